This is an optimization exercise on Yosys and OpenROAD, whose aim is small area, a short achievable clock period and few clock cycles, not a production implementation.
RTL that was checked went through simulation tests only; none was proved equivalent to the original.
Order is by start time. A run may have started before the one above it ended, and the first run may already hold edits.
Not every run is shown, and edits may drop behaviour that the tests do not exercise.
For runs 3 to 5, only the layout was checked, not whether the RTL still works.
Power is estimated from default activity; no workload was simulated.

==> design.v <==
package ooo_pkg;
  localparam int WORD_W = 32;
  localparam int TAG_W = 5;
  localparam int NZCV_W = 4;
  localparam int RS_SIZE = 8;
  localparam int RS_IDX_W = 3;
  localparam int FLAG_N = 3;
  localparam int FLAG_Z = 2;
  localparam int FLAG_C = 1;
  localparam int FLAG_V = 0;
  typedef logic [WORD_W-1:0] word_t;
  typedef logic [TAG_W-1:0] tag_t;
  typedef logic [NZCV_W-1:0] nzcv_t;
  typedef logic [RS_IDX_W-1:0] rs_idx_t;
  typedef logic [1:0] lat_t;
  localparam lat_t MUL_LATENCY = 2'd3;
  localparam lat_t BASE_LATENCY = 2'd1;
  typedef enum logic [2:0] {
    ADD,
    SUB,
    ADC,
    AND,
    ORR,
    EOR,
    MUL
  } alu_op_t;
  typedef enum logic {
    ISSUE_IDLE,
    ISSUE_EXEC
  } issue_state_t;
endpackage
module rs_entry_array (
  input  logic             in_clk,
  input  logic             in_rst,
  input  logic             flush,
  input  logic             dispatch_valid,
  input  logic [2:0]       dispatch_op,
  input  logic             src_a_ready,
  input  ooo_pkg::word_t   src_a_value,
  input  ooo_pkg::tag_t    src_a_tag,
  input  logic             src_b_ready,
  input  ooo_pkg::word_t   src_b_value,
  input  ooo_pkg::tag_t    src_b_tag,
  input  logic             flags_ready,
  input  ooo_pkg::nzcv_t   flags_value,
  input  ooo_pkg::tag_t    flags_tag,
  input  logic             set_nzcv,
  input  ooo_pkg::tag_t    dst_tag,
  input  logic             bcast_valid,
  input  ooo_pkg::tag_t    bcast_tag,
  input  ooo_pkg::word_t   bcast_value,
  input  logic             bcast_set_nzcv,
  input  ooo_pkg::nzcv_t   bcast_nzcv,
  input  logic             ib_valid,
  input  ooo_pkg::tag_t    ib_tag,
  input  ooo_pkg::word_t   ib_value,
  input  logic             ib_set_nzcv,
  input  ooo_pkg::nzcv_t   ib_nzcv,
  input  logic             xb_valid,
  input  logic             e_valid,
  input  ooo_pkg::tag_t    xb_tag,
  input  ooo_pkg::word_t   xb_value,
  input  logic             xb_set_nzcv,
  input  ooo_pkg::nzcv_t   xb_nzcv,
  input  logic             res_valid,
  input  ooo_pkg::tag_t    res_tag,
  input  ooo_pkg::word_t   res_value,
  input  logic             res_set_nzcv,
  input  ooo_pkg::nzcv_t   res_nzcv,
  output logic             full,
  output logic             issue,
  output logic             iss_any,
  output logic [2:0]       iss_op,
  output ooo_pkg::word_t   iss_a,
  output ooo_pkg::word_t   iss_b,
  output ooo_pkg::nzcv_t   iss_f,
  output logic             iss_set_nzcv,
  output ooo_pkg::tag_t    iss_dst
);
  localparam int N = ooo_pkg::RS_SIZE;
  logic           accept;
  logic           f_need;
  logic           bq_v;
  ooo_pkg::tag_t  bq_tag;
  ooo_pkg::word_t bq_value;
  logic           bq_set;
  ooo_pkg::nzcv_t bq_nzcv;
  logic           dq_v;
  logic [2:0]     dq_op;
  logic           dq_set;
  ooo_pkg::tag_t  dq_dst;
  logic           dq_a_rdy, dq_b_rdy, dq_f_rdy;
  logic           dq_a_hr, dq_b_hr, dq_f_hr;
  ooo_pkg::tag_t  dq_a_tag, dq_b_tag, dq_f_tag;
  ooo_pkg::word_t dq_a_val, dq_b_val;
  ooo_pkg::nzcv_t dq_f_val;
  assign f_need = set_nzcv || (dispatch_op == 3'd2);
  always_ff @(posedge in_clk) begin
    if (in_rst || flush) begin
      bq_v <= 1'b0;
      dq_v <= 1'b0;
    end else begin
      bq_v <= bcast_valid;
      dq_v <= accept;
    end
  end
  always_ff @(posedge in_clk) begin
    bq_tag <= bcast_tag;
    bq_value <= bcast_value;
    bq_set <= bcast_set_nzcv;
    bq_nzcv <= bcast_nzcv;
    dq_op <= dispatch_op;
    dq_set <= set_nzcv;
    dq_dst <= dst_tag;
    dq_a_tag <= src_a_tag;
    dq_b_tag <= src_b_tag;
    dq_f_tag <= flags_tag;
    dq_a_rdy <= src_a_ready;
    dq_b_rdy <= src_b_ready;
    dq_f_rdy <= flags_ready || !f_need;
    dq_a_hr <= !src_a_ready && res_valid && (src_a_tag == res_tag);
    dq_b_hr <= !src_b_ready && res_valid && (src_b_tag == res_tag);
    dq_f_hr <= !flags_ready && f_need && res_valid && res_set_nzcv && (flags_tag == res_tag);
    dq_a_val <= src_a_ready ? src_a_value : res_value;
    dq_b_val <= src_b_ready ? src_b_value : res_value;
    dq_f_val <= (flags_ready || !f_need) ? flags_value : res_nzcv;
  end
  logic           d_a_rdy, d_b_rdy, d_f_rdy;
  logic           d_a_eq, d_b_eq, d_f_eq;
  ooo_pkg::word_t d_a_val, d_b_val;
  ooo_pkg::nzcv_t d_f_val;
  always_comb begin
    logic hb, hr, hi;
    hb = bq_v && (bq_tag == dq_a_tag);
    hr = res_valid && (res_tag == dq_a_tag);
    hi = ib_valid && (ib_tag == dq_a_tag);
    d_a_rdy = dq_a_rdy || dq_a_hr || hb || hr || hi;
    d_a_val = (dq_a_rdy || dq_a_hr) ? dq_a_val : hb ? bq_value : hr ? res_value : ib_value;
    d_a_eq = e_valid && (dq_a_tag == xb_tag);
    hb = bq_v && (bq_tag == dq_b_tag);
    hr = res_valid && (res_tag == dq_b_tag);
    hi = ib_valid && (ib_tag == dq_b_tag);
    d_b_rdy = dq_b_rdy || dq_b_hr || hb || hr || hi;
    d_b_val = (dq_b_rdy || dq_b_hr) ? dq_b_val : hb ? bq_value : hr ? res_value : ib_value;
    d_b_eq = e_valid && (dq_b_tag == xb_tag);
    hb = bq_v && bq_set && (bq_tag == dq_f_tag);
    hr = res_valid && res_set_nzcv && (res_tag == dq_f_tag);
    hi = ib_valid && ib_set_nzcv && (ib_tag == dq_f_tag);
    d_f_rdy = dq_f_rdy || dq_f_hr || hb || hr || hi;
    d_f_val = (dq_f_rdy || dq_f_hr) ? dq_f_val : hb ? bq_nzcv : hr ? res_nzcv : ib_nzcv;
    d_f_eq = e_valid && xb_set_nzcv && (dq_f_tag == xb_tag);
  end
  logic [N-1:0] ent_v;
  logic [N-1:0] ent_set;
  logic [N-1:0] a_rdy;
  logic [N-1:0] b_rdy;
  logic [N-1:0] f_rdy;
  logic [2:0]             ent_op [N];
  ooo_pkg::tag_t          ent_dst [N];
  ooo_pkg::tag_t          a_tag [N];
  ooo_pkg::tag_t          b_tag [N];
  ooo_pkg::tag_t          f_tag [N];
  ooo_pkg::word_t         a_val [N];
  ooo_pkg::word_t         b_val [N];
  ooo_pkg::nzcv_t         f_val [N];
  logic [N-1:0] a_ib, b_ib, f_ib;
  logic [N-1:0] a_xb, b_xb, f_xb;
  logic [N-1:0] a_e, b_e, f_e;
  logic [N-1:0] a_eq, b_eq, f_eq;
  logic [N-1:0] a_bc, b_bc, f_bc;
  logic [N-1:0] rdy_now;
  logic [N-1:0] sel;
  logic [N-1:0] alloc;
  logic         place;
  always_comb begin
    for (int i = 0; i < N; i++) begin
      a_e[i] = (a_tag[i] == xb_tag);
      b_e[i] = (b_tag[i] == xb_tag);
      f_e[i] = (f_tag[i] == xb_tag);
      a_ib[i] = !a_rdy[i] && a_eq[i];
      b_ib[i] = !b_rdy[i] && b_eq[i];
      f_ib[i] = !f_rdy[i] && f_eq[i];
      a_bc[i] = !a_rdy[i] && bq_v && (a_tag[i] == bq_tag);
      b_bc[i] = !b_rdy[i] && bq_v && (b_tag[i] == bq_tag);
      f_bc[i] = !f_rdy[i] && bq_v && bq_set && (f_tag[i] == bq_tag);
      a_xb[i] = !a_rdy[i] && xb_valid && a_e[i];
      b_xb[i] = !b_rdy[i] && xb_valid && b_e[i];
      f_xb[i] = !f_rdy[i] && xb_valid && xb_set_nzcv && f_e[i];
      rdy_now[i] = ent_v[i] && (a_rdy[i] || a_ib[i] || a_xb[i])
                   && (b_rdy[i] || b_ib[i] || b_xb[i]) && (f_rdy[i] || f_ib[i] || f_xb[i]);
    end
  end
  logic [N-1:0] ord [N];
  logic [N-1:0] older [N];
  always_comb begin
    for (int i = 0; i < N; i++) begin
      for (int j = 0; j < N; j++) begin
        if (i < j) older[i][j] = ord[i][j];
        else if (i > j) older[i][j] = !ord[j][i];
        else older[i][j] = 1'b0;
      end
    end
  end
  always_comb begin
    for (int i = 0; i < N; i++) begin
      logic beaten;
      beaten = 1'b0;
      for (int j = 0; j < N; j++) begin
        if (j != i && rdy_now[j] && older[j][i]) beaten = 1'b1;
      end
      sel[i] = rdy_now[i] && !beaten;
    end
  end
  always_ff @(posedge in_clk) begin
    for (int i = 0; i < N; i++) begin
      for (int j = i + 1; j < N; j++) begin
        if (place && alloc[j]) ord[i][j] <= 1'b1;
        else if (place && alloc[i]) ord[i][j] <= 1'b0;
      end
    end
  end
  always_comb begin
    alloc = '0;
    for (int i = N - 1; i >= 0; i--) begin
      if (!ent_v[i]) alloc = N'(1) << i;
    end
  end
  logic [N-1:0] rdy_early;
  logic         all_v;
  logic         one_free;
  always_comb begin
    for (int i = 0; i < N; i++) begin
      rdy_early[i] = ent_v[i] && (a_rdy[i] || a_eq[i]) && (b_rdy[i] || b_eq[i])
                     && (f_rdy[i] || f_eq[i]);
    end
  end
  assign all_v = &ent_v;
  logic [N-1:0] only_free;
  always_comb begin
    for (int i = 0; i < N; i++) begin
      only_free[i] = 1'b1;
      for (int j = 0; j < N; j++) begin
        if (j == i) only_free[i] = only_free[i] && !ent_v[j];
        else only_free[i] = only_free[i] && ent_v[j];
      end
    end
  end
  assign one_free = |only_free;
  assign full = (all_v || (dq_v && one_free)) && !(|rdy_early);
  assign accept = dispatch_valid && !full && !flush && !in_rst;
  assign place = dq_v && !flush && !in_rst;
  assign iss_any = |rdy_now;
  assign issue = iss_any && !flush && !in_rst;
  always_comb begin
    logic a_fwd, b_fwd, f_fwd;
    logic a_fx, b_fx, f_fx;
    ooo_pkg::word_t a_m, b_m;
    ooo_pkg::nzcv_t f_m;
    iss_op = '0;
    iss_set_nzcv = 1'b0;
    iss_dst = '0;
    a_m = '0;
    b_m = '0;
    f_m = '0;
    a_fwd = 1'b0;
    b_fwd = 1'b0;
    f_fwd = 1'b0;
    a_fx = 1'b0;
    b_fx = 1'b0;
    f_fx = 1'b0;
    for (int i = 0; i < N; i++) begin
      if (sel[i]) begin
        iss_op = iss_op | ent_op[i];
        iss_set_nzcv = iss_set_nzcv | ent_set[i];
        iss_dst = iss_dst | ent_dst[i];
        a_m = a_m | a_val[i];
        b_m = b_m | b_val[i];
        f_m = f_m | f_val[i];
        a_fwd = a_fwd | a_ib[i];
        b_fwd = b_fwd | b_ib[i];
        f_fwd = f_fwd | f_ib[i];
        a_fx = a_fx | a_xb[i];
        b_fx = b_fx | b_xb[i];
        f_fx = f_fx | f_xb[i];
      end
    end
    iss_a = a_fx ? xb_value : a_fwd ? ib_value : a_m;
    iss_b = b_fx ? xb_value : b_fwd ? ib_value : b_m;
    iss_f = f_fx ? xb_nzcv : f_fwd ? ib_nzcv : f_m;
  end
  always_ff @(posedge in_clk) begin
    if (in_rst || flush) begin
      ent_v <= '0;
    end else begin
      for (int i = 0; i < N; i++) begin
        if (issue && sel[i]) ent_v[i] <= 1'b0;
        if (place && alloc[i]) ent_v[i] <= 1'b1;
      end
    end
  end
  always_ff @(posedge in_clk) begin
    for (int i = 0; i < N; i++) begin
      if (alloc[i]) begin
        ent_op[i] <= dq_op;
        ent_set[i] <= dq_set;
        ent_dst[i] <= dq_dst;
        a_tag[i] <= dq_a_tag;
        b_tag[i] <= dq_b_tag;
        f_tag[i] <= dq_f_tag;
        a_eq[i] <= d_a_eq;
        b_eq[i] <= d_b_eq;
        f_eq[i] <= d_f_eq;
        a_rdy[i] <= d_a_rdy;
        b_rdy[i] <= d_b_rdy;
        f_rdy[i] <= d_f_rdy;
        a_val[i] <= d_a_val;
        b_val[i] <= d_b_val;
        f_val[i] <= d_f_val;
      end else begin
        if (a_ib[i]) a_val[i] <= ib_value;
        else if (a_bc[i]) a_val[i] <= bq_value;
        if (b_ib[i]) b_val[i] <= ib_value;
        else if (b_bc[i]) b_val[i] <= bq_value;
        if (f_ib[i]) f_val[i] <= ib_nzcv;
        else if (f_bc[i]) f_val[i] <= bq_nzcv;
        a_eq[i] <= e_valid && a_e[i];
        b_eq[i] <= e_valid && b_e[i];
        f_eq[i] <= e_valid && xb_set_nzcv && f_e[i];
        a_rdy[i] <= a_rdy[i] || a_ib[i] || a_bc[i];
        b_rdy[i] <= b_rdy[i] || b_ib[i] || b_bc[i];
        f_rdy[i] <= f_rdy[i] || f_ib[i] || f_bc[i];
      end
    end
  end
endmodule
module mul_pp_tree (
  input  logic [31:0] a,
  input  logic [31:0] b,
  output logic [127:0] r
);
  logic [31:0] pp0;
  logic [30:0] pp1;
  logic [29:0] pp2;
  logic [28:0] pp3;
  logic [27:0] pp4;
  logic [26:0] pp5;
  logic [25:0] pp6;
  logic [24:0] pp7;
  logic [23:0] pp8;
  logic [22:0] pp9;
  logic [21:0] pp10;
  logic [20:0] pp11;
  logic [19:0] pp12;
  logic [18:0] pp13;
  logic [17:0] pp14;
  logic [16:0] pp15;
  logic [15:0] pp16;
  logic [14:0] pp17;
  logic [13:0] pp18;
  logic [12:0] pp19;
  logic [11:0] pp20;
  logic [10:0] pp21;
  logic [9:0] pp22;
  logic [8:0] pp23;
  logic [7:0] pp24;
  logic [6:0] pp25;
  logic [5:0] pp26;
  logic [4:0] pp27;
  logic [3:0] pp28;
  logic [2:0] pp29;
  logic [1:0] pp30;
  logic [0:0] pp31;
  logic s0, c0;
  logic s1, c1;
  logic s2, c2;
  logic s3, c3;
  logic s4, c4;
  logic s5, c5;
  logic s6, c6;
  logic s7, c7;
  logic s8, c8;
  logic s9, c9;
  logic s10, c10;
  logic s11, c11;
  logic s12, c12;
  logic s13, c13;
  logic s14, c14;
  logic s15, c15;
  logic s16, c16;
  logic s17, c17;
  logic s18, c18;
  logic s19, c19;
  logic s20, c20;
  logic s21, c21;
  logic s22, c22;
  logic s23, c23;
  logic s24, c24;
  logic s25, c25;
  logic s26, c26;
  logic s27, c27;
  logic s28, c28;
  logic s29, c29;
  logic s30, c30;
  logic s31, c31;
  logic s32, c32;
  logic s33, c33;
  logic s34, c34;
  logic s35, c35;
  logic s36, c36;
  logic s37, c37;
  logic s38, c38;
  logic s39, c39;
  logic s40, c40;
  logic s41, c41;
  logic s42, c42;
  logic s43, c43;
  logic s44, c44;
  logic s45, c45;
  logic s46, c46;
  logic s47, c47;
  logic s48, c48;
  logic s49, c49;
  logic s50, c50;
  logic s51, c51;
  logic s52, c52;
  logic s53, c53;
  logic s54, c54;
  logic s55, c55;
  logic s56, c56;
  logic s57, c57;
  logic s58, c58;
  logic s59, c59;
  logic s60, c60;
  logic s61, c61;
  logic s62, c62;
  logic s63, c63;
  logic s64, c64;
  logic s65, c65;
  logic s66, c66;
  logic s67, c67;
  logic s68, c68;
  logic s69, c69;
  logic s70, c70;
  logic s71, c71;
  logic s72, c72;
  logic s73, c73;
  logic s74, c74;
  logic s75, c75;
  logic s76, c76;
  logic s77, c77;
  logic s78, c78;
  logic s79, c79;
  logic s80, c80;
  logic s81, c81;
  logic s82, c82;
  logic s83, c83;
  logic s84, c84;
  logic s85, c85;
  logic s86, c86;
  logic s87, c87;
  logic s88, c88;
  logic s89, c89;
  logic s90, c90;
  logic s91, c91;
  logic s92, c92;
  logic s93, c93;
  logic s94, c94;
  logic s95, c95;
  logic s96, c96;
  logic s97, c97;
  logic s98, c98;
  logic s99, c99;
  logic s100, c100;
  logic s101, c101;
  logic s102, c102;
  logic s103, c103;
  logic s104, c104;
  logic s105, c105;
  logic s106, c106;
  logic s107, c107;
  logic s108, c108;
  logic s109, c109;
  logic s110, c110;
  logic s111, c111;
  logic s112, c112;
  logic s113, c113;
  logic s114, c114;
  logic s115, c115;
  logic s116, c116;
  logic s117, c117;
  logic s118, c118;
  logic s119, c119;
  logic s120, c120;
  logic s121, c121;
  logic s122, c122;
  logic s123, c123;
  logic s124, c124;
  logic s125, c125;
  logic s126, c126;
  logic s127, c127;
  logic s128, c128;
  logic s129, c129;
  logic s130, c130;
  logic s131, c131;
  logic s132, c132;
  logic s133, c133;
  logic s134, c134;
  logic s135, c135;
  logic s136, c136;
  logic s137, c137;
  logic s138, c138;
  logic s139, c139;
  logic s140, c140;
  logic s141, c141;
  logic s142, c142;
  logic s143, c143;
  logic s144, c144;
  logic s145, c145;
  logic s146, c146;
  logic s147, c147;
  logic s148, c148;
  logic s149, c149;
  logic s150, c150;
  logic s151, c151;
  logic s152, c152;
  logic s153, c153;
  logic s154, c154;
  logic s155, c155;
  logic s156, c156;
  logic s157, c157;
  logic s158, c158;
  logic s159, c159;
  logic s160, c160;
  logic s161, c161;
  logic s162, c162;
  logic s163, c163;
  logic s164, c164;
  logic s165, c165;
  logic s166, c166;
  logic s167, c167;
  logic s168, c168;
  logic s169, c169;
  logic s170, c170;
  logic s171, c171;
  logic s172, c172;
  logic s173, c173;
  logic s174, c174;
  logic s175, c175;
  logic s176, c176;
  logic s177, c177;
  logic s178, c178;
  logic s179, c179;
  logic s180, c180;
  logic s181, c181;
  logic s182, c182;
  logic s183, c183;
  logic s184, c184;
  logic s185, c185;
  logic s186, c186;
  logic s187, c187;
  logic s188, c188;
  logic s189, c189;
  logic s190, c190;
  logic s191, c191;
  logic s192, c192;
  logic s193, c193;
  logic s194, c194;
  logic s195, c195;
  logic s196, c196;
  logic s197, c197;
  logic s198, c198;
  logic s199, c199;
  logic s200, c200;
  logic s201, c201;
  logic s202, c202;
  logic s203, c203;
  logic s204, c204;
  logic s205, c205;
  logic s206, c206;
  logic s207, c207;
  logic s208, c208;
  logic s209, c209;
  logic s210, c210;
  logic s211, c211;
  logic s212, c212;
  logic s213, c213;
  logic s214, c214;
  logic s215, c215;
  logic s216, c216;
  logic s217, c217;
  logic s218, c218;
  logic s219, c219;
  logic s220, c220;
  logic s221, c221;
  logic s222, c222;
  logic s223, c223;
  logic s224, c224;
  logic s225, c225;
  logic s226, c226;
  logic s227, c227;
  logic s228, c228;
  logic s229, c229;
  logic s230, c230;
  logic s231, c231;
  logic s232, c232;
  logic s233, c233;
  logic s234, c234;
  logic s235, c235;
  logic s236, c236;
  logic s237, c237;
  logic s238, c238;
  logic s239, c239;
  logic s240, c240;
  logic s241, c241;
  logic s242, c242;
  logic s243, c243;
  logic s244, c244;
  logic s245, c245;
  logic s246, c246;
  logic s247, c247;
  logic s248, c248;
  logic s249, c249;
  logic s250, c250;
  logic s251, c251;
  logic s252, c252;
  logic s253, c253;
  logic s254, c254;
  logic s255, c255;
  logic s256, c256;
  logic s257, c257;
  logic s258, c258;
  logic s259, c259;
  logic s260, c260;
  logic s261, c261;
  logic s262, c262;
  logic s263, c263;
  logic s264, c264;
  logic s265, c265;
  logic s266, c266;
  logic s267, c267;
  logic s268, c268;
  logic s269, c269;
  logic s270, c270;
  logic s271, c271;
  logic s272, c272;
  logic s273, c273;
  logic s274, c274;
  logic s275, c275;
  logic s276, c276;
  logic s277, c277;
  logic s278, c278;
  logic s279, c279;
  logic s280, c280;
  logic s281, c281;
  logic s282, c282;
  logic s283, c283;
  logic s284, c284;
  logic s285, c285;
  logic s286, c286;
  logic s287, c287;
  logic s288, c288;
  logic s289, c289;
  logic s290, c290;
  logic s291, c291;
  logic s292, c292;
  logic s293, c293;
  logic s294, c294;
  logic s295, c295;
  logic s296, c296;
  logic s297, c297;
  logic s298, c298;
  logic s299, c299;
  logic s300, c300;
  logic s301, c301;
  logic s302, c302;
  logic s303, c303;
  logic s304, c304;
  logic s305, c305;
  logic s306, c306;
  logic s307, c307;
  logic s308, c308;
  logic s309, c309;
  logic s310, c310;
  logic s311, c311;
  logic s312, c312;
  logic s313, c313;
  logic s314, c314;
  logic s315, c315;
  logic s316, c316;
  logic s317, c317;
  logic s318, c318;
  logic s319, c319;
  logic s320, c320;
  logic s321, c321;
  logic s322, c322;
  logic s323, c323;
  logic s324, c324;
  logic s325, c325;
  logic s326, c326;
  logic s327, c327;
  logic s328, c328;
  logic s329, c329;
  logic s330, c330;
  logic s331, c331;
  logic s332, c332;
  logic s333, c333;
  logic s334, c334;
  logic s335, c335;
  logic s336, c336;
  logic s337, c337;
  logic s338, c338;
  logic s339, c339;
  logic s340, c340;
  logic s341, c341;
  logic s342, c342;
  logic s343, c343;
  logic s344, c344;
  logic s345, c345;
  logic s346, c346;
  logic s347, c347;
  logic s348, c348;
  logic s349, c349;
  logic s350, c350;
  logic s351, c351;
  logic s352, c352;
  logic s353, c353;
  logic s354, c354;
  logic s355, c355;
  logic s356, c356;
  logic s357, c357;
  logic s358, c358;
  logic s359, c359;
  logic s360, c360;
  logic s361, c361;
  logic s362, c362;
  logic s363, c363;
  logic s364, c364;
  logic s365, c365;
  logic s366, c366;
  logic s367, c367;
  logic s368, c368;
  logic s369, c369;
  logic s370, c370;
  logic s371, c371;
  logic s372, c372;
  logic s373, c373;
  logic s374, c374;
  logic s375, c375;
  logic s376, c376;
  logic s377, c377;
  logic s378, c378;
  logic s379, c379;
  logic s380, c380;
  logic s381, c381;
  logic s382, c382;
  logic s383, c383;
  logic s384, c384;
  logic s385, c385;
  logic s386, c386;
  logic s387, c387;
  logic s388, c388;
  logic s389, c389;
  logic s390, c390;
  logic s391, c391;
  logic s392, c392;
  logic s393, c393;
  logic s394, c394;
  logic s395, c395;
  logic s396, c396;
  logic s397, c397;
  logic s398, c398;
  logic s399, c399;
  logic s400, c400;
  logic s401, c401;
  logic s402, c402;
  logic s403, c403;
  logic s404, c404;
  logic s405, c405;
  assign pp0 = a[31:0] & {32{b[0]}};
  assign pp1 = a[30:0] & {31{b[1]}};
  assign pp2 = a[29:0] & {30{b[2]}};
  assign pp3 = a[28:0] & {29{b[3]}};
  assign pp4 = a[27:0] & {28{b[4]}};
  assign pp5 = a[26:0] & {27{b[5]}};
  assign pp6 = a[25:0] & {26{b[6]}};
  assign pp7 = a[24:0] & {25{b[7]}};
  assign pp8 = a[23:0] & {24{b[8]}};
  assign pp9 = a[22:0] & {23{b[9]}};
  assign pp10 = a[21:0] & {22{b[10]}};
  assign pp11 = a[20:0] & {21{b[11]}};
  assign pp12 = a[19:0] & {20{b[12]}};
  assign pp13 = a[18:0] & {19{b[13]}};
  assign pp14 = a[17:0] & {18{b[14]}};
  assign pp15 = a[16:0] & {17{b[15]}};
  assign pp16 = a[15:0] & {16{b[16]}};
  assign pp17 = a[14:0] & {15{b[17]}};
  assign pp18 = a[13:0] & {14{b[18]}};
  assign pp19 = a[12:0] & {13{b[19]}};
  assign pp20 = a[11:0] & {12{b[20]}};
  assign pp21 = a[10:0] & {11{b[21]}};
  assign pp22 = a[9:0] & {10{b[22]}};
  assign pp23 = a[8:0] & {9{b[23]}};
  assign pp24 = a[7:0] & {8{b[24]}};
  assign pp25 = a[6:0] & {7{b[25]}};
  assign pp26 = a[5:0] & {6{b[26]}};
  assign pp27 = a[4:0] & {5{b[27]}};
  assign pp28 = a[3:0] & {4{b[28]}};
  assign pp29 = a[2:0] & {3{b[29]}};
  assign pp30 = a[1:0] & {2{b[30]}};
  assign pp31 = a[0:0] & {1{b[31]}};
  assign s0 = pp0[28] ^ pp1[27];
  assign c0 = pp0[28] & pp1[27];
  assign s1 = pp0[29] ^ pp1[28] ^ pp2[27];
  assign c1 = (pp0[29] & pp1[28]) | (pp0[29] & pp2[27]) | (pp1[28] & pp2[27]);
  assign s2 = pp3[26] ^ pp4[25];
  assign c2 = pp3[26] & pp4[25];
  assign s3 = pp0[30] ^ pp1[29] ^ pp2[28];
  assign c3 = (pp0[30] & pp1[29]) | (pp0[30] & pp2[28]) | (pp1[29] & pp2[28]);
  assign s4 = pp3[27] ^ pp4[26] ^ pp5[25];
  assign c4 = (pp3[27] & pp4[26]) | (pp3[27] & pp5[25]) | (pp4[26] & pp5[25]);
  assign s5 = pp6[24] ^ pp7[23];
  assign c5 = pp6[24] & pp7[23];
  assign s6 = pp0[31] ^ pp1[30] ^ pp2[29];
  assign c6 = (pp0[31] & pp1[30]) | (pp0[31] & pp2[29]) | (pp1[30] & pp2[29]);
  assign s7 = pp3[28] ^ pp4[27] ^ pp5[26];
  assign c7 = (pp3[28] & pp4[27]) | (pp3[28] & pp5[26]) | (pp4[27] & pp5[26]);
  assign s8 = pp6[25] ^ pp7[24] ^ pp8[23];
  assign c8 = (pp6[25] & pp7[24]) | (pp6[25] & pp8[23]) | (pp7[24] & pp8[23]);
  assign s9 = pp9[22] ^ pp10[21];
  assign c9 = pp9[22] & pp10[21];
  assign s10 = pp0[19] ^ pp1[18];
  assign c10 = pp0[19] & pp1[18];
  assign s11 = pp0[20] ^ pp1[19] ^ pp2[18];
  assign c11 = (pp0[20] & pp1[19]) | (pp0[20] & pp2[18]) | (pp1[19] & pp2[18]);
  assign s12 = pp3[17] ^ pp4[16];
  assign c12 = pp3[17] & pp4[16];
  assign s13 = pp0[21] ^ pp1[20] ^ pp2[19];
  assign c13 = (pp0[21] & pp1[20]) | (pp0[21] & pp2[19]) | (pp1[20] & pp2[19]);
  assign s14 = pp3[18] ^ pp4[17] ^ pp5[16];
  assign c14 = (pp3[18] & pp4[17]) | (pp3[18] & pp5[16]) | (pp4[17] & pp5[16]);
  assign s15 = pp6[15] ^ pp7[14];
  assign c15 = pp6[15] & pp7[14];
  assign s16 = pp0[22] ^ pp1[21] ^ pp2[20];
  assign c16 = (pp0[22] & pp1[21]) | (pp0[22] & pp2[20]) | (pp1[21] & pp2[20]);
  assign s17 = pp3[19] ^ pp4[18] ^ pp5[17];
  assign c17 = (pp3[19] & pp4[18]) | (pp3[19] & pp5[17]) | (pp4[18] & pp5[17]);
  assign s18 = pp6[16] ^ pp7[15] ^ pp8[14];
  assign c18 = (pp6[16] & pp7[15]) | (pp6[16] & pp8[14]) | (pp7[15] & pp8[14]);
  assign s19 = pp9[13] ^ pp10[12];
  assign c19 = pp9[13] & pp10[12];
  assign s20 = pp0[23] ^ pp1[22] ^ pp2[21];
  assign c20 = (pp0[23] & pp1[22]) | (pp0[23] & pp2[21]) | (pp1[22] & pp2[21]);
  assign s21 = pp3[20] ^ pp4[19] ^ pp5[18];
  assign c21 = (pp3[20] & pp4[19]) | (pp3[20] & pp5[18]) | (pp4[19] & pp5[18]);
  assign s22 = pp6[17] ^ pp7[16] ^ pp8[15];
  assign c22 = (pp6[17] & pp7[16]) | (pp6[17] & pp8[15]) | (pp7[16] & pp8[15]);
  assign s23 = pp9[14] ^ pp10[13] ^ pp11[12];
  assign c23 = (pp9[14] & pp10[13]) | (pp9[14] & pp11[12]) | (pp10[13] & pp11[12]);
  assign s24 = pp12[11] ^ pp13[10];
  assign c24 = pp12[11] & pp13[10];
  assign s25 = pp0[24] ^ pp1[23] ^ pp2[22];
  assign c25 = (pp0[24] & pp1[23]) | (pp0[24] & pp2[22]) | (pp1[23] & pp2[22]);
  assign s26 = pp3[21] ^ pp4[20] ^ pp5[19];
  assign c26 = (pp3[21] & pp4[20]) | (pp3[21] & pp5[19]) | (pp4[20] & pp5[19]);
  assign s27 = pp6[18] ^ pp7[17] ^ pp8[16];
  assign c27 = (pp6[18] & pp7[17]) | (pp6[18] & pp8[16]) | (pp7[17] & pp8[16]);
  assign s28 = pp9[15] ^ pp10[14] ^ pp11[13];
  assign c28 = (pp9[15] & pp10[14]) | (pp9[15] & pp11[13]) | (pp10[14] & pp11[13]);
  assign s29 = pp12[12] ^ pp13[11] ^ pp14[10];
  assign c29 = (pp12[12] & pp13[11]) | (pp12[12] & pp14[10]) | (pp13[11] & pp14[10]);
  assign s30 = pp15[9] ^ pp16[8];
  assign c30 = pp15[9] & pp16[8];
  assign s31 = pp0[25] ^ pp1[24] ^ pp2[23];
  assign c31 = (pp0[25] & pp1[24]) | (pp0[25] & pp2[23]) | (pp1[24] & pp2[23]);
  assign s32 = pp3[22] ^ pp4[21] ^ pp5[20];
  assign c32 = (pp3[22] & pp4[21]) | (pp3[22] & pp5[20]) | (pp4[21] & pp5[20]);
  assign s33 = pp6[19] ^ pp7[18] ^ pp8[17];
  assign c33 = (pp6[19] & pp7[18]) | (pp6[19] & pp8[17]) | (pp7[18] & pp8[17]);
  assign s34 = pp9[16] ^ pp10[15] ^ pp11[14];
  assign c34 = (pp9[16] & pp10[15]) | (pp9[16] & pp11[14]) | (pp10[15] & pp11[14]);
  assign s35 = pp12[13] ^ pp13[12] ^ pp14[11];
  assign c35 = (pp12[13] & pp13[12]) | (pp12[13] & pp14[11]) | (pp13[12] & pp14[11]);
  assign s36 = pp15[10] ^ pp16[9] ^ pp17[8];
  assign c36 = (pp15[10] & pp16[9]) | (pp15[10] & pp17[8]) | (pp16[9] & pp17[8]);
  assign s37 = pp18[7] ^ pp19[6];
  assign c37 = pp18[7] & pp19[6];
  assign s38 = pp0[26] ^ pp1[25] ^ pp2[24];
  assign c38 = (pp0[26] & pp1[25]) | (pp0[26] & pp2[24]) | (pp1[25] & pp2[24]);
  assign s39 = pp3[23] ^ pp4[22] ^ pp5[21];
  assign c39 = (pp3[23] & pp4[22]) | (pp3[23] & pp5[21]) | (pp4[22] & pp5[21]);
  assign s40 = pp6[20] ^ pp7[19] ^ pp8[18];
  assign c40 = (pp6[20] & pp7[19]) | (pp6[20] & pp8[18]) | (pp7[19] & pp8[18]);
  assign s41 = pp9[17] ^ pp10[16] ^ pp11[15];
  assign c41 = (pp9[17] & pp10[16]) | (pp9[17] & pp11[15]) | (pp10[16] & pp11[15]);
  assign s42 = pp12[14] ^ pp13[13] ^ pp14[12];
  assign c42 = (pp12[14] & pp13[13]) | (pp12[14] & pp14[12]) | (pp13[13] & pp14[12]);
  assign s43 = pp15[11] ^ pp16[10] ^ pp17[9];
  assign c43 = (pp15[11] & pp16[10]) | (pp15[11] & pp17[9]) | (pp16[10] & pp17[9]);
  assign s44 = pp18[8] ^ pp19[7] ^ pp20[6];
  assign c44 = (pp18[8] & pp19[7]) | (pp18[8] & pp20[6]) | (pp19[7] & pp20[6]);
  assign s45 = pp21[5] ^ pp22[4];
  assign c45 = pp21[5] & pp22[4];
  assign s46 = pp0[27] ^ pp1[26] ^ pp2[25];
  assign c46 = (pp0[27] & pp1[26]) | (pp0[27] & pp2[25]) | (pp1[26] & pp2[25]);
  assign s47 = pp3[24] ^ pp4[23] ^ pp5[22];
  assign c47 = (pp3[24] & pp4[23]) | (pp3[24] & pp5[22]) | (pp4[23] & pp5[22]);
  assign s48 = pp6[21] ^ pp7[20] ^ pp8[19];
  assign c48 = (pp6[21] & pp7[20]) | (pp6[21] & pp8[19]) | (pp7[20] & pp8[19]);
  assign s49 = pp9[18] ^ pp10[17] ^ pp11[16];
  assign c49 = (pp9[18] & pp10[17]) | (pp9[18] & pp11[16]) | (pp10[17] & pp11[16]);
  assign s50 = pp12[15] ^ pp13[14] ^ pp14[13];
  assign c50 = (pp12[15] & pp13[14]) | (pp12[15] & pp14[13]) | (pp13[14] & pp14[13]);
  assign s51 = pp15[12] ^ pp16[11] ^ pp17[10];
  assign c51 = (pp15[12] & pp16[11]) | (pp15[12] & pp17[10]) | (pp16[11] & pp17[10]);
  assign s52 = pp18[9] ^ pp19[8] ^ pp20[7];
  assign c52 = (pp18[9] & pp19[8]) | (pp18[9] & pp20[7]) | (pp19[8] & pp20[7]);
  assign s53 = pp21[6] ^ pp22[5] ^ pp23[4];
  assign c53 = (pp21[6] & pp22[5]) | (pp21[6] & pp23[4]) | (pp22[5] & pp23[4]);
  assign s54 = pp24[3] ^ pp25[2];
  assign c54 = pp24[3] & pp25[2];
  assign s55 = pp2[26] ^ pp3[25] ^ pp4[24];
  assign c55 = (pp2[26] & pp3[25]) | (pp2[26] & pp4[24]) | (pp3[25] & pp4[24]);
  assign s56 = pp5[23] ^ pp6[22] ^ pp7[21];
  assign c56 = (pp5[23] & pp6[22]) | (pp5[23] & pp7[21]) | (pp6[22] & pp7[21]);
  assign s57 = pp8[20] ^ pp9[19] ^ pp10[18];
  assign c57 = (pp8[20] & pp9[19]) | (pp8[20] & pp10[18]) | (pp9[19] & pp10[18]);
  assign s58 = pp11[17] ^ pp12[16] ^ pp13[15];
  assign c58 = (pp11[17] & pp12[16]) | (pp11[17] & pp13[15]) | (pp12[16] & pp13[15]);
  assign s59 = pp14[14] ^ pp15[13] ^ pp16[12];
  assign c59 = (pp14[14] & pp15[13]) | (pp14[14] & pp16[12]) | (pp15[13] & pp16[12]);
  assign s60 = pp17[11] ^ pp18[10] ^ pp19[9];
  assign c60 = (pp17[11] & pp18[10]) | (pp17[11] & pp19[9]) | (pp18[10] & pp19[9]);
  assign s61 = pp20[8] ^ pp21[7] ^ pp22[6];
  assign c61 = (pp20[8] & pp21[7]) | (pp20[8] & pp22[6]) | (pp21[7] & pp22[6]);
  assign s62 = pp23[5] ^ pp24[4] ^ pp25[3];
  assign c62 = (pp23[5] & pp24[4]) | (pp23[5] & pp25[3]) | (pp24[4] & pp25[3]);
  assign s63 = pp26[2] ^ pp27[1] ^ pp28[0];
  assign c63 = (pp26[2] & pp27[1]) | (pp26[2] & pp28[0]) | (pp27[1] & pp28[0]);
  assign s64 = pp5[24] ^ pp6[23] ^ pp7[22];
  assign c64 = (pp5[24] & pp6[23]) | (pp5[24] & pp7[22]) | (pp6[23] & pp7[22]);
  assign s65 = pp8[21] ^ pp9[20] ^ pp10[19];
  assign c65 = (pp8[21] & pp9[20]) | (pp8[21] & pp10[19]) | (pp9[20] & pp10[19]);
  assign s66 = pp11[18] ^ pp12[17] ^ pp13[16];
  assign c66 = (pp11[18] & pp12[17]) | (pp11[18] & pp13[16]) | (pp12[17] & pp13[16]);
  assign s67 = pp14[15] ^ pp15[14] ^ pp16[13];
  assign c67 = (pp14[15] & pp15[14]) | (pp14[15] & pp16[13]) | (pp15[14] & pp16[13]);
  assign s68 = pp17[12] ^ pp18[11] ^ pp19[10];
  assign c68 = (pp17[12] & pp18[11]) | (pp17[12] & pp19[10]) | (pp18[11] & pp19[10]);
  assign s69 = pp20[9] ^ pp21[8] ^ pp22[7];
  assign c69 = (pp20[9] & pp21[8]) | (pp20[9] & pp22[7]) | (pp21[8] & pp22[7]);
  assign s70 = pp23[6] ^ pp24[5] ^ pp25[4];
  assign c70 = (pp23[6] & pp24[5]) | (pp23[6] & pp25[4]) | (pp24[5] & pp25[4]);
  assign s71 = pp26[3] ^ pp27[2] ^ pp28[1];
  assign c71 = (pp26[3] & pp27[2]) | (pp26[3] & pp28[1]) | (pp27[2] & pp28[1]);
  assign s72 = pp29[0] ^ s1 ^ s2;
  assign c72 = (pp29[0] & s1) | (pp29[0] & s2) | (s1 & s2);
  assign s73 = pp8[22] ^ pp9[21] ^ pp10[20];
  assign c73 = (pp8[22] & pp9[21]) | (pp8[22] & pp10[20]) | (pp9[21] & pp10[20]);
  assign s74 = pp11[19] ^ pp12[18] ^ pp13[17];
  assign c74 = (pp11[19] & pp12[18]) | (pp11[19] & pp13[17]) | (pp12[18] & pp13[17]);
  assign s75 = pp14[16] ^ pp15[15] ^ pp16[14];
  assign c75 = (pp14[16] & pp15[15]) | (pp14[16] & pp16[14]) | (pp15[15] & pp16[14]);
  assign s76 = pp17[13] ^ pp18[12] ^ pp19[11];
  assign c76 = (pp17[13] & pp18[12]) | (pp17[13] & pp19[11]) | (pp18[12] & pp19[11]);
  assign s77 = pp20[10] ^ pp21[9] ^ pp22[8];
  assign c77 = (pp20[10] & pp21[9]) | (pp20[10] & pp22[8]) | (pp21[9] & pp22[8]);
  assign s78 = pp23[7] ^ pp24[6] ^ pp25[5];
  assign c78 = (pp23[7] & pp24[6]) | (pp23[7] & pp25[5]) | (pp24[6] & pp25[5]);
  assign s79 = pp26[4] ^ pp27[3] ^ pp28[2];
  assign c79 = (pp26[4] & pp27[3]) | (pp26[4] & pp28[2]) | (pp27[3] & pp28[2]);
  assign s80 = pp29[1] ^ pp30[0] ^ s3;
  assign c80 = (pp29[1] & pp30[0]) | (pp29[1] & s3) | (pp30[0] & s3);
  assign s81 = s4 ^ s5 ^ c1;
  assign c81 = (s4 & s5) | (s4 & c1) | (s5 & c1);
  assign s82 = pp11[20] ^ pp12[19] ^ pp13[18];
  assign c82 = (pp11[20] & pp12[19]) | (pp11[20] & pp13[18]) | (pp12[19] & pp13[18]);
  assign s83 = pp14[17] ^ pp15[16] ^ pp16[15];
  assign c83 = (pp14[17] & pp15[16]) | (pp14[17] & pp16[15]) | (pp15[16] & pp16[15]);
  assign s84 = pp17[14] ^ pp18[13] ^ pp19[12];
  assign c84 = (pp17[14] & pp18[13]) | (pp17[14] & pp19[12]) | (pp18[13] & pp19[12]);
  assign s85 = pp20[11] ^ pp21[10] ^ pp22[9];
  assign c85 = (pp20[11] & pp21[10]) | (pp20[11] & pp22[9]) | (pp21[10] & pp22[9]);
  assign s86 = pp23[8] ^ pp24[7] ^ pp25[6];
  assign c86 = (pp23[8] & pp24[7]) | (pp23[8] & pp25[6]) | (pp24[7] & pp25[6]);
  assign s87 = pp26[5] ^ pp27[4] ^ pp28[3];
  assign c87 = (pp26[5] & pp27[4]) | (pp26[5] & pp28[3]) | (pp27[4] & pp28[3]);
  assign s88 = pp29[2] ^ pp30[1] ^ pp31[0];
  assign c88 = (pp29[2] & pp30[1]) | (pp29[2] & pp31[0]) | (pp30[1] & pp31[0]);
  assign s89 = s6 ^ s7 ^ s8;
  assign c89 = (s6 & s7) | (s6 & s8) | (s7 & s8);
  assign s90 = s9 ^ c3 ^ c4;
  assign c90 = (s9 & c3) | (s9 & c4) | (c3 & c4);
  assign s91 = pp0[13] ^ pp1[12];
  assign c91 = pp0[13] & pp1[12];
  assign s92 = pp0[14] ^ pp1[13] ^ pp2[12];
  assign c92 = (pp0[14] & pp1[13]) | (pp0[14] & pp2[12]) | (pp1[13] & pp2[12]);
  assign s93 = pp3[11] ^ pp4[10];
  assign c93 = pp3[11] & pp4[10];
  assign s94 = pp0[15] ^ pp1[14] ^ pp2[13];
  assign c94 = (pp0[15] & pp1[14]) | (pp0[15] & pp2[13]) | (pp1[14] & pp2[13]);
  assign s95 = pp3[12] ^ pp4[11] ^ pp5[10];
  assign c95 = (pp3[12] & pp4[11]) | (pp3[12] & pp5[10]) | (pp4[11] & pp5[10]);
  assign s96 = pp6[9] ^ pp7[8];
  assign c96 = pp6[9] & pp7[8];
  assign s97 = pp0[16] ^ pp1[15] ^ pp2[14];
  assign c97 = (pp0[16] & pp1[15]) | (pp0[16] & pp2[14]) | (pp1[15] & pp2[14]);
  assign s98 = pp3[13] ^ pp4[12] ^ pp5[11];
  assign c98 = (pp3[13] & pp4[12]) | (pp3[13] & pp5[11]) | (pp4[12] & pp5[11]);
  assign s99 = pp6[10] ^ pp7[9] ^ pp8[8];
  assign c99 = (pp6[10] & pp7[9]) | (pp6[10] & pp8[8]) | (pp7[9] & pp8[8]);
  assign s100 = pp9[7] ^ pp10[6];
  assign c100 = pp9[7] & pp10[6];
  assign s101 = pp0[17] ^ pp1[16] ^ pp2[15];
  assign c101 = (pp0[17] & pp1[16]) | (pp0[17] & pp2[15]) | (pp1[16] & pp2[15]);
  assign s102 = pp3[14] ^ pp4[13] ^ pp5[12];
  assign c102 = (pp3[14] & pp4[13]) | (pp3[14] & pp5[12]) | (pp4[13] & pp5[12]);
  assign s103 = pp6[11] ^ pp7[10] ^ pp8[9];
  assign c103 = (pp6[11] & pp7[10]) | (pp6[11] & pp8[9]) | (pp7[10] & pp8[9]);
  assign s104 = pp9[8] ^ pp10[7] ^ pp11[6];
  assign c104 = (pp9[8] & pp10[7]) | (pp9[8] & pp11[6]) | (pp10[7] & pp11[6]);
  assign s105 = pp12[5] ^ pp13[4];
  assign c105 = pp12[5] & pp13[4];
  assign s106 = pp0[18] ^ pp1[17] ^ pp2[16];
  assign c106 = (pp0[18] & pp1[17]) | (pp0[18] & pp2[16]) | (pp1[17] & pp2[16]);
  assign s107 = pp3[15] ^ pp4[14] ^ pp5[13];
  assign c107 = (pp3[15] & pp4[14]) | (pp3[15] & pp5[13]) | (pp4[14] & pp5[13]);
  assign s108 = pp6[12] ^ pp7[11] ^ pp8[10];
  assign c108 = (pp6[12] & pp7[11]) | (pp6[12] & pp8[10]) | (pp7[11] & pp8[10]);
  assign s109 = pp9[9] ^ pp10[8] ^ pp11[7];
  assign c109 = (pp9[9] & pp10[8]) | (pp9[9] & pp11[7]) | (pp10[8] & pp11[7]);
  assign s110 = pp12[6] ^ pp13[5] ^ pp14[4];
  assign c110 = (pp12[6] & pp13[5]) | (pp12[6] & pp14[4]) | (pp13[5] & pp14[4]);
  assign s111 = pp15[3] ^ pp16[2];
  assign c111 = pp15[3] & pp16[2];
  assign s112 = pp2[17] ^ pp3[16] ^ pp4[15];
  assign c112 = (pp2[17] & pp3[16]) | (pp2[17] & pp4[15]) | (pp3[16] & pp4[15]);
  assign s113 = pp5[14] ^ pp6[13] ^ pp7[12];
  assign c113 = (pp5[14] & pp6[13]) | (pp5[14] & pp7[12]) | (pp6[13] & pp7[12]);
  assign s114 = pp8[11] ^ pp9[10] ^ pp10[9];
  assign c114 = (pp8[11] & pp9[10]) | (pp8[11] & pp10[9]) | (pp9[10] & pp10[9]);
  assign s115 = pp11[8] ^ pp12[7] ^ pp13[6];
  assign c115 = (pp11[8] & pp12[7]) | (pp11[8] & pp13[6]) | (pp12[7] & pp13[6]);
  assign s116 = pp14[5] ^ pp15[4] ^ pp16[3];
  assign c116 = (pp14[5] & pp15[4]) | (pp14[5] & pp16[3]) | (pp15[4] & pp16[3]);
  assign s117 = pp17[2] ^ pp18[1] ^ pp19[0];
  assign c117 = (pp17[2] & pp18[1]) | (pp17[2] & pp19[0]) | (pp18[1] & pp19[0]);
  assign s118 = pp5[15] ^ pp6[14] ^ pp7[13];
  assign c118 = (pp5[15] & pp6[14]) | (pp5[15] & pp7[13]) | (pp6[14] & pp7[13]);
  assign s119 = pp8[12] ^ pp9[11] ^ pp10[10];
  assign c119 = (pp8[12] & pp9[11]) | (pp8[12] & pp10[10]) | (pp9[11] & pp10[10]);
  assign s120 = pp11[9] ^ pp12[8] ^ pp13[7];
  assign c120 = (pp11[9] & pp12[8]) | (pp11[9] & pp13[7]) | (pp12[8] & pp13[7]);
  assign s121 = pp14[6] ^ pp15[5] ^ pp16[4];
  assign c121 = (pp14[6] & pp15[5]) | (pp14[6] & pp16[4]) | (pp15[5] & pp16[4]);
  assign s122 = pp17[3] ^ pp18[2] ^ pp19[1];
  assign c122 = (pp17[3] & pp18[2]) | (pp17[3] & pp19[1]) | (pp18[2] & pp19[1]);
  assign s123 = pp20[0] ^ s11 ^ s12;
  assign c123 = (pp20[0] & s11) | (pp20[0] & s12) | (s11 & s12);
  assign s124 = pp8[13] ^ pp9[12] ^ pp10[11];
  assign c124 = (pp8[13] & pp9[12]) | (pp8[13] & pp10[11]) | (pp9[12] & pp10[11]);
  assign s125 = pp11[10] ^ pp12[9] ^ pp13[8];
  assign c125 = (pp11[10] & pp12[9]) | (pp11[10] & pp13[8]) | (pp12[9] & pp13[8]);
  assign s126 = pp14[7] ^ pp15[6] ^ pp16[5];
  assign c126 = (pp14[7] & pp15[6]) | (pp14[7] & pp16[5]) | (pp15[6] & pp16[5]);
  assign s127 = pp17[4] ^ pp18[3] ^ pp19[2];
  assign c127 = (pp17[4] & pp18[3]) | (pp17[4] & pp19[2]) | (pp18[3] & pp19[2]);
  assign s128 = pp20[1] ^ pp21[0] ^ s13;
  assign c128 = (pp20[1] & pp21[0]) | (pp20[1] & s13) | (pp21[0] & s13);
  assign s129 = s14 ^ s15 ^ c11;
  assign c129 = (s14 & s15) | (s14 & c11) | (s15 & c11);
  assign s130 = pp11[11] ^ pp12[10] ^ pp13[9];
  assign c130 = (pp11[11] & pp12[10]) | (pp11[11] & pp13[9]) | (pp12[10] & pp13[9]);
  assign s131 = pp14[8] ^ pp15[7] ^ pp16[6];
  assign c131 = (pp14[8] & pp15[7]) | (pp14[8] & pp16[6]) | (pp15[7] & pp16[6]);
  assign s132 = pp17[5] ^ pp18[4] ^ pp19[3];
  assign c132 = (pp17[5] & pp18[4]) | (pp17[5] & pp19[3]) | (pp18[4] & pp19[3]);
  assign s133 = pp20[2] ^ pp21[1] ^ pp22[0];
  assign c133 = (pp20[2] & pp21[1]) | (pp20[2] & pp22[0]) | (pp21[1] & pp22[0]);
  assign s134 = s16 ^ s17 ^ s18;
  assign c134 = (s16 & s17) | (s16 & s18) | (s17 & s18);
  assign s135 = s19 ^ c13 ^ c14;
  assign c135 = (s19 & c13) | (s19 & c14) | (c13 & c14);
  assign s136 = pp14[9] ^ pp15[8] ^ pp16[7];
  assign c136 = (pp14[9] & pp15[8]) | (pp14[9] & pp16[7]) | (pp15[8] & pp16[7]);
  assign s137 = pp17[6] ^ pp18[5] ^ pp19[4];
  assign c137 = (pp17[6] & pp18[5]) | (pp17[6] & pp19[4]) | (pp18[5] & pp19[4]);
  assign s138 = pp20[3] ^ pp21[2] ^ pp22[1];
  assign c138 = (pp20[3] & pp21[2]) | (pp20[3] & pp22[1]) | (pp21[2] & pp22[1]);
  assign s139 = pp23[0] ^ s20 ^ s21;
  assign c139 = (pp23[0] & s20) | (pp23[0] & s21) | (s20 & s21);
  assign s140 = s22 ^ s23 ^ s24;
  assign c140 = (s22 & s23) | (s22 & s24) | (s23 & s24);
  assign s141 = c16 ^ c17 ^ c18;
  assign c141 = (c16 & c17) | (c16 & c18) | (c17 & c18);
  assign s142 = pp17[7] ^ pp18[6] ^ pp19[5];
  assign c142 = (pp17[7] & pp18[6]) | (pp17[7] & pp19[5]) | (pp18[6] & pp19[5]);
  assign s143 = pp20[4] ^ pp21[3] ^ pp22[2];
  assign c143 = (pp20[4] & pp21[3]) | (pp20[4] & pp22[2]) | (pp21[3] & pp22[2]);
  assign s144 = pp23[1] ^ pp24[0] ^ s25;
  assign c144 = (pp23[1] & pp24[0]) | (pp23[1] & s25) | (pp24[0] & s25);
  assign s145 = s26 ^ s27 ^ s28;
  assign c145 = (s26 & s27) | (s26 & s28) | (s27 & s28);
  assign s146 = s29 ^ s30 ^ c20;
  assign c146 = (s29 & s30) | (s29 & c20) | (s30 & c20);
  assign s147 = c21 ^ c22 ^ c23;
  assign c147 = (c21 & c22) | (c21 & c23) | (c22 & c23);
  assign s148 = pp20[5] ^ pp21[4] ^ pp22[3];
  assign c148 = (pp20[5] & pp21[4]) | (pp20[5] & pp22[3]) | (pp21[4] & pp22[3]);
  assign s149 = pp23[2] ^ pp24[1] ^ pp25[0];
  assign c149 = (pp23[2] & pp24[1]) | (pp23[2] & pp25[0]) | (pp24[1] & pp25[0]);
  assign s150 = s31 ^ s32 ^ s33;
  assign c150 = (s31 & s32) | (s31 & s33) | (s32 & s33);
  assign s151 = s34 ^ s35 ^ s36;
  assign c151 = (s34 & s35) | (s34 & s36) | (s35 & s36);
  assign s152 = s37 ^ c25 ^ c26;
  assign c152 = (s37 & c25) | (s37 & c26) | (c25 & c26);
  assign s153 = c27 ^ c28 ^ c29;
  assign c153 = (c27 & c28) | (c27 & c29) | (c28 & c29);
  assign s154 = pp23[3] ^ pp24[2] ^ pp25[1];
  assign c154 = (pp23[3] & pp24[2]) | (pp23[3] & pp25[1]) | (pp24[2] & pp25[1]);
  assign s155 = pp26[0] ^ s38 ^ s39;
  assign c155 = (pp26[0] & s38) | (pp26[0] & s39) | (s38 & s39);
  assign s156 = s40 ^ s41 ^ s42;
  assign c156 = (s40 & s41) | (s40 & s42) | (s41 & s42);
  assign s157 = s43 ^ s44 ^ s45;
  assign c157 = (s43 & s44) | (s43 & s45) | (s44 & s45);
  assign s158 = c31 ^ c32 ^ c33;
  assign c158 = (c31 & c32) | (c31 & c33) | (c32 & c33);
  assign s159 = c34 ^ c35 ^ c36;
  assign c159 = (c34 & c35) | (c34 & c36) | (c35 & c36);
  assign s160 = pp26[1] ^ pp27[0] ^ s46;
  assign c160 = (pp26[1] & pp27[0]) | (pp26[1] & s46) | (pp27[0] & s46);
  assign s161 = s47 ^ s48 ^ s49;
  assign c161 = (s47 & s48) | (s47 & s49) | (s48 & s49);
  assign s162 = s50 ^ s51 ^ s52;
  assign c162 = (s50 & s51) | (s50 & s52) | (s51 & s52);
  assign s163 = s53 ^ s54 ^ c38;
  assign c163 = (s53 & s54) | (s53 & c38) | (s54 & c38);
  assign s164 = c39 ^ c40 ^ c41;
  assign c164 = (c39 & c40) | (c39 & c41) | (c40 & c41);
  assign s165 = c42 ^ c43 ^ c44;
  assign c165 = (c42 & c43) | (c42 & c44) | (c43 & c44);
  assign s166 = s0 ^ s55 ^ s56;
  assign c166 = (s0 & s55) | (s0 & s56) | (s55 & s56);
  assign s167 = s57 ^ s58 ^ s59;
  assign c167 = (s57 & s58) | (s57 & s59) | (s58 & s59);
  assign s168 = s60 ^ s61 ^ s62;
  assign c168 = (s60 & s61) | (s60 & s62) | (s61 & s62);
  assign s169 = s63 ^ c46 ^ c47;
  assign c169 = (s63 & c46) | (s63 & c47) | (c46 & c47);
  assign s170 = c48 ^ c49 ^ c50;
  assign c170 = (c48 & c49) | (c48 & c50) | (c49 & c50);
  assign s171 = c51 ^ c52 ^ c53;
  assign c171 = (c51 & c52) | (c51 & c53) | (c52 & c53);
  assign s172 = c0 ^ s64 ^ s65;
  assign c172 = (c0 & s64) | (c0 & s65) | (s64 & s65);
  assign s173 = s66 ^ s67 ^ s68;
  assign c173 = (s66 & s67) | (s66 & s68) | (s67 & s68);
  assign s174 = s69 ^ s70 ^ s71;
  assign c174 = (s69 & s70) | (s69 & s71) | (s70 & s71);
  assign s175 = s72 ^ c55 ^ c56;
  assign c175 = (s72 & c55) | (s72 & c56) | (c55 & c56);
  assign s176 = c57 ^ c58 ^ c59;
  assign c176 = (c57 & c58) | (c57 & c59) | (c58 & c59);
  assign s177 = c60 ^ c61 ^ c62;
  assign c177 = (c60 & c61) | (c60 & c62) | (c61 & c62);
  assign s178 = c2 ^ s73 ^ s74;
  assign c178 = (c2 & s73) | (c2 & s74) | (s73 & s74);
  assign s179 = s75 ^ s76 ^ s77;
  assign c179 = (s75 & s76) | (s75 & s77) | (s76 & s77);
  assign s180 = s78 ^ s79 ^ s80;
  assign c180 = (s78 & s79) | (s78 & s80) | (s79 & s80);
  assign s181 = s81 ^ c64 ^ c65;
  assign c181 = (s81 & c64) | (s81 & c65) | (c64 & c65);
  assign s182 = c66 ^ c67 ^ c68;
  assign c182 = (c66 & c67) | (c66 & c68) | (c67 & c68);
  assign s183 = c69 ^ c70 ^ c71;
  assign c183 = (c69 & c70) | (c69 & c71) | (c70 & c71);
  assign s184 = c5 ^ s82 ^ s83;
  assign c184 = (c5 & s82) | (c5 & s83) | (s82 & s83);
  assign s185 = s84 ^ s85 ^ s86;
  assign c185 = (s84 & s85) | (s84 & s86) | (s85 & s86);
  assign s186 = s87 ^ s88 ^ s89;
  assign c186 = (s87 & s88) | (s87 & s89) | (s88 & s89);
  assign s187 = s90 ^ c73 ^ c74;
  assign c187 = (s90 & c73) | (s90 & c74) | (c73 & c74);
  assign s188 = c75 ^ c76 ^ c77;
  assign c188 = (c75 & c76) | (c75 & c77) | (c76 & c77);
  assign s189 = c78 ^ c79 ^ c80;
  assign c189 = (c78 & c79) | (c78 & c80) | (c79 & c80);
  assign s190 = pp0[9] ^ pp1[8];
  assign c190 = pp0[9] & pp1[8];
  assign s191 = pp0[10] ^ pp1[9] ^ pp2[8];
  assign c191 = (pp0[10] & pp1[9]) | (pp0[10] & pp2[8]) | (pp1[9] & pp2[8]);
  assign s192 = pp3[7] ^ pp4[6];
  assign c192 = pp3[7] & pp4[6];
  assign s193 = pp0[11] ^ pp1[10] ^ pp2[9];
  assign c193 = (pp0[11] & pp1[10]) | (pp0[11] & pp2[9]) | (pp1[10] & pp2[9]);
  assign s194 = pp3[8] ^ pp4[7] ^ pp5[6];
  assign c194 = (pp3[8] & pp4[7]) | (pp3[8] & pp5[6]) | (pp4[7] & pp5[6]);
  assign s195 = pp6[5] ^ pp7[4];
  assign c195 = pp6[5] & pp7[4];
  assign s196 = pp0[12] ^ pp1[11] ^ pp2[10];
  assign c196 = (pp0[12] & pp1[11]) | (pp0[12] & pp2[10]) | (pp1[11] & pp2[10]);
  assign s197 = pp3[9] ^ pp4[8] ^ pp5[7];
  assign c197 = (pp3[9] & pp4[8]) | (pp3[9] & pp5[7]) | (pp4[8] & pp5[7]);
  assign s198 = pp6[6] ^ pp7[5] ^ pp8[4];
  assign c198 = (pp6[6] & pp7[5]) | (pp6[6] & pp8[4]) | (pp7[5] & pp8[4]);
  assign s199 = pp9[3] ^ pp10[2];
  assign c199 = pp9[3] & pp10[2];
  assign s200 = pp2[11] ^ pp3[10] ^ pp4[9];
  assign c200 = (pp2[11] & pp3[10]) | (pp2[11] & pp4[9]) | (pp3[10] & pp4[9]);
  assign s201 = pp5[8] ^ pp6[7] ^ pp7[6];
  assign c201 = (pp5[8] & pp6[7]) | (pp5[8] & pp7[6]) | (pp6[7] & pp7[6]);
  assign s202 = pp8[5] ^ pp9[4] ^ pp10[3];
  assign c202 = (pp8[5] & pp9[4]) | (pp8[5] & pp10[3]) | (pp9[4] & pp10[3]);
  assign s203 = pp11[2] ^ pp12[1] ^ pp13[0];
  assign c203 = (pp11[2] & pp12[1]) | (pp11[2] & pp13[0]) | (pp12[1] & pp13[0]);
  assign s204 = pp5[9] ^ pp6[8] ^ pp7[7];
  assign c204 = (pp5[9] & pp6[8]) | (pp5[9] & pp7[7]) | (pp6[8] & pp7[7]);
  assign s205 = pp8[6] ^ pp9[5] ^ pp10[4];
  assign c205 = (pp8[6] & pp9[5]) | (pp8[6] & pp10[4]) | (pp9[5] & pp10[4]);
  assign s206 = pp11[3] ^ pp12[2] ^ pp13[1];
  assign c206 = (pp11[3] & pp12[2]) | (pp11[3] & pp13[1]) | (pp12[2] & pp13[1]);
  assign s207 = pp14[0] ^ s92 ^ s93;
  assign c207 = (pp14[0] & s92) | (pp14[0] & s93) | (s92 & s93);
  assign s208 = pp8[7] ^ pp9[6] ^ pp10[5];
  assign c208 = (pp8[7] & pp9[6]) | (pp8[7] & pp10[5]) | (pp9[6] & pp10[5]);
  assign s209 = pp11[4] ^ pp12[3] ^ pp13[2];
  assign c209 = (pp11[4] & pp12[3]) | (pp11[4] & pp13[2]) | (pp12[3] & pp13[2]);
  assign s210 = pp14[1] ^ pp15[0] ^ s94;
  assign c210 = (pp14[1] & pp15[0]) | (pp14[1] & s94) | (pp15[0] & s94);
  assign s211 = s95 ^ s96 ^ c92;
  assign c211 = (s95 & s96) | (s95 & c92) | (s96 & c92);
  assign s212 = pp11[5] ^ pp12[4] ^ pp13[3];
  assign c212 = (pp11[5] & pp12[4]) | (pp11[5] & pp13[3]) | (pp12[4] & pp13[3]);
  assign s213 = pp14[2] ^ pp15[1] ^ pp16[0];
  assign c213 = (pp14[2] & pp15[1]) | (pp14[2] & pp16[0]) | (pp15[1] & pp16[0]);
  assign s214 = s97 ^ s98 ^ s99;
  assign c214 = (s97 & s98) | (s97 & s99) | (s98 & s99);
  assign s215 = s100 ^ c94 ^ c95;
  assign c215 = (s100 & c94) | (s100 & c95) | (c94 & c95);
  assign s216 = pp14[3] ^ pp15[2] ^ pp16[1];
  assign c216 = (pp14[3] & pp15[2]) | (pp14[3] & pp16[1]) | (pp15[2] & pp16[1]);
  assign s217 = pp17[0] ^ s101 ^ s102;
  assign c217 = (pp17[0] & s101) | (pp17[0] & s102) | (s101 & s102);
  assign s218 = s103 ^ s104 ^ s105;
  assign c218 = (s103 & s104) | (s103 & s105) | (s104 & s105);
  assign s219 = c97 ^ c98 ^ c99;
  assign c219 = (c97 & c98) | (c97 & c99) | (c98 & c99);
  assign s220 = pp17[1] ^ pp18[0] ^ s106;
  assign c220 = (pp17[1] & pp18[0]) | (pp17[1] & s106) | (pp18[0] & s106);
  assign s221 = s107 ^ s108 ^ s109;
  assign c221 = (s107 & s108) | (s107 & s109) | (s108 & s109);
  assign s222 = s110 ^ s111 ^ c101;
  assign c222 = (s110 & s111) | (s110 & c101) | (s111 & c101);
  assign s223 = c102 ^ c103 ^ c104;
  assign c223 = (c102 & c103) | (c102 & c104) | (c103 & c104);
  assign s224 = s10 ^ s112 ^ s113;
  assign c224 = (s10 & s112) | (s10 & s113) | (s112 & s113);
  assign s225 = s114 ^ s115 ^ s116;
  assign c225 = (s114 & s115) | (s114 & s116) | (s115 & s116);
  assign s226 = s117 ^ c106 ^ c107;
  assign c226 = (s117 & c106) | (s117 & c107) | (c106 & c107);
  assign s227 = c108 ^ c109 ^ c110;
  assign c227 = (c108 & c109) | (c108 & c110) | (c109 & c110);
  assign s228 = c10 ^ s118 ^ s119;
  assign c228 = (c10 & s118) | (c10 & s119) | (s118 & s119);
  assign s229 = s120 ^ s121 ^ s122;
  assign c229 = (s120 & s121) | (s120 & s122) | (s121 & s122);
  assign s230 = s123 ^ c112 ^ c113;
  assign c230 = (s123 & c112) | (s123 & c113) | (c112 & c113);
  assign s231 = c114 ^ c115 ^ c116;
  assign c231 = (c114 & c115) | (c114 & c116) | (c115 & c116);
  assign s232 = c12 ^ s124 ^ s125;
  assign c232 = (c12 & s124) | (c12 & s125) | (s124 & s125);
  assign s233 = s126 ^ s127 ^ s128;
  assign c233 = (s126 & s127) | (s126 & s128) | (s127 & s128);
  assign s234 = s129 ^ c118 ^ c119;
  assign c234 = (s129 & c118) | (s129 & c119) | (c118 & c119);
  assign s235 = c120 ^ c121 ^ c122;
  assign c235 = (c120 & c121) | (c120 & c122) | (c121 & c122);
  assign s236 = c15 ^ s130 ^ s131;
  assign c236 = (c15 & s130) | (c15 & s131) | (s130 & s131);
  assign s237 = s132 ^ s133 ^ s134;
  assign c237 = (s132 & s133) | (s132 & s134) | (s133 & s134);
  assign s238 = s135 ^ c124 ^ c125;
  assign c238 = (s135 & c124) | (s135 & c125) | (c124 & c125);
  assign s239 = c126 ^ c127 ^ c128;
  assign c239 = (c126 & c127) | (c126 & c128) | (c127 & c128);
  assign s240 = c19 ^ s136 ^ s137;
  assign c240 = (c19 & s136) | (c19 & s137) | (s136 & s137);
  assign s241 = s138 ^ s139 ^ s140;
  assign c241 = (s138 & s139) | (s138 & s140) | (s139 & s140);
  assign s242 = s141 ^ c130 ^ c131;
  assign c242 = (s141 & c130) | (s141 & c131) | (c130 & c131);
  assign s243 = c132 ^ c133 ^ c134;
  assign c243 = (c132 & c133) | (c132 & c134) | (c133 & c134);
  assign s244 = c24 ^ s142 ^ s143;
  assign c244 = (c24 & s142) | (c24 & s143) | (s142 & s143);
  assign s245 = s144 ^ s145 ^ s146;
  assign c245 = (s144 & s145) | (s144 & s146) | (s145 & s146);
  assign s246 = s147 ^ c136 ^ c137;
  assign c246 = (s147 & c136) | (s147 & c137) | (c136 & c137);
  assign s247 = c138 ^ c139 ^ c140;
  assign c247 = (c138 & c139) | (c138 & c140) | (c139 & c140);
  assign s248 = c30 ^ s148 ^ s149;
  assign c248 = (c30 & s148) | (c30 & s149) | (s148 & s149);
  assign s249 = s150 ^ s151 ^ s152;
  assign c249 = (s150 & s151) | (s150 & s152) | (s151 & s152);
  assign s250 = s153 ^ c142 ^ c143;
  assign c250 = (s153 & c142) | (s153 & c143) | (c142 & c143);
  assign s251 = c144 ^ c145 ^ c146;
  assign c251 = (c144 & c145) | (c144 & c146) | (c145 & c146);
  assign s252 = c37 ^ s154 ^ s155;
  assign c252 = (c37 & s154) | (c37 & s155) | (s154 & s155);
  assign s253 = s156 ^ s157 ^ s158;
  assign c253 = (s156 & s157) | (s156 & s158) | (s157 & s158);
  assign s254 = s159 ^ c148 ^ c149;
  assign c254 = (s159 & c148) | (s159 & c149) | (c148 & c149);
  assign s255 = c150 ^ c151 ^ c152;
  assign c255 = (c150 & c151) | (c150 & c152) | (c151 & c152);
  assign s256 = c45 ^ s160 ^ s161;
  assign c256 = (c45 & s160) | (c45 & s161) | (s160 & s161);
  assign s257 = s162 ^ s163 ^ s164;
  assign c257 = (s162 & s163) | (s162 & s164) | (s163 & s164);
  assign s258 = s165 ^ c154 ^ c155;
  assign c258 = (s165 & c154) | (s165 & c155) | (c154 & c155);
  assign s259 = c156 ^ c157 ^ c158;
  assign c259 = (c156 & c157) | (c156 & c158) | (c157 & c158);
  assign s260 = c54 ^ s166 ^ s167;
  assign c260 = (c54 & s166) | (c54 & s167) | (s166 & s167);
  assign s261 = s168 ^ s169 ^ s170;
  assign c261 = (s168 & s169) | (s168 & s170) | (s169 & s170);
  assign s262 = s171 ^ c160 ^ c161;
  assign c262 = (s171 & c160) | (s171 & c161) | (c160 & c161);
  assign s263 = c162 ^ c163 ^ c164;
  assign c263 = (c162 & c163) | (c162 & c164) | (c163 & c164);
  assign s264 = c63 ^ s172 ^ s173;
  assign c264 = (c63 & s172) | (c63 & s173) | (s172 & s173);
  assign s265 = s174 ^ s175 ^ s176;
  assign c265 = (s174 & s175) | (s174 & s176) | (s175 & s176);
  assign s266 = s177 ^ c166 ^ c167;
  assign c266 = (s177 & c166) | (s177 & c167) | (c166 & c167);
  assign s267 = c168 ^ c169 ^ c170;
  assign c267 = (c168 & c169) | (c168 & c170) | (c169 & c170);
  assign s268 = c72 ^ s178 ^ s179;
  assign c268 = (c72 & s178) | (c72 & s179) | (s178 & s179);
  assign s269 = s180 ^ s181 ^ s182;
  assign c269 = (s180 & s181) | (s180 & s182) | (s181 & s182);
  assign s270 = s183 ^ c172 ^ c173;
  assign c270 = (s183 & c172) | (s183 & c173) | (c172 & c173);
  assign s271 = c174 ^ c175 ^ c176;
  assign c271 = (c174 & c175) | (c174 & c176) | (c175 & c176);
  assign s272 = c81 ^ s184 ^ s185;
  assign c272 = (c81 & s184) | (c81 & s185) | (s184 & s185);
  assign s273 = s186 ^ s187 ^ s188;
  assign c273 = (s186 & s187) | (s186 & s188) | (s187 & s188);
  assign s274 = s189 ^ c178 ^ c179;
  assign c274 = (s189 & c178) | (s189 & c179) | (c178 & c179);
  assign s275 = c180 ^ c181 ^ c182;
  assign c275 = (c180 & c181) | (c180 & c182) | (c181 & c182);
  assign s276 = pp0[6] ^ pp1[5];
  assign c276 = pp0[6] & pp1[5];
  assign s277 = pp0[7] ^ pp1[6] ^ pp2[5];
  assign c277 = (pp0[7] & pp1[6]) | (pp0[7] & pp2[5]) | (pp1[6] & pp2[5]);
  assign s278 = pp3[4] ^ pp4[3];
  assign c278 = pp3[4] & pp4[3];
  assign s279 = pp0[8] ^ pp1[7] ^ pp2[6];
  assign c279 = (pp0[8] & pp1[7]) | (pp0[8] & pp2[6]) | (pp1[7] & pp2[6]);
  assign s280 = pp3[5] ^ pp4[4] ^ pp5[3];
  assign c280 = (pp3[5] & pp4[4]) | (pp3[5] & pp5[3]) | (pp4[4] & pp5[3]);
  assign s281 = pp6[2] ^ pp7[1];
  assign c281 = pp6[2] & pp7[1];
  assign s282 = pp2[7] ^ pp3[6] ^ pp4[5];
  assign c282 = (pp2[7] & pp3[6]) | (pp2[7] & pp4[5]) | (pp3[6] & pp4[5]);
  assign s283 = pp5[4] ^ pp6[3] ^ pp7[2];
  assign c283 = (pp5[4] & pp6[3]) | (pp5[4] & pp7[2]) | (pp6[3] & pp7[2]);
  assign s284 = pp8[1] ^ pp9[0] ^ s190;
  assign c284 = (pp8[1] & pp9[0]) | (pp8[1] & s190) | (pp9[0] & s190);
  assign s285 = pp5[5] ^ pp6[4] ^ pp7[3];
  assign c285 = (pp5[5] & pp6[4]) | (pp5[5] & pp7[3]) | (pp6[4] & pp7[3]);
  assign s286 = pp8[2] ^ pp9[1] ^ pp10[0];
  assign c286 = (pp8[2] & pp9[1]) | (pp8[2] & pp10[0]) | (pp9[1] & pp10[0]);
  assign s287 = s191 ^ s192 ^ c190;
  assign c287 = (s191 & s192) | (s191 & c190) | (s192 & c190);
  assign s288 = pp8[3] ^ pp9[2] ^ pp10[1];
  assign c288 = (pp8[3] & pp9[2]) | (pp8[3] & pp10[1]) | (pp9[2] & pp10[1]);
  assign s289 = pp11[0] ^ s193 ^ s194;
  assign c289 = (pp11[0] & s193) | (pp11[0] & s194) | (s193 & s194);
  assign s290 = s195 ^ c191 ^ c192;
  assign c290 = (s195 & c191) | (s195 & c192) | (c191 & c192);
  assign s291 = pp11[1] ^ pp12[0] ^ s196;
  assign c291 = (pp11[1] & pp12[0]) | (pp11[1] & s196) | (pp12[0] & s196);
  assign s292 = s197 ^ s198 ^ s199;
  assign c292 = (s197 & s198) | (s197 & s199) | (s198 & s199);
  assign s293 = c193 ^ c194 ^ c195;
  assign c293 = (c193 & c194) | (c193 & c195) | (c194 & c195);
  assign s294 = s91 ^ s200 ^ s201;
  assign c294 = (s91 & s200) | (s91 & s201) | (s200 & s201);
  assign s295 = s202 ^ s203 ^ c196;
  assign c295 = (s202 & s203) | (s202 & c196) | (s203 & c196);
  assign s296 = c197 ^ c198 ^ c199;
  assign c296 = (c197 & c198) | (c197 & c199) | (c198 & c199);
  assign s297 = c91 ^ s204 ^ s205;
  assign c297 = (c91 & s204) | (c91 & s205) | (s204 & s205);
  assign s298 = s206 ^ s207 ^ c200;
  assign c298 = (s206 & s207) | (s206 & c200) | (s207 & c200);
  assign s299 = c201 ^ c202 ^ c203;
  assign c299 = (c201 & c202) | (c201 & c203) | (c202 & c203);
  assign s300 = c93 ^ s208 ^ s209;
  assign c300 = (c93 & s208) | (c93 & s209) | (s208 & s209);
  assign s301 = s210 ^ s211 ^ c204;
  assign c301 = (s210 & s211) | (s210 & c204) | (s211 & c204);
  assign s302 = c205 ^ c206 ^ c207;
  assign c302 = (c205 & c206) | (c205 & c207) | (c206 & c207);
  assign s303 = c96 ^ s212 ^ s213;
  assign c303 = (c96 & s212) | (c96 & s213) | (s212 & s213);
  assign s304 = s214 ^ s215 ^ c208;
  assign c304 = (s214 & s215) | (s214 & c208) | (s215 & c208);
  assign s305 = c209 ^ c210 ^ c211;
  assign c305 = (c209 & c210) | (c209 & c211) | (c210 & c211);
  assign s306 = c100 ^ s216 ^ s217;
  assign c306 = (c100 & s216) | (c100 & s217) | (s216 & s217);
  assign s307 = s218 ^ s219 ^ c212;
  assign c307 = (s218 & s219) | (s218 & c212) | (s219 & c212);
  assign s308 = c213 ^ c214 ^ c215;
  assign c308 = (c213 & c214) | (c213 & c215) | (c214 & c215);
  assign s309 = c105 ^ s220 ^ s221;
  assign c309 = (c105 & s220) | (c105 & s221) | (s220 & s221);
  assign s310 = s222 ^ s223 ^ c216;
  assign c310 = (s222 & s223) | (s222 & c216) | (s223 & c216);
  assign s311 = c217 ^ c218 ^ c219;
  assign c311 = (c217 & c218) | (c217 & c219) | (c218 & c219);
  assign s312 = c111 ^ s224 ^ s225;
  assign c312 = (c111 & s224) | (c111 & s225) | (s224 & s225);
  assign s313 = s226 ^ s227 ^ c220;
  assign c313 = (s226 & s227) | (s226 & c220) | (s227 & c220);
  assign s314 = c221 ^ c222 ^ c223;
  assign c314 = (c221 & c222) | (c221 & c223) | (c222 & c223);
  assign s315 = c117 ^ s228 ^ s229;
  assign c315 = (c117 & s228) | (c117 & s229) | (s228 & s229);
  assign s316 = s230 ^ s231 ^ c224;
  assign c316 = (s230 & s231) | (s230 & c224) | (s231 & c224);
  assign s317 = c225 ^ c226 ^ c227;
  assign c317 = (c225 & c226) | (c225 & c227) | (c226 & c227);
  assign s318 = c123 ^ s232 ^ s233;
  assign c318 = (c123 & s232) | (c123 & s233) | (s232 & s233);
  assign s319 = s234 ^ s235 ^ c228;
  assign c319 = (s234 & s235) | (s234 & c228) | (s235 & c228);
  assign s320 = c229 ^ c230 ^ c231;
  assign c320 = (c229 & c230) | (c229 & c231) | (c230 & c231);
  assign s321 = c129 ^ s236 ^ s237;
  assign c321 = (c129 & s236) | (c129 & s237) | (s236 & s237);
  assign s322 = s238 ^ s239 ^ c232;
  assign c322 = (s238 & s239) | (s238 & c232) | (s239 & c232);
  assign s323 = c233 ^ c234 ^ c235;
  assign c323 = (c233 & c234) | (c233 & c235) | (c234 & c235);
  assign s324 = c135 ^ s240 ^ s241;
  assign c324 = (c135 & s240) | (c135 & s241) | (s240 & s241);
  assign s325 = s242 ^ s243 ^ c236;
  assign c325 = (s242 & s243) | (s242 & c236) | (s243 & c236);
  assign s326 = c237 ^ c238 ^ c239;
  assign c326 = (c237 & c238) | (c237 & c239) | (c238 & c239);
  assign s327 = c141 ^ s244 ^ s245;
  assign c327 = (c141 & s244) | (c141 & s245) | (s244 & s245);
  assign s328 = s246 ^ s247 ^ c240;
  assign c328 = (s246 & s247) | (s246 & c240) | (s247 & c240);
  assign s329 = c241 ^ c242 ^ c243;
  assign c329 = (c241 & c242) | (c241 & c243) | (c242 & c243);
  assign s330 = c147 ^ s248 ^ s249;
  assign c330 = (c147 & s248) | (c147 & s249) | (s248 & s249);
  assign s331 = s250 ^ s251 ^ c244;
  assign c331 = (s250 & s251) | (s250 & c244) | (s251 & c244);
  assign s332 = c245 ^ c246 ^ c247;
  assign c332 = (c245 & c246) | (c245 & c247) | (c246 & c247);
  assign s333 = c153 ^ s252 ^ s253;
  assign c333 = (c153 & s252) | (c153 & s253) | (s252 & s253);
  assign s334 = s254 ^ s255 ^ c248;
  assign c334 = (s254 & s255) | (s254 & c248) | (s255 & c248);
  assign s335 = c249 ^ c250 ^ c251;
  assign c335 = (c249 & c250) | (c249 & c251) | (c250 & c251);
  assign s336 = c159 ^ s256 ^ s257;
  assign c336 = (c159 & s256) | (c159 & s257) | (s256 & s257);
  assign s337 = s258 ^ s259 ^ c252;
  assign c337 = (s258 & s259) | (s258 & c252) | (s259 & c252);
  assign s338 = c253 ^ c254 ^ c255;
  assign c338 = (c253 & c254) | (c253 & c255) | (c254 & c255);
  assign s339 = c165 ^ s260 ^ s261;
  assign c339 = (c165 & s260) | (c165 & s261) | (s260 & s261);
  assign s340 = s262 ^ s263 ^ c256;
  assign c340 = (s262 & s263) | (s262 & c256) | (s263 & c256);
  assign s341 = c257 ^ c258 ^ c259;
  assign c341 = (c257 & c258) | (c257 & c259) | (c258 & c259);
  assign s342 = c171 ^ s264 ^ s265;
  assign c342 = (c171 & s264) | (c171 & s265) | (s264 & s265);
  assign s343 = s266 ^ s267 ^ c260;
  assign c343 = (s266 & s267) | (s266 & c260) | (s267 & c260);
  assign s344 = c261 ^ c262 ^ c263;
  assign c344 = (c261 & c262) | (c261 & c263) | (c262 & c263);
  assign s345 = c177 ^ s268 ^ s269;
  assign c345 = (c177 & s268) | (c177 & s269) | (s268 & s269);
  assign s346 = s270 ^ s271 ^ c264;
  assign c346 = (s270 & s271) | (s270 & c264) | (s271 & c264);
  assign s347 = c265 ^ c266 ^ c267;
  assign c347 = (c265 & c266) | (c265 & c267) | (c266 & c267);
  assign s348 = c183 ^ s272 ^ s273;
  assign c348 = (c183 & s272) | (c183 & s273) | (s272 & s273);
  assign s349 = s274 ^ s275 ^ c268;
  assign c349 = (s274 & s275) | (s274 & c268) | (s275 & c268);
  assign s350 = c269 ^ c270 ^ c271;
  assign c350 = (c269 & c270) | (c269 & c271) | (c270 & c271);
  assign s351 = pp0[4] ^ pp1[3];
  assign c351 = pp0[4] & pp1[3];
  assign s352 = pp0[5] ^ pp1[4] ^ pp2[3];
  assign c352 = (pp0[5] & pp1[4]) | (pp0[5] & pp2[3]) | (pp1[4] & pp2[3]);
  assign s353 = pp3[2] ^ pp4[1];
  assign c353 = pp3[2] & pp4[1];
  assign s354 = pp2[4] ^ pp3[3] ^ pp4[2];
  assign c354 = (pp2[4] & pp3[3]) | (pp2[4] & pp4[2]) | (pp3[3] & pp4[2]);
  assign s355 = pp5[1] ^ pp6[0] ^ s276;
  assign c355 = (pp5[1] & pp6[0]) | (pp5[1] & s276) | (pp6[0] & s276);
  assign s356 = pp5[2] ^ pp6[1] ^ pp7[0];
  assign c356 = (pp5[2] & pp6[1]) | (pp5[2] & pp7[0]) | (pp6[1] & pp7[0]);
  assign s357 = s277 ^ s278 ^ c276;
  assign c357 = (s277 & s278) | (s277 & c276) | (s278 & c276);
  assign s358 = pp8[0] ^ s279 ^ s280;
  assign c358 = (pp8[0] & s279) | (pp8[0] & s280) | (s279 & s280);
  assign s359 = s281 ^ c277 ^ c278;
  assign c359 = (s281 & c277) | (s281 & c278) | (c277 & c278);
  assign s360 = s282 ^ s283 ^ s284;
  assign c360 = (s282 & s283) | (s282 & s284) | (s283 & s284);
  assign s361 = c279 ^ c280 ^ c281;
  assign c361 = (c279 & c280) | (c279 & c281) | (c280 & c281);
  assign s362 = s285 ^ s286 ^ s287;
  assign c362 = (s285 & s286) | (s285 & s287) | (s286 & s287);
  assign s363 = c282 ^ c283 ^ c284;
  assign c363 = (c282 & c283) | (c282 & c284) | (c283 & c284);
  assign s364 = s288 ^ s289 ^ s290;
  assign c364 = (s288 & s289) | (s288 & s290) | (s289 & s290);
  assign s365 = c285 ^ c286 ^ c287;
  assign c365 = (c285 & c286) | (c285 & c287) | (c286 & c287);
  assign s366 = s291 ^ s292 ^ s293;
  assign c366 = (s291 & s292) | (s291 & s293) | (s292 & s293);
  assign s367 = c288 ^ c289 ^ c290;
  assign c367 = (c288 & c289) | (c288 & c290) | (c289 & c290);
  assign s368 = s294 ^ s295 ^ s296;
  assign c368 = (s294 & s295) | (s294 & s296) | (s295 & s296);
  assign s369 = c291 ^ c292 ^ c293;
  assign c369 = (c291 & c292) | (c291 & c293) | (c292 & c293);
  assign s370 = s297 ^ s298 ^ s299;
  assign c370 = (s297 & s298) | (s297 & s299) | (s298 & s299);
  assign s371 = c294 ^ c295 ^ c296;
  assign c371 = (c294 & c295) | (c294 & c296) | (c295 & c296);
  assign s372 = s300 ^ s301 ^ s302;
  assign c372 = (s300 & s301) | (s300 & s302) | (s301 & s302);
  assign s373 = c297 ^ c298 ^ c299;
  assign c373 = (c297 & c298) | (c297 & c299) | (c298 & c299);
  assign s374 = s303 ^ s304 ^ s305;
  assign c374 = (s303 & s304) | (s303 & s305) | (s304 & s305);
  assign s375 = c300 ^ c301 ^ c302;
  assign c375 = (c300 & c301) | (c300 & c302) | (c301 & c302);
  assign s376 = s306 ^ s307 ^ s308;
  assign c376 = (s306 & s307) | (s306 & s308) | (s307 & s308);
  assign s377 = c303 ^ c304 ^ c305;
  assign c377 = (c303 & c304) | (c303 & c305) | (c304 & c305);
  assign s378 = s309 ^ s310 ^ s311;
  assign c378 = (s309 & s310) | (s309 & s311) | (s310 & s311);
  assign s379 = c306 ^ c307 ^ c308;
  assign c379 = (c306 & c307) | (c306 & c308) | (c307 & c308);
  assign s380 = s312 ^ s313 ^ s314;
  assign c380 = (s312 & s313) | (s312 & s314) | (s313 & s314);
  assign s381 = c309 ^ c310 ^ c311;
  assign c381 = (c309 & c310) | (c309 & c311) | (c310 & c311);
  assign s382 = s315 ^ s316 ^ s317;
  assign c382 = (s315 & s316) | (s315 & s317) | (s316 & s317);
  assign s383 = c312 ^ c313 ^ c314;
  assign c383 = (c312 & c313) | (c312 & c314) | (c313 & c314);
  assign s384 = s318 ^ s319 ^ s320;
  assign c384 = (s318 & s319) | (s318 & s320) | (s319 & s320);
  assign s385 = c315 ^ c316 ^ c317;
  assign c385 = (c315 & c316) | (c315 & c317) | (c316 & c317);
  assign s386 = s321 ^ s322 ^ s323;
  assign c386 = (s321 & s322) | (s321 & s323) | (s322 & s323);
  assign s387 = c318 ^ c319 ^ c320;
  assign c387 = (c318 & c319) | (c318 & c320) | (c319 & c320);
  assign s388 = s324 ^ s325 ^ s326;
  assign c388 = (s324 & s325) | (s324 & s326) | (s325 & s326);
  assign s389 = c321 ^ c322 ^ c323;
  assign c389 = (c321 & c322) | (c321 & c323) | (c322 & c323);
  assign s390 = s327 ^ s328 ^ s329;
  assign c390 = (s327 & s328) | (s327 & s329) | (s328 & s329);
  assign s391 = c324 ^ c325 ^ c326;
  assign c391 = (c324 & c325) | (c324 & c326) | (c325 & c326);
  assign s392 = s330 ^ s331 ^ s332;
  assign c392 = (s330 & s331) | (s330 & s332) | (s331 & s332);
  assign s393 = c327 ^ c328 ^ c329;
  assign c393 = (c327 & c328) | (c327 & c329) | (c328 & c329);
  assign s394 = s333 ^ s334 ^ s335;
  assign c394 = (s333 & s334) | (s333 & s335) | (s334 & s335);
  assign s395 = c330 ^ c331 ^ c332;
  assign c395 = (c330 & c331) | (c330 & c332) | (c331 & c332);
  assign s396 = s336 ^ s337 ^ s338;
  assign c396 = (s336 & s337) | (s336 & s338) | (s337 & s338);
  assign s397 = c333 ^ c334 ^ c335;
  assign c397 = (c333 & c334) | (c333 & c335) | (c334 & c335);
  assign s398 = s339 ^ s340 ^ s341;
  assign c398 = (s339 & s340) | (s339 & s341) | (s340 & s341);
  assign s399 = c336 ^ c337 ^ c338;
  assign c399 = (c336 & c337) | (c336 & c338) | (c337 & c338);
  assign s400 = s342 ^ s343 ^ s344;
  assign c400 = (s342 & s343) | (s342 & s344) | (s343 & s344);
  assign s401 = c339 ^ c340 ^ c341;
  assign c401 = (c339 & c340) | (c339 & c341) | (c340 & c341);
  assign s402 = s345 ^ s346 ^ s347;
  assign c402 = (s345 & s346) | (s345 & s347) | (s346 & s347);
  assign s403 = c342 ^ c343 ^ c344;
  assign c403 = (c342 & c343) | (c342 & c344) | (c343 & c344);
  assign s404 = s348 ^ s349 ^ s350;
  assign c404 = (s348 & s349) | (s348 & s350) | (s349 & s350);
  assign s405 = c345 ^ c346 ^ c347;
  assign c405 = (c345 & c346) | (c345 & c347) | (c346 & c347);
  assign r[31:0] = {s404, s402, s400, s398, s396, s394, s392, s390, s388, s386, s384, s382, s380, s378, s376, s374, s372, s370, s368, s366, s364, s362, s360, s358, s356, s354, pp5[0], pp2[2], pp0[3], pp0[2], pp0[1], pp0[0]};
  assign r[63:32] = {s405, s403, s401, s399, s397, s395, s393, s391, s389, s387, s385, s383, s381, s379, s377, s375, s373, s371, s369, s367, s365, s363, s361, s359, s357, s355, s352, pp3[1], pp1[2], pp1[1], pp1[0], 1'b0};
  assign r[95:64] = {c402, c400, c398, c396, c394, c392, c390, c388, c386, c384, c382, c380, c378, c376, c374, c372, c370, c368, c366, c364, c362, c360, c358, c356, c354, c352, s353, pp4[0], pp2[1], pp2[0], 1'b0, 1'b0};
  assign r[127:96] = {c403, c401, c399, c397, c395, c393, c391, c389, c387, c385, c383, c381, c379, c377, c375, c373, c371, c369, c367, c365, c363, c361, c359, c357, c355, c353, c351, s351, pp3[0], 1'b0, 1'b0, 1'b0};
endmodule
module mul_row_tree (
  input  logic [127:0] r,
  output logic [31:0] s,
  output logic [31:0] c
);
  logic s0, c0;
  logic s1, c1;
  logic s2, c2;
  logic s3, c3;
  logic s4, c4;
  logic s5, c5;
  logic s6, c6;
  logic s7, c7;
  logic s8, c8;
  logic s9, c9;
  logic s10, c10;
  logic s11, c11;
  logic s12, c12;
  logic s13, c13;
  logic s14, c14;
  logic s15, c15;
  logic s16, c16;
  logic s17, c17;
  logic s18, c18;
  logic s19, c19;
  logic s20, c20;
  logic s21, c21;
  logic s22, c22;
  logic s23, c23;
  logic s24, c24;
  logic s25, c25;
  logic s26, c26;
  logic s27, c27;
  logic s28, c28;
  logic s29, c29;
  logic s30, c30;
  logic s31, c31;
  logic s32, c32;
  logic s33, c33;
  logic s34, c34;
  logic s35, c35;
  logic s36, c36;
  logic s37, c37;
  logic s38, c38;
  logic s39, c39;
  logic s40, c40;
  logic s41, c41;
  logic s42, c42;
  logic s43, c43;
  logic s44, c44;
  logic s45, c45;
  logic s46, c46;
  logic s47, c47;
  logic s48, c48;
  logic s49, c49;
  logic s50, c50;
  logic s51, c51;
  logic s52, c52;
  logic s53, c53;
  logic s54, c54;
  logic s55, c55;
  logic s56, c56;
  logic s57, c57;
  logic s58, c58;
  logic s59, c59;
  logic s60, c60;
  logic s61, c61;
  logic s62, c62;
  logic s63, c63;
  assign s0 = r[0] ^ r[32];
  assign c0 = r[0] & r[32];
  assign s1 = r[1] ^ r[33] ^ r[65];
  assign c1 = (r[1] & r[33]) | (r[1] & r[65]) | (r[33] & r[65]);
  assign s2 = r[2] ^ r[34] ^ r[66];
  assign c2 = (r[2] & r[34]) | (r[2] & r[66]) | (r[34] & r[66]);
  assign s3 = r[3] ^ r[35] ^ r[67];
  assign c3 = (r[3] & r[35]) | (r[3] & r[67]) | (r[35] & r[67]);
  assign s4 = r[4] ^ r[36] ^ r[68];
  assign c4 = (r[4] & r[36]) | (r[4] & r[68]) | (r[36] & r[68]);
  assign s5 = r[5] ^ r[37] ^ r[69];
  assign c5 = (r[5] & r[37]) | (r[5] & r[69]) | (r[37] & r[69]);
  assign s6 = r[6] ^ r[38] ^ r[70];
  assign c6 = (r[6] & r[38]) | (r[6] & r[70]) | (r[38] & r[70]);
  assign s7 = r[7] ^ r[39] ^ r[71];
  assign c7 = (r[7] & r[39]) | (r[7] & r[71]) | (r[39] & r[71]);
  assign s8 = r[8] ^ r[40] ^ r[72];
  assign c8 = (r[8] & r[40]) | (r[8] & r[72]) | (r[40] & r[72]);
  assign s9 = r[9] ^ r[41] ^ r[73];
  assign c9 = (r[9] & r[41]) | (r[9] & r[73]) | (r[41] & r[73]);
  assign s10 = r[10] ^ r[42] ^ r[74];
  assign c10 = (r[10] & r[42]) | (r[10] & r[74]) | (r[42] & r[74]);
  assign s11 = r[11] ^ r[43] ^ r[75];
  assign c11 = (r[11] & r[43]) | (r[11] & r[75]) | (r[43] & r[75]);
  assign s12 = r[12] ^ r[44] ^ r[76];
  assign c12 = (r[12] & r[44]) | (r[12] & r[76]) | (r[44] & r[76]);
  assign s13 = r[13] ^ r[45] ^ r[77];
  assign c13 = (r[13] & r[45]) | (r[13] & r[77]) | (r[45] & r[77]);
  assign s14 = r[14] ^ r[46] ^ r[78];
  assign c14 = (r[14] & r[46]) | (r[14] & r[78]) | (r[46] & r[78]);
  assign s15 = r[15] ^ r[47] ^ r[79];
  assign c15 = (r[15] & r[47]) | (r[15] & r[79]) | (r[47] & r[79]);
  assign s16 = r[16] ^ r[48] ^ r[80];
  assign c16 = (r[16] & r[48]) | (r[16] & r[80]) | (r[48] & r[80]);
  assign s17 = r[17] ^ r[49] ^ r[81];
  assign c17 = (r[17] & r[49]) | (r[17] & r[81]) | (r[49] & r[81]);
  assign s18 = r[18] ^ r[50] ^ r[82];
  assign c18 = (r[18] & r[50]) | (r[18] & r[82]) | (r[50] & r[82]);
  assign s19 = r[19] ^ r[51] ^ r[83];
  assign c19 = (r[19] & r[51]) | (r[19] & r[83]) | (r[51] & r[83]);
  assign s20 = r[20] ^ r[52] ^ r[84];
  assign c20 = (r[20] & r[52]) | (r[20] & r[84]) | (r[52] & r[84]);
  assign s21 = r[21] ^ r[53] ^ r[85];
  assign c21 = (r[21] & r[53]) | (r[21] & r[85]) | (r[53] & r[85]);
  assign s22 = r[22] ^ r[54] ^ r[86];
  assign c22 = (r[22] & r[54]) | (r[22] & r[86]) | (r[54] & r[86]);
  assign s23 = r[23] ^ r[55] ^ r[87];
  assign c23 = (r[23] & r[55]) | (r[23] & r[87]) | (r[55] & r[87]);
  assign s24 = r[24] ^ r[56] ^ r[88];
  assign c24 = (r[24] & r[56]) | (r[24] & r[88]) | (r[56] & r[88]);
  assign s25 = r[25] ^ r[57] ^ r[89];
  assign c25 = (r[25] & r[57]) | (r[25] & r[89]) | (r[57] & r[89]);
  assign s26 = r[26] ^ r[58] ^ r[90];
  assign c26 = (r[26] & r[58]) | (r[26] & r[90]) | (r[58] & r[90]);
  assign s27 = r[27] ^ r[59] ^ r[91];
  assign c27 = (r[27] & r[59]) | (r[27] & r[91]) | (r[59] & r[91]);
  assign s28 = r[28] ^ r[60] ^ r[92];
  assign c28 = (r[28] & r[60]) | (r[28] & r[92]) | (r[60] & r[92]);
  assign s29 = r[29] ^ r[61] ^ r[93];
  assign c29 = (r[29] & r[61]) | (r[29] & r[93]) | (r[61] & r[93]);
  assign s30 = r[30] ^ r[62] ^ r[94];
  assign c30 = (r[30] & r[62]) | (r[30] & r[94]) | (r[62] & r[94]);
  assign s31 = r[31] ^ r[63] ^ r[95];
  assign c31 = (r[31] & r[63]) | (r[31] & r[95]) | (r[63] & r[95]);
  assign s32 = r[64] ^ r[96];
  assign c32 = r[64] & r[96];
  assign s33 = r[97] ^ s1 ^ c0;
  assign c33 = (r[97] & s1) | (r[97] & c0) | (s1 & c0);
  assign s34 = r[98] ^ s2 ^ c1;
  assign c34 = (r[98] & s2) | (r[98] & c1) | (s2 & c1);
  assign s35 = r[99] ^ s3 ^ c2;
  assign c35 = (r[99] & s3) | (r[99] & c2) | (s3 & c2);
  assign s36 = r[100] ^ s4 ^ c3;
  assign c36 = (r[100] & s4) | (r[100] & c3) | (s4 & c3);
  assign s37 = r[101] ^ s5 ^ c4;
  assign c37 = (r[101] & s5) | (r[101] & c4) | (s5 & c4);
  assign s38 = r[102] ^ s6 ^ c5;
  assign c38 = (r[102] & s6) | (r[102] & c5) | (s6 & c5);
  assign s39 = r[103] ^ s7 ^ c6;
  assign c39 = (r[103] & s7) | (r[103] & c6) | (s7 & c6);
  assign s40 = r[104] ^ s8 ^ c7;
  assign c40 = (r[104] & s8) | (r[104] & c7) | (s8 & c7);
  assign s41 = r[105] ^ s9 ^ c8;
  assign c41 = (r[105] & s9) | (r[105] & c8) | (s9 & c8);
  assign s42 = r[106] ^ s10 ^ c9;
  assign c42 = (r[106] & s10) | (r[106] & c9) | (s10 & c9);
  assign s43 = r[107] ^ s11 ^ c10;
  assign c43 = (r[107] & s11) | (r[107] & c10) | (s11 & c10);
  assign s44 = r[108] ^ s12 ^ c11;
  assign c44 = (r[108] & s12) | (r[108] & c11) | (s12 & c11);
  assign s45 = r[109] ^ s13 ^ c12;
  assign c45 = (r[109] & s13) | (r[109] & c12) | (s13 & c12);
  assign s46 = r[110] ^ s14 ^ c13;
  assign c46 = (r[110] & s14) | (r[110] & c13) | (s14 & c13);
  assign s47 = r[111] ^ s15 ^ c14;
  assign c47 = (r[111] & s15) | (r[111] & c14) | (s15 & c14);
  assign s48 = r[112] ^ s16 ^ c15;
  assign c48 = (r[112] & s16) | (r[112] & c15) | (s16 & c15);
  assign s49 = r[113] ^ s17 ^ c16;
  assign c49 = (r[113] & s17) | (r[113] & c16) | (s17 & c16);
  assign s50 = r[114] ^ s18 ^ c17;
  assign c50 = (r[114] & s18) | (r[114] & c17) | (s18 & c17);
  assign s51 = r[115] ^ s19 ^ c18;
  assign c51 = (r[115] & s19) | (r[115] & c18) | (s19 & c18);
  assign s52 = r[116] ^ s20 ^ c19;
  assign c52 = (r[116] & s20) | (r[116] & c19) | (s20 & c19);
  assign s53 = r[117] ^ s21 ^ c20;
  assign c53 = (r[117] & s21) | (r[117] & c20) | (s21 & c20);
  assign s54 = r[118] ^ s22 ^ c21;
  assign c54 = (r[118] & s22) | (r[118] & c21) | (s22 & c21);
  assign s55 = r[119] ^ s23 ^ c22;
  assign c55 = (r[119] & s23) | (r[119] & c22) | (s23 & c22);
  assign s56 = r[120] ^ s24 ^ c23;
  assign c56 = (r[120] & s24) | (r[120] & c23) | (s24 & c23);
  assign s57 = r[121] ^ s25 ^ c24;
  assign c57 = (r[121] & s25) | (r[121] & c24) | (s25 & c24);
  assign s58 = r[122] ^ s26 ^ c25;
  assign c58 = (r[122] & s26) | (r[122] & c25) | (s26 & c25);
  assign s59 = r[123] ^ s27 ^ c26;
  assign c59 = (r[123] & s27) | (r[123] & c26) | (s27 & c26);
  assign s60 = r[124] ^ s28 ^ c27;
  assign c60 = (r[124] & s28) | (r[124] & c27) | (s28 & c27);
  assign s61 = r[125] ^ s29 ^ c28;
  assign c61 = (r[125] & s29) | (r[125] & c28) | (s29 & c28);
  assign s62 = r[126] ^ s30 ^ c29;
  assign c62 = (r[126] & s30) | (r[126] & c29) | (s30 & c29);
  assign s63 = r[127] ^ s31 ^ c30;
  assign c63 = (r[127] & s31) | (r[127] & c30) | (s31 & c30);
  assign s = {s63, s62, s61, s60, s59, s58, s57, s56, s55, s54, s53, s52, s51, s50, s49, s48, s47, s46, s45, s44, s43, s42, s41, s40, s39, s38, s37, s36, s35, s34, s33, s0};
  assign c = {c62, c61, c60, c59, c58, c57, c56, c55, c54, c53, c52, c51, c50, c49, c48, c47, c46, c45, c44, c43, c42, c41, c40, c39, c38, c37, c36, c35, c34, c33, c32, s32};
endmodule
module alu_exec (
  input  logic             in_clk,
  input  logic             in_rst,
  input  logic             flush,
  input  logic             issue,
  input  logic             iss_any,
  input  logic [2:0]       iss_op,
  input  ooo_pkg::word_t   iss_a,
  input  ooo_pkg::word_t   iss_b,
  input  ooo_pkg::nzcv_t   iss_f,
  input  logic             iss_set_nzcv,
  input  ooo_pkg::tag_t    iss_dst,
  output logic             xb_valid,
  output logic             e_valid,
  output ooo_pkg::tag_t    xb_tag,
  output ooo_pkg::word_t   xb_value,
  output logic             xb_set_nzcv,
  output ooo_pkg::nzcv_t   xb_nzcv,
  output logic             ib_valid,
  output ooo_pkg::tag_t    ib_tag,
  output ooo_pkg::word_t   ib_value,
  output logic             ib_set_nzcv,
  output ooo_pkg::nzcv_t   ib_nzcv,
  output logic             result_valid,
  output ooo_pkg::tag_t    result_tag,
  output ooo_pkg::word_t   result_value,
  output logic             result_set_nzcv,
  output ooo_pkg::nzcv_t   result_nzcv
);
  logic           e_v;
  logic           e_mul;
  logic [2:0]     e_op;
  ooo_pkg::word_t e_a;
  ooo_pkg::word_t e_b;
  ooo_pkg::nzcv_t e_f;
  logic           e_set;
  ooo_pkg::tag_t  e_dst;
  logic           f_v;
  logic [127:0]   f_r;
  logic [1:0]     f_cv;
  logic           f_set;
  ooo_pkg::tag_t  f_dst;
  always_ff @(posedge in_clk) begin
    if (in_rst || flush) begin
      e_v <= 1'b0;
      f_v <= 1'b0;
      result_valid <= 1'b0;
    end else begin
      e_v <= issue;
      f_v <= e_v;
      result_valid <= f_v;
    end
  end
  always_ff @(posedge in_clk) begin
    if (iss_any) begin
      e_mul <= (iss_op == 3'd6);
      e_op <= iss_op;
      e_a <= iss_a;
      e_b <= iss_b;
      e_f <= iss_f;
      e_set <= iss_set_nzcv;
      e_dst <= iss_dst;
    end
  end
  logic [127:0] t_r;
  mul_pp_tree u_mul_pp_tree (.a(e_a), .b(e_b), .r(t_r));
  logic                     sub;
  logic                     cin;
  ooo_pkg::word_t           add_b;
  logic [ooo_pkg::WORD_W:0] sum;
  ooo_pkg::word_t           alu_val;
  logic                     arith;
  logic [1:0]               cv;
  logic                     z_add, z_log;
  always_comb begin
    sub = (e_op == 3'd1);
    add_b = sub ? ~e_b : e_b;
    cin = sub || (e_op == 3'd2 && e_f[ooo_pkg::FLAG_C]);
    sum = {1'b0, e_a} + {1'b0, add_b} + {{ooo_pkg::WORD_W{1'b0}}, cin};
    arith = (e_op == 3'd0) || (e_op == 3'd1) || (e_op == 3'd2);
    case (e_op)
      3'd3: alu_val = e_a & e_b;
      3'd4: alu_val = e_a | e_b;
      3'd5: alu_val = e_a ^ e_b;
      default: alu_val = sum[ooo_pkg::WORD_W-1:0];
    endcase
  end
  assign cv = arith ? {sum[ooo_pkg::WORD_W],
                       (e_a[ooo_pkg::WORD_W-1] == add_b[ooo_pkg::WORD_W-1])
                       && (alu_val[ooo_pkg::WORD_W-1] != e_a[ooo_pkg::WORD_W-1])}
                    : e_f[1:0];
  assign z_add = &((e_a ^ add_b) ~^ {e_a[30:0] | add_b[30:0], cin});
  assign z_log = (alu_val == '0);
  assign xb_valid = e_v && !e_mul;
  assign e_valid = e_v;
  assign xb_tag = e_dst;
  assign xb_value = alu_val;
  assign xb_set_nzcv = e_set;
  assign xb_nzcv = {alu_val[ooo_pkg::WORD_W-1], arith ? z_add : z_log, cv};
  always_ff @(posedge in_clk) begin
    f_r <= e_mul ? t_r : {96'd0, alu_val};
    f_cv <= cv;
    f_set <= e_set;
    f_dst <= e_dst;
  end
  ooo_pkg::word_t f_s, f_c;
  mul_row_tree u_mul_row_tree (.r(f_r), .s(f_s), .c(f_c));
  logic z_fin;
  assign z_fin = &((f_s ^ f_c) ~^ {f_s[30:0] | f_c[30:0], 1'b0});
  assign ib_valid = f_v;
  assign ib_tag = f_dst;
  assign ib_value = f_s + f_c;
  assign ib_set_nzcv = f_set;
  assign ib_nzcv = {ib_value[ooo_pkg::WORD_W-1], z_fin, f_cv};
  always_ff @(posedge in_clk) begin
    result_tag <= ib_tag;
    result_value <= ib_value;
    result_set_nzcv <= ib_set_nzcv;
    result_nzcv <= ib_nzcv;
  end
endmodule
module rs_alu_top (
  input  logic             in_clk,
  input  logic             in_rst,
  input  logic             dispatch_valid,
  input  logic [2:0]       dispatch_op,
  input  logic             src_a_ready,
  input  ooo_pkg::word_t   src_a_value,
  input  ooo_pkg::tag_t    src_a_tag,
  input  logic             src_b_ready,
  input  ooo_pkg::word_t   src_b_value,
  input  ooo_pkg::tag_t    src_b_tag,
  input  logic             flags_ready,
  input  ooo_pkg::nzcv_t   flags_value,
  input  ooo_pkg::tag_t    flags_tag,
  input  logic             set_nzcv,
  input  ooo_pkg::tag_t    dst_tag,
  input  logic             bcast_valid,
  input  ooo_pkg::tag_t    bcast_tag,
  input  ooo_pkg::word_t   bcast_value,
  input  logic             bcast_set_nzcv,
  input  ooo_pkg::nzcv_t   bcast_nzcv,
  input  logic             flush,
  output logic             full,
  output logic             result_valid,
  output ooo_pkg::tag_t    result_tag,
  output ooo_pkg::word_t   result_value,
  output logic             result_set_nzcv,
  output ooo_pkg::nzcv_t   result_nzcv
);
  logic           issue;
  logic           iss_any;
  logic [2:0]     iss_op;
  ooo_pkg::word_t iss_a;
  ooo_pkg::word_t iss_b;
  ooo_pkg::nzcv_t iss_f;
  logic           iss_set_nzcv;
  ooo_pkg::tag_t  iss_dst;
  logic           xb_valid;
  logic           e_valid;
  ooo_pkg::tag_t  xb_tag;
  ooo_pkg::word_t xb_value;
  logic           xb_set_nzcv;
  ooo_pkg::nzcv_t xb_nzcv;
  logic           ib_valid;
  ooo_pkg::tag_t  ib_tag;
  ooo_pkg::word_t ib_value;
  logic           ib_set_nzcv;
  ooo_pkg::nzcv_t ib_nzcv;
  rs_entry_array u_entry_array (
    .*,
    .res_valid    (result_valid),
    .res_tag      (result_tag),
    .res_value    (result_value),
    .res_set_nzcv (result_set_nzcv),
    .res_nzcv     (result_nzcv)
  );
  alu_exec u_alu_exec (.*);
endmodule
==> flow/run.sh <==
#!/bin/bash
set -euo pipefail
bash standard.sh SETUP_SLACK_MARGIN=8 finish > standard_make.log 2>&1
==> standard.sh <==
#!/bin/bash
# synth_recipe.tcl (not shown) runs the flow's synth.tcl, then flattens the netlist and writes it again
# the make line also repeats each setting of config.mk as NAME=value (left out here)
make -C /OpenROAD-flow-scripts/flow DESIGN_CONFIG=/design/flow/config.mk WORK_HOME=/design/flow/orfs CLKGATE_MAP_FILE= SYNTH_SCRIPT=/design/flow/synth_recipe.tcl "${@:-finish}"
==> config.mk <==
export PLATFORM = sky130hd
export DESIGN_NAME = rs_alu_top
export DESIGN_NICKNAME = rs_alu_top
export VERILOG_FILES = /design/flow/design.v
export SDC_FILE = /design/flow/constraint.sdc
export NUM_CORES = 4
export LEC_CHECK = 0
export ABC_CLOCK_PERIOD_IN_PS = 3000
export CAP_MARGIN = 20
export CORE_MARGIN = 2
export CORE_UTILIZATION = 40
export SETUP_SLACK_MARGIN = 5
export SLEW_MARGIN = 20
export TNS_END_PERCENT = 5
==> constraint.sdc <==
create_clock -name core_clock -period 12.0 [get_ports {in_clk}]
set_input_delay 2.4000 -clock core_clock [delete_from_list [all_inputs] [get_ports {in_clk}]]
set_output_delay 2.4000 -clock core_clock [all_outputs]
set_load 0.01 [all_outputs]
==> results.toml, run 1 <==
[run_status]
status = "timing/DRC/antenna clean"

[critical_path]
start_kind = "register"
end_kind = "primary output"
rr_startpoint = "u_alu_exec.f_r[3]"
worstPathArrival_ns = 2.81
crit_end = "full"
crit_path_start = "u_entry_array.ent_v[1]"
worstPathCellList = "nand2b_4 -> inv_16 -> o21ai_2 -> a21boi_2 -> o21ai_2 -> o21ai_1 -> o2bb2ai_1 -> a21oi_1 -> o21ai_1 -> a2bb2oi_2 -> a211oi_2 -> buf_4 -> buf_6"
slowest_stage = "dfxtp_4"
critPathRequiredTime_ns = 9.60
worstSetupPathType = "register to primary output"
critPathMaxFanout = 7
cp_slowest_stage_delay_ns = 0.40
rrSetupSlack_ns = 7.02
r2r_cells = 21
reg2reg_to = "u_entry_array.b_val[2][23]"

[route]
via_count = 65000
finalWirelength_um = 318000
dr_wl_met3_um = 39600
drc = 0
dr.max_layer_used = "met5"
drt_iter0_drc = 9786
drt-met1-wl_um = 114000
wl_per_cell_um = 30.5
final_antenna_net_count = 0
route.met2.wl_um = 138000
via_per_inst = 6.24
drt-pass1-iter-count = 21

[finish]
final_core_util = 0.473
instances_no_fill = 10400
area_growth_pct = 17.4
drive_gt1_frac = 0.148
layout.nets = 8535
ff_latch_area_mm2 = 0.0318
multi_input_area_mm2 = 0.0407
n_fill_cell = 17100
postLayoutCellArea_mm2 = 0.0888

[cts]
cts_tree = "built"
clk_latency_ns = 0.84
cts_root_buf = "clkbuf_16"
cts_sinks = 1192
cts.clk_slew.worst_paths_ns = 0.06
ctsHoldBuffers = 0
clock_path_buffers = 3
h-tree-depth = 4
cts_buffers = 139

[logic_synthesis]
yosys.area.top_type_share = 0.316
syn_inst = 7672
netlist-cell-type-count = 92
synthTopCellsByCount = "nor2_1, edfxtp_1, nand2_1, inv_1"
yosysMostFrequentCell = "nor2_1"
ys_ff_latch = 1192
syn_area_per_cell_um2 = 9.86
yosysWarningCount = 12
ys_seq_area_frac = 0.421
syn_area_mm2 = 0.0757
synthFlopType = "edfxtp_1"
synth_edf_count = 796
syn_nets = 8405
async_flop_share = 0
yosys.area.top_type = "edfxtp_1"
yosys-top-cells-area = "edfxtp_1, fa_1, dfxtp_1"

[placed_design]
placed_area_mm2 = 0.0799
gp_congestion = 0.962
port_buffers = 181
post-dp-hpwl_um = 193000
dp.cells = 9915

[die]
die_x_um = 439
start_util = 0.403
std_cell_rows = 159
core_area_mm2 = 0.188
fp.dieH_um = 439
ios = 186
dieArea_mm2 = 0.193

[timing]
worstMarginPinSlew_ns = 1.22
post-route-min-period_ns = 5.21
maxSlewViolCount = 0
grt_setup_unrepaired = "yes"
setup_viol = 0
final.period_utilization = 0.435
fin_worst_skew_ns = 0.0618
fin_setup_tns_ns = 0
max_freq_mhz = 192
slew_headroom = 0.179
hold_viol = 0

[power_and_ir_drop]
power_mw = 9.83
leakage_nw = 34.6
pwr_density_cell_mw_per_mm2 = 111
peakVddDrop_uv = 176

[grt]
grt_pass1_vias = 62400
grt_pass1_wl_um = 449000
grt_remaining_overflow = 0
antenna_found_initial = 24
track_usage = 0.323
grt_max_degree = 74

[min_path]
holdPathStages = 0
min-delay-start = "u_alu_exec.f_set"
worst_hold_path_type = "register to register"

[flow_run]
max_cap_violations = 0
-- area by class of cell --
| class | instances | area share |
|---|---|---|
| multi-input combinational | 5317 | 0.458 |
| sequential | 1192 | 0.358 |
| timing repair buffer | 595 | 0.0695 |
| clock buffer | 182 | 0.0436 |
| tap | 2495 | 0.0351 |
| inverter | 554 | 0.0254 |
| clock inverter | 73 | 0.00976 |
| timing repair inverter | 3 | 0.000296 |
| antenna | 6 | 0.000169 |
-- repair_timing --
item	4_1_cts	5_1_grt
setup buffers	194	25
resized for setup	361	80
pin swaps	58	28
hold endpoints to repair	0	0
cloned	20	1
endpoints found under the setup margin	702	707
-- power by group --
part	internal (mW)	switching (mW)	total [mW]	leakage [nW]
Clock	2.55	1.89	4.43	2.30
Sequential	4.46	0.113	4.58	10.5
Combinational	0.351	0.476	0.828	21.7
Total	7.36	2.48	9.83	34.6
-- cell families after synthesis --
kind of cell / after synthesis / share of synthesized area
simple gates: 2068 / 0.118
compound gates: 1851 / 0.159
flops: 1192 / 0.421
buf+inv: 1164 / 0.0599
fa+ha+maj: 591 / 0.139
xor+xnor: 456 / 0.0528
mux: 350 / 0.0512
-- layout by cell type, fill, tap and decap left out, types with 23 or more instances in the layout --
| cell | count |
|---|---|
| nor2_1 | 935 |
| edfxtp_1 | 796 |
| nand2_1 | 619 |
| inv_1 | 495 |
| a21oi_1 | 460 |
| fa_1 | 402 |
| dfxtp_1 | 392 |
| o21ai_0 | 351 |
| a211oi_1 | 318 |
| buf_4 | 294 |
| mux2_2 | 238 |
| xor2_1 | 231 |
| xnor2_1 | 216 |
| a22oi_1 | 197 |
| clkdlybuf4s50_1 | 178 |
| ha_1 | 170 |
| clkbuf_16 | 142 |
| nand3_1 | 122 |
| and2_1 | 91 |
| a221oi_1 | 89 |
| a22o_1 | 78 |
| mux2i_1 | 66 |
| buf_12 | 48 |
| nor4_1 | 47 |
| o211ai_1 | 45 |
| buf_6 | 41 |
| o22ai_1 | 39 |
| nor3_1 | 39 |
| mux2_1 | 34 |
| a21o_1 | 32 |
| a31oi_1 | 32 |
| clkinv_2 | 24 |
| clkinv_1 | 23 |
| clkbuf_1 | 23 |
-- per-stage QoR --
step	hold slack, ns	setup WS, ns
CTS	0.399	6.72
finish	0.406	6.79
detailed placement	0.380	5.73
global route	0.400	6.67
floorplan	0.329	7.61
global placement	0.374	5.77
-- state kept, by name, summed over array words and instances (netlist names), 16 cells and up --
name,flops
u_entry_array.a_val,256
u_entry_array.bq_value,32
u_alu_exec.f_r,122
u_alu_exec.e_b,32
u_entry_array.ord,28
u_entry_array.ent_dst,40
u_alu_exec.e_a,32
u_entry_array.b_val,256
u_entry_array.ent_op,24
u_entry_array.a_tag,40
u_entry_array.f_val,16
u_entry_array.f_tag,40
u_entry_array.dq_b_val,32
u_entry_array.b_tag,40
u_alu_exec.result_value,32
u_entry_array.dq_a_val,32
-- metal layers --
metal	vias up	global-route usage
met5	-	0
met4	24	0.222
met3	1209	0.0816
met2	4731	0.488
met1	31900	0.407
li1	27100	-
-- how the worst min path moves through the flow --
| stage | to | slack (ns) |
|---|---|---|
| 2_1_floorplan | u_alu_exec.result_nzcv[0] | 0.33 |
| 3_3_place_gp | u_alu_exec.result_set_nzcv | 0.37 |
| 3_5_place_dp | u_alu_exec.result_set_nzcv | 0.38 |
| 4_1_cts | u_alu_exec.result_set_nzcv | 0.40 |
| 5_1_grt | u_alu_exec.result_set_nzcv | 0.40 |
| 6_report | u_alu_exec.result_set_nzcv | 0.41 |
-- critical path: cells and delay by family (launching register included) --
kind	cells	cell delay [ns]
compound gates	9	1.02
flops	1	0.40
buf+inv	3	0.34
simple gates	1	0.20
Testbench counts, summed over its fixed seeds: cycles 25,834.
==> inputs of run 2 (changes only) <==
--- a/design.v
+++ b/design.v
@@ -80,74 +80,2 @@
   localparam int N = ooo_pkg::RS_SIZE;
-  logic           accept;
-  logic           f_need;
-  logic           bq_v;
-  ooo_pkg::tag_t  bq_tag;
-  ooo_pkg::word_t bq_value;
-  logic           bq_set;
-  ooo_pkg::nzcv_t bq_nzcv;
-  logic           dq_v;
-  logic [2:0]     dq_op;
-  logic           dq_set;
-  ooo_pkg::tag_t  dq_dst;
-  logic           dq_a_rdy, dq_b_rdy, dq_f_rdy;
-  logic           dq_a_hr, dq_b_hr, dq_f_hr;
-  ooo_pkg::tag_t  dq_a_tag, dq_b_tag, dq_f_tag;
-  ooo_pkg::word_t dq_a_val, dq_b_val;
-  ooo_pkg::nzcv_t dq_f_val;
-  assign f_need = set_nzcv || (dispatch_op == 3'd2);
-  always_ff @(posedge in_clk) begin
-    if (in_rst || flush) begin
-      bq_v <= 1'b0;
-      dq_v <= 1'b0;
-    end else begin
-      bq_v <= bcast_valid;
-      dq_v <= accept;
-    end
-  end
-  always_ff @(posedge in_clk) begin
-    bq_tag <= bcast_tag;
-    bq_value <= bcast_value;
-    bq_set <= bcast_set_nzcv;
-    bq_nzcv <= bcast_nzcv;
-    dq_op <= dispatch_op;
-    dq_set <= set_nzcv;
-    dq_dst <= dst_tag;
-    dq_a_tag <= src_a_tag;
-    dq_b_tag <= src_b_tag;
-    dq_f_tag <= flags_tag;
-    dq_a_rdy <= src_a_ready;
-    dq_b_rdy <= src_b_ready;
-    dq_f_rdy <= flags_ready || !f_need;
-    dq_a_hr <= !src_a_ready && res_valid && (src_a_tag == res_tag);
-    dq_b_hr <= !src_b_ready && res_valid && (src_b_tag == res_tag);
-    dq_f_hr <= !flags_ready && f_need && res_valid && res_set_nzcv && (flags_tag == res_tag);
-    dq_a_val <= src_a_ready ? src_a_value : res_value;
-    dq_b_val <= src_b_ready ? src_b_value : res_value;
-    dq_f_val <= (flags_ready || !f_need) ? flags_value : res_nzcv;
-  end
-  logic           d_a_rdy, d_b_rdy, d_f_rdy;
-  logic           d_a_eq, d_b_eq, d_f_eq;
-  ooo_pkg::word_t d_a_val, d_b_val;
-  ooo_pkg::nzcv_t d_f_val;
-  always_comb begin
-    logic hb, hr, hi;
-    hb = bq_v && (bq_tag == dq_a_tag);
-    hr = res_valid && (res_tag == dq_a_tag);
-    hi = ib_valid && (ib_tag == dq_a_tag);
-    d_a_rdy = dq_a_rdy || dq_a_hr || hb || hr || hi;
-    d_a_val = (dq_a_rdy || dq_a_hr) ? dq_a_val : hb ? bq_value : hr ? res_value : ib_value;
-    d_a_eq = e_valid && (dq_a_tag == xb_tag);
-    hb = bq_v && (bq_tag == dq_b_tag);
-    hr = res_valid && (res_tag == dq_b_tag);
-    hi = ib_valid && (ib_tag == dq_b_tag);
-    d_b_rdy = dq_b_rdy || dq_b_hr || hb || hr || hi;
-    d_b_val = (dq_b_rdy || dq_b_hr) ? dq_b_val : hb ? bq_value : hr ? res_value : ib_value;
-    d_b_eq = e_valid && (dq_b_tag == xb_tag);
-    hb = bq_v && bq_set && (bq_tag == dq_f_tag);
-    hr = res_valid && res_set_nzcv && (res_tag == dq_f_tag);
-    hi = ib_valid && ib_set_nzcv && (ib_tag == dq_f_tag);
-    d_f_rdy = dq_f_rdy || dq_f_hr || hb || hr || hi;
-    d_f_val = (dq_f_rdy || dq_f_hr) ? dq_f_val : hb ? bq_nzcv : hr ? res_nzcv : ib_nzcv;
-    d_f_eq = e_valid && xb_set_nzcv && (dq_f_tag == xb_tag);
-  end
   logic [N-1:0] ent_v;
@@ -171,5 +99,6 @@
   logic [N-1:0] rdy_now;
+  logic [N-1:0] elig;
   logic [N-1:0] sel;
   logic [N-1:0] alloc;
-  logic         place;
+  logic         accept;
   always_comb begin
@@ -182,5 +111,5 @@
       f_ib[i] = !f_rdy[i] && f_eq[i];
-      a_bc[i] = !a_rdy[i] && bq_v && (a_tag[i] == bq_tag);
-      b_bc[i] = !b_rdy[i] && bq_v && (b_tag[i] == bq_tag);
-      f_bc[i] = !f_rdy[i] && bq_v && bq_set && (f_tag[i] == bq_tag);
+      a_bc[i] = !a_rdy[i] && bcast_valid && (a_tag[i] == bcast_tag);
+      b_bc[i] = !b_rdy[i] && bcast_valid && (b_tag[i] == bcast_tag);
+      f_bc[i] = !f_rdy[i] && bcast_valid && bcast_set_nzcv && (f_tag[i] == bcast_tag);
       a_xb[i] = !a_rdy[i] && xb_valid && a_e[i];
@@ -190,2 +119,3 @@
                    && (b_rdy[i] || b_ib[i] || b_xb[i]) && (f_rdy[i] || f_ib[i] || f_xb[i]);
+      elig[i] = rdy_now[i];
     end
@@ -208,5 +138,5 @@
       for (int j = 0; j < N; j++) begin
-        if (j != i && rdy_now[j] && older[j][i]) beaten = 1'b1;
+        if (j != i && elig[j] && older[j][i]) beaten = 1'b1;
       end
-      sel[i] = rdy_now[i] && !beaten;
+      sel[i] = elig[i] && !beaten;
     end
@@ -216,4 +146,4 @@
       for (int j = i + 1; j < N; j++) begin
-        if (place && alloc[j]) ord[i][j] <= 1'b1;
-        else if (place && alloc[i]) ord[i][j] <= 1'b0;
+        if (accept && alloc[j]) ord[i][j] <= 1'b1;
+        else if (accept && alloc[i]) ord[i][j] <= 1'b0;
       end
@@ -221,11 +151,13 @@
   end
+  logic [N-1:0] free_low;
+  logic         all_v;
   always_comb begin
-    alloc = '0;
+    free_low = '0;
     for (int i = N - 1; i >= 0; i--) begin
-      if (!ent_v[i]) alloc = N'(1) << i;
+      if (!ent_v[i]) free_low = N'(1) << i;
     end
   end
+  assign all_v = &ent_v;
+  assign alloc = all_v ? sel : free_low;
   logic [N-1:0] rdy_early;
-  logic         all_v;
-  logic         one_free;
   always_comb begin
@@ -236,18 +168,5 @@
   end
-  assign all_v = &ent_v;
-  logic [N-1:0] only_free;
-  always_comb begin
-    for (int i = 0; i < N; i++) begin
-      only_free[i] = 1'b1;
-      for (int j = 0; j < N; j++) begin
-        if (j == i) only_free[i] = only_free[i] && !ent_v[j];
-        else only_free[i] = only_free[i] && ent_v[j];
-      end
-    end
-  end
-  assign one_free = |only_free;
-  assign full = (all_v || (dq_v && one_free)) && !(|rdy_early);
+  assign full = all_v && !(|rdy_early);
   assign accept = dispatch_valid && !full && !flush && !in_rst;
-  assign place = dq_v && !flush && !in_rst;
-  assign iss_any = |rdy_now;
+  assign iss_any = |elig;
   assign issue = iss_any && !flush && !in_rst;
@@ -286,6 +205,34 @@
     end
-    iss_a = a_fx ? xb_value : a_fwd ? ib_value : a_m;
-    iss_b = b_fx ? xb_value : b_fwd ? ib_value : b_m;
-    iss_f = f_fx ? xb_nzcv : f_fwd ? ib_nzcv : f_m;
+    iss_a = a_fwd ? ib_value : a_fx ? xb_value : a_m;
+    iss_b = b_fwd ? ib_value : b_fx ? xb_value : b_m;
+    iss_f = f_fwd ? ib_nzcv : f_fx ? xb_nzcv : f_m;
   end
+  logic           d_f_need;
+  logic           d_a_rdy, d_b_rdy, d_f_rdy;
+  ooo_pkg::word_t d_a_val, d_b_val;
+  ooo_pkg::nzcv_t d_f_val;
+  assign d_f_need = set_nzcv || (dispatch_op == 3'd2);
+  logic d_a_bc, d_a_rs, d_a_ib;
+  logic d_b_bc, d_b_rs, d_b_ib;
+  logic d_f_bc, d_f_rs, d_f_ib;
+  assign d_a_bc = bcast_valid && (bcast_tag == src_a_tag);
+  assign d_a_rs = res_valid && (res_tag == src_a_tag);
+  assign d_a_ib = ib_valid && (ib_tag == src_a_tag);
+  assign d_a_rdy = src_a_ready || d_a_bc || d_a_rs || d_a_ib;
+  assign d_a_val = (src_a_ready || d_a_bc || d_a_rs)
+                   ? (src_a_ready ? src_a_value : d_a_bc ? bcast_value : res_value) : ib_value;
+  assign d_b_bc = bcast_valid && (bcast_tag == src_b_tag);
+  assign d_b_rs = res_valid && (res_tag == src_b_tag);
+  assign d_b_ib = ib_valid && (ib_tag == src_b_tag);
+  assign d_b_rdy = src_b_ready || d_b_bc || d_b_rs || d_b_ib;
+  assign d_b_val = (src_b_ready || d_b_bc || d_b_rs)
+                   ? (src_b_ready ? src_b_value : d_b_bc ? bcast_value : res_value) : ib_value;
+  logic d_f_in;
+  assign d_f_in = flags_ready || !d_f_need;
+  assign d_f_bc = bcast_valid && bcast_set_nzcv && (bcast_tag == flags_tag);
+  assign d_f_rs = res_valid && res_set_nzcv && (res_tag == flags_tag);
+  assign d_f_ib = ib_valid && ib_set_nzcv && (ib_tag == flags_tag);
+  assign d_f_rdy = d_f_in || d_f_bc || d_f_rs || d_f_ib;
+  assign d_f_val = (d_f_in || d_f_bc || d_f_rs)
+                   ? (d_f_in ? flags_value : d_f_bc ? bcast_nzcv : res_nzcv) : ib_nzcv;
   always_ff @(posedge in_clk) begin
@@ -296,3 +243,3 @@
         if (issue && sel[i]) ent_v[i] <= 1'b0;
-        if (place && alloc[i]) ent_v[i] <= 1'b1;
+        if (accept && alloc[i]) ent_v[i] <= 1'b1;
       end
@@ -303,11 +250,11 @@
       if (alloc[i]) begin
-        ent_op[i] <= dq_op;
-        ent_set[i] <= dq_set;
-        ent_dst[i] <= dq_dst;
-        a_tag[i] <= dq_a_tag;
-        b_tag[i] <= dq_b_tag;
-        f_tag[i] <= dq_f_tag;
-        a_eq[i] <= d_a_eq;
-        b_eq[i] <= d_b_eq;
-        f_eq[i] <= d_f_eq;
+        ent_op[i] <= dispatch_op;
+        ent_set[i] <= set_nzcv;
+        ent_dst[i] <= dst_tag;
+        a_tag[i] <= src_a_tag;
+        b_tag[i] <= src_b_tag;
+        f_tag[i] <= flags_tag;
+        a_eq[i] <= !src_a_ready && e_valid && (src_a_tag == xb_tag);
+        b_eq[i] <= !src_b_ready && e_valid && (src_b_tag == xb_tag);
+        f_eq[i] <= e_valid && xb_set_nzcv && (flags_tag == xb_tag);
         a_rdy[i] <= d_a_rdy;
@@ -320,7 +267,7 @@
         if (a_ib[i]) a_val[i] <= ib_value;
-        else if (a_bc[i]) a_val[i] <= bq_value;
+        else if (a_bc[i]) a_val[i] <= bcast_value;
         if (b_ib[i]) b_val[i] <= ib_value;
-        else if (b_bc[i]) b_val[i] <= bq_value;
+        else if (b_bc[i]) b_val[i] <= bcast_value;
         if (f_ib[i]) f_val[i] <= ib_nzcv;
-        else if (f_bc[i]) f_val[i] <= bq_nzcv;
+        else if (f_bc[i]) f_val[i] <= bcast_nzcv;
         a_eq[i] <= e_valid && a_e[i];
@@ -1881,11 +1828,9 @@
   always_ff @(posedge in_clk) begin
-    if (iss_any) begin
-      e_mul <= (iss_op == 3'd6);
-      e_op <= iss_op;
-      e_a <= iss_a;
-      e_b <= iss_b;
-      e_f <= iss_f;
-      e_set <= iss_set_nzcv;
-      e_dst <= iss_dst;
-    end
+    e_mul <= (iss_op == 3'd6);
+    e_op <= iss_op;
+    e_a <= iss_a;
+    e_b <= iss_b;
+    e_f <= iss_f;
+    e_set <= iss_set_nzcv;
+    e_dst <= iss_dst;
   end
==> flow/run.sh (replaced) <==
#!/bin/bash
set -euo pipefail
bash standard.sh SETUP_SLACK_MARGIN=7 "BUFFER_PORTS_ARGS=-buffer_cell sky130_fd_sc_hd__buf_2" finish > standard_make.log 2>&1
==> run 2 against run 1 <==
Compared with the run above:
- still clean
- total power down 10%
- utilization down 2.4 points
- worst hold slack worse by 0.012 ns
- combinational power up 15%
- flip-flop and latch count down 138
- critical endpoint is now u_alu_exec.e_a[1]
- largest cell class unchanged
- largest power group unchanged
==> results.toml, run 2 <==
[cts]
cts_tree = "built"
cts_buffers = 116
clk_latency_ns = 0.78
ctsHoldBuffers = 0
clock_path_buffers = 3
cts_root_buf = "clkbuf_16"
cts_sinks = 1054
cts.clk_slew.worst_paths_ns = 0.06
h-tree-depth = 3

[finish]
multi_input_area_mm2 = 0.0402
final_core_util = 0.449
layout.nets = 8365
area_growth_pct = 11.5
drive_gt1_frac = 0.109
top_regs = "u_entry_array.a_val x256, u_entry_array.b_val x256, u_alu_exec.f_r x122"
final_common_cell = "nor2_1"
final_cell_mix = "nor2_1, nand2_1, edfxtp_1, a21oi_1, inv_1"
n_fill_cell = 17000
instances_no_fill = 10100
ff_latch_area_mm2 = 0.0283

[critical_path]
crit_path_start = "u_alu_exec.e_mul"
end_kind = "register"
worstSetupPathType = "register to register"
r2r_cells = 15
worstPathArrival_ns = 5.90
rr_startpoint = "u_alu_exec.e_mul"
critPathRequiredTime_ns = 12.66
start_kind = "register"
critPathMaxFanout = 53

[die]
std_cell_rows = 155
start_util = 0.403
die_x_um = 429
dieArea_mm2 = 0.184
ios = 186
core_area_mm2 = 0.179
fp.dieH_um = 429

[logic_synthesis]
synth_edf_count = 720
yosysMostFrequentCell = "nor2_1"
ys_seq_area_frac = 0.393
async_flop_share = 0
synthFlopType = "edfxtp_1"
netlist-cell-type-count = 104
syn_area_per_cell_um2 = 9.30
yosys-top-cells-area = "edfxtp_1, fa_1, dfxtp_1"
syn_nets = 8484
syn_inst = 7751
synthTopCellsByCount = "nor2_1, nand2_1, edfxtp_1, a21oi_1, inv_1"
yosys.area.top_type = "edfxtp_1"
yosysWarningCount = 12
ys_ff_latch = 1054
syn_area_mm2 = 0.0721
yosys.area.top_type_share = 0.300

[min_path]
holdPathStages = 0
min-delay-start = "u_alu_exec.f_set"
worst_hold_path_type = "register to register"

[placed_design]
place_ws_ns = 5.25
dp.cells = 9846
gp_congestion = 1.01
post-dp-hpwl_um = 199000
port_buffers = 181

[grt]
grt_pass1_vias = 60400
grt_pass1_wl_um = 438000
track_usage = 0.329
grt_max_degree = 75
antenna_found_initial = 27
grt_remaining_overflow = 0

[route]
wl_per_cell_um = 30.8
final_antenna_net_count = 0
drt-pass1-iter-count = 8
via_count = 63700
finalWirelength_um = 311000
via_per_inst = 6.31
drc = 0
drt_iter0_drc = 9563

[timing]
hold_viol = 0
fin_setup_tns_ns = 0
grt_setup_unrepaired = "yes"
max_freq_mhz = 191
fin_ws_ns = 6.76
post-route-min-period_ns = 5.24
worstMarginPinSlew_ns = 1.26
final.period_utilization = 0.437
setup_viol = 0
slew_headroom = 0.161
fin_worst_skew_ns = 0.0306
maxSlewViolCount = 0

[power_and_ir_drop]
leakage_nw = 30.1
peakVddDrop_uv = 120
pwr_density_cell_mw_per_mm2 = 110

[flow_run]
max_cap_violations = 0

[run_status]
status = "timing/DRC/antenna clean"
-- run 2: changes by cell type after synthesis, moves of 76 or more --
cell and change:
mux2_2 -226, o21ai_0 -165, a21oi_1 +145, nand2_1 +138, a211oi_1 -102, a31oi_1 +85
nor2_1 +78, edfxtp_1 -76
-- run 2: final cells by class --
class                      count  area share
inverter                     515      0.0250
timing repair buffer         405      0.0362
tap                         2355      0.0367
clock inverter                65     0.00914
sequential                  1054       0.353
multi-input combinational   5540       0.500
clock buffer                 151      0.0400
antenna                       12    0.000374
-- run 2: per-layer routing --
layer / vias up / share of wire / wire, µm / global-route usage
li1: 26800 / - / - / -
met1: 31100 / 0.37 / 116000 / 0.430
met2: 4660 / 0.42 / 132000 / 0.486
met3: 1037 / 0.12 / 38800 / 0.0756
met4: 24 / 0.080 / 24800 / 0.219
met5: - / 0.00052 / 161 / 0
-- run 2: path summary, 6_finish.rpt --
path / endpoint / slack [ns]
max: u_alu_exec.e_a[1] / 6.76
min: u_alu_exec.result_set_nzcv / 0.39
max reg2reg: u_alu_exec.e_a[1] / 6.76
min reg2reg: u_alu_exec.result_set_nzcv / 0.39
-- run 2: stage by stage --
step	hold slack, ns	power (mW)	instance area, µm²
final	0.394	8.81	80400
after global routing	0.394	9.01	80300
after CTS	0.397	8.78	80000
after detailed placement	0.387	5.02	75400
after global placement	0.381	5.00	75400
after floorplan	0.329	4.64	72200
-- run 2: critical path: stages (launching register included) --
cell       delay, ns
dfxtp_4         0.40
buf_8           0.22
inv_2           0.09
buf_6           0.40
o21ai_0         0.23
or2_2           0.31
nor4bb_1        0.82
a2111oi_1       0.13
buf_4           0.24
nand2_1         0.18
o32ai_2         0.14
a2111oi_4       0.41
buf_4           0.44
buf_6           0.41
nand4_2         0.36
a31o_1          0.33
-- run 2: cell families (layout without fill, tap and decap cells) --
family,count (synthesis),count (layout),share of synthesized area
buf+inv,1161,1136,0.0639
xor+xnor,461,461,0.0561
flops,1054,1054,0.393
compound gates,1867,1867,0.172
other cells,0,12,0
fa+ha+maj,591,591,0.145
simple gates,2515,2519,0.155
mux,102,102,0.0144
-- run 2: what timing repair did --
item,in CTS,in global routing
endpoints found under the setup margin,1041,494
cloned,3,4
setup buffers,13,3
pin swaps,9,8
gates resized for setup,123,56
-- run 2: power by group --
| group | total [mW] | switching, mW | leakage (nW) | internal, mW |
|---|---|---|---|---|
| logic | 0.949 | 0.662 | 18.8 | 0.287 |
| clock network | 3.81 | 1.61 | 1.95 | 2.20 |
| registers | 4.05 | 0.0677 | 9.37 | 3.98 |
| total | 8.81 | 2.34 | 30.1 | 6.47 |
Testbench counts for the RTL of run 2, summed over its fixed seeds: cycles 25,331.
==> inputs of run 3 (changes only) <==
--- a/design.v
+++ b/design.v
@@ -97,2 +97,3 @@
   logic [N-1:0] a_eq, b_eq, f_eq;
+  logic [N-1:0] a_rq, b_rq, f_rq;
   logic [N-1:0] a_bc, b_bc, f_bc;
@@ -108,5 +109,5 @@
       f_e[i] = (f_tag[i] == xb_tag);
-      a_ib[i] = !a_rdy[i] && a_eq[i];
-      b_ib[i] = !b_rdy[i] && b_eq[i];
-      f_ib[i] = !f_rdy[i] && f_eq[i];
+      a_ib[i] = !a_rdy[i] && a_rq[i];
+      b_ib[i] = !b_rdy[i] && b_rq[i];
+      f_ib[i] = !f_rdy[i] && f_rq[i];
       a_bc[i] = !a_rdy[i] && bcast_valid && (a_tag[i] == bcast_tag);
@@ -119,3 +120,2 @@
                    && (b_rdy[i] || b_ib[i] || b_xb[i]) && (f_rdy[i] || f_ib[i] || f_xb[i]);
-      elig[i] = rdy_now[i];
     end
@@ -133,2 +133,29 @@
   end
+  logic [N-1:0] rdy_early;
+  logic [N-1:0] early_old;
+  logic         all_v;
+  logic         force_early;
+  always_comb begin
+    for (int i = 0; i < N; i++) begin
+      rdy_early[i] = ent_v[i] && (a_rdy[i] || a_rq[i]) && (b_rdy[i] || b_rq[i])
+                     && (f_rdy[i] || f_rq[i]);
+    end
+  end
+  always_comb begin
+    for (int i = 0; i < N; i++) begin
+      logic beaten;
+      beaten = 1'b0;
+      for (int j = 0; j < N; j++) begin
+        if (j != i && rdy_early[j] && older[j][i]) beaten = 1'b1;
+      end
+      early_old[i] = rdy_early[i] && !beaten;
+    end
+  end
+  assign all_v = &ent_v;
+  assign force_early = all_v && |rdy_early;
+  always_comb begin
+    for (int i = 0; i < N; i++) begin
+      elig[i] = rdy_now[i] && (rdy_early[i] || !force_early);
+    end
+  end
   always_comb begin
@@ -152,3 +179,2 @@
   logic [N-1:0] free_low;
-  logic         all_v;
   always_comb begin
@@ -159,12 +185,35 @@
   end
-  assign all_v = &ent_v;
-  assign alloc = all_v ? sel : free_low;
-  logic [N-1:0] rdy_early;
+  assign alloc = all_v ? early_old : free_low;
+  logic         full_q;
+  logic [N-1:0] ent_v_n;
+  logic [N-1:0] a_rdy_n, b_rdy_n, f_rdy_n;
+  logic [N-1:0] a_rq_n, b_rq_n, f_rq_n;
+  logic [N-1:0] rdy_early_n;
   always_comb begin
     for (int i = 0; i < N; i++) begin
-      rdy_early[i] = ent_v[i] && (a_rdy[i] || a_eq[i]) && (b_rdy[i] || b_eq[i])
-                     && (f_rdy[i] || f_eq[i]);
+      if (in_rst || flush) ent_v_n[i] = 1'b0;
+      else ent_v_n[i] = (ent_v[i] && !(issue && sel[i])) || (accept && alloc[i]);
+      if (alloc[i]) begin
+        a_rdy_n[i] = d_a_rdy;
+        b_rdy_n[i] = d_b_rdy;
+        f_rdy_n[i] = d_f_rdy;
+        a_rq_n[i] = !src_a_ready && d_a_ib;
+        b_rq_n[i] = !src_b_ready && d_b_ib;
+        f_rq_n[i] = d_f_ib;
+      end else begin
+        a_rdy_n[i] = a_rdy[i] || a_ib[i] || a_bc[i];
+        b_rdy_n[i] = b_rdy[i] || b_ib[i] || b_bc[i];
+        f_rdy_n[i] = f_rdy[i] || f_ib[i] || f_bc[i];
+        a_rq_n[i] = a_eq[i];
+        b_rq_n[i] = b_eq[i];
+        f_rq_n[i] = f_eq[i];
+      end
+      rdy_early_n[i] = ent_v_n[i] && !alloc[i] && (a_rdy[i] || a_rq[i] || a_eq[i])
+                       && (b_rdy[i] || b_rq[i] || b_eq[i]) && (f_rdy[i] || f_rq[i] || f_eq[i]);
     end
   end
-  assign full = all_v && !(|rdy_early);
+  always_ff @(posedge in_clk) begin
+    full_q <= (&ent_v_n) && !(|rdy_early_n);
+  end
+  assign full = full_q;
   assign accept = dispatch_valid && !full && !flush && !in_rst;
@@ -205,5 +254,5 @@
     end
-    iss_a = a_fwd ? ib_value : a_fx ? xb_value : a_m;
-    iss_b = b_fwd ? ib_value : b_fx ? xb_value : b_m;
-    iss_f = f_fwd ? ib_nzcv : f_fx ? xb_nzcv : f_m;
+    iss_a = a_fx ? xb_value : a_fwd ? res_value : a_m;
+    iss_b = b_fx ? xb_value : b_fwd ? res_value : b_m;
+    iss_f = f_fx ? xb_nzcv : f_fwd ? res_nzcv : f_m;
   end
@@ -220,5 +269,4 @@
   assign d_a_ib = ib_valid && (ib_tag == src_a_tag);
-  assign d_a_rdy = src_a_ready || d_a_bc || d_a_rs || d_a_ib;
-  assign d_a_val = (src_a_ready || d_a_bc || d_a_rs)
-                   ? (src_a_ready ? src_a_value : d_a_bc ? bcast_value : res_value) : ib_value;
+  assign d_a_rdy = src_a_ready || d_a_bc || d_a_rs;
+  assign d_a_val = src_a_ready ? src_a_value : d_a_bc ? bcast_value : res_value;
   assign d_b_bc = bcast_valid && (bcast_tag == src_b_tag);
@@ -226,5 +274,4 @@
   assign d_b_ib = ib_valid && (ib_tag == src_b_tag);
-  assign d_b_rdy = src_b_ready || d_b_bc || d_b_rs || d_b_ib;
-  assign d_b_val = (src_b_ready || d_b_bc || d_b_rs)
-                   ? (src_b_ready ? src_b_value : d_b_bc ? bcast_value : res_value) : ib_value;
+  assign d_b_rdy = src_b_ready || d_b_bc || d_b_rs;
+  assign d_b_val = src_b_ready ? src_b_value : d_b_bc ? bcast_value : res_value;
   logic d_f_in;
@@ -234,14 +281,12 @@
   assign d_f_ib = ib_valid && ib_set_nzcv && (ib_tag == flags_tag);
-  assign d_f_rdy = d_f_in || d_f_bc || d_f_rs || d_f_ib;
-  assign d_f_val = (d_f_in || d_f_bc || d_f_rs)
-                   ? (d_f_in ? flags_value : d_f_bc ? bcast_nzcv : res_nzcv) : ib_nzcv;
+  assign d_f_rdy = d_f_in || d_f_bc || d_f_rs;
+  assign d_f_val = d_f_in ? flags_value : d_f_bc ? bcast_nzcv : res_nzcv;
   always_ff @(posedge in_clk) begin
-    if (in_rst || flush) begin
-      ent_v <= '0;
-    end else begin
-      for (int i = 0; i < N; i++) begin
-        if (issue && sel[i]) ent_v[i] <= 1'b0;
-        if (accept && alloc[i]) ent_v[i] <= 1'b1;
-      end
-    end
+    ent_v <= ent_v_n;
+    a_rdy <= a_rdy_n;
+    b_rdy <= b_rdy_n;
+    f_rdy <= f_rdy_n;
+    a_rq <= a_rq_n;
+    b_rq <= b_rq_n;
+    f_rq <= f_rq_n;
   end
@@ -259,5 +304,2 @@
         f_eq[i] <= e_valid && xb_set_nzcv && (flags_tag == xb_tag);
-        a_rdy[i] <= d_a_rdy;
-        b_rdy[i] <= d_b_rdy;
-        f_rdy[i] <= d_f_rdy;
         a_val[i] <= d_a_val;
@@ -266,7 +308,7 @@
       end else begin
-        if (a_ib[i]) a_val[i] <= ib_value;
+        if (a_ib[i]) a_val[i] <= res_value;
         else if (a_bc[i]) a_val[i] <= bcast_value;
-        if (b_ib[i]) b_val[i] <= ib_value;
+        if (b_ib[i]) b_val[i] <= res_value;
         else if (b_bc[i]) b_val[i] <= bcast_value;
-        if (f_ib[i]) f_val[i] <= ib_nzcv;
+        if (f_ib[i]) f_val[i] <= res_nzcv;
         else if (f_bc[i]) f_val[i] <= bcast_nzcv;
@@ -275,5 +317,2 @@
         f_eq[i] <= e_valid && xb_set_nzcv && f_e[i];
-        a_rdy[i] <= a_rdy[i] || a_ib[i] || a_bc[i];
-        b_rdy[i] <= b_rdy[i] || b_ib[i] || b_bc[i];
-        f_rdy[i] <= f_rdy[i] || f_ib[i] || f_bc[i];
       end
@@ -285,3 +324,3 @@
   input  logic [31:0] b,
-  output logic [127:0] r
+  output logic [191:0] r
 );
@@ -670,57 +709,2 @@
   logic s350, c350;
-  logic s351, c351;
-  logic s352, c352;
-  logic s353, c353;
-  logic s354, c354;
-  logic s355, c355;
-  logic s356, c356;
-  logic s357, c357;
-  logic s358, c358;
-  logic s359, c359;
-  logic s360, c360;
-  logic s361, c361;
-  logic s362, c362;
-  logic s363, c363;
-  logic s364, c364;
-  logic s365, c365;
-  logic s366, c366;
-  logic s367, c367;
-  logic s368, c368;
-  logic s369, c369;
-  logic s370, c370;
-  logic s371, c371;
-  logic s372, c372;
-  logic s373, c373;
-  logic s374, c374;
-  logic s375, c375;
-  logic s376, c376;
-  logic s377, c377;
-  logic s378, c378;
-  logic s379, c379;
-  logic s380, c380;
-  logic s381, c381;
-  logic s382, c382;
-  logic s383, c383;
-  logic s384, c384;
-  logic s385, c385;
-  logic s386, c386;
-  logic s387, c387;
-  logic s388, c388;
-  logic s389, c389;
-  logic s390, c390;
-  logic s391, c391;
-  logic s392, c392;
-  logic s393, c393;
-  logic s394, c394;
-  logic s395, c395;
-  logic s396, c396;
-  logic s397, c397;
-  logic s398, c398;
-  logic s399, c399;
-  logic s400, c400;
-  logic s401, c401;
-  logic s402, c402;
-  logic s403, c403;
-  logic s404, c404;
-  logic s405, c405;
   assign pp0 = a[31:0] & {32{b[0]}};
@@ -1459,119 +1443,11 @@
   assign c350 = (c269 & c270) | (c269 & c271) | (c270 & c271);
-  assign s351 = pp0[4] ^ pp1[3];
-  assign c351 = pp0[4] & pp1[3];
-  assign s352 = pp0[5] ^ pp1[4] ^ pp2[3];
-  assign c352 = (pp0[5] & pp1[4]) | (pp0[5] & pp2[3]) | (pp1[4] & pp2[3]);
-  assign s353 = pp3[2] ^ pp4[1];
-  assign c353 = pp3[2] & pp4[1];
-  assign s354 = pp2[4] ^ pp3[3] ^ pp4[2];
-  assign c354 = (pp2[4] & pp3[3]) | (pp2[4] & pp4[2]) | (pp3[3] & pp4[2]);
-  assign s355 = pp5[1] ^ pp6[0] ^ s276;
-  assign c355 = (pp5[1] & pp6[0]) | (pp5[1] & s276) | (pp6[0] & s276);
-  assign s356 = pp5[2] ^ pp6[1] ^ pp7[0];
-  assign c356 = (pp5[2] & pp6[1]) | (pp5[2] & pp7[0]) | (pp6[1] & pp7[0]);
-  assign s357 = s277 ^ s278 ^ c276;
-  assign c357 = (s277 & s278) | (s277 & c276) | (s278 & c276);
-  assign s358 = pp8[0] ^ s279 ^ s280;
-  assign c358 = (pp8[0] & s279) | (pp8[0] & s280) | (s279 & s280);
-  assign s359 = s281 ^ c277 ^ c278;
-  assign c359 = (s281 & c277) | (s281 & c278) | (c277 & c278);
-  assign s360 = s282 ^ s283 ^ s284;
-  assign c360 = (s282 & s283) | (s282 & s284) | (s283 & s284);
-  assign s361 = c279 ^ c280 ^ c281;
-  assign c361 = (c279 & c280) | (c279 & c281) | (c280 & c281);
-  assign s362 = s285 ^ s286 ^ s287;
-  assign c362 = (s285 & s286) | (s285 & s287) | (s286 & s287);
-  assign s363 = c282 ^ c283 ^ c284;
-  assign c363 = (c282 & c283) | (c282 & c284) | (c283 & c284);
-  assign s364 = s288 ^ s289 ^ s290;
-  assign c364 = (s288 & s289) | (s288 & s290) | (s289 & s290);
-  assign s365 = c285 ^ c286 ^ c287;
-  assign c365 = (c285 & c286) | (c285 & c287) | (c286 & c287);
-  assign s366 = s291 ^ s292 ^ s293;
-  assign c366 = (s291 & s292) | (s291 & s293) | (s292 & s293);
-  assign s367 = c288 ^ c289 ^ c290;
-  assign c367 = (c288 & c289) | (c288 & c290) | (c289 & c290);
-  assign s368 = s294 ^ s295 ^ s296;
-  assign c368 = (s294 & s295) | (s294 & s296) | (s295 & s296);
-  assign s369 = c291 ^ c292 ^ c293;
-  assign c369 = (c291 & c292) | (c291 & c293) | (c292 & c293);
-  assign s370 = s297 ^ s298 ^ s299;
-  assign c370 = (s297 & s298) | (s297 & s299) | (s298 & s299);
-  assign s371 = c294 ^ c295 ^ c296;
-  assign c371 = (c294 & c295) | (c294 & c296) | (c295 & c296);
-  assign s372 = s300 ^ s301 ^ s302;
-  assign c372 = (s300 & s301) | (s300 & s302) | (s301 & s302);
-  assign s373 = c297 ^ c298 ^ c299;
-  assign c373 = (c297 & c298) | (c297 & c299) | (c298 & c299);
-  assign s374 = s303 ^ s304 ^ s305;
-  assign c374 = (s303 & s304) | (s303 & s305) | (s304 & s305);
-  assign s375 = c300 ^ c301 ^ c302;
-  assign c375 = (c300 & c301) | (c300 & c302) | (c301 & c302);
-  assign s376 = s306 ^ s307 ^ s308;
-  assign c376 = (s306 & s307) | (s306 & s308) | (s307 & s308);
-  assign s377 = c303 ^ c304 ^ c305;
-  assign c377 = (c303 & c304) | (c303 & c305) | (c304 & c305);
-  assign s378 = s309 ^ s310 ^ s311;
-  assign c378 = (s309 & s310) | (s309 & s311) | (s310 & s311);
-  assign s379 = c306 ^ c307 ^ c308;
-  assign c379 = (c306 & c307) | (c306 & c308) | (c307 & c308);
-  assign s380 = s312 ^ s313 ^ s314;
-  assign c380 = (s312 & s313) | (s312 & s314) | (s313 & s314);
-  assign s381 = c309 ^ c310 ^ c311;
-  assign c381 = (c309 & c310) | (c309 & c311) | (c310 & c311);
-  assign s382 = s315 ^ s316 ^ s317;
-  assign c382 = (s315 & s316) | (s315 & s317) | (s316 & s317);
-  assign s383 = c312 ^ c313 ^ c314;
-  assign c383 = (c312 & c313) | (c312 & c314) | (c313 & c314);
-  assign s384 = s318 ^ s319 ^ s320;
-  assign c384 = (s318 & s319) | (s318 & s320) | (s319 & s320);
-  assign s385 = c315 ^ c316 ^ c317;
-  assign c385 = (c315 & c316) | (c315 & c317) | (c316 & c317);
-  assign s386 = s321 ^ s322 ^ s323;
-  assign c386 = (s321 & s322) | (s321 & s323) | (s322 & s323);
-  assign s387 = c318 ^ c319 ^ c320;
-  assign c387 = (c318 & c319) | (c318 & c320) | (c319 & c320);
-  assign s388 = s324 ^ s325 ^ s326;
-  assign c388 = (s324 & s325) | (s324 & s326) | (s325 & s326);
-  assign s389 = c321 ^ c322 ^ c323;
-  assign c389 = (c321 & c322) | (c321 & c323) | (c322 & c323);
-  assign s390 = s327 ^ s328 ^ s329;
-  assign c390 = (s327 & s328) | (s327 & s329) | (s328 & s329);
-  assign s391 = c324 ^ c325 ^ c326;
-  assign c391 = (c324 & c325) | (c324 & c326) | (c325 & c326);
-  assign s392 = s330 ^ s331 ^ s332;
-  assign c392 = (s330 & s331) | (s330 & s332) | (s331 & s332);
-  assign s393 = c327 ^ c328 ^ c329;
-  assign c393 = (c327 & c328) | (c327 & c329) | (c328 & c329);
-  assign s394 = s333 ^ s334 ^ s335;
-  assign c394 = (s333 & s334) | (s333 & s335) | (s334 & s335);
-  assign s395 = c330 ^ c331 ^ c332;
-  assign c395 = (c330 & c331) | (c330 & c332) | (c331 & c332);
-  assign s396 = s336 ^ s337 ^ s338;
-  assign c396 = (s336 & s337) | (s336 & s338) | (s337 & s338);
-  assign s397 = c333 ^ c334 ^ c335;
-  assign c397 = (c333 & c334) | (c333 & c335) | (c334 & c335);
-  assign s398 = s339 ^ s340 ^ s341;
-  assign c398 = (s339 & s340) | (s339 & s341) | (s340 & s341);
-  assign s399 = c336 ^ c337 ^ c338;
-  assign c399 = (c336 & c337) | (c336 & c338) | (c337 & c338);
-  assign s400 = s342 ^ s343 ^ s344;
-  assign c400 = (s342 & s343) | (s342 & s344) | (s343 & s344);
-  assign s401 = c339 ^ c340 ^ c341;
-  assign c401 = (c339 & c340) | (c339 & c341) | (c340 & c341);
-  assign s402 = s345 ^ s346 ^ s347;
-  assign c402 = (s345 & s346) | (s345 & s347) | (s346 & s347);
-  assign s403 = c342 ^ c343 ^ c344;
-  assign c403 = (c342 & c343) | (c342 & c344) | (c343 & c344);
-  assign s404 = s348 ^ s349 ^ s350;
-  assign c404 = (s348 & s349) | (s348 & s350) | (s349 & s350);
-  assign s405 = c345 ^ c346 ^ c347;
-  assign c405 = (c345 & c346) | (c345 & c347) | (c346 & c347);
-  assign r[31:0] = {s404, s402, s400, s398, s396, s394, s392, s390, s388, s386, s384, s382, s380, s378, s376, s374, s372, s370, s368, s366, s364, s362, s360, s358, s356, s354, pp5[0], pp2[2], pp0[3], pp0[2], pp0[1], pp0[0]};
-  assign r[63:32] = {s405, s403, s401, s399, s397, s395, s393, s391, s389, s387, s385, s383, s381, s379, s377, s375, s373, s371, s369, s367, s365, s363, s361, s359, s357, s355, s352, pp3[1], pp1[2], pp1[1], pp1[0], 1'b0};
-  assign r[95:64] = {c402, c400, c398, c396, c394, c392, c390, c388, c386, c384, c382, c380, c378, c376, c374, c372, c370, c368, c366, c364, c362, c360, c358, c356, c354, c352, s353, pp4[0], pp2[1], pp2[0], 1'b0, 1'b0};
-  assign r[127:96] = {c403, c401, c399, c397, c395, c393, c391, c389, c387, c385, c383, c381, c379, c377, c375, c373, c371, c369, c367, c365, c363, c361, c359, c357, c355, c353, c351, s351, pp3[0], 1'b0, 1'b0, 1'b0};
+  assign r[31:0] = {s348, s345, s342, s339, s336, s333, s330, s327, s324, s321, s318, s315, s312, s309, s306, s303, s300, s297, s294, s291, s288, s285, s282, pp8[0], pp5[2], pp2[4], pp0[5], pp0[4], pp0[3], pp0[2], pp0[1], pp0[0]};
+  assign r[63:32] = {s349, s346, s343, s340, s337, s334, s331, s328, s325, s322, s319, s316, s313, s310, s307, s304, s301, s298, s295, s292, s289, s286, s283, s279, pp6[1], pp3[3], pp1[4], pp1[3], pp1[2], pp1[1], pp1[0], 1'b0};
+  assign r[95:64] = {s350, s347, s344, s341, s338, s335, s332, s329, s326, s323, s320, s317, s314, s311, s308, s305, s302, s299, s296, s293, s290, s287, s284, s280, pp7[0], pp4[2], pp2[3], pp2[2], pp2[1], pp2[0], 1'b0, 1'b0};
+  assign r[127:96] = {c345, c342, c339, c336, c333, c330, c327, c324, c321, c318, c315, c312, c309, c306, c303, c300, c297, c294, c291, c288, c285, c282, c279, s281, s277, pp5[1], pp3[2], pp3[1], pp3[0], 1'b0, 1'b0, 1'b0};
+  assign r[159:128] = {c346, c343, c340, c337, c334, c331, c328, c325, c322, c319, c316, c313, c310, c307, c304, c301, c298, c295, c292, c289, c286, c283, c280, c277, s278, pp6[0], pp4[1], pp4[0], 1'b0, 1'b0, 1'b0, 1'b0};
+  assign r[191:160] = {c347, c344, c341, c338, c335, c332, c329, c326, c323, c320, c317, c314, c311, c308, c305, c302, c299, c296, c293, c290, c287, c284, c281, c278, c276, s276, pp5[0], 1'b0, 1'b0, 1'b0, 1'b0, 1'b0};
 endmodule
 module mul_row_tree (
-  input  logic [127:0] r,
+  input  logic [191:0] r,
   output logic [31:0] s,
@@ -1643,132 +1519,321 @@
   logic s63, c63;
-  assign s0 = r[0] ^ r[32];
-  assign c0 = r[0] & r[32];
+  logic s64, c64;
+  logic s65, c65;
+  logic s66, c66;
+  logic s67, c67;
+  logic s68, c68;
+  logic s69, c69;
+  logic s70, c70;
+  logic s71, c71;
+  logic s72, c72;
+  logic s73, c73;
+  logic s74, c74;
+  logic s75, c75;
+  logic s76, c76;
+  logic s77, c77;
+  logic s78, c78;
+  logic s79, c79;
+  logic s80, c80;
+  logic s81, c81;
+  logic s82, c82;
+  logic s83, c83;
+  logic s84, c84;
+  logic s85, c85;
+  logic s86, c86;
+  logic s87, c87;
+  logic s88, c88;
+  logic s89, c89;
+  logic s90, c90;
+  logic s91, c91;
+  logic s92, c92;
+  logic s93, c93;
+  logic s94, c94;
+  logic s95, c95;
+  logic s96, c96;
+  logic s97, c97;
+  logic s98, c98;
+  logic s99, c99;
+  logic s100, c100;
+  logic s101, c101;
+  logic s102, c102;
+  logic s103, c103;
+  logic s104, c104;
+  logic s105, c105;
+  logic s106, c106;
+  logic s107, c107;
+  logic s108, c108;
+  logic s109, c109;
+  logic s110, c110;
+  logic s111, c111;
+  logic s112, c112;
+  logic s113, c113;
+  logic s114, c114;
+  logic s115, c115;
+  logic s116, c116;
+  logic s117, c117;
+  logic s118, c118;
+  logic s119, c119;
+  logic s120, c120;
+  logic s121, c121;
+  logic s122, c122;
+  logic s123, c123;
+  logic s124, c124;
+  logic s125, c125;
+  logic s126, c126;
+  assign s0 = r[0] ^ r[32] ^ r[64];
+  assign c0 = (r[0] & r[32]) | (r[0] & r[64]) | (r[32] & r[64]);
   assign s1 = r[1] ^ r[33] ^ r[65];
   assign c1 = (r[1] & r[33]) | (r[1] & r[65]) | (r[33] & r[65]);
-  assign s2 = r[2] ^ r[34] ^ r[66];
-  assign c2 = (r[2] & r[34]) | (r[2] & r[66]) | (r[34] & r[66]);
-  assign s3 = r[3] ^ r[35] ^ r[67];
-  assign c3 = (r[3] & r[35]) | (r[3] & r[67]) | (r[35] & r[67]);
-  assign s4 = r[4] ^ r[36] ^ r[68];
-  assign c4 = (r[4] & r[36]) | (r[4] & r[68]) | (r[36] & r[68]);
-  assign s5 = r[5] ^ r[37] ^ r[69];
-  assign c5 = (r[5] & r[37]) | (r[5] & r[69]) | (r[37] & r[69]);
-  assign s6 = r[6] ^ r[38] ^ r[70];
-  assign c6 = (r[6] & r[38]) | (r[6] & r[70]) | (r[38] & r[70]);
-  assign s7 = r[7] ^ r[39] ^ r[71];
-  assign c7 = (r[7] & r[39]) | (r[7] & r[71]) | (r[39] & r[71]);
-  assign s8 = r[8] ^ r[40] ^ r[72];
-  assign c8 = (r[8] & r[40]) | (r[8] & r[72]) | (r[40] & r[72]);
-  assign s9 = r[9] ^ r[41] ^ r[73];
-  assign c9 = (r[9] & r[41]) | (r[9] & r[73]) | (r[41] & r[73]);
-  assign s10 = r[10] ^ r[42] ^ r[74];
-  assign c10 = (r[10] & r[42]) | (r[10] & r[74]) | (r[42] & r[74]);
-  assign s11 = r[11] ^ r[43] ^ r[75];
-  assign c11 = (r[11] & r[43]) | (r[11] & r[75]) | (r[43] & r[75]);
-  assign s12 = r[12] ^ r[44] ^ r[76];
-  assign c12 = (r[12] & r[44]) | (r[12] & r[76]) | (r[44] & r[76]);
-  assign s13 = r[13] ^ r[45] ^ r[77];
-  assign c13 = (r[13] & r[45]) | (r[13] & r[77]) | (r[45] & r[77]);
-  assign s14 = r[14] ^ r[46] ^ r[78];
-  assign c14 = (r[14] & r[46]) | (r[14] & r[78]) | (r[46] & r[78]);
-  assign s15 = r[15] ^ r[47] ^ r[79];
-  assign c15 = (r[15] & r[47]) | (r[15] & r[79]) | (r[47] & r[79]);
-  assign s16 = r[16] ^ r[48] ^ r[80];
-  assign c16 = (r[16] & r[48]) | (r[16] & r[80]) | (r[48] & r[80]);
-  assign s17 = r[17] ^ r[49] ^ r[81];
-  assign c17 = (r[17] & r[49]) | (r[17] & r[81]) | (r[49] & r[81]);
-  assign s18 = r[18] ^ r[50] ^ r[82];
-  assign c18 = (r[18] & r[50]) | (r[18] & r[82]) | (r[50] & r[82]);
-  assign s19 = r[19] ^ r[51] ^ r[83];
-  assign c19 = (r[19] & r[51]) | (r[19] & r[83]) | (r[51] & r[83]);
-  assign s20 = r[20] ^ r[52] ^ r[84];
-  assign c20 = (r[20] & r[52]) | (r[20] & r[84]) | (r[52] & r[84]);
-  assign s21 = r[21] ^ r[53] ^ r[85];
-  assign c21 = (r[21] & r[53]) | (r[21] & r[85]) | (r[53] & r[85]);
-  assign s22 = r[22] ^ r[54] ^ r[86];
-  assign c22 = (r[22] & r[54]) | (r[22] & r[86]) | (r[54] & r[86]);
-  assign s23 = r[23] ^ r[55] ^ r[87];
-  assign c23 = (r[23] & r[55]) | (r[23] & r[87]) | (r[55] & r[87]);
-  assign s24 = r[24] ^ r[56] ^ r[88];
-  assign c24 = (r[24] & r[56]) | (r[24] & r[88]) | (r[56] & r[88]);
-  assign s25 = r[25] ^ r[57] ^ r[89];
-  assign c25 = (r[25] & r[57]) | (r[25] & r[89]) | (r[57] & r[89]);
-  assign s26 = r[26] ^ r[58] ^ r[90];
-  assign c26 = (r[26] & r[58]) | (r[26] & r[90]) | (r[58] & r[90]);
-  assign s27 = r[27] ^ r[59] ^ r[91];
-  assign c27 = (r[27] & r[59]) | (r[27] & r[91]) | (r[59] & r[91]);
-  assign s28 = r[28] ^ r[60] ^ r[92];
-  assign c28 = (r[28] & r[60]) | (r[28] & r[92]) | (r[60] & r[92]);
-  assign s29 = r[29] ^ r[61] ^ r[93];
-  assign c29 = (r[29] & r[61]) | (r[29] & r[93]) | (r[61] & r[93]);
-  assign s30 = r[30] ^ r[62] ^ r[94];
-  assign c30 = (r[30] & r[62]) | (r[30] & r[94]) | (r[62] & r[94]);
-  assign s31 = r[31] ^ r[63] ^ r[95];
-  assign c31 = (r[31] & r[63]) | (r[31] & r[95]) | (r[63] & r[95]);
-  assign s32 = r[64] ^ r[96];
-  assign c32 = r[64] & r[96];
-  assign s33 = r[97] ^ s1 ^ c0;
-  assign c33 = (r[97] & s1) | (r[97] & c0) | (s1 & c0);
-  assign s34 = r[98] ^ s2 ^ c1;
-  assign c34 = (r[98] & s2) | (r[98] & c1) | (s2 & c1);
-  assign s35 = r[99] ^ s3 ^ c2;
-  assign c35 = (r[99] & s3) | (r[99] & c2) | (s3 & c2);
-  assign s36 = r[100] ^ s4 ^ c3;
-  assign c36 = (r[100] & s4) | (r[100] & c3) | (s4 & c3);
-  assign s37 = r[101] ^ s5 ^ c4;
-  assign c37 = (r[101] & s5) | (r[101] & c4) | (s5 & c4);
-  assign s38 = r[102] ^ s6 ^ c5;
-  assign c38 = (r[102] & s6) | (r[102] & c5) | (s6 & c5);
-  assign s39 = r[103] ^ s7 ^ c6;
-  assign c39 = (r[103] & s7) | (r[103] & c6) | (s7 & c6);
-  assign s40 = r[104] ^ s8 ^ c7;
-  assign c40 = (r[104] & s8) | (r[104] & c7) | (s8 & c7);
-  assign s41 = r[105] ^ s9 ^ c8;
-  assign c41 = (r[105] & s9) | (r[105] & c8) | (s9 & c8);
-  assign s42 = r[106] ^ s10 ^ c9;
-  assign c42 = (r[106] & s10) | (r[106] & c9) | (s10 & c9);
-  assign s43 = r[107] ^ s11 ^ c10;
-  assign c43 = (r[107] & s11) | (r[107] & c10) | (s11 & c10);
-  assign s44 = r[108] ^ s12 ^ c11;
-  assign c44 = (r[108] & s12) | (r[108] & c11) | (s12 & c11);
-  assign s45 = r[109] ^ s13 ^ c12;
-  assign c45 = (r[109] & s13) | (r[109] & c12) | (s13 & c12);
-  assign s46 = r[110] ^ s14 ^ c13;
-  assign c46 = (r[110] & s14) | (r[110] & c13) | (s14 & c13);
-  assign s47 = r[111] ^ s15 ^ c14;
-  assign c47 = (r[111] & s15) | (r[111] & c14) | (s15 & c14);
-  assign s48 = r[112] ^ s16 ^ c15;
-  assign c48 = (r[112] & s16) | (r[112] & c15) | (s16 & c15);
-  assign s49 = r[113] ^ s17 ^ c16;
-  assign c49 = (r[113] & s17) | (r[113] & c16) | (s17 & c16);
-  assign s50 = r[114] ^ s18 ^ c17;
-  assign c50 = (r[114] & s18) | (r[114] & c17) | (s18 & c17);
-  assign s51 = r[115] ^ s19 ^ c18;
-  assign c51 = (r[115] & s19) | (r[115] & c18) | (s19 & c18);
-  assign s52 = r[116] ^ s20 ^ c19;
-  assign c52 = (r[116] & s20) | (r[116] & c19) | (s20 & c19);
-  assign s53 = r[117] ^ s21 ^ c20;
-  assign c53 = (r[117] & s21) | (r[117] & c20) | (s21 & c20);
-  assign s54 = r[118] ^ s22 ^ c21;
-  assign c54 = (r[118] & s22) | (r[118] & c21) | (s22 & c21);
-  assign s55 = r[119] ^ s23 ^ c22;
-  assign c55 = (r[119] & s23) | (r[119] & c22) | (s23 & c22);
-  assign s56 = r[120] ^ s24 ^ c23;
-  assign c56 = (r[120] & s24) | (r[120] & c23) | (s24 & c23);
-  assign s57 = r[121] ^ s25 ^ c24;
-  assign c57 = (r[121] & s25) | (r[121] & c24) | (s25 & c24);
-  assign s58 = r[122] ^ s26 ^ c25;
-  assign c58 = (r[122] & s26) | (r[122] & c25) | (s26 & c25);
-  assign s59 = r[123] ^ s27 ^ c26;
-  assign c59 = (r[123] & s27) | (r[123] & c26) | (s27 & c26);
-  assign s60 = r[124] ^ s28 ^ c27;
-  assign c60 = (r[124] & s28) | (r[124] & c27) | (s28 & c27);
-  assign s61 = r[125] ^ s29 ^ c28;
-  assign c61 = (r[125] & s29) | (r[125] & c28) | (s29 & c28);
-  assign s62 = r[126] ^ s30 ^ c29;
-  assign c62 = (r[126] & s30) | (r[126] & c29) | (s30 & c29);
-  assign s63 = r[127] ^ s31 ^ c30;
-  assign c63 = (r[127] & s31) | (r[127] & c30) | (s31 & c30);
-  assign s = {s63, s62, s61, s60, s59, s58, s57, s56, s55, s54, s53, s52, s51, s50, s49, s48, s47, s46, s45, s44, s43, s42, s41, s40, s39, s38, s37, s36, s35, s34, s33, s0};
-  assign c = {c62, c61, c60, c59, c58, c57, c56, c55, c54, c53, c52, c51, c50, c49, c48, c47, c46, c45, c44, c43, c42, c41, c40, c39, c38, c37, c36, c35, c34, c33, c32, s32};
+  assign s2 = r[97] ^ r[129];
+  assign c2 = r[97] & r[129];
+  assign s3 = r[2] ^ r[34] ^ r[66];
+  assign c3 = (r[2] & r[34]) | (r[2] & r[66]) | (r[34] & r[66]);
+  assign s4 = r[98] ^ r[130] ^ r[162];
+  assign c4 = (r[98] & r[130]) | (r[98] & r[162]) | (r[130] & r[162]);
+  assign s5 = r[3] ^ r[35] ^ r[67];
+  assign c5 = (r[3] & r[35]) | (r[3] & r[67]) | (r[35] & r[67]);
+  assign s6 = r[99] ^ r[131] ^ r[163];
+  assign c6 = (r[99] & r[131]) | (r[99] & r[163]) | (r[131] & r[163]);
+  assign s7 = r[4] ^ r[36] ^ r[68];
+  assign c7 = (r[4] & r[36]) | (r[4] & r[68]) | (r[36] & r[68]);
+  assign s8 = r[100] ^ r[132] ^ r[164];
+  assign c8 = (r[100] & r[132]) | (r[100] & r[164]) | (r[132] & r[164]);
+  assign s9 = r[5] ^ r[37] ^ r[69];
+  assign c9 = (r[5] & r[37]) | (r[5] & r[69]) | (r[37] & r[69]);
+  assign s10 = r[101] ^ r[133] ^ r[165];
+  assign c10 = (r[101] & r[133]) | (r[101] & r[165]) | (r[133] & r[165]);
+  assign s11 = r[6] ^ r[38] ^ r[70];
+  assign c11 = (r[6] & r[38]) | (r[6] & r[70]) | (r[38] & r[70]);
+  assign s12 = r[102] ^ r[134] ^ r[166];
+  assign c12 = (r[102] & r[134]) | (r[102] & r[166]) | (r[134] & r[166]);
+  assign s13 = r[7] ^ r[39] ^ r[71];
+  assign c13 = (r[7] & r[39]) | (r[7] & r[71]) | (r[39] & r[71]);
+  assign s14 = r[103] ^ r[135] ^ r[167];
+  assign c14 = (r[103] & r[135]) | (r[103] & r[167]) | (r[135] & r[167]);
+  assign s15 = r[8] ^ r[40] ^ r[72];
+  assign c15 = (r[8] & r[40]) | (r[8] & r[72]) | (r[40] & r[72]);
+  assign s16 = r[104] ^ r[136] ^ r[168];
+  assign c16 = (r[104] & r[136]) | (r[104] & r[168]) | (r[136] & r[168]);
+  assign s17 = r[9] ^ r[41] ^ r[73];
+  assign c17 = (r[9] & r[41]) | (r[9] & r[73]) | (r[41] & r[73]);
+  assign s18 = r[105] ^ r[137] ^ r[169];
+  assign c18 = (r[105] & r[137]) | (r[105] & r[169]) | (r[137] & r[169]);
+  assign s19 = r[10] ^ r[42] ^ r[74];
+  assign c19 = (r[10] & r[42]) | (r[10] & r[74]) | (r[42] & r[74]);
+  assign s20 = r[106] ^ r[138] ^ r[170];
+  assign c20 = (r[106] & r[138]) | (r[106] & r[170]) | (r[138] & r[170]);
+  assign s21 = r[11] ^ r[43] ^ r[75];
+  assign c21 = (r[11] & r[43]) | (r[11] & r[75]) | (r[43] & r[75]);
+  assign s22 = r[107] ^ r[139] ^ r[171];
+  assign c22 = (r[107] & r[139]) | (r[107] & r[171]) | (r[139] & r[171]);
+  assign s23 = r[12] ^ r[44] ^ r[76];
+  assign c23 = (r[12] & r[44]) | (r[12] & r[76]) | (r[44] & r[76]);
+  assign s24 = r[108] ^ r[140] ^ r[172];
+  assign c24 = (r[108] & r[140]) | (r[108] & r[172]) | (r[140] & r[172]);
+  assign s25 = r[13] ^ r[45] ^ r[77];
+  assign c25 = (r[13] & r[45]) | (r[13] & r[77]) | (r[45] & r[77]);
+  assign s26 = r[109] ^ r[141] ^ r[173];
+  assign c26 = (r[109] & r[141]) | (r[109] & r[173]) | (r[141] & r[173]);
+  assign s27 = r[14] ^ r[46] ^ r[78];
+  assign c27 = (r[14] & r[46]) | (r[14] & r[78]) | (r[46] & r[78]);
+  assign s28 = r[110] ^ r[142] ^ r[174];
+  assign c28 = (r[110] & r[142]) | (r[110] & r[174]) | (r[142] & r[174]);
+  assign s29 = r[15] ^ r[47] ^ r[79];
+  assign c29 = (r[15] & r[47]) | (r[15] & r[79]) | (r[47] & r[79]);
+  assign s30 = r[111] ^ r[143] ^ r[175];
+  assign c30 = (r[111] & r[143]) | (r[111] & r[175]) | (r[143] & r[175]);
+  assign s31 = r[16] ^ r[48] ^ r[80];
+  assign c31 = (r[16] & r[48]) | (r[16] & r[80]) | (r[48] & r[80]);
+  assign s32 = r[112] ^ r[144] ^ r[176];
+  assign c32 = (r[112] & r[144]) | (r[112] & r[176]) | (r[144] & r[176]);
+  assign s33 = r[17] ^ r[49] ^ r[81];
+  assign c33 = (r[17] & r[49]) | (r[17] & r[81]) | (r[49] & r[81]);
+  assign s34 = r[113] ^ r[145] ^ r[177];
+  assign c34 = (r[113] & r[145]) | (r[113] & r[177]) | (r[145] & r[177]);
+  assign s35 = r[18] ^ r[50] ^ r[82];
+  assign c35 = (r[18] & r[50]) | (r[18] & r[82]) | (r[50] & r[82]);
+  assign s36 = r[114] ^ r[146] ^ r[178];
+  assign c36 = (r[114] & r[146]) | (r[114] & r[178]) | (r[146] & r[178]);
+  assign s37 = r[19] ^ r[51] ^ r[83];
+  assign c37 = (r[19] & r[51]) | (r[19] & r[83]) | (r[51] & r[83]);
+  assign s38 = r[115] ^ r[147] ^ r[179];
+  assign c38 = (r[115] & r[147]) | (r[115] & r[179]) | (r[147] & r[179]);
+  assign s39 = r[20] ^ r[52] ^ r[84];
+  assign c39 = (r[20] & r[52]) | (r[20] & r[84]) | (r[52] & r[84]);
+  assign s40 = r[116] ^ r[148] ^ r[180];
+  assign c40 = (r[116] & r[148]) | (r[116] & r[180]) | (r[148] & r[180]);
+  assign s41 = r[21] ^ r[53] ^ r[85];
+  assign c41 = (r[21] & r[53]) | (r[21] & r[85]) | (r[53] & r[85]);
+  assign s42 = r[117] ^ r[149] ^ r[181];
+  assign c42 = (r[117] & r[149]) | (r[117] & r[181]) | (r[149] & r[181]);
+  assign s43 = r[22] ^ r[54] ^ r[86];
+  assign c43 = (r[22] & r[54]) | (r[22] & r[86]) | (r[54] & r[86]);
+  assign s44 = r[118] ^ r[150] ^ r[182];
+  assign c44 = (r[118] & r[150]) | (r[118] & r[182]) | (r[150] & r[182]);
+  assign s45 = r[23] ^ r[55] ^ r[87];
+  assign c45 = (r[23] & r[55]) | (r[23] & r[87]) | (r[55] & r[87]);
+  assign s46 = r[119] ^ r[151] ^ r[183];
+  assign c46 = (r[119] & r[151]) | (r[119] & r[183]) | (r[151] & r[183]);
+  assign s47 = r[24] ^ r[56] ^ r[88];
+  assign c47 = (r[24] & r[56]) | (r[24] & r[88]) | (r[56] & r[88]);
+  assign s48 = r[120] ^ r[152] ^ r[184];
+  assign c48 = (r[120] & r[152]) | (r[120] & r[184]) | (r[152] & r[184]);
+  assign s49 = r[25] ^ r[57] ^ r[89];
+  assign c49 = (r[25] & r[57]) | (r[25] & r[89]) | (r[57] & r[89]);
+  assign s50 = r[121] ^ r[153] ^ r[185];
+  assign c50 = (r[121] & r[153]) | (r[121] & r[185]) | (r[153] & r[185]);
+  assign s51 = r[26] ^ r[58] ^ r[90];
+  assign c51 = (r[26] & r[58]) | (r[26] & r[90]) | (r[58] & r[90]);
+  assign s52 = r[122] ^ r[154] ^ r[186];
+  assign c52 = (r[122] & r[154]) | (r[122] & r[186]) | (r[154] & r[186]);
+  assign s53 = r[27] ^ r[59] ^ r[91];
+  assign c53 = (r[27] & r[59]) | (r[27] & r[91]) | (r[59] & r[91]);
+  assign s54 = r[123] ^ r[155] ^ r[187];
+  assign c54 = (r[123] & r[155]) | (r[123] & r[187]) | (r[155] & r[187]);
+  assign s55 = r[28] ^ r[60] ^ r[92];
+  assign c55 = (r[28] & r[60]) | (r[28] & r[92]) | (r[60] & r[92]);
+  assign s56 = r[124] ^ r[156] ^ r[188];
+  assign c56 = (r[124] & r[156]) | (r[124] & r[188]) | (r[156] & r[188]);
+  assign s57 = r[29] ^ r[61] ^ r[93];
+  assign c57 = (r[29] & r[61]) | (r[29] & r[93]) | (r[61] & r[93]);
+  assign s58 = r[125] ^ r[157] ^ r[189];
+  assign c58 = (r[125] & r[157]) | (r[125] & r[189]) | (r[157] & r[189]);
+  assign s59 = r[30] ^ r[62] ^ r[94];
+  assign c59 = (r[30] & r[62]) | (r[30] & r[94]) | (r[62] & r[94]);
+  assign s60 = r[126] ^ r[158] ^ r[190];
+  assign c60 = (r[126] & r[158]) | (r[126] & r[190]) | (r[158] & r[190]);
+  assign s61 = r[31] ^ r[63] ^ r[95];
+  assign c61 = (r[31] & r[63]) | (r[31] & r[95]) | (r[63] & r[95]);
+  assign s62 = r[127] ^ r[159] ^ r[191];
+  assign c62 = (r[127] & r[159]) | (r[127] & r[191]) | (r[159] & r[191]);
+  assign s63 = r[96] ^ r[128];
+  assign c63 = r[96] & r[128];
+  assign s64 = r[161] ^ s1 ^ s2;
+  assign c64 = (r[161] & s1) | (r[161] & s2) | (s1 & s2);
+  assign s65 = s3 ^ s4 ^ c1;
+  assign c65 = (s3 & s4) | (s3 & c1) | (s4 & c1);
+  assign s66 = s5 ^ s6 ^ c3;
+  assign c66 = (s5 & s6) | (s5 & c3) | (s6 & c3);
+  assign s67 = s7 ^ s8 ^ c5;
+  assign c67 = (s7 & s8) | (s7 & c5) | (s8 & c5);
+  assign s68 = s9 ^ s10 ^ c7;
+  assign c68 = (s9 & s10) | (s9 & c7) | (s10 & c7);
+  assign s69 = s11 ^ s12 ^ c9;
+  assign c69 = (s11 & s12) | (s11 & c9) | (s12 & c9);
+  assign s70 = s13 ^ s14 ^ c11;
+  assign c70 = (s13 & s14) | (s13 & c11) | (s14 & c11);
+  assign s71 = s15 ^ s16 ^ c13;
+  assign c71 = (s15 & s16) | (s15 & c13) | (s16 & c13);
+  assign s72 = s17 ^ s18 ^ c15;
+  assign c72 = (s17 & s18) | (s17 & c15) | (s18 & c15);
+  assign s73 = s19 ^ s20 ^ c17;
+  assign c73 = (s19 & s20) | (s19 & c17) | (s20 & c17);
+  assign s74 = s21 ^ s22 ^ c19;
+  assign c74 = (s21 & s22) | (s21 & c19) | (s22 & c19);
+  assign s75 = s23 ^ s24 ^ c21;
+  assign c75 = (s23 & s24) | (s23 & c21) | (s24 & c21);
+  assign s76 = s25 ^ s26 ^ c23;
+  assign c76 = (s25 & s26) | (s25 & c23) | (s26 & c23);
+  assign s77 = s27 ^ s28 ^ c25;
+  assign c77 = (s27 & s28) | (s27 & c25) | (s28 & c25);
+  assign s78 = s29 ^ s30 ^ c27;
+  assign c78 = (s29 & s30) | (s29 & c27) | (s30 & c27);
+  assign s79 = s31 ^ s32 ^ c29;
+  assign c79 = (s31 & s32) | (s31 & c29) | (s32 & c29);
+  assign s80 = s33 ^ s34 ^ c31;
+  assign c80 = (s33 & s34) | (s33 & c31) | (s34 & c31);
+  assign s81 = s35 ^ s36 ^ c33;
+  assign c81 = (s35 & s36) | (s35 & c33) | (s36 & c33);
+  assign s82 = s37 ^ s38 ^ c35;
+  assign c82 = (s37 & s38) | (s37 & c35) | (s38 & c35);
+  assign s83 = s39 ^ s40 ^ c37;
+  assign c83 = (s39 & s40) | (s39 & c37) | (s40 & c37);
+  assign s84 = s41 ^ s42 ^ c39;
+  assign c84 = (s41 & s42) | (s41 & c39) | (s42 & c39);
+  assign s85 = s43 ^ s44 ^ c41;
+  assign c85 = (s43 & s44) | (s43 & c41) | (s44 & c41);
+  assign s86 = s45 ^ s46 ^ c43;
+  assign c86 = (s45 & s46) | (s45 & c43) | (s46 & c43);
+  assign s87 = s47 ^ s48 ^ c45;
+  assign c87 = (s47 & s48) | (s47 & c45) | (s48 & c45);
+  assign s88 = s49 ^ s50 ^ c47;
+  assign c88 = (s49 & s50) | (s49 & c47) | (s50 & c47);
+  assign s89 = s51 ^ s52 ^ c49;
+  assign c89 = (s51 & s52) | (s51 & c49) | (s52 & c49);
+  assign s90 = s53 ^ s54 ^ c51;
+  assign c90 = (s53 & s54) | (s53 & c51) | (s54 & c51);
+  assign s91 = s55 ^ s56 ^ c53;
+  assign c91 = (s55 & s56) | (s55 & c53) | (s56 & c53);
+  assign s92 = s57 ^ s58 ^ c55;
+  assign c92 = (s57 & s58) | (s57 & c55) | (s58 & c55);
+  assign s93 = s59 ^ s60 ^ c57;
+  assign c93 = (s59 & s60) | (s59 & c57) | (s60 & c57);
+  assign s94 = s61 ^ s62 ^ c59;
+  assign c94 = (s61 & s62) | (s61 & c59) | (s62 & c59);
+  assign s95 = r[160] ^ s0;
+  assign c95 = r[160] & s0;
+  assign s96 = c0 ^ s64 ^ c63;
+  assign c96 = (c0 & s64) | (c0 & c63) | (s64 & c63);
+  assign s97 = c2 ^ s65 ^ c64;
+  assign c97 = (c2 & s65) | (c2 & c64) | (s65 & c64);
+  assign s98 = c4 ^ s66 ^ c65;
+  assign c98 = (c4 & s66) | (c4 & c65) | (s66 & c65);
+  assign s99 = c6 ^ s67 ^ c66;
+  assign c99 = (c6 & s67) | (c6 & c66) | (s67 & c66);
+  assign s100 = c8 ^ s68 ^ c67;
+  assign c100 = (c8 & s68) | (c8 & c67) | (s68 & c67);
+  assign s101 = c10 ^ s69 ^ c68;
+  assign c101 = (c10 & s69) | (c10 & c68) | (s69 & c68);
+  assign s102 = c12 ^ s70 ^ c69;
+  assign c102 = (c12 & s70) | (c12 & c69) | (s70 & c69);
+  assign s103 = c14 ^ s71 ^ c70;
+  assign c103 = (c14 & s71) | (c14 & c70) | (s71 & c70);
+  assign s104 = c16 ^ s72 ^ c71;
+  assign c104 = (c16 & s72) | (c16 & c71) | (s72 & c71);
+  assign s105 = c18 ^ s73 ^ c72;
+  assign c105 = (c18 & s73) | (c18 & c72) | (s73 & c72);
+  assign s106 = c20 ^ s74 ^ c73;
+  assign c106 = (c20 & s74) | (c20 & c73) | (s74 & c73);
+  assign s107 = c22 ^ s75 ^ c74;
+  assign c107 = (c22 & s75) | (c22 & c74) | (s75 & c74);
+  assign s108 = c24 ^ s76 ^ c75;
+  assign c108 = (c24 & s76) | (c24 & c75) | (s76 & c75);
+  assign s109 = c26 ^ s77 ^ c76;
+  assign c109 = (c26 & s77) | (c26 & c76) | (s77 & c76);
+  assign s110 = c28 ^ s78 ^ c77;
+  assign c110 = (c28 & s78) | (c28 & c77) | (s78 & c77);
+  assign s111 = c30 ^ s79 ^ c78;
+  assign c111 = (c30 & s79) | (c30 & c78) | (s79 & c78);
+  assign s112 = c32 ^ s80 ^ c79;
+  assign c112 = (c32 & s80) | (c32 & c79) | (s80 & c79);
+  assign s113 = c34 ^ s81 ^ c80;
+  assign c113 = (c34 & s81) | (c34 & c80) | (s81 & c80);
+  assign s114 = c36 ^ s82 ^ c81;
+  assign c114 = (c36 & s82) | (c36 & c81) | (s82 & c81);
+  assign s115 = c38 ^ s83 ^ c82;
+  assign c115 = (c38 & s83) | (c38 & c82) | (s83 & c82);
+  assign s116 = c40 ^ s84 ^ c83;
+  assign c116 = (c40 & s84) | (c40 & c83) | (s84 & c83);
+  assign s117 = c42 ^ s85 ^ c84;
+  assign c117 = (c42 & s85) | (c42 & c84) | (s85 & c84);
+  assign s118 = c44 ^ s86 ^ c85;
+  assign c118 = (c44 & s86) | (c44 & c85) | (s86 & c85);
+  assign s119 = c46 ^ s87 ^ c86;
+  assign c119 = (c46 & s87) | (c46 & c86) | (s87 & c86);
+  assign s120 = c48 ^ s88 ^ c87;
+  assign c120 = (c48 & s88) | (c48 & c87) | (s88 & c87);
+  assign s121 = c50 ^ s89 ^ c88;
+  assign c121 = (c50 & s89) | (c50 & c88) | (s89 & c88);
+  assign s122 = c52 ^ s90 ^ c89;
+  assign c122 = (c52 & s90) | (c52 & c89) | (s90 & c89);
+  assign s123 = c54 ^ s91 ^ c90;
+  assign c123 = (c54 & s91) | (c54 & c90) | (s91 & c90);
+  assign s124 = c56 ^ s92 ^ c91;
+  assign c124 = (c56 & s92) | (c56 & c91) | (s92 & c91);
+  assign s125 = c58 ^ s93 ^ c92;
+  assign c125 = (c58 & s93) | (c58 & c92) | (s93 & c92);
+  assign s126 = c60 ^ s94 ^ c93;
+  assign c126 = (c60 & s94) | (c60 & c93) | (s94 & c93);
+  assign s = {s126, s125, s124, s123, s122, s121, s120, s119, s118, s117, s116, s115, s114, s113, s112, s111, s110, s109, s108, s107, s106, s105, s104, s103, s102, s101, s100, s99, s98, s97, s96, s63};
+  assign c = {c125, c124, c123, c122, c121, c120, c119, c118, c117, c116, c115, c114, c113, c112, c111, c110, c109, c108, c107, c106, c105, c104, c103, c102, c101, c100, c99, c98, c97, c96, c95, s95};
 endmodule
@@ -1805,2 +1870,5 @@
   logic           e_mul;
+  logic           e_sub;
+  logic           e_adc;
+  logic           e_arith;
   logic [2:0]     e_op;
@@ -1812,3 +1880,3 @@
   logic           f_v;
-  logic [127:0]   f_r;
+  logic [191:0]   f_r;
   logic [1:0]     f_cv;
@@ -1829,2 +1897,5 @@
     e_mul <= (iss_op == 3'd6);
+    e_sub <= (iss_op == 3'd1);
+    e_adc <= (iss_op == 3'd2);
+    e_arith <= (iss_op == 3'd0) || (iss_op == 3'd1) || (iss_op == 3'd2);
     e_op <= iss_op;
@@ -1836,3 +1907,3 @@
   end
-  logic [127:0] t_r;
+  logic [191:0] t_r;
   mul_pp_tree u_mul_pp_tree (.a(e_a), .b(e_b), .r(t_r));
@@ -1846,8 +1917,14 @@
   logic                     z_add, z_log;
+  logic [ooo_pkg::WORD_W+1:0] sum_x;
+  ks_add #(.W(ooo_pkg::WORD_W + 2)) u_alu_add (
+    .a ({1'b0, e_a, 1'b1}),
+    .b ({1'b0, add_b, cin}),
+    .s (sum_x)
+  );
   always_comb begin
-    sub = (e_op == 3'd1);
+    sub = e_sub;
     add_b = sub ? ~e_b : e_b;
-    cin = sub || (e_op == 3'd2 && e_f[ooo_pkg::FLAG_C]);
-    sum = {1'b0, e_a} + {1'b0, add_b} + {{ooo_pkg::WORD_W{1'b0}}, cin};
-    arith = (e_op == 3'd0) || (e_op == 3'd1) || (e_op == 3'd2);
+    cin = sub || (e_adc && e_f[ooo_pkg::FLAG_C]);
+    sum = sum_x[ooo_pkg::WORD_W+1:1];
+    arith = e_arith;
     case (e_op)
@@ -1872,3 +1949,3 @@
   always_ff @(posedge in_clk) begin
-    f_r <= e_mul ? t_r : {96'd0, alu_val};
+    f_r <= e_mul ? t_r : {160'd0, alu_val};
     f_cv <= cv;
@@ -1883,3 +1960,3 @@
   assign ib_tag = f_dst;
-  assign ib_value = f_s + f_c;
+  ks_add #(.W(ooo_pkg::WORD_W)) u_fin_add (.a(f_s), .b(f_c), .s(ib_value));
   assign ib_set_nzcv = f_set;
@@ -1893,2 +1970,29 @@
 endmodule
+module ks_add #(
+  parameter int W = 32
+) (
+  input  logic [W-1:0] a,
+  input  logic [W-1:0] b,
+  output logic [W-1:0] s
+);
+  localparam int L = $clog2(W);
+  logic [L:0][W-1:0] g;
+  logic [L:0][W-1:0] p;
+  always_comb begin
+    g[0] = a & b;
+    p[0] = a ^ b;
+    for (int l = 1; l <= L; l++) begin
+      for (int i = 0; i < W; i++) begin
+        if (i >= (1 << (l - 1))) begin
+          g[l][i] = g[l-1][i] | (p[l-1][i] & g[l-1][i-(1 << (l - 1))]);
+          p[l][i] = p[l-1][i] & p[l-1][i-(1 << (l - 1))];
+        end else begin
+          g[l][i] = g[l-1][i];
+          p[l][i] = p[l-1][i];
+        end
+      end
+    end
+  end
+  assign s = p[0] ^ {g[L][W-2:0], 1'b0};
+endmodule
 module rs_alu_top (
==> flow/run.sh (replaced) <==
#!/bin/bash
set -euo pipefail
bash standard.sh SETUP_SLACK_MARGIN=7.6 "BUFFER_PORTS_ARGS=-buffer_cell sky130_fd_sc_hd__buf_2" finish > standard_make.log 2>&1
==> run 3 against run 2 <==
Compared with the run above:
- first-iteration DRC count down 19%
- final area up 5.3%
- still clean
- non-clock buffer count is 17 higher
- utilization up 0.60 points
- final cell count increased by 0.56%
- setup slack better by 0.38 ns
- area after synthesis increased by 4.0%
- critical path depth increased by 3
- total power barely moved
- clock power rose by 8.4%
- register-to-register slack better by 0.38 ns
==> results.toml, run 3 <==
[route]
final_antenna_net_count = 0
via_per_inst = 5.98
finalWirelength_um = 295000
wl_per_cell_um = 29.1
via_count = 60700
drt_iter0_drc = 7716
drt-pass1-iter-count = 8
drc = 0

[logic_synthesis]
yosys-top-cells-area = "edfxtp_1, dfxtp_1, fa_1"
synth_comb_area_leader = "adder cells"
yosys.area.top_type = "edfxtp_1"
synth_compound_area_frac = 0.112
yosys.area.top_type_share = 0.288
netlist-cell-type-count = 85
yosysMostFrequentCell = "nor2_1"
ys_seq_area_frac = 0.400
synthMuxAreaShare = 0.0984
async_flop_share = 0
syn_inst = 7602
yosysWarningCount = 14
synth-simple-area-share = 0.134
synthTopCellsByCount = "nor2_1, edfxtp_1, mux2i_1, inv_1, nand2_1"
syn_area_mm2 = 0.0750
synthFlopType = "edfxtp_1"
ys_ff_latch = 1137
syn_area_per_cell_um2 = 9.86
synth_xor_xnor_area_share = 0.0547
synth_edf_count = 720
synthAdderAreaFrac = 0.140
syn_nets = 8335

[grt]
grt_pass1_vias = 58800
grt_max_degree = 154
track_usage = 0.301
grt_pass1_wl_um = 419000
grt_remaining_overflow = 0
antenna_found_initial = 25

[critical_path]
rr_startpoint = "u_alu_exec.f_r[165]"
critPathRequiredTime_ns = 12.66
reg2reg_to = "u_alu_exec.result_value[30]"
worstSetupPathType = "register to register"
end_kind = "register"
start_kind = "register"
rrSetupSlack_ns = 7.14
critPathMaxFanout = 3
worstPathArrival_ns = 5.52
r2r_cells = 18

[die]
dieArea_mm2 = 0.191
std_cell_rows = 158
core_area_mm2 = 0.186
die_x_um = 437
fp.dieH_um = 437
start_util = 0.403
ios = 186

[timing]
fin_setup_tns_ns = 0
setup_viol = 0
slew_headroom = 0.213
maxSlewViolCount = 0
fin_worst_skew_ns = 0.0308
post-route-min-period_ns = 4.86
final.period_utilization = 0.405
grt_setup_unrepaired = "yes"
max_freq_mhz = 206
hold_viol = 0
worstMarginPinSlew_ns = 1.18

[cts]
cts_tree = "built"
cts.clk_slew.worst_paths_ns = 0.06
cts_root_buf = "clkbuf_16"
h-tree-depth = 4
cts_buffers = 134
cts_sinks = 1137
clock_path_buffers = 3
clk_latency_ns = 0.80
ctsHoldBuffers = 0

[min_path]
min_to = "u_alu_exec.result_nzcv[1]"
min-delay-start = "u_alu_exec.f_cv[1]"
worst_hold_path_type = "register to register"
holdPathStages = 0

[finish]
final_core_util = 0.455
instances_no_fill = 10200
top_regs = "u_entry_array.a_val x256, u_entry_array.b_val x256, u_alu_exec.f_r x177"
layout.nets = 8290
final_common_cell = "nor2_1"
final_cell_mix = "nor2_1, edfxtp_1, mux2i_1, inv_1, nand2_1"
area_growth_pct = 12.9
drive_gt1_frac = 0.120

[placed_design]
post-dp-hpwl_um = 183000
dp.cells = 9829
gp_congestion = 0.954
port_buffers = 181

[power_and_ir_drop]
peakVddDrop_uv = 148
pwr_density_cell_mw_per_mm2 = 104
leakage_nw = 35.7

[run_status]
status = "timing/DRC/antenna clean"

[flow_run]
max_cap_violations = 0
==> run 3: changes by cell type in the layout (fill, tap and decap cells not counted), sizes merged, moves of 54 or more <==
cell,delta
a211oi,-213
a21oi,-171
a22oi,-54
a31oi,-78
dfxtp,+83
inv,+70
mux2,+102
mux2i,+518
nand2,-276
nand3,+112
nor2,-93
==> run 3: repair_timing <==
action / CTS / global route
pin swaps: 61 / 21
setup buffers: 54 / 7
setup endpoints to repair: 856 / 756
resized for setup: 213 / 28
hold endpoints to repair: 0 / 0
cloned: 11 / 0
==> run 3: cell families (layout without fill, tap and decap cells) <==
| logic type | Yosys count | count (layout) |
|---|---|---|
| AO/OA/AOI/OAI | 1303 | 1303 |
| XOR/XNOR | 468 | 468 |
| adder cells (fa/ha/maj) | 591 | 591 |
| buffers and inverters | 1181 | 1239 |
| flip-flops | 1137 | 1137 |
| multiplexers | 722 | 722 |
| other | 0 | 11 |
| AND/OR/NAND/NOR | 2200 | 2203 |
==> run 3: final cells by class <==
class,instances,area [µm²]
clock buffer,192,3860
fill,17500,101000
tap,2480,3100
inverter,575,2160
antenna,11,27.5
sequential,1137,30000
clock inverter,50,527
multi-input combinational,5287,41600
timing repair buffer,422,3360
==> run 3: power breakdown <==
group	internal, mW	switching [mW]
combinational	0.151	0.305
clock	2.35	1.78
sequential	4.20	0.0271
==> run 3: metal layers <==
metal  track usage  wire [µm]
met2         0.454     128000
met1         0.397     115000
met3        0.0662      32800
met5             0        126
met4         0.178      19300
==> run 3: critical path: stages (launching register included) <==
cell	delay (ns)
dfxtp_2	0.32
fa_1	0.55
inv_2	0.05
fa_1	0.53
inv_1	0.05
fa_2	0.47
buf_4	0.17
fa_2	0.40
a21o_1	0.23
a21oi_4	0.25
o21ai_4	0.13
a2111oi_4	0.38
or3_4	0.24
a31oi_4	0.11
a21oi_2	0.17
a21oi_2	0.08
o21a_1	0.21
nor2_4	0.16
xnor2_4	0.21
==> run 3: metrics by stage <==
stage / cell area [µm²] / setup slack [ns] / power [mW] / hold WS [ns]
2_1_floorplan: 75300 / 7.57 / 4.58 / 0.310
3_3_place_gp: 78300 / 5.75 / 4.73 / 0.316
3_5_place_dp: 78300 / 5.73 / 4.74 / 0.313
4_1_cts: 84400 / 7.24 / 8.82 / 0.335
5_1_grt: 84600 / 7.07 / 9.02 / 0.343
6_report: 84600 / 7.14 / 8.81 / 0.333
==> run 3: worst max path at each step <==
stage | from | to | slack [ns]
finish | u_alu_exec.f_r[165] | u_alu_exec.result_value[30] | 7.14
global route | u_alu_exec.f_r[165] | u_alu_exec.result_value[30] | 7.07
CTS | u_alu_exec.f_r[165] | u_alu_exec.result_value[31] | 7.24
detailed placement | u_alu_exec.e_mul | u_alu_exec.e_f[1] | 5.73
global placement | u_alu_exec.e_mul | u_alu_exec.e_f[1] | 5.75
floorplan | bcast_tag[2] | u_entry_array.b_val[7][0] | 7.57
==> inputs of run 4 (changes only) <==
--- a/config.mk
+++ b/config.mk
@@ -7,3 +7,3 @@
 export LEC_CHECK = 0
-export ABC_CLOCK_PERIOD_IN_PS = 3000
+export ABC_CLOCK_PERIOD_IN_PS = 2000
 export CAP_MARGIN = 20
==> run 4 against run 3 <==
Compared with the run above:
- global-route usage did not move
- clock power barely moved
- final cell count did not move
- worst hold slack did not move
- register-to-register slack barely moved
- area after synthesis did not move
- clock-buffer cell count did not move
- first-iteration DRC count did not move
- utilization did not move
- sequential power barely moved
- critical path depth did not move
- flip-flop and latch count did not move
==> results.toml, run 4 <==
[critical_path]
crit_path_start = "u_alu_exec.f_r[165]"
cp_num_cells = 18
worstPathArrival_ns = 5.52
start_kind = "register"
worstSetupPathType = "register to register"
critPathMaxFanout = 3
crit_end = "u_alu_exec.result_value[30]"
end_kind = "register"
reg2reg_to = "u_alu_exec.result_value[30]"
slowest_stage = "fa_1"
rrSetupSlack_ns = 7.14
critPathRequiredTime_ns = 12.66
worst-path-buf-inv = 3
rr_startpoint = "u_alu_exec.f_r[165]"
worstPathCellList = "fa_1 -> inv_2 -> fa_1 -> inv_1 -> fa_2 -> buf_4 -> fa_2 -> a21o_1 -> a21oi_4 -> o21ai_4 -> a2111oi_4 -> or3_4 -> a31oi_4 -> a21oi_2 -> a21oi_2 -> o21a_1 -> nor2_4 -> xnor2_4"
critPathTopFamily = "adder cells"
r2r_cells = 18
cp_slowest_stage_delay_ns = 0.55

[route]
finalWirelength_um = 295000
drt-pass1-iter-count = 8
via_per_inst = 5.98
via_count = 60700
drt_iter0_drc = 7716
wl_per_cell_um = 29.1
final_antenna_net_count = 0
drc = 0

[timing]
max_freq_mhz = 206
maxSlewViolCount = 0
setup_viol = 0
fin_setup_tns_ns = 0
slew_headroom = 0.213
fin_worst_skew_ns = 0.0308
post-route-min-period_ns = 4.86
grt_setup_unrepaired = "yes"
hold_viol = 0
worstMarginPinSlew_ns = 1.18
fin_ws_ns = 7.14
final.period_utilization = 0.405

[logic_synthesis]
synthTopCellsByCount = "nor2_1, edfxtp_1, mux2i_1, inv_1, nand2_1"
async_flop_share = 0
yosysMostFrequentCell = "nor2_1"
syn_area_per_cell_um2 = 9.86
yosys.area.top_type_share = 0.288
synthFlopType = "edfxtp_1"
netlist-cell-type-count = 85
ys_seq_area_frac = 0.400
syn_area_mm2 = 0.0750
yosys.area.top_type = "edfxtp_1"
ys_ff_latch = 1137
synth_edf_count = 720
syn_inst = 7602
syn_nets = 8335
yosys-top-cells-area = "edfxtp_1, dfxtp_1, fa_1"
yosysWarningCount = 14

[power_and_ir_drop]
leakage_nw = 35.7
peakVddDrop_uv = 148
pwr_density_cell_mw_per_mm2 = 104

[die]
start_util = 0.403
ios = 186
std_cell_rows = 158
core_area_mm2 = 0.186
fp.dieH_um = 437
die_x_um = 437
dieArea_mm2 = 0.191

[finish]
n_fill_cell = 17500
layout.nets = 8290
final_common_cell = "nor2_1"
final_core_util = 0.455
top_regs = "u_entry_array.a_val x256, u_entry_array.b_val x256, u_alu_exec.f_r x177"
drive_gt1_frac = 0.120
area_growth_pct = 12.9
final_cell_mix = "nor2_1, edfxtp_1, mux2i_1, inv_1, nand2_1"

[placed_design]
port_buffers = 181
post-dp-hpwl_um = 183000
place_ws_ns = 5.73
gp_congestion = 0.954

[cts]
clk_latency_ns = 0.80
cts.clk_slew.worst_paths_ns = 0.06
h-tree-depth = 4
cts_sinks = 1137
cts_buffers = 134
cts_tree = "built"
clock_path_buffers = 3
cts_root_buf = "clkbuf_16"

[grt]
grt_pass1_vias = 58800
grt_pass1_wl_um = 419000
grt_max_degree = 154
grt_remaining_overflow = 0
antenna_found_initial = 25
track_usage = 0.301

[flow_run]
max_cap_violations = 0

[min_path]
worst_hold_path_type = "register to register"

[run_status]
status = "timing/DRC/antenna clean"
-- run 4: cell counts after synthesis --
No cell type changed its count.
-- run 4: cells by family (layout without fill, tap and decap cells) --
group	count (synthesis)	count (layout)	share of synthesized area
simple gates	2200	2203	0.134
compound gates	1303	1303	0.112
flops	1137	1137	0.400
fa+ha+maj	591	591	0.140
buf+inv	1181	1239	0.0607
mux	722	722	0.0984
other cells	0	11	0
xor+xnor	468	468	0.0547
-- run 4: power by group --
part	total (mW)	switching, mW	internal (mW)
clock network	4.13	1.78	2.35
logic	0.456	0.305	0.151
registers	4.23	0.0271	4.20
total	8.81	2.11	6.70
-- run 4: routing by layer --
metal  GRT usage  vias up  part of all wire
met5           0        -           0.00043
met2       0.454     3778              0.43
li1            -    26200                 -
met4       0.178       18             0.065
met1       0.397    30000              0.39
met3      0.0662      764              0.11
-- run 4: worst min path at each step --
stage	startpoint	end	slack (ns)	cells after the start
2_1_floorplan	u_alu_exec.f_cv[0]	u_alu_exec.result_nzcv[0]	0.31	0
3_3_place_gp	u_alu_exec.f_cv[0]	u_alu_exec.result_nzcv[0]	0.32	0
3_5_place_dp	u_alu_exec.f_cv[0]	u_alu_exec.result_nzcv[0]	0.31	0
4_1_cts	u_alu_exec.f_cv[1]	u_alu_exec.result_nzcv[1]	0.33	0
5_1_grt	u_alu_exec.f_cv[1]	u_alu_exec.result_nzcv[1]	0.34	0
6_report	u_alu_exec.f_cv[1]	u_alu_exec.result_nzcv[1]	0.33	0
-- run 4: area by class of cell --
cell class              instances  area [µm²]  area share
clock buffers                 192        3860      0.0456
repair buffers                422        3360      0.0397
flip-flops and latches       1137       30000       0.354
clock inverters                50         527     0.00622
diodes                         11        27.5    0.000325
well taps                    2480        3100      0.0367
inverters                     575        2160      0.0256
multi-input cells            5287       41600       0.491
-- run 4: repair_timing --
action,in CTS,in global routing
hold buffers,0,0
pin swaps,61,21
gates resized for setup,213,28
endpoints found under the setup margin,856,756
setup buffers,54,7
gates cloned,11,0
-- run 4: per-stage QoR --
| step | hold WS [ns] | std cells | area (µm²) | power (mW) |
|---|---|---|---|---|
| after floorplan | 0.310 | 7602 | 75300 | 4.58 |
| after global placement | 0.316 | 9829 | 78300 | 4.73 |
| after detailed placement | 0.313 | 9829 | 78300 | 4.74 |
| after CTS | 0.335 | 10100 | 84400 | 8.82 |
| after global routing | 0.343 | 10200 | 84600 | 9.02 |
| final | 0.333 | 10200 | 84600 | 8.81 |
==> inputs of run 5 (changes only) <==
--- a/design.v
+++ b/design.v
@@ -97,3 +97,2 @@
   logic [N-1:0] a_eq, b_eq, f_eq;
-  logic [N-1:0] a_rq, b_rq, f_rq;
   logic [N-1:0] a_bc, b_bc, f_bc;
@@ -109,5 +108,5 @@
       f_e[i] = (f_tag[i] == xb_tag);
-      a_ib[i] = !a_rdy[i] && a_rq[i];
-      b_ib[i] = !b_rdy[i] && b_rq[i];
-      f_ib[i] = !f_rdy[i] && f_rq[i];
+      a_ib[i] = !a_rdy[i] && a_eq[i];
+      b_ib[i] = !b_rdy[i] && b_eq[i];
+      f_ib[i] = !f_rdy[i] && f_eq[i];
       a_bc[i] = !a_rdy[i] && bcast_valid && (a_tag[i] == bcast_tag);
@@ -120,2 +119,3 @@
                    && (b_rdy[i] || b_ib[i] || b_xb[i]) && (f_rdy[i] || f_ib[i] || f_xb[i]);
+      elig[i] = rdy_now[i];
     end
@@ -133,29 +133,2 @@
   end
-  logic [N-1:0] rdy_early;
-  logic [N-1:0] early_old;
-  logic         all_v;
-  logic         force_early;
-  always_comb begin
-    for (int i = 0; i < N; i++) begin
-      rdy_early[i] = ent_v[i] && (a_rdy[i] || a_rq[i]) && (b_rdy[i] || b_rq[i])
-                     && (f_rdy[i] || f_rq[i]);
-    end
-  end
-  always_comb begin
-    for (int i = 0; i < N; i++) begin
-      logic beaten;
-      beaten = 1'b0;
-      for (int j = 0; j < N; j++) begin
-        if (j != i && rdy_early[j] && older[j][i]) beaten = 1'b1;
-      end
-      early_old[i] = rdy_early[i] && !beaten;
-    end
-  end
-  assign all_v = &ent_v;
-  assign force_early = all_v && |rdy_early;
-  always_comb begin
-    for (int i = 0; i < N; i++) begin
-      elig[i] = rdy_now[i] && (rdy_early[i] || !force_early);
-    end
-  end
   always_comb begin
@@ -179,2 +152,3 @@
   logic [N-1:0] free_low;
+  logic         all_v;
   always_comb begin
@@ -185,7 +159,13 @@
   end
-  assign alloc = all_v ? early_old : free_low;
+  assign all_v = &ent_v;
+  assign alloc = all_v ? sel : free_low;
+  logic [N-1:0] rdy_early;
+  always_comb begin
+    for (int i = 0; i < N; i++) begin
+      rdy_early[i] = ent_v[i] && (a_rdy[i] || a_eq[i]) && (b_rdy[i] || b_eq[i])
+                     && (f_rdy[i] || f_eq[i]);
+    end
+  end
   logic         full_q;
   logic [N-1:0] ent_v_n;
-  logic [N-1:0] a_rdy_n, b_rdy_n, f_rdy_n;
-  logic [N-1:0] a_rq_n, b_rq_n, f_rq_n;
   logic [N-1:0] rdy_early_n;
@@ -195,19 +175,6 @@
       else ent_v_n[i] = (ent_v[i] && !(issue && sel[i])) || (accept && alloc[i]);
-      if (alloc[i]) begin
-        a_rdy_n[i] = d_a_rdy;
-        b_rdy_n[i] = d_b_rdy;
-        f_rdy_n[i] = d_f_rdy;
-        a_rq_n[i] = !src_a_ready && d_a_ib;
-        b_rq_n[i] = !src_b_ready && d_b_ib;
-        f_rq_n[i] = d_f_ib;
-      end else begin
-        a_rdy_n[i] = a_rdy[i] || a_ib[i] || a_bc[i];
-        b_rdy_n[i] = b_rdy[i] || b_ib[i] || b_bc[i];
-        f_rdy_n[i] = f_rdy[i] || f_ib[i] || f_bc[i];
-        a_rq_n[i] = a_eq[i];
-        b_rq_n[i] = b_eq[i];
-        f_rq_n[i] = f_eq[i];
-      end
-      rdy_early_n[i] = ent_v_n[i] && !alloc[i] && (a_rdy[i] || a_rq[i] || a_eq[i])
-                       && (b_rdy[i] || b_rq[i] || b_eq[i]) && (f_rdy[i] || f_rq[i] || f_eq[i]);
+      rdy_early_n[i] = ent_v_n[i] && !alloc[i]
+                       && (a_rdy[i] || a_eq[i] || a_bc[i] || (e_valid && a_e[i]))
+                       && (b_rdy[i] || b_eq[i] || b_bc[i] || (e_valid && b_e[i]))
+                       && (f_rdy[i] || f_eq[i] || f_bc[i] || (e_valid && xb_set_nzcv && f_e[i]));
     end
@@ -254,5 +221,5 @@
     end
-    iss_a = a_fx ? xb_value : a_fwd ? res_value : a_m;
-    iss_b = b_fx ? xb_value : b_fwd ? res_value : b_m;
-    iss_f = f_fx ? xb_nzcv : f_fwd ? res_nzcv : f_m;
+    iss_a = a_fwd ? ib_value : a_fx ? xb_value : a_m;
+    iss_b = b_fwd ? ib_value : b_fx ? xb_value : b_m;
+    iss_f = f_fwd ? ib_nzcv : f_fx ? xb_nzcv : f_m;
   end
@@ -269,4 +236,5 @@
   assign d_a_ib = ib_valid && (ib_tag == src_a_tag);
-  assign d_a_rdy = src_a_ready || d_a_bc || d_a_rs;
-  assign d_a_val = src_a_ready ? src_a_value : d_a_bc ? bcast_value : res_value;
+  assign d_a_rdy = src_a_ready || d_a_bc || d_a_rs || d_a_ib;
+  assign d_a_val = (src_a_ready || d_a_bc || d_a_rs)
+                   ? (src_a_ready ? src_a_value : d_a_bc ? bcast_value : res_value) : ib_value;
   assign d_b_bc = bcast_valid && (bcast_tag == src_b_tag);
@@ -274,4 +242,5 @@
   assign d_b_ib = ib_valid && (ib_tag == src_b_tag);
-  assign d_b_rdy = src_b_ready || d_b_bc || d_b_rs;
-  assign d_b_val = src_b_ready ? src_b_value : d_b_bc ? bcast_value : res_value;
+  assign d_b_rdy = src_b_ready || d_b_bc || d_b_rs || d_b_ib;
+  assign d_b_val = (src_b_ready || d_b_bc || d_b_rs)
+                   ? (src_b_ready ? src_b_value : d_b_bc ? bcast_value : res_value) : ib_value;
   logic d_f_in;
@@ -281,12 +250,7 @@
   assign d_f_ib = ib_valid && ib_set_nzcv && (ib_tag == flags_tag);
-  assign d_f_rdy = d_f_in || d_f_bc || d_f_rs;
-  assign d_f_val = d_f_in ? flags_value : d_f_bc ? bcast_nzcv : res_nzcv;
+  assign d_f_rdy = d_f_in || d_f_bc || d_f_rs || d_f_ib;
+  assign d_f_val = (d_f_in || d_f_bc || d_f_rs)
+                   ? (d_f_in ? flags_value : d_f_bc ? bcast_nzcv : res_nzcv) : ib_nzcv;
   always_ff @(posedge in_clk) begin
     ent_v <= ent_v_n;
-    a_rdy <= a_rdy_n;
-    b_rdy <= b_rdy_n;
-    f_rdy <= f_rdy_n;
-    a_rq <= a_rq_n;
-    b_rq <= b_rq_n;
-    f_rq <= f_rq_n;
   end
@@ -304,2 +268,5 @@
         f_eq[i] <= e_valid && xb_set_nzcv && (flags_tag == xb_tag);
+        a_rdy[i] <= d_a_rdy;
+        b_rdy[i] <= d_b_rdy;
+        f_rdy[i] <= d_f_rdy;
         a_val[i] <= d_a_val;
@@ -308,7 +275,7 @@
       end else begin
-        if (a_ib[i]) a_val[i] <= res_value;
+        if (a_ib[i]) a_val[i] <= ib_value;
         else if (a_bc[i]) a_val[i] <= bcast_value;
-        if (b_ib[i]) b_val[i] <= res_value;
+        if (b_ib[i]) b_val[i] <= ib_value;
         else if (b_bc[i]) b_val[i] <= bcast_value;
-        if (f_ib[i]) f_val[i] <= res_nzcv;
+        if (f_ib[i]) f_val[i] <= ib_nzcv;
         else if (f_bc[i]) f_val[i] <= bcast_nzcv;
@@ -317,2 +284,5 @@
         f_eq[i] <= e_valid && xb_set_nzcv && f_e[i];
+        a_rdy[i] <= a_rdy[i] || a_ib[i] || a_bc[i];
+        b_rdy[i] <= b_rdy[i] || b_ib[i] || b_bc[i];
+        f_rdy[i] <= f_rdy[i] || f_ib[i] || f_bc[i];
       end
@@ -324,3 +294,3 @@
   input  logic [31:0] b,
-  output logic [191:0] r
+  output logic [127:0] r
 );
@@ -709,2 +679,57 @@
   logic s350, c350;
+  logic s351, c351;
+  logic s352, c352;
+  logic s353, c353;
+  logic s354, c354;
+  logic s355, c355;
+  logic s356, c356;
+  logic s357, c357;
+  logic s358, c358;
+  logic s359, c359;
+  logic s360, c360;
+  logic s361, c361;
+  logic s362, c362;
+  logic s363, c363;
+  logic s364, c364;
+  logic s365, c365;
+  logic s366, c366;
+  logic s367, c367;
+  logic s368, c368;
+  logic s369, c369;
+  logic s370, c370;
+  logic s371, c371;
+  logic s372, c372;
+  logic s373, c373;
+  logic s374, c374;
+  logic s375, c375;
+  logic s376, c376;
+  logic s377, c377;
+  logic s378, c378;
+  logic s379, c379;
+  logic s380, c380;
+  logic s381, c381;
+  logic s382, c382;
+  logic s383, c383;
+  logic s384, c384;
+  logic s385, c385;
+  logic s386, c386;
+  logic s387, c387;
+  logic s388, c388;
+  logic s389, c389;
+  logic s390, c390;
+  logic s391, c391;
+  logic s392, c392;
+  logic s393, c393;
+  logic s394, c394;
+  logic s395, c395;
+  logic s396, c396;
+  logic s397, c397;
+  logic s398, c398;
+  logic s399, c399;
+  logic s400, c400;
+  logic s401, c401;
+  logic s402, c402;
+  logic s403, c403;
+  logic s404, c404;
+  logic s405, c405;
   assign pp0 = a[31:0] & {32{b[0]}};
@@ -1443,11 +1468,119 @@
   assign c350 = (c269 & c270) | (c269 & c271) | (c270 & c271);
-  assign r[31:0] = {s348, s345, s342, s339, s336, s333, s330, s327, s324, s321, s318, s315, s312, s309, s306, s303, s300, s297, s294, s291, s288, s285, s282, pp8[0], pp5[2], pp2[4], pp0[5], pp0[4], pp0[3], pp0[2], pp0[1], pp0[0]};
-  assign r[63:32] = {s349, s346, s343, s340, s337, s334, s331, s328, s325, s322, s319, s316, s313, s310, s307, s304, s301, s298, s295, s292, s289, s286, s283, s279, pp6[1], pp3[3], pp1[4], pp1[3], pp1[2], pp1[1], pp1[0], 1'b0};
-  assign r[95:64] = {s350, s347, s344, s341, s338, s335, s332, s329, s326, s323, s320, s317, s314, s311, s308, s305, s302, s299, s296, s293, s290, s287, s284, s280, pp7[0], pp4[2], pp2[3], pp2[2], pp2[1], pp2[0], 1'b0, 1'b0};
-  assign r[127:96] = {c345, c342, c339, c336, c333, c330, c327, c324, c321, c318, c315, c312, c309, c306, c303, c300, c297, c294, c291, c288, c285, c282, c279, s281, s277, pp5[1], pp3[2], pp3[1], pp3[0], 1'b0, 1'b0, 1'b0};
-  assign r[159:128] = {c346, c343, c340, c337, c334, c331, c328, c325, c322, c319, c316, c313, c310, c307, c304, c301, c298, c295, c292, c289, c286, c283, c280, c277, s278, pp6[0], pp4[1], pp4[0], 1'b0, 1'b0, 1'b0, 1'b0};
-  assign r[191:160] = {c347, c344, c341, c338, c335, c332, c329, c326, c323, c320, c317, c314, c311, c308, c305, c302, c299, c296, c293, c290, c287, c284, c281, c278, c276, s276, pp5[0], 1'b0, 1'b0, 1'b0, 1'b0, 1'b0};
+  assign s351 = pp0[4] ^ pp1[3];
+  assign c351 = pp0[4] & pp1[3];
+  assign s352 = pp0[5] ^ pp1[4] ^ pp2[3];
+  assign c352 = (pp0[5] & pp1[4]) | (pp0[5] & pp2[3]) | (pp1[4] & pp2[3]);
+  assign s353 = pp3[2] ^ pp4[1];
+  assign c353 = pp3[2] & pp4[1];
+  assign s354 = pp2[4] ^ pp3[3] ^ pp4[2];
+  assign c354 = (pp2[4] & pp3[3]) | (pp2[4] & pp4[2]) | (pp3[3] & pp4[2]);
+  assign s355 = pp5[1] ^ pp6[0] ^ s276;
+  assign c355 = (pp5[1] & pp6[0]) | (pp5[1] & s276) | (pp6[0] & s276);
+  assign s356 = pp5[2] ^ pp6[1] ^ pp7[0];
+  assign c356 = (pp5[2] & pp6[1]) | (pp5[2] & pp7[0]) | (pp6[1] & pp7[0]);
+  assign s357 = s277 ^ s278 ^ c276;
+  assign c357 = (s277 & s278) | (s277 & c276) | (s278 & c276);
+  assign s358 = pp8[0] ^ s279 ^ s280;
+  assign c358 = (pp8[0] & s279) | (pp8[0] & s280) | (s279 & s280);
+  assign s359 = s281 ^ c277 ^ c278;
+  assign c359 = (s281 & c277) | (s281 & c278) | (c277 & c278);
+  assign s360 = s282 ^ s283 ^ s284;
+  assign c360 = (s282 & s283) | (s282 & s284) | (s283 & s284);
+  assign s361 = c279 ^ c280 ^ c281;
+  assign c361 = (c279 & c280) | (c279 & c281) | (c280 & c281);
+  assign s362 = s285 ^ s286 ^ s287;
+  assign c362 = (s285 & s286) | (s285 & s287) | (s286 & s287);
+  assign s363 = c282 ^ c283 ^ c284;
+  assign c363 = (c282 & c283) | (c282 & c284) | (c283 & c284);
+  assign s364 = s288 ^ s289 ^ s290;
+  assign c364 = (s288 & s289) | (s288 & s290) | (s289 & s290);
+  assign s365 = c285 ^ c286 ^ c287;
+  assign c365 = (c285 & c286) | (c285 & c287) | (c286 & c287);
+  assign s366 = s291 ^ s292 ^ s293;
+  assign c366 = (s291 & s292) | (s291 & s293) | (s292 & s293);
+  assign s367 = c288 ^ c289 ^ c290;
+  assign c367 = (c288 & c289) | (c288 & c290) | (c289 & c290);
+  assign s368 = s294 ^ s295 ^ s296;
+  assign c368 = (s294 & s295) | (s294 & s296) | (s295 & s296);
+  assign s369 = c291 ^ c292 ^ c293;
+  assign c369 = (c291 & c292) | (c291 & c293) | (c292 & c293);
+  assign s370 = s297 ^ s298 ^ s299;
+  assign c370 = (s297 & s298) | (s297 & s299) | (s298 & s299);
+  assign s371 = c294 ^ c295 ^ c296;
+  assign c371 = (c294 & c295) | (c294 & c296) | (c295 & c296);
+  assign s372 = s300 ^ s301 ^ s302;
+  assign c372 = (s300 & s301) | (s300 & s302) | (s301 & s302);
+  assign s373 = c297 ^ c298 ^ c299;
+  assign c373 = (c297 & c298) | (c297 & c299) | (c298 & c299);
+  assign s374 = s303 ^ s304 ^ s305;
+  assign c374 = (s303 & s304) | (s303 & s305) | (s304 & s305);
+  assign s375 = c300 ^ c301 ^ c302;
+  assign c375 = (c300 & c301) | (c300 & c302) | (c301 & c302);
+  assign s376 = s306 ^ s307 ^ s308;
+  assign c376 = (s306 & s307) | (s306 & s308) | (s307 & s308);
+  assign s377 = c303 ^ c304 ^ c305;
+  assign c377 = (c303 & c304) | (c303 & c305) | (c304 & c305);
+  assign s378 = s309 ^ s310 ^ s311;
+  assign c378 = (s309 & s310) | (s309 & s311) | (s310 & s311);
+  assign s379 = c306 ^ c307 ^ c308;
+  assign c379 = (c306 & c307) | (c306 & c308) | (c307 & c308);
+  assign s380 = s312 ^ s313 ^ s314;
+  assign c380 = (s312 & s313) | (s312 & s314) | (s313 & s314);
+  assign s381 = c309 ^ c310 ^ c311;
+  assign c381 = (c309 & c310) | (c309 & c311) | (c310 & c311);
+  assign s382 = s315 ^ s316 ^ s317;
+  assign c382 = (s315 & s316) | (s315 & s317) | (s316 & s317);
+  assign s383 = c312 ^ c313 ^ c314;
+  assign c383 = (c312 & c313) | (c312 & c314) | (c313 & c314);
+  assign s384 = s318 ^ s319 ^ s320;
+  assign c384 = (s318 & s319) | (s318 & s320) | (s319 & s320);
+  assign s385 = c315 ^ c316 ^ c317;
+  assign c385 = (c315 & c316) | (c315 & c317) | (c316 & c317);
+  assign s386 = s321 ^ s322 ^ s323;
+  assign c386 = (s321 & s322) | (s321 & s323) | (s322 & s323);
+  assign s387 = c318 ^ c319 ^ c320;
+  assign c387 = (c318 & c319) | (c318 & c320) | (c319 & c320);
+  assign s388 = s324 ^ s325 ^ s326;
+  assign c388 = (s324 & s325) | (s324 & s326) | (s325 & s326);
+  assign s389 = c321 ^ c322 ^ c323;
+  assign c389 = (c321 & c322) | (c321 & c323) | (c322 & c323);
+  assign s390 = s327 ^ s328 ^ s329;
+  assign c390 = (s327 & s328) | (s327 & s329) | (s328 & s329);
+  assign s391 = c324 ^ c325 ^ c326;
+  assign c391 = (c324 & c325) | (c324 & c326) | (c325 & c326);
+  assign s392 = s330 ^ s331 ^ s332;
+  assign c392 = (s330 & s331) | (s330 & s332) | (s331 & s332);
+  assign s393 = c327 ^ c328 ^ c329;
+  assign c393 = (c327 & c328) | (c327 & c329) | (c328 & c329);
+  assign s394 = s333 ^ s334 ^ s335;
+  assign c394 = (s333 & s334) | (s333 & s335) | (s334 & s335);
+  assign s395 = c330 ^ c331 ^ c332;
+  assign c395 = (c330 & c331) | (c330 & c332) | (c331 & c332);
+  assign s396 = s336 ^ s337 ^ s338;
+  assign c396 = (s336 & s337) | (s336 & s338) | (s337 & s338);
+  assign s397 = c333 ^ c334 ^ c335;
+  assign c397 = (c333 & c334) | (c333 & c335) | (c334 & c335);
+  assign s398 = s339 ^ s340 ^ s341;
+  assign c398 = (s339 & s340) | (s339 & s341) | (s340 & s341);
+  assign s399 = c336 ^ c337 ^ c338;
+  assign c399 = (c336 & c337) | (c336 & c338) | (c337 & c338);
+  assign s400 = s342 ^ s343 ^ s344;
+  assign c400 = (s342 & s343) | (s342 & s344) | (s343 & s344);
+  assign s401 = c339 ^ c340 ^ c341;
+  assign c401 = (c339 & c340) | (c339 & c341) | (c340 & c341);
+  assign s402 = s345 ^ s346 ^ s347;
+  assign c402 = (s345 & s346) | (s345 & s347) | (s346 & s347);
+  assign s403 = c342 ^ c343 ^ c344;
+  assign c403 = (c342 & c343) | (c342 & c344) | (c343 & c344);
+  assign s404 = s348 ^ s349 ^ s350;
+  assign c404 = (s348 & s349) | (s348 & s350) | (s349 & s350);
+  assign s405 = c345 ^ c346 ^ c347;
+  assign c405 = (c345 & c346) | (c345 & c347) | (c346 & c347);
+  assign r[31:0] = {s404, s402, s400, s398, s396, s394, s392, s390, s388, s386, s384, s382, s380, s378, s376, s374, s372, s370, s368, s366, s364, s362, s360, s358, s356, s354, pp5[0], pp2[2], pp0[3], pp0[2], pp0[1], pp0[0]};
+  assign r[63:32] = {s405, s403, s401, s399, s397, s395, s393, s391, s389, s387, s385, s383, s381, s379, s377, s375, s373, s371, s369, s367, s365, s363, s361, s359, s357, s355, s352, pp3[1], pp1[2], pp1[1], pp1[0], 1'b0};
+  assign r[95:64] = {c402, c400, c398, c396, c394, c392, c390, c388, c386, c384, c382, c380, c378, c376, c374, c372, c370, c368, c366, c364, c362, c360, c358, c356, c354, c352, s353, pp4[0], pp2[1], pp2[0], 1'b0, 1'b0};
+  assign r[127:96] = {c403, c401, c399, c397, c395, c393, c391, c389, c387, c385, c383, c381, c379, c377, c375, c373, c371, c369, c367, c365, c363, c361, c359, c357, c355, c353, c351, s351, pp3[0], 1'b0, 1'b0, 1'b0};
 endmodule
 module mul_row_tree (
-  input  logic [191:0] r,
+  input  logic [127:0] r,
   output logic [31:0] s,
@@ -1519,321 +1652,132 @@
   logic s63, c63;
-  logic s64, c64;
-  logic s65, c65;
-  logic s66, c66;
-  logic s67, c67;
-  logic s68, c68;
-  logic s69, c69;
-  logic s70, c70;
-  logic s71, c71;
-  logic s72, c72;
-  logic s73, c73;
-  logic s74, c74;
-  logic s75, c75;
-  logic s76, c76;
-  logic s77, c77;
-  logic s78, c78;
-  logic s79, c79;
-  logic s80, c80;
-  logic s81, c81;
-  logic s82, c82;
-  logic s83, c83;
-  logic s84, c84;
-  logic s85, c85;
-  logic s86, c86;
-  logic s87, c87;
-  logic s88, c88;
-  logic s89, c89;
-  logic s90, c90;
-  logic s91, c91;
-  logic s92, c92;
-  logic s93, c93;
-  logic s94, c94;
-  logic s95, c95;
-  logic s96, c96;
-  logic s97, c97;
-  logic s98, c98;
-  logic s99, c99;
-  logic s100, c100;
-  logic s101, c101;
-  logic s102, c102;
-  logic s103, c103;
-  logic s104, c104;
-  logic s105, c105;
-  logic s106, c106;
-  logic s107, c107;
-  logic s108, c108;
-  logic s109, c109;
-  logic s110, c110;
-  logic s111, c111;
-  logic s112, c112;
-  logic s113, c113;
-  logic s114, c114;
-  logic s115, c115;
-  logic s116, c116;
-  logic s117, c117;
-  logic s118, c118;
-  logic s119, c119;
-  logic s120, c120;
-  logic s121, c121;
-  logic s122, c122;
-  logic s123, c123;
-  logic s124, c124;
-  logic s125, c125;
-  logic s126, c126;
-  assign s0 = r[0] ^ r[32] ^ r[64];
-  assign c0 = (r[0] & r[32]) | (r[0] & r[64]) | (r[32] & r[64]);
+  assign s0 = r[0] ^ r[32];
+  assign c0 = r[0] & r[32];
   assign s1 = r[1] ^ r[33] ^ r[65];
   assign c1 = (r[1] & r[33]) | (r[1] & r[65]) | (r[33] & r[65]);
-  assign s2 = r[97] ^ r[129];
-  assign c2 = r[97] & r[129];
-  assign s3 = r[2] ^ r[34] ^ r[66];
-  assign c3 = (r[2] & r[34]) | (r[2] & r[66]) | (r[34] & r[66]);
-  assign s4 = r[98] ^ r[130] ^ r[162];
-  assign c4 = (r[98] & r[130]) | (r[98] & r[162]) | (r[130] & r[162]);
-  assign s5 = r[3] ^ r[35] ^ r[67];
-  assign c5 = (r[3] & r[35]) | (r[3] & r[67]) | (r[35] & r[67]);
-  assign s6 = r[99] ^ r[131] ^ r[163];
-  assign c6 = (r[99] & r[131]) | (r[99] & r[163]) | (r[131] & r[163]);
-  assign s7 = r[4] ^ r[36] ^ r[68];
-  assign c7 = (r[4] & r[36]) | (r[4] & r[68]) | (r[36] & r[68]);
-  assign s8 = r[100] ^ r[132] ^ r[164];
-  assign c8 = (r[100] & r[132]) | (r[100] & r[164]) | (r[132] & r[164]);
-  assign s9 = r[5] ^ r[37] ^ r[69];
-  assign c9 = (r[5] & r[37]) | (r[5] & r[69]) | (r[37] & r[69]);
-  assign s10 = r[101] ^ r[133] ^ r[165];
-  assign c10 = (r[101] & r[133]) | (r[101] & r[165]) | (r[133] & r[165]);
-  assign s11 = r[6] ^ r[38] ^ r[70];
-  assign c11 = (r[6] & r[38]) | (r[6] & r[70]) | (r[38] & r[70]);
-  assign s12 = r[102] ^ r[134] ^ r[166];
-  assign c12 = (r[102] & r[134]) | (r[102] & r[166]) | (r[134] & r[166]);
-  assign s13 = r[7] ^ r[39] ^ r[71];
-  assign c13 = (r[7] & r[39]) | (r[7] & r[71]) | (r[39] & r[71]);
-  assign s14 = r[103] ^ r[135] ^ r[167];
-  assign c14 = (r[103] & r[135]) | (r[103] & r[167]) | (r[135] & r[167]);
-  assign s15 = r[8] ^ r[40] ^ r[72];
-  assign c15 = (r[8] & r[40]) | (r[8] & r[72]) | (r[40] & r[72]);
-  assign s16 = r[104] ^ r[136] ^ r[168];
-  assign c16 = (r[104] & r[136]) | (r[104] & r[168]) | (r[136] & r[168]);
-  assign s17 = r[9] ^ r[41] ^ r[73];
-  assign c17 = (r[9] & r[41]) | (r[9] & r[73]) | (r[41] & r[73]);
-  assign s18 = r[105] ^ r[137] ^ r[169];
-  assign c18 = (r[105] & r[137]) | (r[105] & r[169]) | (r[137] & r[169]);
-  assign s19 = r[10] ^ r[42] ^ r[74];
-  assign c19 = (r[10] & r[42]) | (r[10] & r[74]) | (r[42] & r[74]);
-  assign s20 = r[106] ^ r[138] ^ r[170];
-  assign c20 = (r[106] & r[138]) | (r[106] & r[170]) | (r[138] & r[170]);
-  assign s21 = r[11] ^ r[43] ^ r[75];
-  assign c21 = (r[11] & r[43]) | (r[11] & r[75]) | (r[43] & r[75]);
-  assign s22 = r[107] ^ r[139] ^ r[171];
-  assign c22 = (r[107] & r[139]) | (r[107] & r[171]) | (r[139] & r[171]);
-  assign s23 = r[12] ^ r[44] ^ r[76];
-  assign c23 = (r[12] & r[44]) | (r[12] & r[76]) | (r[44] & r[76]);
-  assign s24 = r[108] ^ r[140] ^ r[172];
-  assign c24 = (r[108] & r[140]) | (r[108] & r[172]) | (r[140] & r[172]);
-  assign s25 = r[13] ^ r[45] ^ r[77];
-  assign c25 = (r[13] & r[45]) | (r[13] & r[77]) | (r[45] & r[77]);
-  assign s26 = r[109] ^ r[141] ^ r[173];
-  assign c26 = (r[109] & r[141]) | (r[109] & r[173]) | (r[141] & r[173]);
-  assign s27 = r[14] ^ r[46] ^ r[78];
-  assign c27 = (r[14] & r[46]) | (r[14] & r[78]) | (r[46] & r[78]);
-  assign s28 = r[110] ^ r[142] ^ r[174];
-  assign c28 = (r[110] & r[142]) | (r[110] & r[174]) | (r[142] & r[174]);
-  assign s29 = r[15] ^ r[47] ^ r[79];
-  assign c29 = (r[15] & r[47]) | (r[15] & r[79]) | (r[47] & r[79]);
-  assign s30 = r[111] ^ r[143] ^ r[175];
-  assign c30 = (r[111] & r[143]) | (r[111] & r[175]) | (r[143] & r[175]);
-  assign s31 = r[16] ^ r[48] ^ r[80];
-  assign c31 = (r[16] & r[48]) | (r[16] & r[80]) | (r[48] & r[80]);
-  assign s32 = r[112] ^ r[144] ^ r[176];
-  assign c32 = (r[112] & r[144]) | (r[112] & r[176]) | (r[144] & r[176]);
-  assign s33 = r[17] ^ r[49] ^ r[81];
-  assign c33 = (r[17] & r[49]) | (r[17] & r[81]) | (r[49] & r[81]);
-  assign s34 = r[113] ^ r[145] ^ r[177];
-  assign c34 = (r[113] & r[145]) | (r[113] & r[177]) | (r[145] & r[177]);
-  assign s35 = r[18] ^ r[50] ^ r[82];
-  assign c35 = (r[18] & r[50]) | (r[18] & r[82]) | (r[50] & r[82]);
-  assign s36 = r[114] ^ r[146] ^ r[178];
-  assign c36 = (r[114] & r[146]) | (r[114] & r[178]) | (r[146] & r[178]);
-  assign s37 = r[19] ^ r[51] ^ r[83];
-  assign c37 = (r[19] & r[51]) | (r[19] & r[83]) | (r[51] & r[83]);
-  assign s38 = r[115] ^ r[147] ^ r[179];
-  assign c38 = (r[115] & r[147]) | (r[115] & r[179]) | (r[147] & r[179]);
-  assign s39 = r[20] ^ r[52] ^ r[84];
-  assign c39 = (r[20] & r[52]) | (r[20] & r[84]) | (r[52] & r[84]);
-  assign s40 = r[116] ^ r[148] ^ r[180];
-  assign c40 = (r[116] & r[148]) | (r[116] & r[180]) | (r[148] & r[180]);
-  assign s41 = r[21] ^ r[53] ^ r[85];
-  assign c41 = (r[21] & r[53]) | (r[21] & r[85]) | (r[53] & r[85]);
-  assign s42 = r[117] ^ r[149] ^ r[181];
-  assign c42 = (r[117] & r[149]) | (r[117] & r[181]) | (r[149] & r[181]);
-  assign s43 = r[22] ^ r[54] ^ r[86];
-  assign c43 = (r[22] & r[54]) | (r[22] & r[86]) | (r[54] & r[86]);
-  assign s44 = r[118] ^ r[150] ^ r[182];
-  assign c44 = (r[118] & r[150]) | (r[118] & r[182]) | (r[150] & r[182]);
-  assign s45 = r[23] ^ r[55] ^ r[87];
-  assign c45 = (r[23] & r[55]) | (r[23] & r[87]) | (r[55] & r[87]);
-  assign s46 = r[119] ^ r[151] ^ r[183];
-  assign c46 = (r[119] & r[151]) | (r[119] & r[183]) | (r[151] & r[183]);
-  assign s47 = r[24] ^ r[56] ^ r[88];
-  assign c47 = (r[24] & r[56]) | (r[24] & r[88]) | (r[56] & r[88]);
-  assign s48 = r[120] ^ r[152] ^ r[184];
-  assign c48 = (r[120] & r[152]) | (r[120] & r[184]) | (r[152] & r[184]);
-  assign s49 = r[25] ^ r[57] ^ r[89];
-  assign c49 = (r[25] & r[57]) | (r[25] & r[89]) | (r[57] & r[89]);
-  assign s50 = r[121] ^ r[153] ^ r[185];
-  assign c50 = (r[121] & r[153]) | (r[121] & r[185]) | (r[153] & r[185]);
-  assign s51 = r[26] ^ r[58] ^ r[90];
-  assign c51 = (r[26] & r[58]) | (r[26] & r[90]) | (r[58] & r[90]);
-  assign s52 = r[122] ^ r[154] ^ r[186];
-  assign c52 = (r[122] & r[154]) | (r[122] & r[186]) | (r[154] & r[186]);
-  assign s53 = r[27] ^ r[59] ^ r[91];
-  assign c53 = (r[27] & r[59]) | (r[27] & r[91]) | (r[59] & r[91]);
-  assign s54 = r[123] ^ r[155] ^ r[187];
-  assign c54 = (r[123] & r[155]) | (r[123] & r[187]) | (r[155] & r[187]);
-  assign s55 = r[28] ^ r[60] ^ r[92];
-  assign c55 = (r[28] & r[60]) | (r[28] & r[92]) | (r[60] & r[92]);
-  assign s56 = r[124] ^ r[156] ^ r[188];
-  assign c56 = (r[124] & r[156]) | (r[124] & r[188]) | (r[156] & r[188]);
-  assign s57 = r[29] ^ r[61] ^ r[93];
-  assign c57 = (r[29] & r[61]) | (r[29] & r[93]) | (r[61] & r[93]);
-  assign s58 = r[125] ^ r[157] ^ r[189];
-  assign c58 = (r[125] & r[157]) | (r[125] & r[189]) | (r[157] & r[189]);
-  assign s59 = r[30] ^ r[62] ^ r[94];
-  assign c59 = (r[30] & r[62]) | (r[30] & r[94]) | (r[62] & r[94]);
-  assign s60 = r[126] ^ r[158] ^ r[190];
-  assign c60 = (r[126] & r[158]) | (r[126] & r[190]) | (r[158] & r[190]);
-  assign s61 = r[31] ^ r[63] ^ r[95];
-  assign c61 = (r[31] & r[63]) | (r[31] & r[95]) | (r[63] & r[95]);
-  assign s62 = r[127] ^ r[159] ^ r[191];
-  assign c62 = (r[127] & r[159]) | (r[127] & r[191]) | (r[159] & r[191]);
-  assign s63 = r[96] ^ r[128];
-  assign c63 = r[96] & r[128];
-  assign s64 = r[161] ^ s1 ^ s2;
-  assign c64 = (r[161] & s1) | (r[161] & s2) | (s1 & s2);
-  assign s65 = s3 ^ s4 ^ c1;
-  assign c65 = (s3 & s4) | (s3 & c1) | (s4 & c1);
-  assign s66 = s5 ^ s6 ^ c3;
-  assign c66 = (s5 & s6) | (s5 & c3) | (s6 & c3);
-  assign s67 = s7 ^ s8 ^ c5;
-  assign c67 = (s7 & s8) | (s7 & c5) | (s8 & c5);
-  assign s68 = s9 ^ s10 ^ c7;
-  assign c68 = (s9 & s10) | (s9 & c7) | (s10 & c7);
-  assign s69 = s11 ^ s12 ^ c9;
-  assign c69 = (s11 & s12) | (s11 & c9) | (s12 & c9);
-  assign s70 = s13 ^ s14 ^ c11;
-  assign c70 = (s13 & s14) | (s13 & c11) | (s14 & c11);
-  assign s71 = s15 ^ s16 ^ c13;
-  assign c71 = (s15 & s16) | (s15 & c13) | (s16 & c13);
-  assign s72 = s17 ^ s18 ^ c15;
-  assign c72 = (s17 & s18) | (s17 & c15) | (s18 & c15);
-  assign s73 = s19 ^ s20 ^ c17;
-  assign c73 = (s19 & s20) | (s19 & c17) | (s20 & c17);
-  assign s74 = s21 ^ s22 ^ c19;
-  assign c74 = (s21 & s22) | (s21 & c19) | (s22 & c19);
-  assign s75 = s23 ^ s24 ^ c21;
-  assign c75 = (s23 & s24) | (s23 & c21) | (s24 & c21);
-  assign s76 = s25 ^ s26 ^ c23;
-  assign c76 = (s25 & s26) | (s25 & c23) | (s26 & c23);
-  assign s77 = s27 ^ s28 ^ c25;
-  assign c77 = (s27 & s28) | (s27 & c25) | (s28 & c25);
-  assign s78 = s29 ^ s30 ^ c27;
-  assign c78 = (s29 & s30) | (s29 & c27) | (s30 & c27);
-  assign s79 = s31 ^ s32 ^ c29;
-  assign c79 = (s31 & s32) | (s31 & c29) | (s32 & c29);
-  assign s80 = s33 ^ s34 ^ c31;
-  assign c80 = (s33 & s34) | (s33 & c31) | (s34 & c31);
-  assign s81 = s35 ^ s36 ^ c33;
-  assign c81 = (s35 & s36) | (s35 & c33) | (s36 & c33);
-  assign s82 = s37 ^ s38 ^ c35;
-  assign c82 = (s37 & s38) | (s37 & c35) | (s38 & c35);
-  assign s83 = s39 ^ s40 ^ c37;
-  assign c83 = (s39 & s40) | (s39 & c37) | (s40 & c37);
-  assign s84 = s41 ^ s42 ^ c39;
-  assign c84 = (s41 & s42) | (s41 & c39) | (s42 & c39);
-  assign s85 = s43 ^ s44 ^ c41;
-  assign c85 = (s43 & s44) | (s43 & c41) | (s44 & c41);
-  assign s86 = s45 ^ s46 ^ c43;
-  assign c86 = (s45 & s46) | (s45 & c43) | (s46 & c43);
-  assign s87 = s47 ^ s48 ^ c45;
-  assign c87 = (s47 & s48) | (s47 & c45) | (s48 & c45);
-  assign s88 = s49 ^ s50 ^ c47;
-  assign c88 = (s49 & s50) | (s49 & c47) | (s50 & c47);
-  assign s89 = s51 ^ s52 ^ c49;
-  assign c89 = (s51 & s52) | (s51 & c49) | (s52 & c49);
-  assign s90 = s53 ^ s54 ^ c51;
-  assign c90 = (s53 & s54) | (s53 & c51) | (s54 & c51);
-  assign s91 = s55 ^ s56 ^ c53;
-  assign c91 = (s55 & s56) | (s55 & c53) | (s56 & c53);
-  assign s92 = s57 ^ s58 ^ c55;
-  assign c92 = (s57 & s58) | (s57 & c55) | (s58 & c55);
-  assign s93 = s59 ^ s60 ^ c57;
-  assign c93 = (s59 & s60) | (s59 & c57) | (s60 & c57);
-  assign s94 = s61 ^ s62 ^ c59;
-  assign c94 = (s61 & s62) | (s61 & c59) | (s62 & c59);
-  assign s95 = r[160] ^ s0;
-  assign c95 = r[160] & s0;
-  assign s96 = c0 ^ s64 ^ c63;
-  assign c96 = (c0 & s64) | (c0 & c63) | (s64 & c63);
-  assign s97 = c2 ^ s65 ^ c64;
-  assign c97 = (c2 & s65) | (c2 & c64) | (s65 & c64);
-  assign s98 = c4 ^ s66 ^ c65;
-  assign c98 = (c4 & s66) | (c4 & c65) | (s66 & c65);
-  assign s99 = c6 ^ s67 ^ c66;
-  assign c99 = (c6 & s67) | (c6 & c66) | (s67 & c66);
-  assign s100 = c8 ^ s68 ^ c67;
-  assign c100 = (c8 & s68) | (c8 & c67) | (s68 & c67);
-  assign s101 = c10 ^ s69 ^ c68;
-  assign c101 = (c10 & s69) | (c10 & c68) | (s69 & c68);
-  assign s102 = c12 ^ s70 ^ c69;
-  assign c102 = (c12 & s70) | (c12 & c69) | (s70 & c69);
-  assign s103 = c14 ^ s71 ^ c70;
-  assign c103 = (c14 & s71) | (c14 & c70) | (s71 & c70);
-  assign s104 = c16 ^ s72 ^ c71;
-  assign c104 = (c16 & s72) | (c16 & c71) | (s72 & c71);
-  assign s105 = c18 ^ s73 ^ c72;
-  assign c105 = (c18 & s73) | (c18 & c72) | (s73 & c72);
-  assign s106 = c20 ^ s74 ^ c73;
-  assign c106 = (c20 & s74) | (c20 & c73) | (s74 & c73);
-  assign s107 = c22 ^ s75 ^ c74;
-  assign c107 = (c22 & s75) | (c22 & c74) | (s75 & c74);
-  assign s108 = c24 ^ s76 ^ c75;
-  assign c108 = (c24 & s76) | (c24 & c75) | (s76 & c75);
-  assign s109 = c26 ^ s77 ^ c76;
-  assign c109 = (c26 & s77) | (c26 & c76) | (s77 & c76);
-  assign s110 = c28 ^ s78 ^ c77;
-  assign c110 = (c28 & s78) | (c28 & c77) | (s78 & c77);
-  assign s111 = c30 ^ s79 ^ c78;
-  assign c111 = (c30 & s79) | (c30 & c78) | (s79 & c78);
-  assign s112 = c32 ^ s80 ^ c79;
-  assign c112 = (c32 & s80) | (c32 & c79) | (s80 & c79);
-  assign s113 = c34 ^ s81 ^ c80;
-  assign c113 = (c34 & s81) | (c34 & c80) | (s81 & c80);
-  assign s114 = c36 ^ s82 ^ c81;
-  assign c114 = (c36 & s82) | (c36 & c81) | (s82 & c81);
-  assign s115 = c38 ^ s83 ^ c82;
-  assign c115 = (c38 & s83) | (c38 & c82) | (s83 & c82);
-  assign s116 = c40 ^ s84 ^ c83;
-  assign c116 = (c40 & s84) | (c40 & c83) | (s84 & c83);
-  assign s117 = c42 ^ s85 ^ c84;
-  assign c117 = (c42 & s85) | (c42 & c84) | (s85 & c84);
-  assign s118 = c44 ^ s86 ^ c85;
-  assign c118 = (c44 & s86) | (c44 & c85) | (s86 & c85);
-  assign s119 = c46 ^ s87 ^ c86;
-  assign c119 = (c46 & s87) | (c46 & c86) | (s87 & c86);
-  assign s120 = c48 ^ s88 ^ c87;
-  assign c120 = (c48 & s88) | (c48 & c87) | (s88 & c87);
-  assign s121 = c50 ^ s89 ^ c88;
-  assign c121 = (c50 & s89) | (c50 & c88) | (s89 & c88);
-  assign s122 = c52 ^ s90 ^ c89;
-  assign c122 = (c52 & s90) | (c52 & c89) | (s90 & c89);
-  assign s123 = c54 ^ s91 ^ c90;
-  assign c123 = (c54 & s91) | (c54 & c90) | (s91 & c90);
-  assign s124 = c56 ^ s92 ^ c91;
-  assign c124 = (c56 & s92) | (c56 & c91) | (s92 & c91);
-  assign s125 = c58 ^ s93 ^ c92;
-  assign c125 = (c58 & s93) | (c58 & c92) | (s93 & c92);
-  assign s126 = c60 ^ s94 ^ c93;
-  assign c126 = (c60 & s94) | (c60 & c93) | (s94 & c93);
-  assign s = {s126, s125, s124, s123, s122, s121, s120, s119, s118, s117, s116, s115, s114, s113, s112, s111, s110, s109, s108, s107, s106, s105, s104, s103, s102, s101, s100, s99, s98, s97, s96, s63};
-  assign c = {c125, c124, c123, c122, c121, c120, c119, c118, c117, c116, c115, c114, c113, c112, c111, c110, c109, c108, c107, c106, c105, c104, c103, c102, c101, c100, c99, c98, c97, c96, c95, s95};
+  assign s2 = r[2] ^ r[34] ^ r[66];
+  assign c2 = (r[2] & r[34]) | (r[2] & r[66]) | (r[34] & r[66]);
+  assign s3 = r[3] ^ r[35] ^ r[67];
+  assign c3 = (r[3] & r[35]) | (r[3] & r[67]) | (r[35] & r[67]);
+  assign s4 = r[4] ^ r[36] ^ r[68];
+  assign c4 = (r[4] & r[36]) | (r[4] & r[68]) | (r[36] & r[68]);
+  assign s5 = r[5] ^ r[37] ^ r[69];
+  assign c5 = (r[5] & r[37]) | (r[5] & r[69]) | (r[37] & r[69]);
+  assign s6 = r[6] ^ r[38] ^ r[70];
+  assign c6 = (r[6] & r[38]) | (r[6] & r[70]) | (r[38] & r[70]);
+  assign s7 = r[7] ^ r[39] ^ r[71];
+  assign c7 = (r[7] & r[39]) | (r[7] & r[71]) | (r[39] & r[71]);
+  assign s8 = r[8] ^ r[40] ^ r[72];
+  assign c8 = (r[8] & r[40]) | (r[8] & r[72]) | (r[40] & r[72]);
+  assign s9 = r[9] ^ r[41] ^ r[73];
+  assign c9 = (r[9] & r[41]) | (r[9] & r[73]) | (r[41] & r[73]);
+  assign s10 = r[10] ^ r[42] ^ r[74];
+  assign c10 = (r[10] & r[42]) | (r[10] & r[74]) | (r[42] & r[74]);
+  assign s11 = r[11] ^ r[43] ^ r[75];
+  assign c11 = (r[11] & r[43]) | (r[11] & r[75]) | (r[43] & r[75]);
+  assign s12 = r[12] ^ r[44] ^ r[76];
+  assign c12 = (r[12] & r[44]) | (r[12] & r[76]) | (r[44] & r[76]);
+  assign s13 = r[13] ^ r[45] ^ r[77];
+  assign c13 = (r[13] & r[45]) | (r[13] & r[77]) | (r[45] & r[77]);
+  assign s14 = r[14] ^ r[46] ^ r[78];
+  assign c14 = (r[14] & r[46]) | (r[14] & r[78]) | (r[46] & r[78]);
+  assign s15 = r[15] ^ r[47] ^ r[79];
+  assign c15 = (r[15] & r[47]) | (r[15] & r[79]) | (r[47] & r[79]);
+  assign s16 = r[16] ^ r[48] ^ r[80];
+  assign c16 = (r[16] & r[48]) | (r[16] & r[80]) | (r[48] & r[80]);
+  assign s17 = r[17] ^ r[49] ^ r[81];
+  assign c17 = (r[17] & r[49]) | (r[17] & r[81]) | (r[49] & r[81]);
+  assign s18 = r[18] ^ r[50] ^ r[82];
+  assign c18 = (r[18] & r[50]) | (r[18] & r[82]) | (r[50] & r[82]);
+  assign s19 = r[19] ^ r[51] ^ r[83];
+  assign c19 = (r[19] & r[51]) | (r[19] & r[83]) | (r[51] & r[83]);
+  assign s20 = r[20] ^ r[52] ^ r[84];
+  assign c20 = (r[20] & r[52]) | (r[20] & r[84]) | (r[52] & r[84]);
+  assign s21 = r[21] ^ r[53] ^ r[85];
+  assign c21 = (r[21] & r[53]) | (r[21] & r[85]) | (r[53] & r[85]);
+  assign s22 = r[22] ^ r[54] ^ r[86];
+  assign c22 = (r[22] & r[54]) | (r[22] & r[86]) | (r[54] & r[86]);
+  assign s23 = r[23] ^ r[55] ^ r[87];
+  assign c23 = (r[23] & r[55]) | (r[23] & r[87]) | (r[55] & r[87]);
+  assign s24 = r[24] ^ r[56] ^ r[88];
+  assign c24 = (r[24] & r[56]) | (r[24] & r[88]) | (r[56] & r[88]);
+  assign s25 = r[25] ^ r[57] ^ r[89];
+  assign c25 = (r[25] & r[57]) | (r[25] & r[89]) | (r[57] & r[89]);
+  assign s26 = r[26] ^ r[58] ^ r[90];
+  assign c26 = (r[26] & r[58]) | (r[26] & r[90]) | (r[58] & r[90]);
+  assign s27 = r[27] ^ r[59] ^ r[91];
+  assign c27 = (r[27] & r[59]) | (r[27] & r[91]) | (r[59] & r[91]);
+  assign s28 = r[28] ^ r[60] ^ r[92];
+  assign c28 = (r[28] & r[60]) | (r[28] & r[92]) | (r[60] & r[92]);
+  assign s29 = r[29] ^ r[61] ^ r[93];
+  assign c29 = (r[29] & r[61]) | (r[29] & r[93]) | (r[61] & r[93]);
+  assign s30 = r[30] ^ r[62] ^ r[94];
+  assign c30 = (r[30] & r[62]) | (r[30] & r[94]) | (r[62] & r[94]);
+  assign s31 = r[31] ^ r[63] ^ r[95];
+  assign c31 = (r[31] & r[63]) | (r[31] & r[95]) | (r[63] & r[95]);
+  assign s32 = r[64] ^ r[96];
+  assign c32 = r[64] & r[96];
+  assign s33 = r[97] ^ s1 ^ c0;
+  assign c33 = (r[97] & s1) | (r[97] & c0) | (s1 & c0);
+  assign s34 = r[98] ^ s2 ^ c1;
+  assign c34 = (r[98] & s2) | (r[98] & c1) | (s2 & c1);
+  assign s35 = r[99] ^ s3 ^ c2;
+  assign c35 = (r[99] & s3) | (r[99] & c2) | (s3 & c2);
+  assign s36 = r[100] ^ s4 ^ c3;
+  assign c36 = (r[100] & s4) | (r[100] & c3) | (s4 & c3);
+  assign s37 = r[101] ^ s5 ^ c4;
+  assign c37 = (r[101] & s5) | (r[101] & c4) | (s5 & c4);
+  assign s38 = r[102] ^ s6 ^ c5;
+  assign c38 = (r[102] & s6) | (r[102] & c5) | (s6 & c5);
+  assign s39 = r[103] ^ s7 ^ c6;
+  assign c39 = (r[103] & s7) | (r[103] & c6) | (s7 & c6);
+  assign s40 = r[104] ^ s8 ^ c7;
+  assign c40 = (r[104] & s8) | (r[104] & c7) | (s8 & c7);
+  assign s41 = r[105] ^ s9 ^ c8;
+  assign c41 = (r[105] & s9) | (r[105] & c8) | (s9 & c8);
+  assign s42 = r[106] ^ s10 ^ c9;
+  assign c42 = (r[106] & s10) | (r[106] & c9) | (s10 & c9);
+  assign s43 = r[107] ^ s11 ^ c10;
+  assign c43 = (r[107] & s11) | (r[107] & c10) | (s11 & c10);
+  assign s44 = r[108] ^ s12 ^ c11;
+  assign c44 = (r[108] & s12) | (r[108] & c11) | (s12 & c11);
+  assign s45 = r[109] ^ s13 ^ c12;
+  assign c45 = (r[109] & s13) | (r[109] & c12) | (s13 & c12);
+  assign s46 = r[110] ^ s14 ^ c13;
+  assign c46 = (r[110] & s14) | (r[110] & c13) | (s14 & c13);
+  assign s47 = r[111] ^ s15 ^ c14;
+  assign c47 = (r[111] & s15) | (r[111] & c14) | (s15 & c14);
+  assign s48 = r[112] ^ s16 ^ c15;
+  assign c48 = (r[112] & s16) | (r[112] & c15) | (s16 & c15);
+  assign s49 = r[113] ^ s17 ^ c16;
+  assign c49 = (r[113] & s17) | (r[113] & c16) | (s17 & c16);
+  assign s50 = r[114] ^ s18 ^ c17;
+  assign c50 = (r[114] & s18) | (r[114] & c17) | (s18 & c17);
+  assign s51 = r[115] ^ s19 ^ c18;
+  assign c51 = (r[115] & s19) | (r[115] & c18) | (s19 & c18);
+  assign s52 = r[116] ^ s20 ^ c19;
+  assign c52 = (r[116] & s20) | (r[116] & c19) | (s20 & c19);
+  assign s53 = r[117] ^ s21 ^ c20;
+  assign c53 = (r[117] & s21) | (r[117] & c20) | (s21 & c20);
+  assign s54 = r[118] ^ s22 ^ c21;
+  assign c54 = (r[118] & s22) | (r[118] & c21) | (s22 & c21);
+  assign s55 = r[119] ^ s23 ^ c22;
+  assign c55 = (r[119] & s23) | (r[119] & c22) | (s23 & c22);
+  assign s56 = r[120] ^ s24 ^ c23;
+  assign c56 = (r[120] & s24) | (r[120] & c23) | (s24 & c23);
+  assign s57 = r[121] ^ s25 ^ c24;
+  assign c57 = (r[121] & s25) | (r[121] & c24) | (s25 & c24);
+  assign s58 = r[122] ^ s26 ^ c25;
+  assign c58 = (r[122] & s26) | (r[122] & c25) | (s26 & c25);
+  assign s59 = r[123] ^ s27 ^ c26;
+  assign c59 = (r[123] & s27) | (r[123] & c26) | (s27 & c26);
+  assign s60 = r[124] ^ s28 ^ c27;
+  assign c60 = (r[124] & s28) | (r[124] & c27) | (s28 & c27);
+  assign s61 = r[125] ^ s29 ^ c28;
+  assign c61 = (r[125] & s29) | (r[125] & c28) | (s29 & c28);
+  assign s62 = r[126] ^ s30 ^ c29;
+  assign c62 = (r[126] & s30) | (r[126] & c29) | (s30 & c29);
+  assign s63 = r[127] ^ s31 ^ c30;
+  assign c63 = (r[127] & s31) | (r[127] & c30) | (s31 & c30);
+  assign s = {s63, s62, s61, s60, s59, s58, s57, s56, s55, s54, s53, s52, s51, s50, s49, s48, s47, s46, s45, s44, s43, s42, s41, s40, s39, s38, s37, s36, s35, s34, s33, s0};
+  assign c = {c62, c61, c60, c59, c58, c57, c56, c55, c54, c53, c52, c51, c50, c49, c48, c47, c46, c45, c44, c43, c42, c41, c40, c39, c38, c37, c36, c35, c34, c33, c32, s32};
 endmodule
@@ -1880,3 +1824,3 @@
   logic           f_v;
-  logic [191:0]   f_r;
+  logic [127:0]   f_r;
   logic [1:0]     f_cv;
@@ -1907,3 +1851,3 @@
   end
-  logic [191:0] t_r;
+  logic [127:0] t_r;
   mul_pp_tree u_mul_pp_tree (.a(e_a), .b(e_b), .r(t_r));
@@ -1918,7 +1862,2 @@
   logic [ooo_pkg::WORD_W+1:0] sum_x;
-  ks_add #(.W(ooo_pkg::WORD_W + 2)) u_alu_add (
-    .a ({1'b0, e_a, 1'b1}),
-    .b ({1'b0, add_b, cin}),
-    .s (sum_x)
-  );
   always_comb begin
@@ -1927,2 +1866,3 @@
     cin = sub || (e_adc && e_f[ooo_pkg::FLAG_C]);
+    sum_x = {1'b0, e_a, 1'b1} + {1'b0, add_b, cin};
     sum = sum_x[ooo_pkg::WORD_W+1:1];
@@ -1949,3 +1889,3 @@
   always_ff @(posedge in_clk) begin
-    f_r <= e_mul ? t_r : {160'd0, alu_val};
+    f_r <= e_mul ? t_r : {96'd0, alu_val};
     f_cv <= cv;
@@ -1960,3 +1900,3 @@
   assign ib_tag = f_dst;
-  ks_add #(.W(ooo_pkg::WORD_W)) u_fin_add (.a(f_s), .b(f_c), .s(ib_value));
+  assign ib_value = f_s + f_c;
   assign ib_set_nzcv = f_set;
@@ -1970,29 +1910,2 @@
 endmodule
-module ks_add #(
-  parameter int W = 32
-) (
-  input  logic [W-1:0] a,
-  input  logic [W-1:0] b,
-  output logic [W-1:0] s
-);
-  localparam int L = $clog2(W);
-  logic [L:0][W-1:0] g;
-  logic [L:0][W-1:0] p;
-  always_comb begin
-    g[0] = a & b;
-    p[0] = a ^ b;
-    for (int l = 1; l <= L; l++) begin
-      for (int i = 0; i < W; i++) begin
-        if (i >= (1 << (l - 1))) begin
-          g[l][i] = g[l-1][i] | (p[l-1][i] & g[l-1][i-(1 << (l - 1))]);
-          p[l][i] = p[l-1][i] & p[l-1][i-(1 << (l - 1))];
-        end else begin
-          g[l][i] = g[l-1][i];
-          p[l][i] = p[l-1][i];
-        end
-      end
-    end
-  end
-  assign s = p[0] ^ {g[L][W-2:0], 1'b0};
-endmodule
 module rs_alu_top (
--- a/config.mk
+++ b/config.mk
@@ -7,3 +7,3 @@
 export LEC_CHECK = 0
-export ABC_CLOCK_PERIOD_IN_PS = 2000
+export ABC_CLOCK_PERIOD_IN_PS = 3000
 export CAP_MARGIN = 20
==> run 5 against run 4 <==
Compared with the run above:
- wire length decreased by 3.9%
- total power is 9.3% lower
- synthesized cell count shrank 0.32%
- global-route usage decreased by 0.20 points
- non-clock buffer count rose by 74
- final cell count fell by 1.1%
- maximum frequency up 2.7%
- critical endpoint is now u_entry_array.full_q
- largest power group unchanged
- highest routed layer unchanged
==> results.toml, run 5 <==
[power_and_ir_drop]
peakVddDrop_uv = 166
pwr_density_cell_mw_per_mm2 = 97.1
leakage_nw = 30.3

[flow_run]
max_cap_violations = 0

[critical_path]
rrSetupSlack_ns = 7.31
critPathRequiredTime_ns = 12.63
start_kind = "input pin"
worstSetupPathType = "input pin to register"
critPathMaxFanout = 27
end_kind = "register"
worstPathArrival_ns = 5.36

[logic_synthesis]
ys_seq_area_frac = 0.393
synthTopCellsByCount = "nor2_1, a21oi_1, edfxtp_1, nand2_1, inv_1"
async_flop_share = 0
syn_area_mm2 = 0.0723
synth_edf_count = 720
syn_area_per_cell_um2 = 9.54
yosys.area.top_type_share = 0.299
ys_ff_latch = 1058
netlist-cell-type-count = 108
yosysMostFrequentCell = "nor2_1"
syn_nets = 8311
yosys-top-cells-area = "edfxtp_1, fa_1, dfxtp_1"
yosysWarningCount = 12
synthFlopType = "edfxtp_1"
syn_inst = 7578
yosys.area.top_type = "edfxtp_1"

[grt]
track_usage = 0.299
grt_max_degree = 94
antenna_found_initial = 15
grt_pass1_wl_um = 408000
grt_remaining_overflow = 0
grt_pass1_vias = 58800

[timing]
final.period_utilization = 0.394
post-route-min-period_ns = 4.73
fin_hold_ws_ns = 0.367
fin_worst_skew_ns = 0.0292
fin_ws_ns = 7.27
worstMarginPinSlew_ns = 1.31
max_freq_mhz = 211
slew_headroom = 0.128
grt_setup_unrepaired = "yes"
setup_viol = 0
maxSlewViolCount = 0
fin_setup_tns_ns = 0
hold_viol = 0

[finish]
final_common_cell = "nor2_1"
layout.nets = 8290
final_cell_mix = "nor2_1, edfxtp_1, a21oi_1, nand2_1, inv_1"
drive_gt1_frac = 0.141
top_regs = "u_entry_array.a_val x256, u_entry_array.b_val x256, u_alu_exec.f_r x122"
final_core_util = 0.456
n_fill_cell = 16800
area_growth_pct = 13.8

[placed_design]
place_ws_ns = 5.79
port_buffers = 181
post-dp-hpwl_um = 181000
gp_congestion = 0.999

[die]
dieArea_mm2 = 0.184
die_x_um = 429
start_util = 0.401
std_cell_rows = 156
ios = 186
core_area_mm2 = 0.180
fp.dieH_um = 429

[cts]
cts_tree = "built"
cts_root_buf = "clkbuf_16"
cts_sinks = 1058
ctsHoldBuffers = 0
cts_buffers = 113
clk_latency_ns = 0.76
cts.clk_slew.worst_paths_ns = 0.06
clock_path_buffers = 3
h-tree-depth = 3

[route]
final_antenna_net_count = 0
drt_iter0_drc = 7634
finalWirelength_um = 283000
via_per_inst = 6.10
via_count = 61200
drc = 0
drt-pass1-iter-count = 11
wl_per_cell_um = 28.2

[run_status]
status = "timing/DRC/antenna clean"

[min_path]
worst_hold_path_type = "register to register"
==> run 5: cell type report <==
class	instances	area, µm²	share of cell area
multi-input combinational	5368	40800	0.496
timing repair buffer	496	4200	0.0510
clock buffer	171	3400	0.0414
sequential	1058	28400	0.346
inverter	520	2150	0.0261
antenna	13	32.5	0.000396
clock inverter	42	277	0.00336
tap	2370	2970	0.0361
==> run 5: layer usage <==
metal,vias up,part of all wire,global-route usage
li1,26500,-,-
met1,30000,0.39,0.395
met2,3845,0.43,0.451
met3,799,0.11,0.0661
met4,14,0.068,0.175
met5,-,0.0011,0.00937
==> run 5: kinds of logic (layout without fill, tap and decap cells) <==
family,count (synthesis),in the layout,synth area share
flops,1058,1058,0.393
buf+inv,1156,1229,0.0652
xor+xnor,468,468,0.0573
mux,197,198,0.0279
simple gates,2175,2178,0.136
other cells,0,13,0
fa+ha+maj,591,591,0.145
compound gates,1933,1933,0.176
==> run 5: worst paths after layout <==
kind | from | end | depth (start not counted)
hold / removal | u_alu_exec.f_set | u_alu_exec.result_set_nzcv | 0
hold reg to reg | u_alu_exec.f_set | u_alu_exec.result_set_nzcv | 0
setup / recovery | bcast_tag[4] | u_entry_array.full_q | 11
setup reg to reg | u_alu_exec.e_v | u_entry_array.full_q | 15
==> run 5: critical path, cell delays in order <==
cell	delay (ns)
buf_2	0.09
buf_8	0.28
xor2_1	0.12
nor4_1	0.55
nand4_1	0.31
nand3_1	0.31
o21ai_0	0.28
nor3_1	0.46
a22o_1	0.22
a2111oi_0	0.06
and4_1	0.24
==> run 5: stage by stage <==
stage / power, mW / area, µm² / std cells
after floorplan: 4.32 / 72500 / 7578
after CTS: 7.98 / 81200 / 9959
final: 7.99 / 82200 / 10000
after detailed placement: 4.48 / 75400 / 9677
after global routing: 8.17 / 82200 / 10000
after global placement: 4.47 / 75400 / 9677
==> run 5: power breakdown <==
group          internal (mW)  leakage, nW  total, mW  switching, mW
clock                   1.99         1.82       3.53           1.54
combinational          0.178         19.0      0.501          0.323
sequential              3.93         9.43       3.95         0.0222
==> run 5: repair_timing <==
item / CTS / global route
endpoints found under the setup margin: 1198 / 711
resized for setup: 295 / 111
pin swaps: 62 / 42
setup buffers: 59 / 63
gates cloned: 10 / 3
==> inputs of run 6 (changes only) <==
--- a/design.v
+++ b/design.v
@@ -1788,3 +1788,2 @@
   input  logic             issue,
-  input  logic             iss_any,
   input  logic [2:0]       iss_op,
--- a/config.mk
+++ b/config.mk
@@ -11,2 +11,4 @@
 export CORE_UTILIZATION = 40
+export CTS_CLUSTER_DIAMETER = 100
+export CTS_CLUSTER_SIZE = 20
 export SETUP_SLACK_MARGIN = 5
==> run 6 against run 5 <==
Compared with the run above:
- still clean
- critical path depth is the same
- sequential share of layout area grew 0.89 points
- synthesized cell count is the same
- wire length shrank 0.98%
- combinational power is essentially flat
- register-to-register slack lost 0.06 ns
- non-clock buffer count shrank 4
- worst hold slack gained 0.0027 ns
- via count shrank 1.2%
- sequential power is essentially flat
- critical path type unchanged
==> results.toml, run 6 <==
[critical_path]
critPathMaxFanout = 27
end_kind = "register"
worstSetupPathType = "input pin to register"
critPathRequiredTime_ns = 12.60
worstPathArrival_ns = 5.41
start_kind = "input pin"

[power_and_ir_drop]
swShare = 0.243
pwr-share-comb = 0.075
peakVddDrop_uv = 124
internal-power_mw = 5.08
switchingPower_mw = 1.63
clkPwrFrac = 0.337
leakage_nw = 29.2
pwr-share-seq = 0.588
pwr_density_cell_mw_per_mm2 = 83.7

[logic_synthesis]
synth_edf_count = 720
synthAdderAreaFrac = 0.145
synthFlopType = "edfxtp_1"
syn_area_per_cell_um2 = 9.54
synthTopCellsByCount = "nor2_1, a21oi_1, edfxtp_1, nand2_1, inv_1"
synth-simple-area-share = 0.136
syn_nets = 8311
synth_xor_xnor_area_share = 0.0573
yosysWarningCount = 12
synthMuxAreaShare = 0.0279
yosys.area.top_type = "edfxtp_1"
synth_comb_area_leader = "compound AO/OA/AOI/OAI gates"
yosysMostFrequentCell = "nor2_1"
async_flop_share = 0
ys_ff_latch = 1058
yosys.area.top_type_share = 0.299
ys_seq_area_frac = 0.393
netlist-cell-type-count = 108
syn_area_mm2 = 0.0723
yosys-top-cells-area = "edfxtp_1, fa_1, dfxtp_1"
syn_inst = 7578
synth_compound_area_frac = 0.176

[timing]
post-route-min-period_ns = 4.82
worstMarginPinSlew_ns = 1.19
hold_viol = 0
fin_setup_tns_ns = 0
final.period_utilization = 0.401
max_freq_mhz = 208
setup_viol = 0
fin_worst_skew_ns = 0.0590
slew_headroom = 0.205
maxSlewViolCount = 0
grt_setup_unrepaired = "yes"

[cts]
cts_tree = "built"
cts.clk_slew.worst_paths_ns = 0.10
h-tree-depth = 2
clk_latency_ns = 0.75
cts_buffers = 60
cts_root_buf = "clkbuf_16"
ctsHoldBuffers = 0
clock_path_buffers = 3
cts_sinks = 1058

[die]
ios = 186
core_area_mm2 = 0.180
start_util = 0.401
dieArea_mm2 = 0.184
die_x_um = 429
fp.dieH_um = 429
std_cell_rows = 156

[route]
via_per_inst = 6.09
wl_per_cell_um = 28.3
finalWirelength_um = 281000
final_antenna_net_count = 0
drc = 0
drt_iter0_drc = 7827
drt-pass1-iter-count = 10
via_count = 60500

[grt]
antenna_found_initial = 15
grt_pass1_vias = 58400
track_usage = 0.297
grt_pass1_wl_um = 406000
grt_remaining_overflow = 0
grt_max_degree = 94

[finish]
drive_gt1_frac = 0.128
multi_input_area_mm2 = 0.0407
final_cell_mix = "nor2_1, edfxtp_1, a21oi_1, nand2_1, inv_1"
top_regs = "u_entry_array.a_val x256, u_entry_array.b_val x256, u_alu_exec.f_r x122"
area_growth_pct = 10.9
ff_latch_area_mm2 = 0.0284
final_common_cell = "nor2_1"
layout.nets = 8232
n_fill_cell = 17000
final_core_util = 0.445

[placed_design]
gp_congestion = 0.999
post-dp-hpwl_um = 181000
port_buffers = 181

[run_status]
status = "timing/DRC/antenna clean"

[flow_run]
max_cap_violations = 0

[min_path]
worst_hold_path_type = "register to register"
==> run 6: cells by family (layout without fill, tap and decap cells) <==
family / Yosys count / in the layout
AO/OA/AOI/OAI: 1933 / 1933
XOR/XNOR: 468 / 468
adder cells (fa/ha/maj): 591 / 591
buffers and inverters: 1156 / 1122
flip-flops: 1058 / 1058
multiplexers: 197 / 197
other: 0 / 13
AND/OR/NAND/NOR: 2175 / 2178
==> run 6: cell type report <==
cell class	count	area share
timing repair buffer	492	0.0510
tap	2370	0.0370
inverter	520	0.0270
clock buffer	105	0.0212
multi-input combinational	5367	0.508
antenna	13	0.000406
clock inverter	5	0.000765
sequential	1058	0.355
==> run 6: per-stage QoR <==
stage | area, µm² | std cells | setup slack [ns] | total power, mW | hold slack (ns)
floorplan | 72500 | 7578 | 7.26 | 4.32 | 0.329
detailed placement | 75400 | 9677 | 5.79 | 4.48 | 0.348
CTS | 79300 | 9856 | 7.28 | 6.70 | 0.369
global placement | 75400 | 9677 | 5.83 | 4.47 | 0.347
global route | 80200 | 9925 | 7.15 | 6.88 | 0.381
finish | 80200 | 9930 | 7.18 | 6.71 | 0.370
==> run 6: layer usage <==
metal	vias up	track usage	wire length, µm
met4	10	0.166	18500
met1	29600	0.396	109000
li1	26400	-	-
met2	3750	0.452	123000
met5	-	0.00338	111
met3	725	0.0566	30300
==> run 6: power groups by stage <==
stage / Combinational (mW) / Clock [mW] / Sequential (mW)
3_5_place_dp: 0.452 / 0 / 4.03
3_3_place_gp: 0.441 / 0 / 4.03
4_1_cts: 0.485 / 2.27 / 3.95
2_1_floorplan: 0.291 / 0 / 4.03
5_1_grt: 0.538 / 2.39 / 3.95
6_report: 0.502 / 2.26 / 3.95
==> run 6: worst max-delay path, cell delays in order <==
cell       delay, ns
buf_2           0.10
clkbuf_8        0.25
xor2_1          0.20
nor4_1          0.55
nand4_1         0.32
nand3_1         0.30
o21ai_0         0.27
nor3_1          0.47
a22o_1          0.21
a2111oi_0       0.06
and4_1          0.24
==> run 6: final timing paths <==
path                      startpoint  depth (start not counted)                    endpoint  slack [ns]
setup / recovery        bcast_tag[4]                         11        u_entry_array.full_q        7.18
hold / removal      u_alu_exec.f_set                          0  u_alu_exec.result_set_nzcv        0.37
setup reg to reg  u_alu_exec.f_r[12]                         15  u_entry_array.a_val[1][27]        7.25
hold reg to reg     u_alu_exec.f_set                          0  u_alu_exec.result_set_nzcv        0.37
==> run 6: what timing repair did <==
item / CTS / global route
resized for setup: 298 / 99
endpoints found under the setup margin: 1214 / 698
gates cloned: 7 / 3
setup buffers: 62 / 58
pin swaps: 71 / 45
Testbench counts for the RTL of run 6, summed over its fixed seeds: cycles 25,394.
==> inputs of run 7 (changes only) <==
--- a/config.mk
+++ b/config.mk
@@ -11,4 +11,2 @@
 export CORE_UTILIZATION = 40
-export CTS_CLUSTER_DIAMETER = 100
-export CTS_CLUSTER_SIZE = 20
 export SETUP_SLACK_MARGIN = 5
==> run 7 against run 6 <==
Compared with the run above:
- flip-flop and latch count stayed put
- die area stayed put
- clock-buffer cell count is 66 higher
- critical path depth stayed put
- via count is 1.2% higher
- synthesized cell count stayed put
- register-to-register slack better by 0.06 ns
- maximum frequency is 1.8% higher
- global-route usage is 0.29 points higher
- clock power is 56% higher
- setup slack better by 0.086 ns
- clock skew is 0.030 ns lower
==> results.toml, run 7 <==
[run_status]
status = "timing/DRC/antenna clean"

[route]
via_per_inst = 6.10
final_antenna_net_count = 0
drc = 0
drt-pass1-iter-count = 11
wl_per_cell_um = 28.2
via_count = 61200
finalWirelength_um = 283000
drt_iter0_drc = 7634

[logic_synthesis]
synth_edf_count = 720
ys_seq_area_frac = 0.393
ys_ff_latch = 1058
yosysMostFrequentCell = "nor2_1"
yosys.area.top_type = "edfxtp_1"
yosysWarningCount = 12
netlist-cell-type-count = 108
syn_nets = 8311
syn_area_mm2 = 0.0723
synthFlopType = "edfxtp_1"
async_flop_share = 0
yosys-top-cells-area = "edfxtp_1, fa_1, dfxtp_1"
synthTopCellsByCount = "nor2_1, a21oi_1, edfxtp_1, nand2_1, inv_1"
yosys.area.top_type_share = 0.299
syn_inst = 7578
syn_area_per_cell_um2 = 9.54

[critical_path]
crit_path_start = "bcast_tag[4]"
rr_startpoint = "u_alu_exec.e_v"
worstPathCellList = "buf_2 -> buf_8 -> xor2_1 -> nor4_1 -> nand4_1 -> nand3_1 -> o21ai_0 -> nor3_1 -> a22o_1 -> a2111oi_0 -> and4_1"
critPathMaxFanout = 27
slowest_stage = "nor4_1"
worstPathArrival_ns = 5.36
start_kind = "input pin"
r2r_cells = 15
rrSetupSlack_ns = 7.31
worst-path-buf-inv = 2
worstSetupPathType = "input pin to register"
reg2reg_to = "u_entry_array.full_q"
end_kind = "register"
cp_slowest_stage_delay_ns = 0.55
critPathRequiredTime_ns = 12.63
critPathTopFamily = "simple AND/OR/NAND/NOR gates"

[cts]
cts_sinks = 1058
ctsHoldBuffers = 0
clock_path_buffers = 3
clk_latency_ns = 0.76
cts_buffers = 113
h-tree-depth = 3
cts_root_buf = "clkbuf_16"
cts.clk_slew.worst_paths_ns = 0.06
cts_tree = "built"

[placed_design]
port_buffers = 181
place_ws_ns = 5.79
post-dp-hpwl_um = 181000
gp_congestion = 0.999

[power_and_ir_drop]
power_mw = 7.99
leakage_nw = 30.3
peakVddDrop_uv = 166
pwr_density_cell_mw_per_mm2 = 97.1

[die]
die_x_um = 429
std_cell_rows = 156
ios = 186
start_util = 0.401
dieArea_mm2 = 0.184
fp.dieH_um = 429
core_area_mm2 = 0.180

[timing]
fin_hold_ws_ns = 0.367
hold_viol = 0
final.period_utilization = 0.394
fin_setup_tns_ns = 0
worstMarginPinSlew_ns = 1.31
slew_headroom = 0.128
fin_worst_skew_ns = 0.0292
max_freq_mhz = 211
setup_viol = 0
grt_setup_unrepaired = "yes"
fin_ws_ns = 7.27
post-route-min-period_ns = 4.73
maxSlewViolCount = 0

[finish]
final_core_util = 0.456
final_cell_mix = "nor2_1, edfxtp_1, a21oi_1, nand2_1, inv_1"
area_growth_pct = 13.8
n_fill_cell = 16800
top_regs = "u_entry_array.a_val x256, u_entry_array.b_val x256, u_alu_exec.f_r x122"
multi_input_area_mm2 = 0.0408
final_common_cell = "nor2_1"
ff_latch_area_mm2 = 0.0284
drive_gt1_frac = 0.141
layout.nets = 8290

[flow_run]
max_cap_violations = 0

[min_path]
worst_hold_path_type = "register to register"
holdPathStages = 0
min-delay-start = "u_alu_exec.f_set"
min_to = "u_alu_exec.result_set_nzcv"

[grt]
grt_pass1_wl_um = 408000
grt_pass1_vias = 58800
grt_max_degree = 94
track_usage = 0.299
antenna_found_initial = 15
grt_remaining_overflow = 0
[run 7: cell counts after synthesis]
No cell type changed its count.
[run 7: worst max-delay path by stage]
stage | slack (ns) | to | cells after the start
after detailed placement | 5.79 | u_entry_array.a_val[7][29] | 11
after CTS | 7.31 | u_alu_exec.f_r[31] | 15
after floorplan | 7.26 | u_entry_array.b_val[7][15] | 11
final | 7.27 | u_entry_array.full_q | 11
after global placement | 5.83 | u_entry_array.a_val[0][0] | 11
after global routing | 7.16 | u_entry_array.a_val[7][29] | 18
[run 7: cells by family (layout without fill, tap and decap cells)]
| logic type | after synthesis | in the layout | share of synthesized area |
|---|---|---|---|
| and+or+nand+nor | 2175 | 2178 | 0.136 |
| adders and majority gates | 591 | 591 | 0.145 |
| DFF | 1058 | 1058 | 0.393 |
| muxes | 197 | 198 | 0.0279 |
| xor gates and xnor gates | 468 | 468 | 0.0573 |
| other | 0 | 13 | 0 |
| AOI/OAI and AO/OA | 1933 | 1933 | 0.176 |
| buffers and inverters | 1156 | 1229 | 0.0652 |
[run 7: cell type report]
| type | instances | area share |
|---|---|---|
| Antenna cell | 13 | 0.000396 |
| Clock buffer | 171 | 0.0414 |
| Clock inverter | 42 | 0.00336 |
| Inverter | 520 | 0.0261 |
| Multi-Input combinational cell | 5368 | 0.496 |
| Sequential cell | 1058 | 0.346 |
| Tap cell | 2370 | 0.0361 |
| Timing Repair Buffer | 496 | 0.0510 |
[run 7: through the flow]
stage | cells | cell area [µm²]
global placement | 9677 | 75400
detailed placement | 9677 | 75400
CTS | 9959 | 81200
floorplan | 7578 | 72500
global route | 10000 | 82200
finish | 10000 | 82200
[run 7: routing by layer]
metal | routed length [µm] | vias to the layer above | global-route usage
met5 | 302 | - | 0.00937
met1 | 110000 | 30000 | 0.395
met3 | 30600 | 799 | 0.0661
li1 | - | 26500 | -
met2 | 123000 | 3845 | 0.451
met4 | 19200 | 14 | 0.175
[run 7: repair_timing]
item | CTS | global route
endpoints found under the setup margin | 1198 | 711
pin swaps | 62 | 42
gates cloned | 10 | 3
setup buffers | 59 | 63
resized for setup | 295 | 111
[run 7: where the power goes]
part | total (mW) | switching (mW) | internal [mW]
Sequential | 3.95 | 0.0222 | 3.93
Clock | 3.53 | 1.54 | 1.99
Combinational | 0.501 | 0.323 | 0.178
[run 7: worst register-to-register path: stages, from the launching register on]
cell	delay (ns)
dfxtp_1	0.33
buf_6	0.25
and2b_4	0.33
nand2_4	0.17
o31ai_4	0.46
nand4_4	0.29
a21oi_2	0.21
nor4b_4	0.31
buf_4	0.30
a21oi_2	0.09
buf_4	0.32
inv_12	0.33
nand2_2	0.30
a22o_1	0.29
a2111oi_0	0.34
and4_1	0.28
==> inputs of run 8 (changes only) <==
==> flow/run.sh (replaced) <==
#!/bin/bash
set -euo pipefail
bash standard.sh SETUP_SLACK_MARGIN=7.2 "BUFFER_PORTS_ARGS=-buffer_cell sky130_fd_sc_hd__buf_2" finish > standard_make.log 2>&1
--- a/config.mk
+++ b/config.mk
@@ -11,2 +11,4 @@
 export CORE_UTILIZATION = 40
+export CTS_CLUSTER_DIAMETER = 100
+export CTS_CLUSTER_SIZE = 20
 export SETUP_SLACK_MARGIN = 5
==> run 8 against run 7 <==
Compared with the run above:
- utilization fell by 1.9 points
- clock-buffer cell count shrank 65
- combinational power decreased by 4.0%
- still clean
- highest routed layer unchanged
==> results.toml, run 8 <==
[critical_path]
end_kind = "register"
slowest_stage = "o21ai_0"
cp_slowest_stage_delay_ns = 0.86
start_kind = "input pin"
worstSetupPathType = "input pin to register"
worstPathArrival_ns = 5.59
r2r_cells = 13
critPathMaxFanout = 34
reg2reg_to = "u_alu_exec.e_b[20]"
worstPathCellList = "buf_2 -> buf_6 -> xor2_1 -> nor4_1 -> and3_2 -> buf_8 -> mux2i_1 -> o21ai_0 -> a21oi_1 -> a21oi_1"
rr_startpoint = "u_alu_exec.e_v"
rrSetupSlack_ns = 7.05
critPathRequiredTime_ns = 12.58
crit_top_cell = "a21oi_1"

[power_and_ir_drop]
power_mw = 6.72
leakage_nw = 28.8
pwr_density_cell_mw_per_mm2 = 85.2
peakVddDrop_uv = 131

[cts]
cts_tree = "built"
clk_latency_ns = 0.75
ctsHoldBuffers = 0
h-tree-depth = 2
cts.clk_slew.worst_paths_ns = 0.09
cts_root_buf = "clkbuf_16"
clock_path_buffers = 3
cts_buffers = 59
cts_sinks = 1058

[die]
die_x_um = 429
core_area_mm2 = 0.180
start_util = 0.401
dieArea_mm2 = 0.184
std_cell_rows = 156
fp.dieH_um = 429
ios = 186

[logic_synthesis]
yosys-top-cells-area = "edfxtp_1, fa_1, dfxtp_1"
yosysMostFrequentCell = "nor2_1"
yosysWarningCount = 12
netlist-cell-type-count = 108
async_flop_share = 0
syn_area_per_cell_um2 = 9.54
syn_inst = 7578
syn_area_mm2 = 0.0723
synth_edf_count = 720
yosys.area.top_type = "edfxtp_1"
ys_ff_latch = 1058
yosys.area.top_type_share = 0.299
synthFlopType = "edfxtp_1"
ys_seq_area_frac = 0.393
syn_nets = 8311
synthTopCellsByCount = "nor2_1, a21oi_1, edfxtp_1, nand2_1, inv_1"

[timing]
post-route-min-period_ns = 5.01
slew_headroom = 0.239
worstMarginPinSlew_ns = 1.14
setup_viol = 0
maxSlewViolCount = 0
max_freq_mhz = 200
grt_setup_unrepaired = "yes"
final.period_utilization = 0.417
fin_setup_tns_ns = 0
fin_worst_skew_ns = 0.0560
fin_ws_ns = 6.99
hold_viol = 0
fin_hold_ws_ns = 0.391

[route]
finalWirelength_um = 291000
via_count = 61100
final_antenna_net_count = 0
drc = 0
drt-pass1-iter-count = 6
wl_per_cell_um = 29.6
via_per_inst = 6.20
drt_iter0_drc = 8531

[placed_design]
port_buffers = 181
gp_congestion = 0.961
place_ws_ns = 5.88
post-dp-hpwl_um = 183000

[grt]
track_usage = 0.304
grt_max_degree = 113
antenna_found_initial = 10
grt_remaining_overflow = 0
grt_pass1_vias = 57700
grt_pass1_wl_um = 412000

[finish]
layout.nets = 8160
area_growth_pct = 9.03
top_regs = "u_entry_array.a_val x256, u_entry_array.b_val x256, u_alu_exec.f_r x122"
ff_latch_area_mm2 = 0.0284
final_common_cell = "nor2_1"
final_cell_mix = "nor2_1, edfxtp_1, a21oi_1, nand2_1, inv_1"
drive_gt1_frac = 0.107
multi_input_area_mm2 = 0.0402
n_fill_cell = 17100

[flow_run]
max_cap_violations = 0

[min_path]
holdPathStages = 0
worst_hold_path_type = "register to register"
min-delay-start = "u_alu_exec.f_set"
min_to = "u_alu_exec.result_set_nzcv"

[run_status]
status = "timing/DRC/antenna clean"
-- run 8: where the power goes --
group	total, mW	internal (mW)	switching (mW)	leakage [nW]
sequential	3.95	3.93	0.0232	9.42
clock	2.29	0.974	1.31	0.829
combinational	0.481	0.161	0.320	18.5
-- run 8: final cells by class --
class | count | share of cell area
well taps | 2370 | 0.0376
clock inverters | 4 | 0.000953
clock buffers | 106 | 0.0212
flip-flops and latches | 1058 | 0.361
inverters | 520 | 0.0274
multi-input cells | 5365 | 0.510
repair inverters | 3 | 0.000318
repair buffers | 420 | 0.0419
diodes | 6 | 0.000191
-- run 8: stage by stage --
step                utilization  std cells  cell area [µm²]
floorplan                     -       7578            72300
global placement          0.417       9675            75200
detailed placement        0.417       9675            75200
CTS                       0.433       9808            77900
global route              0.437       9847            78800
finish                    0.437       9852            78800
-- run 8: worst max path at each step --
stage | start | to | cells past startpoint
finish | bcast_tag[1] | u_entry_array.a_val[1][12] | 10
global route | bcast_tag[1] | u_entry_array.a_val[0][5] | 11
CTS | u_alu_exec.e_b[1] | u_alu_exec.f_r[31] | 17
detailed placement | u_alu_exec.e_dst[0] | u_entry_array.full_q | 13
global placement | bcast_tag[1] | u_entry_array.a_val[1][23] | 10
floorplan | bcast_tag[1] | u_entry_array.a_val[0][27] | 12
-- run 8: per-layer routing --
metal / GRT usage / part of all wire
met4: 0.188 / 0.073
met2: 0.458 / 0.43
met5: 0 / 0.00019
met3: 0.0586 / 0.11
met1: 0.404 / 0.38
-- run 8: cells by family (layout without fill, tap and decap cells) --
group	after synthesis	in the layout	share of synthesized area
and+or+nand+nor	2175	2175	0.136
AOI/OAI and AO/OA	1933	1934	0.176
buffers and inverters	1156	1053	0.0652
DFF	1058	1058	0.393
adders and majority gates	591	591	0.145
xor gates and xnor gates	468	468	0.0573
muxes	197	197	0.0279
other	0	6	0
-- run 8: critical path, delay by kind of cell --
kind                   cells  cell delay (ns)
AO/OA/AOI/OAI              3             1.56
XOR/XNOR                   1             0.12
buffers and inverters      3             0.74
multiplexers               1             0.14
AND/OR/NAND/NOR            2             0.49
-- run 8: what timing repair did --
item	in CTS	in global routing
endpoints found under the setup margin	894	604
pin swaps	16	29
cloned	6	7
gates resized for setup	158	113
setup buffers	17	30
==> inputs of run 9 (changes only) <==
==> flow/run.sh (replaced) <==
#!/bin/bash
set -euo pipefail
bash standard.sh SETUP_SLACK_MARGIN=8.0 "BUFFER_PORTS_ARGS=-buffer_cell sky130_fd_sc_hd__buf_2" finish > standard_make.log 2>&1
==> run 9 against run 8 <==
Compared with the run above:
- sequential share of layout area down 2.1 points
- worst hold slack worse by 0.024 ns
- clock power up 13%
- register-to-register slack better by 0.09 ns
- global-route usage up 2.5 points
- clock-buffer cell count unchanged
- via count up 5.0%
- critical path depth down 1
- flip-flop and latch count unchanged
- area after synthesis unchanged
- largest power group unchanged
- highest routed layer unchanged
==> results.toml, run 9 <==
[placed_design]
post-dp-hpwl_um = 185000
port_buffers = 181
gp_congestion = 0.955

[critical_path]
worst-path-buf-inv = 1
worstPathCellList = "buf_2 -> nand2_1 -> or4_1 -> nand2_1 -> o21ai_0 -> nor3_1 -> a22o_1 -> a2111oi_0 -> and4_1"
rrSetupSlack_ns = 7.14
worstPathArrival_ns = 5.57
critPathTopFamily = "compound AO/OA/AOI/OAI gates"
cp_slowest_stage_delay_ns = 0.85
rr_startpoint = "u_alu_exec.f_r[3]"
reg2reg_to = "u_entry_array.b_val[5][25]"
worstSetupPathType = "input pin to register"
end_kind = "register"
critPathMaxFanout = 19
critPathRequiredTime_ns = 12.66
r2r_cells = 19
crit_path_start = "bcast_valid"
start_kind = "input pin"
slowest_stage = "o21ai_0"
crit_top_cell = "nand2_1"

[timing]
fin_hold_ws_ns = 0.366
fin_setup_tns_ns = 0
max_freq_mhz = 204
grt_setup_unrepaired = "yes"
worstMarginPinSlew_ns = 1.16
fin_worst_skew_ns = 0.0907
maxSlewViolCount = 0
setup_viol = 0
final.period_utilization = 0.409
post-route-min-period_ns = 4.91
hold_viol = 0
slew_headroom = 0.219

[min_path]
worst_hold_path_type = "register to register"
holdPathStages = 0
min-delay-start = "u_alu_exec.f_set"
min_to = "u_alu_exec.result_set_nzcv"

[grt]
grt_pass1_wl_um = 438000
grt_pass1_vias = 60700
track_usage = 0.329
antenna_found_initial = 22
grt_max_degree = 91
grt_remaining_overflow = 0

[logic_synthesis]
yosysWarningCount = 12
ys_ff_latch = 1058
async_flop_share = 0
syn_inst = 7578
yosys-top-cells-area = "edfxtp_1, fa_1, dfxtp_1"
syn_area_per_cell_um2 = 9.54
ys_seq_area_frac = 0.393
yosysMostFrequentCell = "nor2_1"
synthFlopType = "edfxtp_1"
synthTopCellsByCount = "nor2_1, a21oi_1, edfxtp_1, nand2_1, inv_1"
syn_nets = 8311
yosys.area.top_type_share = 0.299
netlist-cell-type-count = 108
synth_edf_count = 720
yosys.area.top_type = "edfxtp_1"
syn_area_mm2 = 0.0723

[cts]
clock_path_buffers = 3
cts_sinks = 1058
cts_buffers = 67
clk_latency_ns = 0.78
cts_root_buf = "clkbuf_16"
cts_tree = "built"
h-tree-depth = 3
cts.clk_slew.worst_paths_ns = 0.09

[route]
drt-pass1-iter-count = 10
final_antenna_net_count = 0
drt_iter0_drc = 9934
via_per_inst = 6.34
wl_per_cell_um = 31.0
via_count = 64100
finalWirelength_um = 314000
drc = 0

[die]
start_util = 0.401
std_cell_rows = 156
ios = 186
fp.dieH_um = 429
dieArea_mm2 = 0.184
die_x_um = 429
core_area_mm2 = 0.180

[finish]
n_fill_cell = 16600
area_growth_pct = 16.4
layout.nets = 8407
drive_gt1_frac = 0.164
final_cell_mix = "nor2_1, edfxtp_1, a21oi_1, nand2_1, inv_1"
top_regs = "u_entry_array.a_val x256, u_entry_array.b_val x256, u_alu_exec.f_r x122"
final_common_cell = "nor2_1"

[power_and_ir_drop]
peakVddDrop_uv = 100
pwr_density_cell_mw_per_mm2 = 84.6
leakage_nw = 30.9

[flow_run]
max_cap_violations = 0

[run_status]
status = "timing/DRC/antenna clean"
## run 9: cell counts after synthesis
No cell type changed its count.
## run 9: metrics by stage
stage | power [mW] | instance area, µm² | utilization | instances | worst slack, ns
2_1_floorplan | 4.33 | 72900 | - | 7578 | 7.60
3_3_place_gp | 4.49 | 75400 | 0.419 | 9659 | 5.51
3_5_place_dp | 4.50 | 75500 | 0.419 | 9660 | 5.46
4_1_cts | 7.10 | 82400 | 0.457 | 9982 | 7.24
5_1_grt | 7.26 | 84100 | 0.467 | 10100 | 7.06
6_report | 7.12 | 84200 | 0.467 | 10100 | 7.09
## run 9: cell type report
| cell class | instances | area (µm²) | share of cell area |
|---|---|---|---|
| timing repair buffer | 658 | 6800 | 0.0808 |
| sequential | 1058 | 28500 | 0.339 |
| tap | 2370 | 2970 | 0.0352 |
| antenna | 17 | 42.5 | 0.000506 |
| timing repair inverter | 1 | 5.00 | 0.0000595 |
| inverter | 520 | 2220 | 0.0264 |
| clock buffer | 106 | 1880 | 0.0223 |
| clock inverter | 16 | 275 | 0.00327 |
| multi-input combinational | 5368 | 41400 | 0.492 |
## run 9: kinds of logic after synthesis
group / after synthesis / synth area share
AO/OA/AOI/OAI: 1933 / 0.176
buffers and inverters: 1156 / 0.0652
XOR/XNOR: 468 / 0.0573
adder cells (fa/ha/maj): 591 / 0.145
multiplexers: 197 / 0.0279
AND/OR/NAND/NOR: 2175 / 0.136
flip-flops: 1058 / 0.393
## run 9: repair_timing
item | in CTS | in global routing
cloned | 42 | 7
pin swaps | 124 | 76
hold buffers | 0 | 0
resized for setup | 478 | 214
setup buffers | 158 | 108
setup endpoints to repair | 1479 | 1228
## run 9: worst max-delay path by stage
stage / endpoint / slack [ns] / depth (start not counted)
floorplan: u_entry_array.a_val[5][28] / 7.60 / 11
global placement: u_entry_array.ord[0][6] / 5.51 / 14
detailed placement: u_entry_array.ord[0][6] / 5.46 / 14
CTS: u_alu_exec.f_r[29] / 7.24 / 14
global route: u_entry_array.a_val[0][25] / 7.06 / 19
finish: u_entry_array.full_q / 7.09 / 9
## run 9: where the power goes
group / internal (mW) / total (mW) / switching, mW
Clock: 1.16 / 2.59 / 1.43
Combinational: 0.216 / 0.586 / 0.371
Sequential: 3.92 / 3.95 / 0.0247
## run 9: worst reg2reg max path: cells and delay by family (launching register included)
| family | cells | cell delay (ns) |
|---|---|---|
| fa+ha+maj | 4 | 1.60 |
| flops | 1 | 0.33 |
| buf+inv | 5 | 0.72 |
| simple gates | 3 | 0.41 |
| xor+xnor | 1 | 0.15 |
| compound gates | 6 | 1.41 |
## run 9: routing by layer
layer / track usage / wire length [µm] / vias to the layer above / share of wire
li1: - / - / 26700 / -
met1: 0.409 / 112000 / 31400 / 0.36
met2: 0.496 / 135000 / 4729 / 0.43
met3: 0.0903 / 40100 / 1220 / 0.13
met4: 0.228 / 26000 / 8 / 0.083
met5: 0.00286 / 156 / - / 0.00050

[separate check: timing with driven ports]
How much do the figures lean on ideal ports? The routed layouts below were timed once more, with nothing changed but the port constraints.
Step 1, drivers: a clkbuf_16 drives in_clk and a buf_2 each remaining input, both assumed.
Step 2 adds t to the input delays and takes it off the output delays; t is the mean of the earliest and latest rising clock arrival at the registers after step 1. Input paths then give back, and output paths get back, about the clock's delay inside the block.
Slacks: no drivers / after step 1 / after step 2; pairs: no drivers / after step 1.
run | shift t [ns] | setup slack, ns | worst slew at a driven data input, ns
run 1 | 0.906 | 6.785 / 6.689 / 7.024 | 0.10
run 2 | 0.856 | 6.760 / 6.760 / 6.092 | 0.22
run 3 | 0.873 | 7.142 / 7.142 / 6.745 | 0.17
run 4 | 0.873 | 7.142 / 7.142 / 6.745 | 0.17
run 5 | 0.841 | 7.270 / 7.307 / 6.498 | 0.12
run 6 | 0.820 | 7.184 / 7.254 / 6.442 | 0.12
run 7 | 0.841 | 7.270 / 7.307 / 6.498 | 0.12
run 8 | 0.811 | 6.990 / 7.052 / 6.248 | 0.07
run 9 | 0.817 | 7.089 / 7.144 / 6.339 | 0.22
After both steps setup and hold are still met in every run listed.
